From an optimization exercise on the open Yosys and OpenROAD flow, aimed at small area; shortcuts taken in it are not production practice. RTL that was checked went through simulation tests only; none was proved equivalent to the original. Order is by start time. A run may have started before the one above it ended, and the first run may already hold edits. The series may have gaps, and a smaller design here may also do less where the tests do not look. Only the layout flow was run in run 10; the RTL was not checked for function there.

$ cat flow/design.v
package att_pkg;
    typedef logic [31:0] t_temp;      
    typedef logic [16:0] t_pct;       
    typedef logic [15:0] t_factor;    
    typedef logic [23:0] t_runs;
    typedef logic [15:0] t_count;
    typedef logic [1:0]  t_status;
    typedef logic [2:0]  t_cfg_idx;
    typedef logic [31:0] t_cfg_data;
    localparam t_cfg_idx CfgStepInitial   = 3'd0;
    localparam t_cfg_idx CfgStepFactor    = 3'd1;
    localparam t_cfg_idx CfgStepMinimum   = 3'd2;
    localparam t_cfg_idx CfgPctLow        = 3'd3;
    localparam t_cfg_idx CfgPctHigh       = 3'd4;
    localparam t_cfg_idx CfgRunsBase      = 3'd5;
    localparam t_cfg_idx CfgRunsIncrement = 3'd6;
    localparam t_cfg_idx CfgRunsCeiling   = 3'd7;
    localparam t_status StatusContinue = 2'd0;
    localparam t_status StatusSettled  = 2'd1;
    localparam t_status StatusGaveUp   = 2'd2;
    localparam logic KindStart   = 1'b0;
    localparam logic KindMeasure = 1'b1;
    typedef struct packed {
        logic accept_start;
        logic accept_measure;
        logic adjust;
        logic move;
        logic shrink;
        logic sub;
        logic div_init;
        logic div_step;
        logic calc;
        logic load_out;
    } t_cmd;
    typedef struct packed {
        logic over_band;
        logic below_band;
        logic temp_le_step;
        logic temp_lt_step;
    } t_sts;
endpackage
module att_ctrl (
    input  logic          i_clk,
    input  logic          i_rst_n,
    input  logic          i_in_valid,
    input  logic          i_in_kind,
    output logic          o_in_ready,
    output logic          o_out_valid,
    input  logic          i_out_ready,
    output att_pkg::t_cmd o_cmd,
    input  att_pkg::t_sts i_sts
);
    typedef enum logic [9:0] {
        S_IDLE   = 10'b0000000001,
        S_ADJUST = 10'b0000000010,
        S_MOVE   = 10'b0000000100,
        S_SHRINK = 10'b0000001000,
        S_TEST   = 10'b0000010000,
        S_SUB    = 10'b0000100000,
        S_DIVI   = 10'b0001000000,
        S_DIV    = 10'b0010000000,
        S_CALC   = 10'b0100000000,
        S_FINISH = 10'b1000000000
    } t_state;
    t_state     r_state, n_state;
    logic       r_out_valid, n_out_valid;
    att_pkg::t_cmd       cmd;
    always_comb begin
        n_state     = r_state;
        n_out_valid = r_out_valid && !i_out_ready;
        cmd         = '0;
        case (r_state)
            S_IDLE: begin
                if (i_in_valid) begin
                    if (i_in_kind == att_pkg::KindStart) begin
                        cmd.accept_start = 1'b1;
                        n_state          = S_FINISH;
                    end else begin
                        cmd.accept_measure = 1'b1;
                        n_state            = S_ADJUST;
                    end
                end
            end
            S_ADJUST: begin
                cmd.adjust = 1'b1;
                n_state    = S_MOVE;
            end
            S_MOVE: begin
                cmd.move = 1'b1;
                if (i_sts.over_band) begin
                    n_state = S_DIVI;
                end else if (i_sts.below_band) begin
                    n_state = i_sts.temp_le_step ? S_SHRINK : S_SUB;
                end else begin
                    n_state = S_DIVI;
                end
            end
            S_SHRINK: begin
                cmd.shrink = 1'b1;
                n_state    = S_TEST;
            end
            S_TEST: begin
                n_state = i_sts.temp_lt_step ? S_SHRINK : S_SUB;
            end
            S_SUB: begin
                cmd.sub = 1'b1;
                n_state = S_DIVI;
            end
            S_DIVI: begin
                cmd.div_init = 1'b1;
                n_state      = S_DIV;
            end
            S_DIV: begin
                cmd.div_step = 1'b1;
                n_state      = S_CALC;
            end
            S_CALC: begin
                cmd.calc = 1'b1;
                n_state  = S_FINISH;
            end
            S_FINISH: begin
                if (!r_out_valid || i_out_ready) begin
                    cmd.load_out = 1'b1;
                    n_out_valid  = 1'b1;
                    n_state      = S_IDLE;
                end
            end
            default: begin
                n_state = S_IDLE;
            end
        endcase
    end
    always_ff @(posedge i_clk) begin
        if (!i_rst_n) begin
            r_state     <= S_IDLE;
            r_out_valid <= 1'b0;
        end else begin
            r_state     <= n_state;
            r_out_valid <= n_out_valid;
        end
    end
    assign o_in_ready  = (r_state == S_IDLE);
    assign o_out_valid = r_out_valid;
    assign o_cmd       = cmd;
endmodule
module att_dp (
    input  logic                i_clk,
    input  logic                i_rst_n,
    input  logic                i_cfg_valid,
    input  att_pkg::t_cfg_idx   i_cfg_index,
    input  att_pkg::t_cfg_data  i_cfg_data,
    input  att_pkg::t_temp      i_start_temp,
    input  att_pkg::t_pct       i_measured_pct,
    input  att_pkg::t_cmd       i_cmd,
    output att_pkg::t_sts       o_sts,
    output att_pkg::t_temp      o_run_temp,
    output att_pkg::t_temp      o_end_temp,
    output att_pkg::t_runs      o_run_length,
    output att_pkg::t_status    o_status
);
    localparam logic [28:0] DivRecip = 29'd274877907;
    att_pkg::t_temp   r_step_initial;
    att_pkg::t_factor r_step_factor;
    att_pkg::t_temp   r_step_minimum;
    att_pkg::t_pct    r_pct_low;
    att_pkg::t_pct    r_pct_high;
    att_pkg::t_runs   r_runs_base;
    att_pkg::t_runs   r_runs_inc;
    att_pkg::t_runs   r_runs_ceiling;
    att_pkg::t_temp   r_temp;
    att_pkg::t_temp   r_step;
    logic    r_up;
    logic    r_down;
    att_pkg::t_count  r_count;
    att_pkg::t_runs   r_runs;
    att_pkg::t_pct    r_pct;
    att_pkg::t_status r_status;
    att_pkg::t_temp   r_end;
    logic [39:0] r_runs_prod;
    logic [32:0] r_div_x;
    att_pkg::t_temp       r_div_q;
    att_pkg::t_temp   r_out_temp;
    att_pkg::t_temp   r_out_end;
    att_pkg::t_runs   r_out_len;
    att_pkg::t_status r_out_status;
    logic [47:0] step_prod;
    att_pkg::t_temp       step_shrunk;
    logic [32:0] temp_sum;
    logic        over_band;
    logic        below_band;
    logic [61:0] div_prod;
    logic [40:0] runs_sum;
    logic [39:0] runs_mul;
    assign step_prod   = {16'b0, r_step} * {32'b0, r_step_factor};
    assign step_shrunk = step_prod[47:16];
    assign temp_sum    = {1'b0, r_temp} + {1'b0, r_step};
    assign over_band   = r_pct > r_pct_high;
    assign below_band  = r_pct < r_pct_low;
    assign div_prod    = {29'b0, r_div_x} * {33'b0, DivRecip};
    assign runs_mul    = {16'b0, r_runs_inc} * {24'b0, r_count};
    assign runs_sum    = {17'b0, r_runs_base} + {1'b0, r_runs_prod};
    always_ff @(posedge i_clk) begin
        if (!i_rst_n) begin
            r_step_initial <= 32'd65536;
            r_step_factor  <= 16'd32768;
            r_step_minimum <= 32'd1;
            r_pct_low      <= 17'd19661;
            r_pct_high     <= 17'd32768;
            r_runs_base    <= 24'd1000;
            r_runs_inc     <= 24'd100;
            r_runs_ceiling <= 24'd10000;
            r_temp         <= '0;
            r_step         <= '0;
            r_up           <= 1'b0;
            r_down         <= 1'b0;
            r_count        <= '0;
            r_runs         <= '0;
        end else begin
            if (i_cfg_valid) begin
                case (i_cfg_index)
                    att_pkg::CfgStepInitial:   r_step_initial <= i_cfg_data;
                    att_pkg::CfgStepFactor:    r_step_factor  <= i_cfg_data[15:0];
                    att_pkg::CfgStepMinimum:   r_step_minimum <= i_cfg_data;
                    att_pkg::CfgPctLow:        r_pct_low      <= i_cfg_data[16:0];
                    att_pkg::CfgPctHigh:       r_pct_high     <= i_cfg_data[16:0];
                    att_pkg::CfgRunsBase:      r_runs_base    <= i_cfg_data[23:0];
                    att_pkg::CfgRunsIncrement: r_runs_inc     <= i_cfg_data[23:0];
                    att_pkg::CfgRunsCeiling:   r_runs_ceiling <= i_cfg_data[23:0];
                    default: begin
                    end
                endcase
            end
            if (i_cmd.accept_start) begin
                r_temp  <= i_start_temp;
                r_step  <= r_step_initial;
                r_up    <= 1'b0;
                r_down  <= 1'b0;
                r_count <= '0;
                r_runs  <= r_runs_base;
            end
            if (i_cmd.accept_measure && (r_count != '1)) begin
                r_count <= r_count + 16'd1;
            end
            if (i_cmd.adjust && ((r_down && over_band) || (r_up && below_band))) begin
                r_step <= step_shrunk;
            end
            if (i_cmd.move) begin
                if (over_band) begin
                    r_up   <= 1'b1;
                    r_down <= 1'b0;
                    r_temp <= temp_sum[32] ? '1 : temp_sum[31:0];
                end else if (below_band) begin
                    r_up   <= 1'b0;
                    r_down <= 1'b1;
                end else begin
                    r_up   <= 1'b0;
                    r_down <= 1'b0;
                end
            end
            if (i_cmd.shrink) begin
                r_step <= step_shrunk;
            end
            if (i_cmd.sub) begin
                r_temp <= r_temp - r_step;
            end
            if (i_cmd.calc && (r_runs < r_runs_ceiling)) begin
                r_runs <= (runs_sum > 41'hFFFFFF) ? '1 : runs_sum[23:0];
            end
        end
    end
    always_ff @(posedge i_clk) begin
        if (i_cmd.accept_start) begin
            r_end    <= (i_start_temp != '0) ? i_start_temp - 32'd1 : '0;
            r_status <= att_pkg::StatusContinue;
        end
        if (i_cmd.accept_measure) begin
            r_pct    <= i_measured_pct;
            r_status <= att_pkg::StatusContinue;
        end
        if (i_cmd.move && !over_band && !below_band) begin
            r_status <= att_pkg::StatusSettled;
        end
        if (i_cmd.sub && (r_step < r_step_minimum)) begin
            r_status <= att_pkg::StatusGaveUp;
        end
        if (i_cmd.div_init) begin
            r_div_x     <= {1'b0, r_temp} + 33'd999;
            r_runs_prod <= runs_mul;
        end
        if (i_cmd.div_step) begin
            r_div_q <= {8'b0, div_prod[61:38]};
        end
        if (i_cmd.calc) begin
            r_end <= r_temp - r_div_q;
        end
        if (i_cmd.load_out) begin
            r_out_temp   <= r_temp;
            r_out_end    <= r_end;
            r_out_len    <= r_runs;
            r_out_status <= r_status;
        end
    end
    assign o_sts.over_band    = over_band;
    assign o_sts.below_band   = below_band;
    assign o_sts.temp_le_step = r_temp <= r_step;
    assign o_sts.temp_lt_step = r_temp < r_step;
    assign o_run_temp   = r_out_temp;
    assign o_end_temp   = r_out_end;
    assign o_run_length = r_out_len;
    assign o_status     = r_out_status;
endmodule
module acceptance_temperature_tuner (
    input  logic        i_clk,
    input  logic        i_rst_n,
    input  logic        i_in_valid,
    output logic        o_in_ready,
    input  logic        i_in_kind,
    input  logic [31:0] i_in_start_temp,
    input  logic [16:0] i_in_measured_pct,
    output logic        o_out_valid,
    input  logic        i_out_ready,
    output logic [31:0] o_out_run_temp,
    output logic [31:0] o_out_end_temp,
    output logic [23:0] o_out_run_length,
    output logic [1:0]  o_out_status,
    input  logic        i_cfg_valid,
    output logic        o_cfg_ready,
    input  logic [2:0]  i_cfg_index,
    input  logic [31:0] i_cfg_data
);
    att_pkg::t_cmd cmd;
    att_pkg::t_sts sts;
    assign o_cfg_ready = 1'b1;
    att_ctrl u_ctrl (
        .i_clk       (i_clk),
        .i_rst_n     (i_rst_n),
        .i_in_valid  (i_in_valid),
        .i_in_kind   (i_in_kind),
        .o_in_ready  (o_in_ready),
        .o_out_valid (o_out_valid),
        .i_out_ready (i_out_ready),
        .o_cmd       (cmd),
        .i_sts       (sts)
    );
    att_dp u_dp (
        .i_clk          (i_clk),
        .i_rst_n        (i_rst_n),
        .i_cfg_valid    (i_cfg_valid),
        .i_cfg_index    (i_cfg_index),
        .i_cfg_data     (i_cfg_data),
        .i_start_temp   (i_in_start_temp),
        .i_measured_pct (i_in_measured_pct),
        .i_cmd          (cmd),
        .o_sts          (sts),
        .o_run_temp     (o_out_run_temp),
        .o_end_temp     (o_out_end_temp),
        .o_run_length   (o_out_run_length),
        .o_status       (o_out_status)
    );
endmodule
$ cat flow/run.sh
#!/bin/bash
# synth_recipe.tcl (not shown) runs the flow's synth.tcl, then flattens the netlist and writes it again
# the make line also repeats each setting of config.mk as NAME=value (left out here)
make -C /OpenROAD-flow-scripts/flow DESIGN_CONFIG=/design/flow/config.mk WORK_HOME=/design/flow/orfs CLKGATE_MAP_FILE= SYNTH_SCRIPT=/design/flow/synth_recipe.tcl finish
$ cat flow/config.mk
export PLATFORM = sky130hd
export DESIGN_NAME = acceptance_temperature_tuner
export DESIGN_NICKNAME = acceptance_temperature_tuner
export VERILOG_FILES = /design/flow/design.v
export SDC_FILE = /design/flow/constraint.sdc
export NUM_CORES = 4
export LEC_CHECK = 0
export CAP_MARGIN = 20
export CORE_MARGIN = 2
export CORE_UTILIZATION = 40
export SLEW_MARGIN = 20
$ cat flow/constraint.sdc
create_clock -name core_clock -period 10.0 [get_ports {i_clk}]
set_input_delay 2.0000 -clock core_clock [delete_from_list [all_inputs] [get_ports {i_clk}]]
set_output_delay 2.0000 -clock core_clock [all_outputs]
set_load 0.01 [all_outputs]
==> metrics.cfg, run 1 <==
[run_status]
status = no timing/DRC/antenna violations

[synthesis]
syn_inst = 7766
yosysTopAreaCell = fa_1
yosysSeqAreaShare = 0.188
synth_area_leaders = fa_1 30%, ha_1 15%, edfxtp_1 10%, dfxtp_1 8.7%, inv_1 8.3%
yosysWarnings = 2
synth_flop_cell = dfxtp_1
synth_edf_count = 236
synth_nets = 9719
synth_top_area_share = 0.296
syn_avg_cell_area_um2 = 9.02
syn_area_mm2 = 0.0701
synth.distinct_cells = 85
async_flop_share = 0
ys_ff_latch = 541

[grt]
grt_pass1_wl_mm = 333
antenna_found_initial = 4
grtUsageTotal = 0.242
grt_pass1_vias = 56250
globalRouteOverflowTotal = 0
grt_max_degree = 103

[timing]
slew_headroom = 0.217
hold_viol = 0
clock_skew_ns = 0.0620
tns_ns = 0
maxClockFrequency_mhz = 119
setup_violations = 0
fin_crit_sh = 0.843
finalMaxSlewViolations = 0
min_period_ns = 8.43
worst_pin_slew_ns = 1.17
whs_ns = 0.417
rsz0062_at_grt = false

[cells_and_area]
multi_input_area_mm2 = 0.0499
fin_nets = 9737
seqCellArea_mm2 = 0.0132
final_cell_mix = 1553 x inv_1, 1205 x nand2_1, 1036 x fa_1
drive_above_1_share = 0.0333
final_common_cell = inv_1
fillers = 16944
syn2layout_area_growth_pct = 9.50

[worst_setup_path]
cp_num_buf_inv = 4
endpoint_kind = flip-flop
cp_top_family = adder cells
cp-startpoint = u_dp.r_div_x[13]
critPathMostFrequentCell = fa_1
r2r-start = u_dp.r_div_x[13]
critPathMaxStageDelay_ns = 0.84
cp_max_fo = 11
critPathLaunchType = flip-flop
crit_required_ns = 10.41
arrival_ns = 8.85
worstSetupPathType = reg -> reg
slowest_stage = edfxtp_1

[clocking]
cts_buffers = 69
cts_tree = built
path_clk_slew_ns = 0.06
h-tree-depth = 3
root_buffer = clkbuf_16
post_cts_buffers = 0
cts_resized = 0
cts.path.max_buffers = 3
worstSkewPairLatency_ns = 0.71
hold_buffers = 0
cts_sinks = 541

[placed_design]
port_buffers = 181
place.gp.congestion = 0.949
dp_hpwl_mm = 167

[routing]
routed_via_density = 5.26
drt_iter0_drc = 3801
drt_pass1_iterations = 5
drc = 0
wl_per_cell_um = 21.0
routed_wl_mm = 213
ant_nets = 0
vias = 53473

[die]
num_io_pins = 183
initial_core_util = 0.403
die_h_um = 423
die_x_um = 423
coreArea_mm2 = 0.174
std_cell_rows = 153
fp.dieArea_mm2 = 0.179

[flow_run]
drv_cap = 0

[min_path]
hold_start = u_dp.r_end[11]
worstHoldPathType = reg -> reg

cell usage after synthesis (50+ instances only):
cell type / instances
inv_1: 1554
nor2_1: 234
nand3_1: 97
xor2_1: 76
o211ai_1: 50
nor3_1: 59
ha_1: 827
a21o_1: 103
edfxtp_1: 236
dfxtp_1: 305
nand2_1: 1208
xnor2_1: 115
and2_1: 346
clkbuf_1: 304
a21oi_1: 395
o21ai_0: 160
fa_1: 1036
worst register-to-register path: stages, from the launching register on:
cell and delay, ns:
edfxtp_1 0.84, ha_1 0.39, fa_1 0.42, fa_1 0.49
inv_1 0.05, fa_1 0.47, inv_1 0.05, fa_1 0.48
fa_1 0.46, fa_1 0.51, inv_1 0.05, fa_1 0.47
inv_1 0.05, ha_1 0.28, a21oi_1 0.17, o21ai_0 0.14
a221oi_1 0.40, o22ai_1 0.18, a31oi_1 0.36, o21ai_0 0.27
a41oi_1 0.49, o21a_1 0.24, a31oi_1 0.18, a41o_1 0.34
o41ai_1 0.32, xnor2_1 0.10
logic make-up (layout without fill, tap and decap cells):
kind of cell | Yosys count | count (layout) | synth area share
simple gates | 2214 | 2214 | 0.145
compound gates | 1048 | 1048 | 0.0948
flops | 541 | 541 | 0.188
buf+inv | 1887 | 1962 | 0.102
xor+xnor | 191 | 191 | 0.0239
other cells | 1 | 2 | 0.0000535
mux | 21 | 21 | 0.00305
fa+ha+maj | 1863 | 1863 | 0.444
area by class of cell:
type / instances / share of cell area
clock buffer: 89 / 0.0244
timing repair buffer: 280 / 0.0333
tap: 2325 / 0.0379
clock inverter: 39 / 0.00636
inverter: 1554 / 0.0761
sequential: 541 / 0.172
antenna: 1 / 0.0000326
multi-input combinational: 5338 / 0.650
metal layers:
metal,GRT usage,up-vias,part of all wire
met5,0,-,0.000061
met4,0.0871,2,0.040
met3,0.0325,325,0.062
met2,0.406,1736,0.47
met1,0.319,26835,0.42
li1,-,24575,-
through the flow:
step / cells / worst slack [ns] / util / cell area, µm²
after floorplan: 7766 / 2.79 / - / 70100
final: 10167 / 1.57 / 0.441 / 76700
after CTS: 10165 / 1.54 / 0.441 / 76700
after detailed placement: 10037 / 1.54 / 0.427 / 74400
after global placement: 10037 / 1.63 / 0.427 / 74400
after global routing: 10166 / 1.16 / 0.441 / 76700
state kept, by name, summed over array words and instances (netlist names), 24 cells and up:
register and cells:
u_dp.r_runs 24, u_dp.r_div_x 33, u_dp.r_runs_base 24, u_dp.r_runs_ceiling 24, u_dp.r_div_q 24, u_dp.r_out_end 32, u_dp.r_out_temp 32, u_dp.r_step 32
u_dp.r_step_minimum 32, u_dp.r_runs_inc 24, u_dp.r_end 32, u_dp.r_temp 32, u_dp.r_runs_prod 40, u_dp.r_step_initial 32, u_dp.r_out_len 24
final timing paths:
kind,slack (ns),end,cells past startpoint
max,1.57,u_dp.r_div_q[20],25
min,0.42,u_dp.r_out_end[11],0
max reg2reg,1.57,u_dp.r_div_q[20],25
min reg2reg,0.42,u_dp.r_out_end[11],0
Power of run 1 is not shown: the default activity estimate is doubtful for this run.
==> inputs of run 2 (changes only) <==
==> flow/design.v (replaced) <==
package att_pkg;
    typedef logic [31:0] t_temp;      
    typedef logic [16:0] t_pct;       
    typedef logic [15:0] t_factor;    
    typedef logic [23:0] t_runs;
    typedef logic [15:0] t_count;
    typedef logic [1:0]  t_status;
    typedef logic [2:0]  t_cfg_idx;
    typedef logic [31:0] t_cfg_data;
    localparam t_cfg_idx CfgStepInitial   = 3'd0;
    localparam t_cfg_idx CfgStepFactor    = 3'd1;
    localparam t_cfg_idx CfgStepMinimum   = 3'd2;
    localparam t_cfg_idx CfgPctLow        = 3'd3;
    localparam t_cfg_idx CfgPctHigh       = 3'd4;
    localparam t_cfg_idx CfgRunsBase      = 3'd5;
    localparam t_cfg_idx CfgRunsIncrement = 3'd6;
    localparam t_cfg_idx CfgRunsCeiling   = 3'd7;
    localparam t_status StatusContinue = 2'd0;
    localparam t_status StatusSettled  = 2'd1;
    localparam t_status StatusGaveUp   = 2'd2;
    localparam logic KindStart   = 1'b0;
    localparam logic KindMeasure = 1'b1;
    typedef struct packed {
        logic accept_start;
        logic accept_measure;
        logic adjust;
        logic move;
        logic shrink;
        logic sub;
        logic div_init;
        logic div_step;
        logic calc;
        logic load_out;
    } t_cmd;
    typedef struct packed {
        logic over_band;
        logic below_band;
        logic temp_le_step;
        logic temp_lt_step;
    } t_sts;
endpackage
module acceptance_temperature_tuner (
    input  logic        i_clk,
    input  logic        i_rst_n,
    input  logic        i_in_valid,
    output logic        o_in_ready,
    input  logic        i_in_kind,
    input  logic [31:0] i_in_start_temp,
    input  logic [16:0] i_in_measured_pct,
    output logic        o_out_valid,
    input  logic        i_out_ready,
    output logic [31:0] o_out_run_temp,
    output logic [31:0] o_out_end_temp,
    output logic [23:0] o_out_run_length,
    output logic [1:0]  o_out_status,
    input  logic        i_cfg_valid,
    output logic        o_cfg_ready,
    input  logic [2:0]  i_cfg_index,
    input  logic [31:0] i_cfg_data
);
    localparam logic [41:0] EndMul = 42'd4393648464593;
    typedef enum logic [4:0] {
        S_IDLE = 5'd0,
        S_ST1  = 5'd1,
        S_ST2  = 5'd2,
        S_ST3  = 5'd3,
        S_ST4  = 5'd4,
        S_ST5  = 5'd5,
        S_ST6  = 5'd6,
        S_M1   = 5'd7,
        S_M2   = 5'd8,
        S_M3   = 5'd9,
        S_M5   = 5'd10,
        S_SH1  = 5'd11,
        S_SH2  = 5'd12,
        S_LCHK = 5'd13,
        S_MV0  = 5'd14,
        S_MV2  = 5'd15,
        S_SB0  = 5'd16,
        S_SB2  = 5'd17,
        S_SM1  = 5'd18,
        S_SM2  = 5'd19,
        S_RN1  = 5'd20,
        S_RN2  = 5'd21,
        S_RN4  = 5'd22,
        S_RN5  = 5'd23,
        S_EN1  = 5'd24,
        S_FIN  = 5'd25
    } t_state;
    logic [31:0] r_step_initial;
    logic [15:0] r_step_factor;
    logic [31:0] r_step_minimum;
    logic [16:0] r_pct_low;
    logic [16:0] r_pct_high;
    logic [23:0] r_runs_base;
    logic [23:0] r_runs_inc;
    logic [23:0] r_runs_ceiling;
    logic [31:0] r_temp;
    logic [31:0] r_step;
    logic [23:0] r_runs;
    logic [15:0] r_count;
    logic        r_up;
    logic        r_down;
    logic [31:0] r_acc;
    logic [1:0]  r_status;
    logic        r_out_valid;
    logic        r_over;
    logic        r_below;
    logic        r_loop;
    logic        r_sticky;
    logic [5:0]  r_cnt;
    t_state      r_state;
    logic sel_temp, sel_step, sel_count, sel_runs, sel_si, sel_sm, sel_rb, sel_ri;
    logic sel_rc, sel_pl, sel_ph, sel_pct, sel_st;
    logic inv, cin;
    logic [31:0] opb;
    logic [32:0] sum;
    logic [31:0] bus;
    logic        force1;
    logic ld_temp, ld_step, ld_runs, ld_count;
    logic acc_clr, acc_ld, acc_shr, acc_shl;
    logic cnt_clr, cnt_inc;
    t_state n_state;
    logic fbit, cbit, mbit;
    assign fbit = r_step_factor[r_cnt[3:0]];
    assign cbit = r_count[~r_cnt[3:0]];
    assign mbit = EndMul[r_cnt];
    assign opb = ({32{sel_temp}}  & r_temp)
               | ({32{sel_step}}  & r_step)
               | ({32{sel_count}} & {16'b0, r_count})
               | ({32{sel_runs}}  & {8'b0, r_runs})
               | ({32{sel_si}}    & r_step_initial)
               | ({32{sel_sm}}    & r_step_minimum)
               | ({32{sel_rb}}    & {8'b0, r_runs_base})
               | ({32{sel_ri}}    & {8'b0, r_runs_inc})
               | ({32{sel_rc}}    & {8'b0, r_runs_ceiling})
               | ({32{sel_pl}}    & {15'b0, r_pct_low})
               | ({32{sel_ph}}    & {15'b0, r_pct_high})
               | ({32{sel_pct}}   & {15'b0, i_in_measured_pct})
               | ({32{sel_st}}    & i_in_start_temp);
    assign sum = {1'b0, r_acc} + {1'b0, opb ^ {32{inv}}} + {32'b0, cin};
    assign bus = sum[31:0] | {32{force1}};
    logic adjust;
    assign adjust = (r_down && r_over) || (r_up && r_below);
    always_comb begin
        n_state   = r_state;
        sel_temp  = 1'b0;
        sel_step  = 1'b0;
        sel_count = 1'b0;
        sel_runs  = 1'b0;
        sel_si    = 1'b0;
        sel_sm    = 1'b0;
        sel_rb    = 1'b0;
        sel_ri    = 1'b0;
        sel_rc    = 1'b0;
        sel_pl    = 1'b0;
        sel_ph    = 1'b0;
        sel_pct   = 1'b0;
        sel_st    = 1'b0;
        inv       = 1'b0;
        cin       = 1'b0;
        force1    = 1'b0;
        ld_temp   = 1'b0;
        ld_step   = 1'b0;
        ld_runs   = 1'b0;
        ld_count  = 1'b0;
        acc_clr   = 1'b0;
        acc_ld    = 1'b0;
        acc_shr   = 1'b0;
        acc_shl   = 1'b0;
        cnt_clr   = 1'b0;
        cnt_inc   = 1'b0;
        o_in_ready = 1'b0;
        case (r_state)
            S_IDLE: begin
                cnt_clr = 1'b1;
                if (!r_out_valid) begin
                    acc_clr = 1'b1;
                    if (i_in_valid) n_state = i_in_kind ? S_M1 : S_ST1;
                end
            end
            S_ST1: begin
                o_in_ready = 1'b1;
                sel_st     = 1'b1;
                ld_temp    = i_in_valid;
                n_state    = i_in_valid ? S_ST2 : S_IDLE;
            end
            S_ST2: begin
                sel_si  = 1'b1;
                ld_step = 1'b1;
                n_state = S_ST3;
            end
            S_ST3: begin
                sel_rb  = 1'b1;
                ld_runs = 1'b1;
                n_state = S_ST4;
            end
            S_ST4: begin
                ld_count = 1'b1;
                n_state  = S_ST5;
            end
            S_ST5: begin
                sel_temp = 1'b1;
                acc_ld   = 1'b1;
                n_state  = S_ST6;
            end
            S_ST6: begin
                inv = 1'b1;
                if (sum[32]) acc_ld = 1'b1;
                else acc_clr = 1'b1;
                n_state = S_FIN;
            end
            S_M1: begin
                sel_pct = 1'b1;
                acc_ld  = 1'b1;
                n_state = S_M2;
            end
            S_M2: begin
                sel_pl  = 1'b1;
                inv     = 1'b1;
                cin     = 1'b1;
                n_state = S_M3;
            end
            S_M3: begin
                sel_ph     = 1'b1;
                inv        = 1'b1;
                o_in_ready = 1'b1;
                acc_clr    = 1'b1;
                n_state    = i_in_valid ? S_M5 : S_IDLE;
            end
            S_M5: begin
                sel_count = 1'b1;
                cin       = 1'b1;
                ld_count  = !sum[16];
                n_state   = adjust ? S_SH1 : S_MV0;
            end
            S_SH1: begin
                sel_step = fbit;
                acc_shr  = 1'b1;
                cnt_inc  = 1'b1;
                if (r_cnt[3:0] == 4'd15) n_state = S_SH2;
            end
            S_SH2: begin
                ld_step = 1'b1;
                cnt_clr = 1'b1;
                if (r_loop) begin
                    n_state = S_LCHK;
                end else begin
                    acc_clr = 1'b1;
                    n_state = S_MV0;
                end
            end
            S_LCHK: begin
                sel_temp = 1'b1;
                inv      = 1'b1;
                acc_clr  = 1'b1;
                n_state  = sum[32] ? S_SH1 : S_SB0;
            end
            S_MV0: begin
                if (r_over || r_below) begin
                    sel_temp = 1'b1;
                    acc_ld   = 1'b1;
                    n_state  = S_MV2;
                end else begin
                    n_state = S_RN1;
                end
            end
            S_MV2: begin
                sel_step = 1'b1;
                if (r_over) begin
                    force1  = sum[32];
                    ld_temp = 1'b1;
                    acc_clr = 1'b1;
                    n_state = S_RN1;
                end else begin
                    inv = 1'b1;
                    if (sum[32]) begin
                        n_state = S_SB2;
                    end else begin
                        acc_clr = 1'b1;
                        cnt_clr = 1'b1;
                        n_state = S_SH1;
                    end
                end
            end
            S_SB0: begin
                sel_temp = 1'b1;
                acc_ld   = 1'b1;
                n_state  = S_SB2;
            end
            S_SB2: begin
                sel_step = 1'b1;
                inv      = 1'b1;
                cin      = 1'b1;
                ld_temp  = 1'b1;
                acc_clr  = 1'b1;
                n_state  = S_SM1;
            end
            S_SM1: begin
                sel_step = 1'b1;
                acc_ld   = 1'b1;
                n_state  = S_SM2;
            end
            S_SM2: begin
                sel_sm  = 1'b1;
                inv     = 1'b1;
                cin     = 1'b1;
                acc_clr = 1'b1;
                n_state = S_RN1;
            end
            S_RN1: begin
                sel_runs = 1'b1;
                acc_ld   = 1'b1;
                n_state  = S_RN2;
            end
            S_RN2: begin
                sel_rc  = 1'b1;
                inv     = 1'b1;
                cin     = 1'b1;
                acc_clr = 1'b1;
                cnt_clr = 1'b1;
                n_state = sum[32] ? S_EN1 : S_RN4;
            end
            S_RN4: begin
                sel_ri  = cbit;
                cnt_inc = 1'b1;
                if (r_cnt[3:0] == 4'd15) begin
                    acc_ld  = 1'b1;
                    n_state = S_RN5;
                end else begin
                    acc_shl = 1'b1;
                end
            end
            S_RN5: begin
                sel_rb  = 1'b1;
                force1  = r_sticky || (sum[31:24] != 8'd0);
                ld_runs = 1'b1;
                acc_clr = 1'b1;
                cnt_clr = 1'b1;
                n_state = S_EN1;
            end
            S_EN1: begin
                sel_temp = mbit;
                acc_shr  = 1'b1;
                cnt_inc  = 1'b1;
                if (r_cnt == 6'd41) n_state = S_FIN;
            end
            S_FIN: begin
                n_state = S_IDLE;
            end
            default: begin
                n_state = S_IDLE;
            end
        endcase
    end
    always_ff @(posedge i_clk) begin
        if (!i_rst_n) begin
            r_step_initial <= 32'd65536;
            r_step_factor  <= 16'd32768;
            r_step_minimum <= 32'd1;
            r_pct_low      <= 17'd19661;
            r_pct_high     <= 17'd32768;
            r_runs_base    <= 24'd1000;
            r_runs_inc     <= 24'd100;
            r_runs_ceiling <= 24'd10000;
        end else if (i_cfg_valid) begin
            case (i_cfg_index)
                3'd0: r_step_initial <= i_cfg_data;
                3'd1: r_step_factor  <= i_cfg_data[15:0];
                3'd2: r_step_minimum <= i_cfg_data;
                3'd3: r_pct_low      <= i_cfg_data[16:0];
                3'd4: r_pct_high     <= i_cfg_data[16:0];
                3'd5: r_runs_base    <= i_cfg_data[23:0];
                3'd6: r_runs_inc     <= i_cfg_data[23:0];
                default: r_runs_ceiling <= i_cfg_data[23:0];
            endcase
        end
    end
    always_ff @(posedge i_clk) begin
        if (!i_rst_n) begin
            r_temp  <= '0;
            r_step  <= '0;
            r_runs  <= '0;
            r_count <= '0;
        end else begin
            if (ld_temp)  r_temp  <= bus;
            if (ld_step)  r_step  <= bus;
            if (ld_runs)  r_runs  <= bus[23:0];
            if (ld_count) r_count <= bus[15:0];
        end
    end
    always_ff @(posedge i_clk) begin
        if (!i_rst_n) begin
            r_state     <= S_IDLE;
            r_out_valid <= 1'b0;
            r_up        <= 1'b0;
            r_down      <= 1'b0;
        end else begin
            r_state <= n_state;
            if (r_state == S_FIN) r_out_valid <= 1'b1;
            else if (i_out_ready) r_out_valid <= 1'b0;
            if (r_state == S_ST4) begin
                r_up   <= 1'b0;
                r_down <= 1'b0;
            end
            if (r_state == S_MV0) begin
                r_up   <= r_over;
                r_down <= !r_over && r_below;
            end
        end
    end
    always_ff @(posedge i_clk) begin
        if (r_state == S_M2) r_below <= !sum[32];
        if (r_state == S_M3) r_over <= sum[32];
        if (r_state == S_ST4 || r_state == S_M3) r_status <= 2'd0;
        if (r_state == S_MV0 && !r_over && !r_below) r_status <= 2'd1;
        if (r_state == S_SM2 && !sum[32]) r_status <= 2'd2;
        if (r_state == S_MV2) r_loop <= 1'b1;
        else if (r_state == S_IDLE) r_loop <= 1'b0;
        if (r_state == S_RN2) r_sticky <= 1'b0;
        else if (r_state == S_RN4 && sum[31:24] != 8'd0) r_sticky <= 1'b1;
        if (cnt_clr) r_cnt <= '0;
        else if (cnt_inc) r_cnt <= r_cnt + 6'd1;
        if (acc_clr) r_acc <= '0;
        else if (acc_ld) r_acc <= sum[31:0];
        else if (acc_shr) r_acc <= sum[32:1];
        else if (acc_shl) r_acc <= {sum[30:0], 1'b0};
    end
    assign o_cfg_ready      = 1'b1;
    assign o_out_valid      = r_out_valid;
    assign o_out_run_temp   = r_temp;
    assign o_out_end_temp   = r_acc;
    assign o_out_run_length = r_runs;
    assign o_out_status     = r_status;
endmodule
==> run 2 against run 1 <==
  * Final cell count decreased by 71%
  * Setup slack improved by 1.1 ns
  * Register-to-register slack improved by 1.1 ns
  * Non-clock buffer count decreased by 60
  * Utilization increased by 4.7 points
  * Global-route usage increased by 5.4 points
  * Worst hold slack improved by 0.037 ns
  * Via count decreased by 67%
  * Still clean on timing, DRC and antenna
  * Flip-flop and latch count decreased by 199
  * Highest routed layer is now met4
==> metrics.cfg, run 2 <==
[worst_setup_path]
endpoint_kind = flip-flop
worstSetupPathType = reg -> reg
arrival_ns = 7.72
crit_chain = mux4_2 > mux4_2 > o21ai_0 > o21ai_2 > buf_4 > a221oi_1 > xnor2_1 > fa_1 > fa_1 > a211oi_2 > o211ai_1 > a21oi_1 > o21ai_4 > o2bb2ai_2 > inv_1 > nand3_1 > and2_2 > a21oi_1
cp_max_fo = 32
critPathLaunchType = flip-flop
critPathMaxStageDelay_ns = 0.94
slowest_stage = dfxtp_1
crit_required_ns = 10.42

[timing]
slew_headroom = 0.282
maxClockFrequency_mhz = 137
fin_crit_sh = 0.731
min_period_ns = 7.31
setup_violations = 0
clock_skew_ns = 0.0267
tns_ns = 0
finalMaxSlewViolations = 0
worst_pin_slew_ns = 1.08
hold_viol = 0
rsz0062_at_grt = false

[synthesis]
muxShareOfSynthArea = 0.0227
synth_edf_count = 2
yosysSeqAreaShare = 0.394
synth_nets = 2396
syn_inst = 2268
synth_comb_area_leader = compound AO/OA/AOI/OAI gates
synth_area_leaders = dfxtp_1 39%, nand2_1 12%, a21oi_1 9.3%, o21ai_0 3.3%, clkbuf_1 2.9%
syn_area_mm2 = 0.0174
synth_top_area_share = 0.390
yosysWarnings = 1
synth-simple-area-share = 0.206
synth_xor_area_frac = 0.0360
synthAdderAreaFrac = 0.0281
async_flop_share = 0
ys_ff_latch = 342
synth.distinct_cells = 88
syn_avg_cell_area_um2 = 7.69
synth_compound_area_frac = 0.263
synth_flop_cell = dfxtp_1
yosysMostFrequentCell = nand2_1
yosys-top-cells-count = 554 x nand2_1, 340 x dfxtp_1, 323 x a21oi_1, 137 x clkbuf_1, 132 x nor2_1
yosysTopAreaCell = dfxtp_1

[clocking]
cts.path.max_buffers = 3
cts_tree = built
worstSkewPairLatency_ns = 0.58
cts_sinks = 342
h-tree-depth = 2
path_clk_slew_ns = 0.06
post_cts_buffers = 0
cts_resized = 0
hold_buffers = 0
cts_buffers = 40
root_buffer = clkbuf_16

[cells_and_area]
syn2layout_area_growth_pct = 20.4
n_antenna_cell = 0
final_common_cell = nand2_1
drive_above_1_share = 0.0794
final_cell_mix = 552 x nand2_1, 340 x dfxtp_1, 321 x a21oi_1
fin_nets = 2478

[routing]
drc = 0
drt_iter0_drc = 1951
routed_wl_mm = 68.2
routed_via_density = 5.97
ant_nets = 0
vias = 17707
wl_per_cell_um = 23.0
drt_pass1_iterations = 6

[die]
num_io_pins = 183
initial_core_util = 0.405
fp.dieArea_mm2 = 0.0453
coreArea_mm2 = 0.0431
die_h_um = 213
std_cell_rows = 76
die_x_um = 213

[grt]
grt_max_degree = 100
grt_pass1_wl_mm = 101
globalRouteOverflowTotal = 0
antenna_found_initial = 0
grt_pass1_vias = 16437
grtUsageTotal = 0.296

[run_status]
status = no timing/DRC/antenna violations

[min_path]
worstHoldPathType = reg -> reg

[placed_design]
port_buffers = 181
place.gp.congestion = 0.921
dp_hpwl_mm = 46.6

[flow_run]
drv_cap = 0

## run 2: final timing paths
check / to / startpoint / cells after the start / slack (ns)
worst max-delay path: r_temp[0] / r_cnt[0] / 18 / 2.69
worst min register to register: r_step[29] / r_step[29] / 2 / 0.45
worst max register to register: r_temp[0] / r_cnt[0] / 18 / 2.69
worst min-delay path: r_step[29] / r_step[29] / 2 / 0.45
## run 2: cells by family after synthesis
logic type                 after synthesis
DFF                                    342
other                                    1
buffers and inverters                  209
muxes                                   27
AOI/OAI and AO/OA                      722
adders and majority gates               38
xor gates and xnor gates                70
and+or+nand+nor                        859
## run 2: final cells by class
type | count | area (µm²)
multi-input cells | 1717 | 9810
clock inverters | 12 | 173
well taps | 585 | 732
repair buffers | 220 | 2100
inverters | 29 | 114
flip-flops and latches | 342 | 6870
clock buffers | 61 | 1210
fillers | 4228 | 22100
## run 2: layer usage
metal  global-route usage  vias up  wire [µm]
met5                    0        -          0
met4                0.109        0       2200
met3               0.0591      126       6290
met2                0.461      884      30500
met1                0.403     8533      29100
li1                     -     8164          -
## run 2: worst max-delay path, delay by kind of cell, from the launching register on
| family | cells | cell delay, ns |
|---|---|---|
| AO/OA/AOI/OAI | 9 | 2.41 |
| multiplexers | 2 | 1.23 |
| adder cells (fa/ha/maj) | 2 | 0.95 |
| flip-flops | 1 | 0.94 |
| AND/OR/NAND/NOR | 2 | 0.93 |
| buffers and inverters | 2 | 0.51 |
| XOR/XNOR | 1 | 0.14 |
## run 2: stage by stage
stage	hold WS, ns	util	cells	cell area (µm²)	setup slack, ns
after CTS	0.451	0.487	2966	21000	2.33
after global routing	0.467	0.488	2966	21000	2.34
final	0.453	0.488	2966	21000	2.69
after detailed placement	0.444	0.455	2893	19600	1.90
after floorplan	0.432	-	2268	17400	3.98
after global placement	0.438	0.455	2893	19600	2.09
Power of run 2 is not shown: the default activity estimate is doubtful for this run.
==> inputs of run 3 (changes only) <==
--- a/flow/config.mk
+++ b/flow/config.mk
@@ -7,5 +7,6 @@
 export LEC_CHECK = 0
 export CAP_MARGIN = 20
 export CORE_MARGIN = 2
-export CORE_UTILIZATION = 40
+export CORE_UTILIZATION = 60
+export CTS_BUF_LIST = sky130_fd_sc_hd__clkbuf_8
 export SLEW_MARGIN = 20
==> run 3 against run 2 <==
  * Wire length down 6.6%
  * Count of clock-buffer cells in the layout up 3
  * Fmax up 0.65%
  * Still clean on timing, DRC and antenna
  * Setup slack better by 0.047 ns
  * Register-to-register slack better by 0.05 ns
  * Synthesized cell count unchanged
  * First-iteration DRC count up 31%
  * Via count up 4.2%
  * Flip-flop and latch count unchanged
==> metrics.cfg, run 3 <==
[run_status]
status = no timing/DRC/antenna violations

[clocking]
cts_resized = 0
cts.path.max_buffers = 3
cts_tree = built
h-tree-depth = 2
root_buffer = clkbuf_8
cts_sinks = 342
path_clk_slew_ns = 0.07
hold_buffers = 0
cts_buffers = 55
worstSkewPairLatency_ns = 0.63
post_cts_buffers = 0

[die]
fp.dieArea_mm2 = 0.0305
initial_core_util = 0.608
die_x_um = 175
die_h_um = 175
coreArea_mm2 = 0.0287
std_cell_rows = 62
num_io_pins = 183

[worst_setup_path]
r2r-start = r_cnt[0]
cp_max_fo = 32
endpoint_kind = flip-flop
cp-startpoint = r_cnt[0]
slowest_stage = dfxtp_1
worstSetupPathType = reg -> reg
arrival_ns = 7.79
critPathMaxStageDelay_ns = 0.93
reg2reg_depth = 19
timing.rr.end = r_acc[24]
critPathLaunchType = flip-flop
rrSetupSlack_ns = 2.74
crit_chain = mux4_2 > mux4_2 > o21ai_0 > o21ai_2 > buf_4 > a221oi_1 > xnor2_1 > fa_1 > fa_1 > a211oi_2 > o211ai_1 > a21oi_1 > o21ai_4 > o2bb2ai_1 > buf_4 > inv_1 > a21boi_2 > nand2b_1 > o21ai_0
crit_required_ns = 10.53

[min_path]
worstHoldPathType = reg -> reg
min_to = r_pct_high[9]
hold_start = r_pct_high[9]
hold_depth = 2

[routing]
routed_wl_mm = 63.6
routed_via_density = 6.62
vias = 18456
ant_nets = 0
drc = 0
drt_pass1_iterations = 9
drt_iter0_drc = 2554
wl_per_cell_um = 22.8

[timing]
maxClockFrequency_mhz = 138
tns_ns = 0
hold_viol = 0
clock_skew_ns = 0.0318
worst_pin_slew_ns = 1.10
min_period_ns = 7.26
rsz0062_at_grt = false
finalMaxSlewViolations = 0
fin_crit_sh = 0.726
slew_headroom = 0.265
setup_violations = 0

[grt]
globalRouteOverflowTotal = 0
antenna_found_initial = 0
grt_pass1_wl_mm = 97.3
grt_pass1_vias = 17176
grt_max_degree = 122
grtUsageTotal = 0.405

[synthesis]
yosysMostFrequentCell = nand2_1
synth_nets = 2396
synth_edf_count = 2
yosysWarnings = 1
yosys-top-cells-count = 554 x nand2_1, 340 x dfxtp_1, 323 x a21oi_1, 137 x clkbuf_1, 132 x nor2_1
yosysTopAreaCell = dfxtp_1
syn_avg_cell_area_um2 = 7.69
synth_area_leaders = dfxtp_1 39%, nand2_1 12%, a21oi_1 9.3%, o21ai_0 3.3%, clkbuf_1 2.9%
synth_top_area_share = 0.390
syn_area_mm2 = 0.0174
ys_ff_latch = 342
synth_flop_cell = dfxtp_1
yosysSeqAreaShare = 0.394
synth.distinct_cells = 88
syn_inst = 2268
async_flop_share = 0

[placed_design]
place.gp.congestion = 0.955
port_buffers = 181
dp_hpwl_mm = 42.6

[cells_and_area]
syn2layout_area_growth_pct = 16.8
final_common_cell = nand2_1
final_cell_mix = 552 x nand2_1, 340 x dfxtp_1, 321 x a21oi_1
drive_above_1_share = 0.0816
n_antenna_cell = 0
fin_nets = 2494
fillers = 2433

[flow_run]
drv_cap = 0

[run 3: routing by layer]
| metal | part of all wire | vias up | wire, µm | global-route usage |
|---|---|---|---|---|
| met1 | 0.38 | 8683 | 24200 | 0.543 |
| met4 | 0.043 | 0 | 2710 | 0.177 |
| met5 | 0 | - | 0 | 0 |
| li1 | - | 8205 | - | - |
| met3 | 0.13 | 219 | 8360 | 0.0827 |
| met2 | 0.45 | 1349 | 28400 | 0.635 |
[run 3: how the worst max path moves through the flow]
| stage | endpoint | slack, ns | depth (start not counted) |
|---|---|---|---|
| after floorplan | r_runs[12] | 3.98 | 18 |
| final | r_acc[24] | 2.74 | 19 |
| after global placement | r_acc[24] | 2.58 | 19 |
| after detailed placement | r_acc[24] | 2.43 | 19 |
| after CTS | r_acc[24] | 2.82 | 19 |
| after global routing | r_acc[24] | 2.40 | 23 |
[run 3: critical path, delay by kind of cell (launching register included)]
| kind | cells | cell delay, ns |
|---|---|---|
| AOI/OAI and AO/OA | 10 | 2.91 |
| xor gates and xnor gates | 1 | 0.13 |
| adders and majority gates | 2 | 0.94 |
| buffers and inverters | 3 | 0.65 |
| DFF | 1 | 0.93 |
| muxes | 2 | 1.21 |
| and+or+nand+nor | 1 | 0.37 |
[run 3: cell type report]
class                           count  area, µm²  area share
Timing Repair Buffer              221       2110       0.103
Clock buffer                       64        881      0.0432
Multi-Input combinational cell   1717       9780       0.480
Inverter                           29        114     0.00559
Sequential cell                   342       6870       0.337
Tap cell                          384        480      0.0236
Clock inverter                     29        148     0.00725
[run 3: metrics by stage]
step	util	setup slack (ns)	instances	hold WS, ns	instance area, µm²
floorplan	-	3.98	2268	0.432	17400
global placement	0.674	2.58	2693	0.439	19300
detailed placement	0.674	2.43	2693	0.444	19300
CTS	0.710	2.82	2786	0.452	20400
global route	0.710	2.40	2786	0.469	20400
finish	0.710	2.74	2786	0.453	20400
[run 3: cell families after synthesis]
logic type | count (synthesis) | synth area share
buffers and inverters | 209 | 0.0499
AND/OR/NAND/NOR | 859 | 0.206
AO/OA/AOI/OAI | 722 | 0.263
XOR/XNOR | 70 | 0.0360
other | 1 | 0.000215
flip-flops | 342 | 0.394
multiplexers | 27 | 0.0227
adder cells (fa/ha/maj) | 38 | 0.0281
Power of run 3 is not shown: the default activity estimate is doubtful for this run.
==> inputs of run 4 (changes only) <==
--- a/flow/config.mk
+++ b/flow/config.mk
@@ -7,6 +7,6 @@
 export LEC_CHECK = 0
 export CAP_MARGIN = 20
 export CORE_MARGIN = 2
-export CORE_UTILIZATION = 60
-export CTS_BUF_LIST = sky130_fd_sc_hd__clkbuf_8
+export CORE_UTILIZATION = 40
+export CTS_BUF_LIST = sky130_fd_sc_hd__clkbuf_4
 export SLEW_MARGIN = 20
==> run 4 against run 3 <==
  * Setup slack lost 0.058 ns
  * Count of clock-buffer cells in the layout rose by 85
  * Area after synthesis unchanged
  * Still clean
  * Flip-flop and latch count is the same
  * Via count decreased by 2.6%
  * Highest routed layer unchanged
  * Clock skew up 0.021 ns
  * Worst hold slack improved by 0.00054 ns
  * Critical path type unchanged
  * Global-route usage decreased by 11 points
  * Critical path depth decreased by 1
  * First-iteration DRC count shrank 22%
==> metrics.cfg, run 4 <==
[synthesis]
yosysSeqAreaShare = 0.394
yosysWarnings = 1
yosys-top-cells-count = 554 x nand2_1, 340 x dfxtp_1, 323 x a21oi_1, 137 x clkbuf_1, 132 x nor2_1
syn_inst = 2268
syn_avg_cell_area_um2 = 7.69
synth_edf_count = 2
synth_area_leaders = dfxtp_1 39%, nand2_1 12%, a21oi_1 9.3%, o21ai_0 3.3%, clkbuf_1 2.9%
synth_flop_cell = dfxtp_1
synth.distinct_cells = 88
yosysTopAreaCell = dfxtp_1
async_flop_share = 0
syn_area_mm2 = 0.0174
ys_ff_latch = 342
yosysMostFrequentCell = nand2_1
synth_top_area_share = 0.390
synth_nets = 2396

[clocking]
cts_sinks = 342
cts_buffers = 95
post_cts_buffers = 0
worstSkewPairLatency_ns = 0.84
root_buffer = clkbuf_4
hold_buffers = 0
path_clk_slew_ns = 0.06
h-tree-depth = 3
cts_resized = 0
cts.path.max_buffers = 3
cts_tree = built

[routing]
vias = 17985
wl_per_cell_um = 22.4
routed_via_density = 5.88
ant_nets = 0
drt_iter0_drc = 1986
drt_pass1_iterations = 6
drc = 0
routed_wl_mm = 68.5

[run_status]
status = no timing/DRC/antenna violations

[cells_and_area]
drive_above_1_share = 0.114
syn2layout_area_growth_pct = 19.4
final_common_cell = nand2_1
fin_nets = 2533
final_cell_mix = 552 x nand2_1, 340 x dfxtp_1, 321 x a21oi_1

[grt]
antenna_found_initial = 2
grt_pass1_vias = 16829
grt_max_degree = 100
grtUsageTotal = 0.298
globalRouteOverflowTotal = 0
grt_pass1_wl_mm = 102

[timing]
clock_skew_ns = 0.0526
worst_pin_slew_ns = 1.04
finalMaxSlewViolations = 0
rsz0062_at_grt = false
tns_ns = 0
maxClockFrequency_mhz = 137
fin_crit_sh = 0.732
slew_headroom = 0.299
min_period_ns = 7.32
hold_viol = 0
setup_violations = 0

[worst_setup_path]
endpoint_kind = flip-flop
cp-startpoint = r_cnt[0]
cp_max_fo = 32
r2r-start = r_cnt[0]
arrival_ns = 7.96
crit_required_ns = 10.64
worstSetupPathType = reg -> reg
critPathLaunchType = flip-flop

[die]
std_cell_rows = 76
die_x_um = 213
coreArea_mm2 = 0.0431
initial_core_util = 0.405
die_h_um = 213
num_io_pins = 183
fp.dieArea_mm2 = 0.0453

[placed_design]
port_buffers = 181
dp_hpwl_mm = 46.6
place.gp.congestion = 0.921

[flow_run]
drv_cap = 0

[min_path]
hold_start = r_runs_ceiling[1]
worstHoldPathType = reg -> reg

[run 4: changes by cell type in the layout (fill, tap and decap cells not counted), sizes merged]
cell | before | now
clkinv | 6 | 12
clkbuf | 64 | 149
inv | 50 | 29
buf | 41 | 40
diode | 0 | 2
bufinv | 0 | 1
[run 4: layout make-up]
type	instances	area, µm²
Antenna cell	2	5.00
Clock buffer	149	1120
Clock inverter	15	97.6
Fill cell	4315	22200
Inverter	29	114
Multi-Input combinational cell	1717	9810
Sequential cell	342	6870
Tap cell	585	732
Timing Repair Buffer	220	2100
[run 4: path summary, 6_finish.rpt]
kind	to	slack, ns	cells after the start
setup / recovery	r_temp[4]	2.68	18
hold / removal	r_runs_ceiling[1]	0.45	2
setup reg to reg	r_temp[4]	2.68	18
hold reg to reg	r_runs_ceiling[1]	0.45	2
[run 4: cell families after synthesis]
logic type                 after synthesis  share of synthesized area
xor gates and xnor gates                70                     0.0360
AOI/OAI and AO/OA                      722                      0.263
DFF                                    342                      0.394
buffers and inverters                  209                     0.0499
and+or+nand+nor                        859                      0.206
muxes                                   27                     0.0227
adders and majority gates               38                     0.0281
other                                    1                   0.000215
[run 4: critical path: stages (launching register included)]
cell	delay [ns]
dfxtp_1	0.94
mux4_2	0.64
mux4_2	0.59
o21ai_0	0.24
o21ai_2	0.08
buf_4	0.28
a221oi_1	0.34
xnor2_1	0.14
fa_1	0.47
fa_1	0.48
a211oi_2	0.26
o211ai_1	0.16
a21oi_1	0.43
o21ai_4	0.16
o2bb2ai_2	0.56
inv_1	0.24
nand3_1	0.18
and2_2	0.74
a21oi_1	0.17
[run 4: through the flow]
step	hold WS, ns	setup slack, ns	utilization	std cells	instance area (µm²)
after floorplan	0.432	3.98	-	2268	17400
after global placement	0.438	2.09	0.455	2893	19600
after detailed placement	0.444	1.90	0.455	2893	19600
after CTS	0.453	2.35	0.483	3057	20800
after global routing	0.468	2.35	0.484	3059	20800
final	0.454	2.68	0.484	3059	20800
[run 4: metal layers]
metal,part of all wire,vias to the layer above,wire [µm],track usage
met1,0.42,8610,28800,0.395
li1,-,8335,-,-
met2,0.45,882,30600,0.460
met3,0.098,158,6730,0.0765
met4,0.034,0,2360,0.125
met5,0,-,0,0
Power of run 4 is not shown: the default activity estimate is doubtful for this run.
==> inputs of run 5 (changes only) <==
--- a/flow/design.v
+++ b/flow/design.v
@@ -138,8 +138,33 @@
                | ({32{sel_ph}}    & {15'b0, r_pct_high})
                | ({32{sel_pct}}   & {15'b0, i_in_measured_pct})
                | ({32{sel_st}}    & i_in_start_temp);
-    assign sum = {1'b0, r_acc} + {1'b0, opb ^ {32{inv}}} + {32'b0, cin};
+    logic [31:0] addb;
+    logic [32:0] bk_g0, bk_p0, bk_g, bk_p;
+    assign addb = opb ^ {32{inv}};
+    assign bk_g0 = {r_acc & addb, cin};
+    assign bk_p0 = {r_acc ^ addb, 1'b0};
+    always_comb begin
+        bk_g = bk_g0;
+        bk_p = bk_p0;
+        for (int step = 1; step < 33; step = step * 2) begin
+            for (int k = 2 * step - 1; k < 33; k = k + 2 * step) begin
+                bk_g[k] = bk_g[k] | (bk_p[k] & bk_g[k - step]);
+                bk_p[k] = bk_p[k] & bk_p[k - step];
+            end
+        end
+        for (int step = 16; step >= 1; step = step / 2) begin
+            for (int k = 3 * step - 1; k < 33; k = k + 2 * step) begin
+                bk_g[k] = bk_g[k] | (bk_p[k] & bk_g[k - step]);
+                bk_p[k] = bk_p[k] & bk_p[k - step];
+            end
+        end
+    end
+    assign sum = {bk_g[32], bk_p0[32:1] ^ bk_g[31:0]};
     assign bus = sum[31:0] | {32{force1}};
+    logic [31:0] acc_d;
+    assign acc_d = ({32{acc_ld}}  & sum[31:0])
+                 | ({32{acc_shr}} & sum[32:1])
+                 | ({32{acc_shl}} & {sum[30:0], 1'b0});
     logic adjust;
     assign adjust = (r_down && r_over) || (r_up && r_below);
     always_comb begin
@@ -353,41 +378,49 @@
             end
         endcase
     end
-    always_ff @(posedge i_clk) begin
-        if (!i_rst_n) begin
-            r_step_initial <= 32'd65536;
-            r_step_factor  <= 16'd32768;
-            r_step_minimum <= 32'd1;
-            r_pct_low      <= 17'd19661;
-            r_pct_high     <= 17'd32768;
-            r_runs_base    <= 24'd1000;
-            r_runs_inc     <= 24'd100;
-            r_runs_ceiling <= 24'd10000;
-        end else if (i_cfg_valid) begin
-            case (i_cfg_index)
-                3'd0: r_step_initial <= i_cfg_data;
-                3'd1: r_step_factor  <= i_cfg_data[15:0];
-                3'd2: r_step_minimum <= i_cfg_data;
-                3'd3: r_pct_low      <= i_cfg_data[16:0];
-                3'd4: r_pct_high     <= i_cfg_data[16:0];
-                3'd5: r_runs_base    <= i_cfg_data[23:0];
-                3'd6: r_runs_inc     <= i_cfg_data[23:0];
-                default: r_runs_ceiling <= i_cfg_data[23:0];
-            endcase
+    logic [31:0] cfg_d0, cfg_d1;
+    logic [7:0]  cfg_en;
+    assign cfg_d0 = i_cfg_data & {32{i_rst_n}};
+    assign cfg_d1 = i_cfg_data | {32{~i_rst_n}};
+    always_comb begin
+        for (int k = 0; k < 8; k++) begin
+            cfg_en[k] = !i_rst_n || (i_cfg_valid && (i_cfg_index == 3'(k)));
         end
     end
+    localparam logic [31:0] RvStepInitial = 32'd65536;
+    localparam logic [31:0] RvStepFactor  = 32'd32768;
+    localparam logic [31:0] RvStepMinimum = 32'd1;
+    localparam logic [31:0] RvPctLow      = 32'd19661;
+    localparam logic [31:0] RvPctHigh     = 32'd32768;
+    localparam logic [31:0] RvRunsBase    = 32'd1000;
+    localparam logic [31:0] RvRunsInc     = 32'd100;
+    localparam logic [31:0] RvRunsCeiling = 32'd10000;
+    logic [31:0] cfg_si, cfg_sf, cfg_sm, cfg_pl, cfg_ph, cfg_rb, cfg_ri, cfg_rc;
+    assign cfg_si = (cfg_d1 & RvStepInitial) | (cfg_d0 & ~RvStepInitial);
+    assign cfg_sf = (cfg_d1 & RvStepFactor)  | (cfg_d0 & ~RvStepFactor);
+    assign cfg_sm = (cfg_d1 & RvStepMinimum) | (cfg_d0 & ~RvStepMinimum);
+    assign cfg_pl = (cfg_d1 & RvPctLow)      | (cfg_d0 & ~RvPctLow);
+    assign cfg_ph = (cfg_d1 & RvPctHigh)     | (cfg_d0 & ~RvPctHigh);
+    assign cfg_rb = (cfg_d1 & RvRunsBase)    | (cfg_d0 & ~RvRunsBase);
+    assign cfg_ri = (cfg_d1 & RvRunsInc)     | (cfg_d0 & ~RvRunsInc);
+    assign cfg_rc = (cfg_d1 & RvRunsCeiling) | (cfg_d0 & ~RvRunsCeiling);
     always_ff @(posedge i_clk) begin
-        if (!i_rst_n) begin
-            r_temp  <= '0;
-            r_step  <= '0;
-            r_runs  <= '0;
-            r_count <= '0;
-        end else begin
-            if (ld_temp)  r_temp  <= bus;
-            if (ld_step)  r_step  <= bus;
-            if (ld_runs)  r_runs  <= bus[23:0];
-            if (ld_count) r_count <= bus[15:0];
-        end
+        if (cfg_en[0]) r_step_initial <= cfg_si;
+        if (cfg_en[1]) r_step_factor  <= cfg_sf[15:0];
+        if (cfg_en[2]) r_step_minimum <= cfg_sm;
+        if (cfg_en[3]) r_pct_low      <= cfg_pl[16:0];
+        if (cfg_en[4]) r_pct_high     <= cfg_ph[16:0];
+        if (cfg_en[5]) r_runs_base    <= cfg_rb[23:0];
+        if (cfg_en[6]) r_runs_inc     <= cfg_ri[23:0];
+        if (cfg_en[7]) r_runs_ceiling <= cfg_rc[23:0];
+    end
+    logic [31:0] bus_d;
+    assign bus_d = bus & {32{i_rst_n}};
+    always_ff @(posedge i_clk) begin
+        if (ld_temp  || !i_rst_n) r_temp  <= bus_d;
+        if (ld_step  || !i_rst_n) r_step  <= bus_d;
+        if (ld_runs  || !i_rst_n) r_runs  <= bus_d[23:0];
+        if (ld_count || !i_rst_n) r_count <= bus_d[15:0];
     end
     always_ff @(posedge i_clk) begin
         if (!i_rst_n) begin
@@ -421,10 +454,7 @@
         else if (r_state == S_RN4 && sum[31:24] != 8'd0) r_sticky <= 1'b1;
         if (cnt_clr) r_cnt <= '0;
         else if (cnt_inc) r_cnt <= r_cnt + 6'd1;
-        if (acc_clr) r_acc <= '0;
-        else if (acc_ld) r_acc <= sum[31:0];
-        else if (acc_shr) r_acc <= sum[32:1];
-        else if (acc_shl) r_acc <= {sum[30:0], 1'b0};
+        if (acc_clr || acc_ld || acc_shr || acc_shl) r_acc <= acc_d;
     end
     assign o_cfg_ready      = 1'b1;
     assign o_out_valid      = r_out_valid;
==> flow/flow/run.sh (new file) <==
#!/bin/bash
# The standard layout (standard.sh: ORFS synthesis to finish), except that
# the port buffers are made from the smallest buffer cell instead of the
# clkdlybuf4s50_1 that buffer_ports picks by default. Every port still gets a
# buffer. ORFS writes each step's log under orfs/logs; the make output goes
# to standard.log here.
set -o pipefail
export BUFFER_PORTS_ARGS="-buffer_cell sky130_fd_sc_hd__buf_1"
bash standard.sh > standard.log 2>&1
==> flow/standard.sh (new file) <==
#!/bin/bash
# synth_recipe.tcl (not shown) runs the flow's synth.tcl, then flattens the netlist and writes it again
# the make line also repeats each setting of config.mk as NAME=value (left out here)
make -C /OpenROAD-flow-scripts/flow DESIGN_CONFIG=/design/flow/config.mk WORK_HOME=/design/flow/orfs CLKGATE_MAP_FILE= SYNTH_SCRIPT=/design/flow/synth_recipe.tcl "${@:-finish}"
--- a/flow/config.mk
+++ b/flow/config.mk
@@ -7,6 +7,8 @@
 export LEC_CHECK = 0
 export CAP_MARGIN = 20
 export CORE_MARGIN = 2
-export CORE_UTILIZATION = 40
-export CTS_BUF_LIST = sky130_fd_sc_hd__clkbuf_4
+export CORE_UTILIZATION = 60
+export CTS_BUF_LIST = sky130_fd_sc_hd__clkbuf_16
+export CTS_CLUSTER_DIAMETER = 70
+export CTS_CLUSTER_SIZE = 25
 export SLEW_MARGIN = 20
removed: flow/run.sh
==> run 5 against run 4 <==
  * Clock skew fell by 0.028 ns
  * Final cell count fell by 43%
  * Non-clock buffer count rose by 3
  * Global-route usage rose by 3.4 points
  * Die area fell by 37%
  * Setup slack got worse by 1.1 ns
  * Fmax fell by 13%
  * First-iteration DRC count fell by 13%
  * Area after synthesis fell by 7.1%
  * Flip-flop and latch count did not move
==> metrics.cfg, run 5 <==
[run_status]
status = no timing/DRC/antenna violations

[worst_setup_path]
cp_max_fo = 18
critPathLaunchType = flip-flop
cp_top_family = compound AO/OA/AOI/OAI gates
worstSetupPathType = reg -> reg
critPathMostFrequentCell = nor2_1
cp_num_buf_inv = 2
endpoint_kind = flip-flop
slowest_stage = dfxtp_1
critPathMaxStageDelay_ns = 0.74
arrival_ns = 8.71
crit_chain = mux4_1 > mux4_2 > and2_1 > buf_4 > nand2_1 > nand4_1 > a221oi_1 > xor2_1 > ha_1 > a211oi_1 > nor2_1 > a2111oi_0 > buf_4 > a31oi_1 > a221oi_1 > o21a_1 > o21ai_0 > fa_1 > nor2_1 > nand4_1 > nor2_1 > o32ai_1 > nand3_1 > a21boi_0
crit_required_ns = 10.27

[synthesis]
async_flop_share = 0
synth_nets = 1361
syn_avg_cell_area_um2 = 13.3
ys_ff_latch = 342
syn_inst = 1219
synth_area_leaders = edfxtp_1 60%, a22oi_1 6.0%, ha_1 2.7%, dfxtp_1 2.2%, fa_1 2.1%
yosysWarnings = 1
synth.distinct_cells = 65
synth_top_area_share = 0.600
syn_area_mm2 = 0.0162
synth_flop_cell = edfxtp_1
yosys-top-cells-count = 324 x edfxtp_1, 129 x a22oi_1, 79 x nand2_1, 64 x clkbuf_1, 45 x o21ai_0
yosysTopAreaCell = edfxtp_1
yosysSeqAreaShare = 0.622
yosysMostFrequentCell = edfxtp_1
synth_edf_count = 324

[routing]
routed_wl_mm = 47.2
vias = 11656
routed_via_density = 6.68
drt_pass1_iterations = 6
drt_iter0_drc = 1737
drc = 0
ant_nets = 0
wl_per_cell_um = 27.0

[timing]
min_period_ns = 8.44
setup_violations = 0
clock_skew_ns = 0.0244
rsz0062_at_grt = false
worst_pin_slew_ns = 1.05
hold_viol = 0
fin_ws_ns = 1.56
tns_ns = 0
maxClockFrequency_mhz = 119
slew_headroom = 0.295
finalMaxSlewViolations = 0
fin_crit_sh = 0.844
whs_ns = 0.466

[grt]
grt_pass1_vias = 11076
grt_pass1_wl_mm = 69.8
grtUsageTotal = 0.332
grt_max_degree = 56
antenna_found_initial = 1
globalRouteOverflowTotal = 0

[clocking]
path_clk_slew_ns = 0.10
cts_tree = built
cts_buffers = 23
hold_buffers = 0
cts_sinks = 342
h-tree-depth = 1
cts_resized = 0
worstSkewPairLatency_ns = 0.55
root_buffer = clkbuf_16
post_cts_buffers = 0
cts.path.max_buffers = 3

[die]
fp.dieArea_mm2 = 0.0284
num_io_pins = 183
die_x_um = 168
initial_core_util = 0.607
coreArea_mm2 = 0.0267
std_cell_rows = 60
die_h_um = 168

[placed_design]
dp_hpwl_mm = 32.4
place.gp.congestion = 0.895
port_buffers = 181
preCtsSetupSlack_ns = 1.72

[cells_and_area]
final_common_cell = edfxtp_1
final_cell_mix = 324 x edfxtp_1, 180 x buf_1, 129 x a22oi_1
drive_above_1_share = 0.0827
syn2layout_area_growth_pct = 12.3
fin_nets = 1528

[flow_run]
drv_cap = 0

[min_path]
worstHoldPathType = reg -> reg

run 5: worst paths after layout:
path / startpoint / end / slack, ns / depth (start not counted)
setup reg to reg: r_cnt[0] / r_count[8] / 1.56 / 24
setup / recovery: r_cnt[0] / r_count[8] / 1.56 / 24
hold / removal: r_status[0] / r_status[0] / 0.47 / 2
hold reg to reg: r_status[0] / r_status[0] / 0.47 / 2
run 5: kinds of logic after synthesis:
| family | Yosys count | share of synthesized area |
|---|---|---|
| xor gates and xnor gates | 59 | 0.0319 |
| adders and majority gates | 52 | 0.0480 |
| buffers and inverters | 112 | 0.0282 |
| DFF | 342 | 0.622 |
| muxes | 13 | 0.0184 |
| other | 1 | 0.000231 |
| AOI/OAI and AO/OA | 356 | 0.161 |
| and+or+nand+nor | 284 | 0.0901 |
run 5: worst reg2reg max path, delay by kind of cell, from the launching register on:
kind | cells | cell delay [ns]
compound gates | 9 | 3.09
simple gates | 8 | 1.52
mux | 2 | 1.09
fa+ha+maj | 2 | 0.93
flops | 1 | 0.74
buf+inv | 2 | 0.51
xor+xnor | 1 | 0.26
run 5: through the flow:
step,area (µm²),util,cells
final,18200,0.681,1745
after global routing,18200,0.681,1745
after CTS,18200,0.681,1744
after detailed placement,17400,0.651,1702
after global placement,17400,0.651,1702
after floorplan,16200,-,1219
run 5: per-layer routing:
layer | wire length [µm] | up-vias | share of wire | global-route usage
met1 | 19600 | 5709 | 0.42 | 0.496
met3 | 5150 | 81 | 0.11 | 0.0693
li1 | - | 5110 | - | -
met4 | 1030 | 0 | 0.022 | 0.0738
met2 | 21400 | 756 | 0.45 | 0.508
met5 | 0 | - | 0 | 0
run 5: layout make-up:
type                       count  area (µm²)
sequential                   342       10100
fill                        1978        8520
multi-input combinational    765        5790
timing repair buffer         223         998
clock buffer                  23         576
tap                          341         427
clock inverter                19         208
inverter                      31         116
antenna                        1        2.50
Power of run 5 is not shown: the default activity estimate is doubtful for this run.
==> inputs of run 6 (changes only) <==
--- a/flow/design.v
+++ b/flow/design.v
@@ -85,7 +85,8 @@
         S_RN4  = 5'd22,
         S_RN5  = 5'd23,
         S_EN1  = 5'd24,
-        S_FIN  = 5'd25
+        S_FIN  = 5'd25,
+        S_M2B  = 5'd26
     } t_state;
     logic [31:0] r_step_initial;
     logic [15:0] r_step_factor;
@@ -199,7 +200,9 @@
         case (r_state)
             S_IDLE: begin
                 cnt_clr = 1'b1;
-                if (!r_out_valid) begin
+                if (r_out_valid) begin
+                    acc_ld = 1'b1;
+                end else begin
                     acc_clr = 1'b1;
                     if (i_in_valid) n_state = i_in_kind ? S_M1 : S_ST1;
                 end
@@ -244,6 +247,12 @@
                 sel_pl  = 1'b1;
                 inv     = 1'b1;
                 cin     = 1'b1;
+                acc_clr = 1'b1;
+                n_state = S_M2B;
+            end
+            S_M2B: begin
+                sel_pct = 1'b1;
+                acc_ld  = 1'b1;
                 n_state = S_M3;
             end
             S_M3: begin
@@ -269,6 +278,7 @@
                 ld_step = 1'b1;
                 cnt_clr = 1'b1;
                 if (r_loop) begin
+                    acc_ld  = 1'b1;
                     n_state = S_LCHK;
                 end else begin
                     acc_clr = 1'b1;
@@ -287,6 +297,7 @@
                     acc_ld   = 1'b1;
                     n_state  = S_MV2;
                 end else begin
+                    acc_clr = 1'b1;
                     n_state = S_RN1;
                 end
             end
@@ -298,11 +309,11 @@
                     acc_clr = 1'b1;
                     n_state = S_RN1;
                 end else begin
-                    inv = 1'b1;
+                    inv     = 1'b1;
+                    acc_clr = 1'b1;
                     if (sum[32]) begin
-                        n_state = S_SB2;
+                        n_state = S_SB0;
                     end else begin
-                        acc_clr = 1'b1;
                         cnt_clr = 1'b1;
                         n_state = S_SH1;
                     end
@@ -371,6 +382,7 @@
                 if (r_cnt == 6'd41) n_state = S_FIN;
             end
             S_FIN: begin
+                acc_ld  = 1'b1;
                 n_state = S_IDLE;
             end
             default: begin
@@ -454,7 +466,7 @@
         else if (r_state == S_RN4 && sum[31:24] != 8'd0) r_sticky <= 1'b1;
         if (cnt_clr) r_cnt <= '0;
         else if (cnt_inc) r_cnt <= r_cnt + 6'd1;
-        if (acc_clr || acc_ld || acc_shr || acc_shl) r_acc <= acc_d;
+        r_acc <= acc_d;
     end
     assign o_cfg_ready      = 1'b1;
     assign o_out_valid      = r_out_valid;
==> run 6 against run 5 <==
  * Count of clock-buffer cells in the layout down 2
  * Wire length is 2.9% lower
  * Via count down 2.3%
  * Final area fell by 2.4%
  * Critical path depth grew 1
  * Synthesized cell count decreased by 1.1%
  * Clock skew fell by 0.00070 ns
  * Non-clock buffer count is 7 lower
  * Flip-flop and latch count unchanged
  * Setup slack worse by 0.42 ns
  * Area after synthesis is 1.7% lower
  * Fmax is 4.7% lower
==> metrics.cfg, run 6 <==
[routing]
wl_per_cell_um = 26.7
drt_iter0_drc = 1568
vias = 11391
drc = 0
routed_via_density = 6.64
routed_wl_mm = 45.8
ant_nets = 0
drt_pass1_iterations = 6

[clocking]
hold_buffers = 0
cts_buffers = 21
cts.path.max_buffers = 3
root_buffer = clkbuf_16
cts_resized = 0
cts_sinks = 342
post_cts_buffers = 0
path_clk_slew_ns = 0.09
worstSkewPairLatency_ns = 0.54
h-tree-depth = 1
cts_tree = built

[synthesis]
synth.distinct_cells = 72
syn_avg_cell_area_um2 = 13.2
yosysWarnings = 1
ys_ff_latch = 342
yosysMostFrequentCell = edfxtp_1
syn_inst = 1205
synth_flop_cell = edfxtp_1
yosysSeqAreaShare = 0.613
syn_area_mm2 = 0.0159
yosysTopAreaCell = edfxtp_1
async_flop_share = 0
synth_top_area_share = 0.550
synth_nets = 1347
synth_edf_count = 292
synth_area_leaders = edfxtp_1 55%, dfxtp_1 6.3%, a22oi_1 3.8%, nand2_1 2.9%, ha_1 2.7%
yosys-top-cells-count = 292 x edfxtp_1, 121 x nand2_1, 80 x a22oi_1, 58 x clkbuf_1, 51 x nor2_1

[timing]
hold_viol = 0
maxClockFrequency_mhz = 113
min_period_ns = 8.85
slew_headroom = 0.275
tns_ns = 0
rsz0062_at_grt = false
clock_skew_ns = 0.0237
fin_crit_sh = 0.885
finalMaxSlewViolations = 0
setup_violations = 0
worst_pin_slew_ns = 1.08

[min_path]
hold_depth = 2
worstHoldPathType = reg -> reg

[cells_and_area]
n_antenna_cell = 0
fin_nets = 1509
syn2layout_area_growth_pct = 11.6
drive_above_1_share = 0.0869
final_cell_mix = 292 x edfxtp_1, 180 x buf_1, 121 x nand2_1
fillers = 1952
seqCellArea_mm2 = 0.00977
final_common_cell = edfxtp_1
multi_input_area_mm2 = 0.00587

[grt]
globalRouteOverflowTotal = 0
antenna_found_initial = 0
grt_max_degree = 50
grt_pass1_wl_mm = 67.7
met3_usage = 0.0554
grtUsageTotal = 0.323
busiest_layer = met1
grt_pass1_vias = 10564
use_met1 = 0.507
met2_usage = 0.477

[worst_setup_path]
rrSetupSlack_ns = 1.15
worstSetupPathType = reg -> reg
arrival_ns = 9.04
r2r-start = r_cnt[0]
endpoint_kind = flip-flop
crit_required_ns = 10.18
timing.rr.end = r_step[6]
cp-endpoint = r_step[6]
critPathLaunchType = flip-flop
reg2reg_depth = 25
cp_max_fo = 25
cp-startpoint = r_cnt[0]

[placed_design]
dp_hpwl_mm = 31.6
port_buffers = 181
place.gp.congestion = 0.929

[die]
std_cell_rows = 59
die_h_um = 167
fp.dieArea_mm2 = 0.0279
initial_core_util = 0.611
coreArea_mm2 = 0.0261
num_io_pins = 183
die_x_um = 167

[run_status]
status = no timing/DRC/antenna violations

[flow_run]
drv_cap = 0

[run 6: cell types whose count changed after synthesis, moves of 12 or more]
cell / change
inv_1: -12
and3_1: -16
edfxtp_1: -32
a22oi_1: -49
a221oi_2: +21
dfxtp_1: +32
nand2_1: +42
a222oi_1: +14
[run 6: cell type report]
cell class	instances	area share
multi-input combinational	765	0.330
sequential	342	0.550
clock inverter	16	0.00943
inverter	21	0.00443
clock buffer	21	0.0296
tap	335	0.0236
timing repair buffer	216	0.0531
[run 6: worst max-delay path, stage by stage, from the launching register on]
cell	delay, ns
dfxtp_1	0.71
inv_1	0.21
ha_1	0.37
mux2i_1	0.13
o21ai_0	0.08
o21ai_0	0.14
o21ai_0	0.23
o41ai_4	0.75
buf_4	0.53
a221oi_2	0.15
xor2_1	0.19
ha_1	0.35
a2111oi_0	0.52
a211o_1	0.26
a21oi_1	0.08
o32a_1	0.39
o211a_1	0.23
or4_1	0.44
a41o_1	0.27
fa_1	0.53
nor2_1	0.13
nand4_1	0.10
nor4_1	0.46
o32ai_1	0.19
nand3_1	0.66
a21boi_0	0.39
[run 6: worst min-delay path by stage]
stage,start,endpoint,slack (ns)
finish,r_status[0],r_status[0],0.48
floorplan,r_sticky,r_sticky,0.47
detailed placement,r_status[0],r_status[0],0.46
global route,r_status[0],r_status[0],0.51
CTS,r_status[0],r_status[0],0.48
global placement,r_status[0],r_status[0],0.46
[run 6: metrics by stage]
stage / utilization / cell area (µm²) / worst slack (ns) / std cells / hold slack (ns)
after global routing: 0.682 / 17800 / 0.640 / 1716 / 0.513
after detailed placement: 0.656 / 17100 / 1.22 / 1679 / 0.463
final: 0.682 / 17800 / 1.15 / 1716 / 0.481
after floorplan: - / 15900 / 2.89 / 1205 / 0.469
after global placement: 0.656 / 17100 / 1.48 / 1679 / 0.456
after CTS: 0.682 / 17800 / 1.17 / 1716 / 0.479
[run 6: logic make-up after synthesis]
family | after synthesis | share of synthesized area
AOI/OAI and AO/OA | 322 | 0.164
xor gates and xnor gates | 61 | 0.0335
adders and majority gates | 52 | 0.0488
buffers and inverters | 98 | 0.0255
DFF | 342 | 0.613
muxes | 14 | 0.0183
other | 1 | 0.000235
and+or+nand+nor | 315 | 0.0963
[run 6: per-layer routing]
metal | vias to the layer above | part of all wire
met4 | 0 | 0.021
met2 | 643 | 0.44
met5 | - | 0
met3 | 69 | 0.11
li1 | 5017 | -
met1 | 5662 | 0.43
Power of run 6 is not shown: the default activity estimate is doubtful for this run.
==> inputs of run 7 (changes only) <==
--- a/flow/config.mk
+++ b/flow/config.mk
@@ -5,10 +5,10 @@
 export SDC_FILE = /design/flow/constraint.sdc
 export NUM_CORES = 4
 export LEC_CHECK = 0
-export CAP_MARGIN = 20
+export CAP_MARGIN = 0
 export CORE_MARGIN = 2
 export CORE_UTILIZATION = 60
 export CTS_BUF_LIST = sky130_fd_sc_hd__clkbuf_16
 export CTS_CLUSTER_DIAMETER = 70
 export CTS_CLUSTER_SIZE = 25
-export SLEW_MARGIN = 20
+export SLEW_MARGIN = 0
==> run 7 against run 6 <==
  * Still clean on timing, DRC and antenna
  * Sequential share of layout area is the same
  * Area after synthesis is the same
  * Count of clock-buffer cells in the layout is the same
  * Global-route usage is the same
  * Fmax is the same
  * Via count is the same
  * Setup slack is the same
  * First-iteration DRC count is the same
  * Critical path depth is the same
  * Critical endpoint unchanged
  * Largest cell class unchanged
  * Highest routed layer unchanged
==> metrics.cfg, run 7 <==
[run_status]
status = no timing/DRC/antenna violations

[cells_and_area]
final_cell_mix = 292 x edfxtp_1, 180 x buf_1, 121 x nand2_1
syn2layout_area_growth_pct = 11.6
final_common_cell = edfxtp_1
fin_nets = 1509
drive_above_1_share = 0.0869
final_core_util = 0.682
n_antenna_cell = 0
fin_area_mm2 = 0.0178

[placed_design]
dp_hpwl_mm = 31.6
place.gp.congestion = 0.929
post_dp_cell_area_mm2 = 0.0171
port_buffers = 181

[worst_setup_path]
worstSetupPathType = reg -> reg
crit_required_ns = 10.18
rrSetupSlack_ns = 1.15
timing.rr.end = r_step[6]
cp_num_buf_inv = 2
arrival_ns = 9.04
critPathMaxStageDelay_ns = 0.75
slowest_stage = o41ai_4
critPathLaunchType = flip-flop
cp-startpoint = r_cnt[0]
cp_max_fo = 25
cp_top_family = compound AO/OA/AOI/OAI gates
reg2reg_depth = 25
endpoint_kind = flip-flop
critPathMostFrequentCell = o21ai_0
r2r-start = r_cnt[0]

[synthesis]
yosysWarnings = 1
synth_nets = 1347
yosysSeqAreaShare = 0.613
synth_edf_count = 292
yosys-top-cells-count = 292 x edfxtp_1, 121 x nand2_1, 80 x a22oi_1, 58 x clkbuf_1, 51 x nor2_1
ys_ff_latch = 342
syn_inst = 1205
syn_avg_cell_area_um2 = 13.2
yosysTopAreaCell = edfxtp_1
synth_flop_cell = edfxtp_1
synth.distinct_cells = 72
synth_top_area_share = 0.550
synth_area_leaders = edfxtp_1 55%, dfxtp_1 6.3%, a22oi_1 3.8%, nand2_1 2.9%, ha_1 2.7%
async_flop_share = 0
yosysMostFrequentCell = edfxtp_1
syn_area_mm2 = 0.0159

[timing]
finalMaxSlewViolations = 0
setup_violations = 0
whs_ns = 0.481
worst_pin_slew_ns = 1.08
fin_crit_sh = 0.885
min_period_ns = 8.85
maxClockFrequency_mhz = 113
slew_headroom = 0.275
tns_ns = 0
rsz0062_at_grt = false
clock_skew_ns = 0.0237
hold_viol = 0

[clocking]
post_cts_buffers = 0
worstSkewPairLatency_ns = 0.54
path_clk_slew_ns = 0.09
cts_tree = built
h-tree-depth = 1
hold_buffers = 0
cts_buffers = 21
cts.path.max_buffers = 3
root_buffer = clkbuf_16
cts_sinks = 342
cts_resized = 0

[grt]
grt_max_degree = 50
antenna_found_initial = 0
grt_pass1_wl_mm = 67.7
globalRouteOverflowTotal = 0
grtUsageTotal = 0.323
grt_pass1_vias = 10564

[routing]
routed_via_density = 6.64
drc = 0
routed_wl_mm = 45.8
vias = 11391
ant_nets = 0
drt_pass1_iterations = 6
drt_iter0_drc = 1568
wl_per_cell_um = 26.7

[die]
initial_core_util = 0.611
die_h_um = 167
std_cell_rows = 59
die_x_um = 167
fp.dieArea_mm2 = 0.0279
coreArea_mm2 = 0.0261
num_io_pins = 183

[min_path]
hold_start = r_status[0]
hold_depth = 2
min_to = r_status[0]
worstHoldPathType = reg -> reg

[flow_run]
drv_cap = 0

run 7: worst max path at each step:
| stage | to | depth (start not counted) |
|---|---|---|
| 2_1_floorplan | r_acc[14] | 24 |
| 3_3_place_gp | r_step[6] | 25 |
| 3_5_place_dp | r_count[6] | 25 |
| 4_1_cts | r_step[6] | 25 |
| 5_1_grt | r_count[8] | 25 |
| 6_report | r_step[6] | 25 |
run 7: tightest hold or removal path, delay by kind of cell (launching register included):
| kind | cells | cell delay (ns) |
|---|---|---|
| AOI/OAI and AO/OA | 1 | 0.06 |
| DFF | 1 | 0.32 |
| and+or+nand+nor | 1 | 0.06 |
run 7: layer usage:
layer  GRT usage  vias to the layer above  routed length (µm)
li1            -                     5017                   -
met1       0.507                     5662               19800
met2       0.477                      643               20200
met3      0.0554                       69                4810
met4      0.0678                        0                 958
met5           0                        -                   0
run 7: metrics by stage:
step | std cells | worst slack, ns
finish | 1716 | 1.15
global route | 1716 | 0.640
CTS | 1716 | 1.17
detailed placement | 1679 | 1.22
global placement | 1679 | 1.48
floorplan | 1205 | 2.89
run 7: cell families after synthesis:
family,share of synthesized area
simple gates,0.0963
flops,0.613
compound gates,0.164
fa+ha+maj,0.0488
xor+xnor,0.0335
other cells,0.000235
buf+inv,0.0255
mux,0.0183
run 7: final cells by class:
cell class / count / area, µm²
sequential: 342 / 9770
fill: 1952 / 8280
multi-input combinational: 765 / 5870
timing repair buffer: 216 / 943
clock buffer: 21 / 526
tap: 335 / 419
clock inverter: 16 / 168
inverter: 21 / 78.8
Power of run 7 is not shown: the default activity estimate is doubtful for this run.
==> inputs of run 8 (changes only) <==
--- a/flow/config.mk
+++ b/flow/config.mk
@@ -8,7 +8,7 @@
 export CAP_MARGIN = 0
 export CORE_MARGIN = 2
 export CORE_UTILIZATION = 60
-export CTS_BUF_LIST = sky130_fd_sc_hd__clkbuf_16
-export CTS_CLUSTER_DIAMETER = 70
-export CTS_CLUSTER_SIZE = 25
+export CTS_BUF_LIST = sky130_fd_sc_hd__clkbuf_8
+export CTS_CLUSTER_DIAMETER = 50
+export CTS_CLUSTER_SIZE = 16
 export SLEW_MARGIN = 0
==> run 8 against run 7 <==
  * Worst hold slack lost 0.0013 ns
  * Register-to-register slack lost 0.04 ns
  * Critical endpoint unchanged
  * Clock skew grew 0.0066 ns
  * Critical path type unchanged
  * Utilization grew 0.29 points
  * Wire length grew 0.23%
  * Fmax shrank 0.49%
  * Global-route usage grew 0.24 points
  * Still clean
  * Final area grew 0.43%
  * Via count grew 0.29%
  * Critical path depth is the same
  * Area after synthesis is the same
==> metrics.cfg, run 8 <==
[run_status]
status = no timing/DRC/antenna violations

[grt]
grt_max_degree = 50
antenna_found_initial = 0
grtUsageTotal = 0.325
grt_pass1_vias = 10712
grt_pass1_wl_mm = 67.7
globalRouteOverflowTotal = 0

[worst_setup_path]
critPathMostFrequentCell = o21ai_0
crit_required_ns = 10.19
cp_max_fo = 25
slowest_stage = o41ai_4
worstSetupPathType = reg -> reg
cp.depth = 25
arrival_ns = 9.09
endpoint_kind = flip-flop
critPathLaunchType = flip-flop
cp-endpoint = r_step[6]
cp_top_family = compound AO/OA/AOI/OAI gates
critPathMaxStageDelay_ns = 0.75
cp-startpoint = r_cnt[0]
r2r-start = r_cnt[0]
reg2reg_depth = 25
cp_num_buf_inv = 2
timing.rr.end = r_step[6]
rrSetupSlack_ns = 1.10

[timing]
rsz0062_at_grt = false
hold_viol = 0
min_period_ns = 8.90
maxClockFrequency_mhz = 112
setup_violations = 0
worst_pin_slew_ns = 1.06
slew_headroom = 0.289
clock_skew_ns = 0.0304
fin_crit_sh = 0.890
finalMaxSlewViolations = 0
tns_ns = 0

[flow_run]
drv_cap = 0

[synthesis]
yosysSeqAreaShare = 0.613
syn_area_mm2 = 0.0159
synth_edf_count = 292
ys_ff_latch = 342
muxShareOfSynthArea = 0.0183
syn_avg_cell_area_um2 = 13.2
synth.distinct_cells = 72
synth_top_area_share = 0.550
synth_compound_area_frac = 0.164
yosysMostFrequentCell = edfxtp_1
synth_flop_cell = edfxtp_1
async_flop_share = 0
synthAdderAreaFrac = 0.0488
synth-simple-area-share = 0.0963
yosysTopAreaCell = edfxtp_1
yosysWarnings = 1
synth_xor_area_frac = 0.0335
syn_inst = 1205
synth_area_leaders = edfxtp_1 55%, dfxtp_1 6.3%, a22oi_1 3.8%, nand2_1 2.9%, ha_1 2.7%
synth_comb_area_leader = compound AO/OA/AOI/OAI gates
yosys-top-cells-count = 292 x edfxtp_1, 121 x nand2_1, 80 x a22oi_1, 58 x clkbuf_1, 51 x nor2_1
synth_nets = 1347

[placed_design]
placed_cells = 1679
port_buffers = 181
dp_hpwl_mm = 31.6
place.gp.congestion = 0.929

[cells_and_area]
syn2layout_area_growth_pct = 12.1
multi_input_area_mm2 = 0.00587
n_antenna_cell = 0
fin_cells = 1741
fillers = 1940
drive_above_1_share = 0.102
seqCellArea_mm2 = 0.00977
final_cell_mix = 292 x edfxtp_1, 180 x buf_1, 121 x nand2_1
fin_nets = 1523
final_common_cell = edfxtp_1

[die]
die_h_um = 167
die_x_um = 167
coreArea_mm2 = 0.0261
num_io_pins = 183
std_cell_rows = 59
initial_core_util = 0.611
fp.dieArea_mm2 = 0.0279

[routing]
routed_via_density = 6.56
drt_pass1_iterations = 7
ant_nets = 0
drc = 0
vias = 11424
routed_wl_mm = 45.9
drt_iter0_drc = 1433
wl_per_cell_um = 26.3

[clocking]
cts_resized = 0
hold_buffers = 0
cts_sinks = 342
cts_tree = built
post_cts_buffers = 0
cts_buffers = 35
worstSkewPairLatency_ns = 0.56
path_clk_slew_ns = 0.09
h-tree-depth = 2
cts.path.max_buffers = 3
root_buffer = clkbuf_8

[min_path]
worstHoldPathType = reg -> reg

run 8: cell counts after synthesis:
Identical to the previous run, type by type.
run 8: routing by layer:
metal  track usage  vias up  share of wire
li1              -     5063              -
met1         0.487     5589           0.41
met2         0.477      698           0.45
met3        0.0898       74           0.12
met4        0.0750        0          0.021
met5             0        -              0
run 8: area by class of cell:
| class | count | area share |
|---|---|---|
| clock buffers | 37 | 0.0285 |
| clock inverters | 25 | 0.0146 |
| inverters | 21 | 0.00442 |
| multi-input cells | 765 | 0.329 |
| flip-flops and latches | 342 | 0.547 |
| well taps | 335 | 0.0235 |
| repair buffers | 216 | 0.0528 |
run 8: worst min-delay path by stage:
stage,start,endpoint,cells past startpoint,slack [ns]
after global routing,r_status[0],r_status[0],2,0.51
after global placement,r_status[0],r_status[0],2,0.46
after CTS,r_status[0],r_status[0],2,0.48
after detailed placement,r_status[0],r_status[0],2,0.46
after floorplan,r_sticky,r_sticky,2,0.47
final,r_status[0],r_status[0],2,0.48
run 8: logic make-up (layout without fill, tap and decap cells):
kind of cell,after synthesis,in the layout
XOR/XNOR,61,61
AND/OR/NAND/NOR,315,315
adder cells (fa/ha/maj),52,52
buffers and inverters,98,299
multiplexers,14,14
other,1,1
flip-flops,342,342
AO/OA/AOI/OAI,322,322
run 8: tightest hold or removal path, cell delays in order (launching register included):
cell and delay, ns:
dfxtp_1 0.32, nand2_1 0.06, a22oi_1 0.06
run 8: per-stage QoR:
step / setup slack (ns) / hold WS, ns / cell area (µm²) / utilization
after detailed placement: 1.22 / 0.463 / 17100 / 0.656
after global placement: 1.48 / 0.456 / 17100 / 0.656
after CTS: 1.18 / 0.479 / 17900 / 0.685
after global routing: 0.653 / 0.513 / 17900 / 0.685
final: 1.10 / 0.480 / 17900 / 0.685
after floorplan: 2.89 / 0.469 / 15900 / -
Power of run 8 is not shown: the default activity estimate is doubtful for this run.
==> inputs of run 9 (changes only) <==
==> flow/config.mk (replaced) <==
export PLATFORM = sky130hd
export DESIGN_NAME = acceptance_temperature_tuner
export DESIGN_NICKNAME = acceptance_temperature_tuner
export VERILOG_FILES = /design/flow/design.v
export SDC_FILE = /design/flow/constraint.sdc
export NUM_CORES = 4
export LEC_CHECK = 0
export CAP_MARGIN = 20
export CORE_MARGIN = 2
export CORE_UTILIZATION = 60
export CTS_BUF_LIST = sky130_fd_sc_hd__clkbuf_16
export CTS_CLUSTER_DIAMETER = 60
export CTS_CLUSTER_SIZE = 32
export SLEW_MARGIN = 20
==> run 9 against run 8 <==
  * Critical path type unchanged
  * Wire length increased by 0.38%
  * Utilization rose by 0.72 points
  * Critical path depth did not move
  * Worst hold slack got worse by 0.0013 ns
  * Global-route usage is 0.13 points lower
  * Critical endpoint unchanged
  * Final cell count down 0.75%
  * Highest routed layer unchanged
==> metrics.cfg, run 9 <==
[synthesis]
synth_area_leaders = edfxtp_1 55%, dfxtp_1 6.3%, a22oi_1 3.8%, nand2_1 2.9%, ha_1 2.7%
synth_xor_area_frac = 0.0335
synth_flop_cell = edfxtp_1
ys_ff_latch = 342
synth_top_area_share = 0.550
yosysMostFrequentCell = edfxtp_1
syn_avg_cell_area_um2 = 13.2
synth_nets = 1347
yosysWarnings = 1
yosysSeqAreaShare = 0.613
yosysTopAreaCell = edfxtp_1
async_flop_share = 0
synth_edf_count = 292
syn_inst = 1205
synthAdderAreaFrac = 0.0488
yosys-top-cells-count = 292 x edfxtp_1, 121 x nand2_1, 80 x a22oi_1, 58 x clkbuf_1, 51 x nor2_1
synth.distinct_cells = 72
synth_comb_area_leader = compound AO/OA/AOI/OAI gates
synth_compound_area_frac = 0.164
synth-simple-area-share = 0.0963
syn_area_mm2 = 0.0159
muxShareOfSynthArea = 0.0183

[die]
die_h_um = 167
die_x_um = 167
coreArea_mm2 = 0.0261
std_cell_rows = 59
num_io_pins = 183
initial_core_util = 0.611
fp.dieArea_mm2 = 0.0279

[timing]
rsz0062_at_grt = false
fin_crit_sh = 0.897
clock_skew_ns = 0.0145
hold_viol = 0
min_period_ns = 8.97
setup_violations = 0
finalMaxSlewViolations = 0
slew_headroom = 0.320
tns_ns = 0
maxClockFrequency_mhz = 112
worst_pin_slew_ns = 1.01

[routing]
routed_via_density = 6.61
drc = 0
drt_pass1_iterations = 5
vias = 11428
routed_wl_mm = 46.0
drt_iter0_drc = 1577
ant_nets = 0
wl_per_cell_um = 26.6

[clocking]
cts_sinks = 342
cts_buffers = 27
cts_tree = built
root_buffer = clkbuf_16
h-tree-depth = 1
hold_buffers = 0
path_clk_slew_ns = 0.08
post_cts_buffers = 0
worstSkewPairLatency_ns = 0.55
cts_resized = 0
cts.path.max_buffers = 3

[placed_design]
place.gp.congestion = 0.929
dp_hpwl_mm = 31.6
port_buffers = 181

[worst_setup_path]
worstSetupPathType = reg -> reg
timing.rr.end = r_step[6]
r2r-start = r_cnt[0]
cp_max_fo = 25
critPathMostFrequentCell = o21ai_0
cp_num_buf_inv = 2
crit_required_ns = 10.18
cp_top_family = compound AO/OA/AOI/OAI gates
arrival_ns = 9.15
cp-endpoint = r_step[6]
reg2reg_depth = 25
endpoint_kind = flip-flop
cp-startpoint = r_cnt[0]
cp.depth = 25
rrSetupSlack_ns = 1.03
slowest_stage = o41ai_4
critPathLaunchType = flip-flop
critPathMaxStageDelay_ns = 0.73

[grt]
grt_pass1_vias = 10709
grt_max_degree = 50
antenna_found_initial = 0
globalRouteOverflowTotal = 0
grt_pass1_wl_mm = 67.8
grtUsageTotal = 0.324

[run_status]
status = no timing/DRC/antenna violations

[min_path]
worstHoldPathType = reg -> reg

[cells_and_area]
final_cell_mix = 292 x edfxtp_1, 180 x buf_1, 121 x nand2_1
fin_nets = 1515
final_common_cell = edfxtp_1
syn2layout_area_growth_pct = 13.2
fillers = 1903
n_antenna_cell = 0
drive_above_1_share = 0.0940

[flow_run]
drv_cap = 0

## run 9: tightest hold or removal path, stage by stage (launching register included)
cell and delay, ns:
dfxtp_1 0.32, nand2_1 0.06, a22oi_1 0.06
## run 9: area by class of cell
cell class              count  area [µm²]  share of cell area
flip-flops and latches    342        9770               0.542
well taps                 335         419              0.0232
repair buffers            216         943              0.0523
inverters                  21        78.8             0.00437
multi-input cells         765        5870               0.326
clock inverters            22         280              0.0155
clock buffers              27         676              0.0375
## run 9: cell families after synthesis
family          after synthesis
flops                       342
compound gates              322
simple gates                315
buf+inv                      98
xor+xnor                     61
fa+ha+maj                    52
mux                          14
other cells                   1
## run 9: stage by stage
stage	cells	area, µm²	setup slack [ns]	util	hold WS, ns
after detailed placement	1679	17100	1.22	0.656	0.463
final	1728	18000	1.03	0.692	0.479
after global routing	1728	18000	0.651	0.692	0.512
after floorplan	1205	15900	2.89	-	0.469
after global placement	1679	17100	1.48	0.656	0.456
after CTS	1728	18000	1.09	0.692	0.477
## run 9: how the worst min path moves through the flow
stage / cells past startpoint / slack, ns / from / endpoint
final: 2 / 0.48 / r_status[0] / r_status[0]
after global routing: 2 / 0.51 / r_status[0] / r_status[0]
after CTS: 2 / 0.48 / r_status[0] / r_status[0]
after detailed placement: 2 / 0.46 / r_status[0] / r_status[0]
after global placement: 2 / 0.46 / r_status[0] / r_status[0]
after floorplan: 2 / 0.47 / r_sticky / r_sticky
## run 9: per-layer routing
metal  part of all wire  vias up  GRT usage
li1                   -     5040          -
met3               0.12       77     0.0803
met5                  0        -          0
met2               0.45      661      0.482
met4              0.022        0     0.0701
met1               0.42     5650      0.488
Power of run 9 is not shown: the default activity estimate is doubtful for this run.
==> inputs of run 10 (changes only) <==
--- a/flow/design.v
+++ b/flow/design.v
@@ -61,32 +61,35 @@
     localparam logic [41:0] EndMul = 42'd4393648464593;
     typedef enum logic [4:0] {
         S_IDLE = 5'd0,
-        S_ST1  = 5'd1,
-        S_ST2  = 5'd2,
-        S_ST3  = 5'd3,
-        S_ST4  = 5'd4,
-        S_ST5  = 5'd5,
-        S_ST6  = 5'd6,
-        S_M1   = 5'd7,
-        S_M2   = 5'd8,
-        S_M3   = 5'd9,
-        S_M5   = 5'd10,
-        S_SH1  = 5'd11,
-        S_SH2  = 5'd12,
-        S_LCHK = 5'd13,
-        S_MV0  = 5'd14,
-        S_MV2  = 5'd15,
-        S_SB0  = 5'd16,
-        S_SB2  = 5'd17,
-        S_SM1  = 5'd18,
-        S_SM2  = 5'd19,
-        S_RN1  = 5'd20,
-        S_RN2  = 5'd21,
-        S_RN4  = 5'd22,
-        S_RN5  = 5'd23,
-        S_EN1  = 5'd24,
-        S_FIN  = 5'd25,
-        S_M2B  = 5'd26
+        S_RF   = 5'd1,
+        S_ST1  = 5'd2,
+        S_ST2  = 5'd3,
+        S_ST3  = 5'd4,
+        S_ST4  = 5'd5,
+        S_ST5  = 5'd6,
+        S_ST6  = 5'd7,
+        S_M1   = 5'd8,
+        S_M2   = 5'd9,
+        S_M2B  = 5'd10,
+        S_M3   = 5'd11,
+        S_M5   = 5'd12,
+        S_SH1  = 5'd13,
+        S_SH2  = 5'd14,
+        S_LCHK = 5'd15,
+        S_MV0  = 5'd16,
+        S_MV2  = 5'd17,
+        S_SATT = 5'd18,
+        S_SB0  = 5'd19,
+        S_SB2  = 5'd20,
+        S_SM1  = 5'd21,
+        S_SM2  = 5'd22,
+        S_RN1  = 5'd23,
+        S_RN2  = 5'd24,
+        S_RN4  = 5'd25,
+        S_RN5  = 5'd26,
+        S_SATR = 5'd27,
+        S_EN1  = 5'd28,
+        S_FIN  = 5'd29
     } t_state;
     logic [31:0] r_step_initial;
     logic [15:0] r_step_factor;
@@ -102,6 +105,7 @@
     logic [15:0] r_count;
     logic        r_up;
     logic        r_down;
+    logic        r_fresh;
     logic [31:0] r_acc;
     logic [1:0]  r_status;
     logic        r_out_valid;
@@ -116,20 +120,23 @@
     logic inv, cin;
     logic [31:0] opb;
     logic [32:0] sum;
-    logic [31:0] bus;
-    logic        force1;
     logic ld_temp, ld_step, ld_runs, ld_count;
-    logic acc_clr, acc_ld, acc_shr, acc_shl;
+    logic acc_ld, acc_shr, acc_shl;
     logic cnt_clr, cnt_inc;
     t_state n_state;
     logic fbit, cbit, mbit;
     assign fbit = r_step_factor[r_cnt[3:0]];
     assign cbit = r_count[~r_cnt[3:0]];
     assign mbit = EndMul[r_cnt];
-    assign opb = ({32{sel_temp}}  & r_temp)
-               | ({32{sel_step}}  & r_step)
-               | ({32{sel_count}} & {16'b0, r_count})
-               | ({32{sel_runs}}  & {8'b0, r_runs})
+    logic use_temp, use_step, use_count, use_runs;
+    assign use_temp  = sel_temp  && !r_fresh;
+    assign use_step  = sel_step  && !r_fresh;
+    assign use_count = sel_count && !r_fresh;
+    assign use_runs  = sel_runs  && !r_fresh;
+    assign opb = ({32{use_temp}}  & r_temp)
+               | ({32{use_step}}  & r_step)
+               | ({32{use_count}} & {16'b0, r_count})
+               | ({32{use_runs}}  & {8'b0, r_runs})
                | ({32{sel_si}}    & r_step_initial)
                | ({32{sel_sm}}    & r_step_minimum)
                | ({32{sel_rb}}    & {8'b0, r_runs_base})
@@ -161,7 +168,6 @@
         end
     end
     assign sum = {bk_g[32], bk_p0[32:1] ^ bk_g[31:0]};
-    assign bus = sum[31:0] | {32{force1}};
     logic [31:0] acc_d;
     assign acc_d = ({32{acc_ld}}  & sum[31:0])
                  | ({32{acc_shr}} & sum[32:1])
@@ -185,12 +191,10 @@
         sel_st    = 1'b0;
         inv       = 1'b0;
         cin       = 1'b0;
-        force1    = 1'b0;
         ld_temp   = 1'b0;
         ld_step   = 1'b0;
         ld_runs   = 1'b0;
         ld_count  = 1'b0;
-        acc_clr   = 1'b0;
         acc_ld    = 1'b0;
         acc_shr   = 1'b0;
         acc_shl   = 1'b0;
@@ -202,11 +206,20 @@
                 cnt_clr = 1'b1;
                 if (r_out_valid) begin
                     acc_ld = 1'b1;
-                end else begin
-                    acc_clr = 1'b1;
-                    if (i_in_valid) n_state = i_in_kind ? S_M1 : S_ST1;
+                end else if (i_in_valid) begin
+                    n_state = S_RF;
                 end
             end
+            S_RF: begin
+                cnt_inc = 1'b1;
+                case (r_cnt[1:0])
+                    2'd0: begin sel_temp  = 1'b1; ld_temp  = 1'b1; end
+                    2'd1: begin sel_step  = 1'b1; ld_step  = 1'b1; end
+                    2'd2: begin sel_runs  = 1'b1; ld_runs  = 1'b1; end
+                    default: begin sel_count = 1'b1; ld_count = 1'b1; end
+                endcase
+                if (r_cnt[1:0] == 2'd3) n_state = i_in_kind ? S_M1 : S_ST1;
+            end
             S_ST1: begin
                 o_in_ready = 1'b1;
                 sel_st     = 1'b1;
@@ -233,9 +246,8 @@
                 n_state  = S_ST6;
             end
             S_ST6: begin
-                inv = 1'b1;
-                if (sum[32]) acc_ld = 1'b1;
-                else acc_clr = 1'b1;
+                inv     = 1'b1;
+                acc_ld  = sum[32];
                 n_state = S_FIN;
             end
             S_M1: begin
@@ -247,7 +259,6 @@
                 sel_pl  = 1'b1;
                 inv     = 1'b1;
                 cin     = 1'b1;
-                acc_clr = 1'b1;
                 n_state = S_M2B;
             end
             S_M2B: begin
@@ -259,13 +270,13 @@
                 sel_ph     = 1'b1;
                 inv        = 1'b1;
                 o_in_ready = 1'b1;
-                acc_clr    = 1'b1;
                 n_state    = i_in_valid ? S_M5 : S_IDLE;
             end
             S_M5: begin
                 sel_count = 1'b1;
                 cin       = 1'b1;
                 ld_count  = !sum[16];
+                cnt_clr   = 1'b1;
                 n_state   = adjust ? S_SH1 : S_MV0;
             end
             S_SH1: begin
@@ -281,14 +292,12 @@
                     acc_ld  = 1'b1;
                     n_state = S_LCHK;
                 end else begin
-                    acc_clr = 1'b1;
                     n_state = S_MV0;
                 end
             end
             S_LCHK: begin
                 sel_temp = 1'b1;
                 inv      = 1'b1;
-                acc_clr  = 1'b1;
                 n_state  = sum[32] ? S_SH1 : S_SB0;
             end
             S_MV0: begin
@@ -297,20 +306,16 @@
                     acc_ld   = 1'b1;
                     n_state  = S_MV2;
                 end else begin
-                    acc_clr = 1'b1;
                     n_state = S_RN1;
                 end
             end
             S_MV2: begin
                 sel_step = 1'b1;
                 if (r_over) begin
-                    force1  = sum[32];
                     ld_temp = 1'b1;
-                    acc_clr = 1'b1;
-                    n_state = S_RN1;
+                    n_state = sum[32] ? S_SATT : S_RN1;
                 end else begin
-                    inv     = 1'b1;
-                    acc_clr = 1'b1;
+                    inv = 1'b1;
                     if (sum[32]) begin
                         n_state = S_SB0;
                     end else begin
@@ -319,6 +324,11 @@
                     end
                 end
             end
+            S_SATT: begin
+                inv     = 1'b1;
+                ld_temp = 1'b1;
+                n_state = S_RN1;
+            end
             S_SB0: begin
                 sel_temp = 1'b1;
                 acc_ld   = 1'b1;
@@ -329,7 +339,6 @@
                 inv      = 1'b1;
                 cin      = 1'b1;
                 ld_temp  = 1'b1;
-                acc_clr  = 1'b1;
                 n_state  = S_SM1;
             end
             S_SM1: begin
@@ -341,7 +350,6 @@
                 sel_sm  = 1'b1;
                 inv     = 1'b1;
                 cin     = 1'b1;
-                acc_clr = 1'b1;
                 n_state = S_RN1;
             end
             S_RN1: begin
@@ -353,7 +361,6 @@
                 sel_rc  = 1'b1;
                 inv     = 1'b1;
                 cin     = 1'b1;
-                acc_clr = 1'b1;
                 cnt_clr = 1'b1;
                 n_state = sum[32] ? S_EN1 : S_RN4;
             end
@@ -369,10 +376,17 @@
             end
             S_RN5: begin
                 sel_rb  = 1'b1;
-                force1  = r_sticky || (sum[31:24] != 8'd0);
-                ld_runs = 1'b1;
-                acc_clr = 1'b1;
                 cnt_clr = 1'b1;
+                if (r_sticky || (sum[31:24] != 8'd0)) begin
+                    n_state = S_SATR;
+                end else begin
+                    ld_runs = 1'b1;
+                    n_state = S_EN1;
+                end
+            end
+            S_SATR: begin
+                inv     = 1'b1;
+                ld_runs = 1'b1;
                 n_state = S_EN1;
             end
             S_EN1: begin
@@ -426,13 +440,11 @@
         if (cfg_en[6]) r_runs_inc     <= cfg_ri[23:0];
         if (cfg_en[7]) r_runs_ceiling <= cfg_rc[23:0];
     end
-    logic [31:0] bus_d;
-    assign bus_d = bus & {32{i_rst_n}};
     always_ff @(posedge i_clk) begin
-        if (ld_temp  || !i_rst_n) r_temp  <= bus_d;
-        if (ld_step  || !i_rst_n) r_step  <= bus_d;
-        if (ld_runs  || !i_rst_n) r_runs  <= bus_d[23:0];
-        if (ld_count || !i_rst_n) r_count <= bus_d[15:0];
+        if (ld_temp)  r_temp  <= sum[31:0];
+        if (ld_step)  r_step  <= sum[31:0];
+        if (ld_runs)  r_runs  <= sum[23:0];
+        if (ld_count) r_count <= sum[15:0];
     end
     always_ff @(posedge i_clk) begin
         if (!i_rst_n) begin
@@ -440,6 +452,7 @@
             r_out_valid <= 1'b0;
             r_up        <= 1'b0;
             r_down      <= 1'b0;
+            r_fresh     <= 1'b1;
         end else begin
             r_state <= n_state;
             if (r_state == S_FIN) r_out_valid <= 1'b1;
@@ -452,6 +465,7 @@
                 r_up   <= r_over;
                 r_down <= !r_over && r_below;
             end
+            if (r_state == S_RF && r_cnt[1:0] == 2'd3) r_fresh <= 1'b0;
         end
     end
     always_ff @(posedge i_clk) begin
==> run 10 against run 9 <==
  * Still clean on timing, DRC and antenna
  * Flip-flop and latch count increased by 1
  * Synthesized cell count grew 4.4%
  * First-iteration DRC count is 1.3% lower
  * Via count is 2.8% higher
  * Non-clock buffer count increased by 4
  * Setup slack improved by 0.88 ns
  * Fmax is 11% higher
  * Critical path depth decreased by 1
  * Sequential share of layout area is 0.40 points lower
  * Critical path type unchanged
  * Critical endpoint is now r_runs[2]
  * Highest routed layer unchanged
==> metrics.cfg, run 10 <==
[run_status]
status = no timing/DRC/antenna violations

[routing]
highest_layer = met4
drt_iter0_drc = 1556
wl_per_cell_um = 26.4
vias = 11747
wl_met1_mm = 19.0
routed_via_density = 6.59
routed_wl_mm = 47.1
ant_nets = 0
met3_length_mm = 3.69
drc = 0
wl_met2_mm = 22.8
drt_pass1_iterations = 5

[timing]
finalMaxSlewViolations = 0
maxClockFrequency_mhz = 124
clock_skew_ns = 0.0276
tns_ns = 0
hold_viol = 0
slew_headroom = 0.265
setup_violations = 0
rsz0062_at_grt = false
fin_crit_sh = 0.809
worst_pin_slew_ns = 1.09
min_period_ns = 8.09

[cells_and_area]
seqCellArea_mm2 = 0.00979
syn2layout_area_growth_pct = 13.4
n_antenna_cell = 0
multi_input_area_mm2 = 0.00589
fillers = 1920
fin_nets = 1571
final_common_cell = edfxtp_1
final_cell_mix = 292 x edfxtp_1, 180 x buf_1, 88 x nand2_1
drive_above_1_share = 0.0871

[worst_setup_path]
cp_max_fo = 30
arrival_ns = 8.31
crit_required_ns = 10.22
worstSetupPathType = reg -> reg
critPathLaunchType = flip-flop
endpoint_kind = flip-flop

[grt]
globalRouteOverflowTotal = 0
grtUsageTotal = 0.337
grt_max_degree = 57
antenna_found_initial = 0
grt_pass1_vias = 11465
grt_pass1_wl_mm = 70.9

[clocking]
h-tree-depth = 1
cts.path.max_buffers = 3
path_clk_slew_ns = 0.09
worstSkewPairLatency_ns = 0.58
hold_buffers = 0
root_buffer = clkbuf_16
cts_resized = 0
cts_tree = built
cts_buffers = 26
post_cts_buffers = 0
cts_sinks = 343

[placed_design]
dp_hpwl_mm = 33.0
port_buffers = 181
place.gp.congestion = 0.946

[synthesis]
yosysWarnings = 1
ys_ff_latch = 343
synth_flop_cell = edfxtp_1
synth_nets = 1402
yosysTopAreaCell = edfxtp_1
synth_edf_count = 292
syn_inst = 1258
syn_area_mm2 = 0.0161
synth_area_leaders = edfxtp_1 55%, dfxtp_1 6.4%, ha_1 2.9%, a221o_1 2.6%, a22oi_1 2.4%
yosysSeqAreaShare = 0.610
yosys-top-cells-count = 292 x edfxtp_1, 88 x nand2_1, 54 x clkbuf_1, 51 x a22oi_1, 51 x dfxtp_1
syn_avg_cell_area_um2 = 12.8
yosysMostFrequentCell = edfxtp_1
synth.distinct_cells = 74
async_flop_share = 0
synth_top_area_share = 0.546

[die]
fp.dieArea_mm2 = 0.0281
std_cell_rows = 59
die_h_um = 168
coreArea_mm2 = 0.0261
num_io_pins = 183
die_x_um = 168
initial_core_util = 0.614

[flow_run]
drv_cap = 0

[min_path]
worstHoldPathType = reg -> reg

-- run 10: critical path: stages (launching register included) --
cell and delay [ns]:
dfxtp_1 0.89, buf_4 0.35, nor3_2 0.05, buf_4 0.28
a32o_1 0.31, a221o_1 0.25, or4b_1 0.58, a221o_1 0.34
a221o_1 0.31, xnor2_1 0.27, ha_1 0.30, and4_1 0.21
a21oi_1 0.15, nand2_1 0.09, o211ai_1 0.44, o31a_1 0.36
o21ai_0 0.15, fa_1 0.42, xnor2_1 0.32, inv_1 0.13
or4_1 0.40, nor3_1 0.48, o21bai_1 0.18, o21ai_2 0.08
buf_4 0.35
-- run 10: metal layers --
metal  global-route usage  up-vias
met5                    0        -
li1                     -     5241
met4                0.104        0
met2                0.561      637
met3               0.0371       89
met1                0.472     5780
-- run 10: cells by family after synthesis --
kind of cell / count (synthesis) / synth area share
DFF: 343 / 0.610
and+or+nand+nor: 338 / 0.110
AOI/OAI and AO/OA: 333 / 0.157
buffers and inverters: 115 / 0.0298
xor gates and xnor gates: 58 / 0.0316
adders and majority gates: 54 / 0.0500
muxes: 16 / 0.0113
other: 1 / 0.000234
-- run 10: path summary, 6_finish.rpt --
| kind | from | cells past startpoint | slack, ns | end |
|---|---|---|---|---|
| max reg2reg | r_state[4] | 24 | 1.91 | r_runs[2] |
| min reg2reg | r_status[0] | 2 | 0.48 | r_status[0] |
| min | r_status[0] | 2 | 0.48 | r_status[0] |
| max | r_state[4] | 24 | 1.91 | r_runs[2] |
-- run 10: layout make-up --
| type | instances | share of cell area |
|---|---|---|
| clock buffers | 26 | 0.0357 |
| clock inverters | 22 | 0.0193 |
| inverters | 36 | 0.00742 |
| multi-input cells | 800 | 0.324 |
| flip-flops and latches | 343 | 0.538 |
| well taps | 335 | 0.0230 |
| repair buffers | 220 | 0.0535 |
-- run 10: through the flow --
| stage | utilization | hold slack [ns] | instances | area (µm²) | worst slack, ns |
|---|---|---|---|---|---|
| floorplan | - | 0.455 | 1258 | 16100 | 2.31 |
| global placement | 0.659 | 0.464 | 1734 | 17200 | 1.75 |
| detailed placement | 0.659 | 0.466 | 1734 | 17200 | 1.62 |
| CTS | 0.697 | 0.481 | 1782 | 18200 | 2.01 |
| global route | 0.697 | 0.497 | 1782 | 18200 | 1.47 |
| finish | 0.697 | 0.478 | 1782 | 18200 | 1.91 |
Power of run 10 is not shown: the default activity estimate is doubtful for this run.
==> inputs of run 11 (changes only) <==
==> flow/design.v: back to that of run 6 <==
--- a/flow/config.mk
+++ b/flow/config.mk
@@ -9,6 +9,6 @@
 export CORE_MARGIN = 2
 export CORE_UTILIZATION = 60
 export CTS_BUF_LIST = sky130_fd_sc_hd__clkbuf_16
-export CTS_CLUSTER_DIAMETER = 60
-export CTS_CLUSTER_SIZE = 32
+export CTS_CLUSTER_DIAMETER = 120
+export CTS_CLUSTER_SIZE = 26
 export SLEW_MARGIN = 20
==> run 11 against run 10 <==
  * Setup slack worse by 0.75 ns
  * Global-route usage is 1.6 points lower
  * Critical path type unchanged
  * Via count is 3.1% lower
  * Critical path depth is 1 higher
  * Largest cell class unchanged
  * Highest routed layer unchanged
  * Critical endpoint is now r_step[6]
  * Non-clock buffer count is 4 lower
  * Synthesized cell count is 4.2% lower
  * Register-to-register slack worse by 0.75 ns
  * First-iteration DRC count is 3.1% lower
  * Die area is 0.77% lower
  * Sequential share of layout area is 1.8 points higher
==> metrics.cfg, run 11 <==
[timing]
worst_pin_slew_ns = 1.04
rsz0062_at_grt = false
setup_violations = 0
fin_ws_ns = 1.16
finalMaxSlewViolations = 0
maxClockFrequency_mhz = 113
clock_skew_ns = 0.0251
slew_headroom = 0.306
hold_viol = 0
fin_crit_sh = 0.884
min_period_ns = 8.84
tns_ns = 0

[synthesis]
yosysTopAreaCell = edfxtp_1
synth_nets = 1347
synth_area_leaders = edfxtp_1 55%, dfxtp_1 6.3%, a22oi_1 3.8%, nand2_1 2.9%, ha_1 2.7%
yosysWarnings = 1
ys_ff_latch = 342
synth_top_area_share = 0.550
syn_avg_cell_area_um2 = 13.2
yosysMostFrequentCell = edfxtp_1
syn_inst = 1205
synth_flop_cell = edfxtp_1
syn_area_mm2 = 0.0159
async_flop_share = 0
synth_edf_count = 292
synth.distinct_cells = 72
yosysSeqAreaShare = 0.613
yosys-top-cells-count = 292 x edfxtp_1, 121 x nand2_1, 80 x a22oi_1, 58 x clkbuf_1, 51 x nor2_1

[die]
std_cell_rows = 59
die_h_um = 167
die_x_um = 167
initial_core_util = 0.611
fp.dieArea_mm2 = 0.0279
num_io_pins = 183
coreArea_mm2 = 0.0261

[cells_and_area]
n_antenna_cell = 0
fillers = 1973
drive_above_1_share = 0.0771
final_common_cell = edfxtp_1
fin_nets = 1505
final_cell_mix = 292 x edfxtp_1, 180 x buf_1, 121 x nand2_1
syn2layout_area_growth_pct = 10.3

[grt]
antenna_found_initial = 0
grt_pass1_wl_mm = 67.2
globalRouteOverflowTotal = 0
grt_pass1_vias = 10520
grt_max_degree = 50
grtUsageTotal = 0.321

[clocking]
post_cts_buffers = 0
root_buffer = clkbuf_16
hold_buffers = 0
cts_tree = built
cts.path.max_buffers = 3
h-tree-depth = 1
worstSkewPairLatency_ns = 0.52
cts_buffers = 17
cts_resized = 0
path_clk_slew_ns = 0.11
cts_sinks = 342

[worst_setup_path]
cp-startpoint = r_cnt[0]
cp_max_fo = 25
critPathLaunchType = flip-flop
crit_required_ns = 10.18
endpoint_kind = flip-flop
critPathMostFrequentCell = o21ai_0
arrival_ns = 9.02
slowest_stage = o41ai_4
r2r-start = r_cnt[0]
critPathMaxStageDelay_ns = 0.74
worstSetupPathType = reg -> reg

[run_status]
status = no timing/DRC/antenna violations

[routing]
drt_iter0_drc = 1508
routed_via_density = 6.66
drc = 0
routed_wl_mm = 45.4
wl_per_cell_um = 26.6
drt_pass1_iterations = 6
vias = 11383
ant_nets = 0

[placed_design]
port_buffers = 181
place.gp.congestion = 0.929
dp_hpwl_mm = 31.6
preCtsSetupSlack_ns = 1.22

[min_path]
worstHoldPathType = reg -> reg
hold_start = r_status[0]

[flow_run]
drv_cap = 0

## run 11: cell type report
cell class	instances	area (µm²)	share of cell area
Clock buffer	17	425	0.0242
Clock inverter	13	70.1	0.00399
Inverter	21	78.8	0.00448
Multi-Input combinational cell	765	5870	0.334
Sequential cell	342	9770	0.556
Tap cell	335	419	0.0238
Timing Repair Buffer	216	943	0.0537
## run 11: logic make-up after synthesis
family,synth area share
AO/OA/AOI/OAI,0.164
AND/OR/NAND/NOR,0.0963
XOR/XNOR,0.0335
other,0.000235
multiplexers,0.0183
flip-flops,0.613
adder cells (fa/ha/maj),0.0488
buffers and inverters,0.0255
## run 11: per-stage QoR
step                      cell area [µm²]  hold slack (ns)  cells   util
after detailed placement            17100            0.463   1679  0.656
after CTS                           17600            0.480   1709  0.675
final                               17600            0.483   1709  0.675
after global routing                17600            0.515   1709  0.675
after floorplan                     15900            0.469   1205      -
after global placement              17100            0.456   1679  0.656
## run 11: worst max-delay path: cells and delay by family, from the launching register on
| kind | cells | cell delay [ns] |
|---|---|---|
| AO/OA/AOI/OAI | 13 | 3.67 |
| flip-flops | 1 | 0.72 |
| XOR/XNOR | 1 | 0.19 |
| multiplexers | 1 | 0.13 |
| buffers and inverters | 2 | 0.74 |
| adder cells (fa/ha/maj) | 3 | 1.24 |
| AND/OR/NAND/NOR | 5 | 1.78 |
## run 11: worst paths after layout
check,slack (ns),endpoint,cells past startpoint
worst max-delay path,1.16,r_step[6],25
worst min-delay path,0.48,r_status[0],2
worst max register to register,1.16,r_step[6],25
worst min register to register,0.48,r_status[0],2
## run 11: routing by layer
metal  track usage  routed length [µm]  vias up
met5             0                   0        -
met3        0.0730                5030       66
li1              -                   -     5013
met4        0.0716                1070        0
met2         0.469               20200      681
met1         0.495               19200     5623
Power of run 11 is not shown: the default activity estimate is doubtful for this run.
==> inputs of run 12 (changes only) <==
--- a/flow/config.mk
+++ b/flow/config.mk
@@ -9,6 +9,6 @@
 export CORE_MARGIN = 2
 export CORE_UTILIZATION = 60
 export CTS_BUF_LIST = sky130_fd_sc_hd__clkbuf_16
-export CTS_CLUSTER_DIAMETER = 120
-export CTS_CLUSTER_SIZE = 26
+export CTS_CLUSTER_DIAMETER = 90
+export CTS_CLUSTER_SIZE = 30
 export SLEW_MARGIN = 20
==> run 12 against run 11 <==
  * Non-clock buffer count unchanged
  * Global-route usage rose by 0.19 points
  * Clock skew rose by 0.014 ns
  * Sequential share of layout area barely moved
  * Flip-flop and latch count is the same
  * Via count rose by 0.37%
  * First-iteration DRC count increased by 8.8%
  * Largest cell class unchanged
  * Die area unchanged
  * Final cell count shrank 0.12%
  * Final area hardly changed
  * Critical path depth stayed put
  * Wire length increased by 0.72%
==> metrics.cfg, run 12 <==
[run_status]
status = no timing/DRC/antenna violations

[synthesis]
yosysSeqAreaShare = 0.613
yosysWarnings = 1
yosys-top-cells-count = 292 x edfxtp_1, 121 x nand2_1, 80 x a22oi_1, 58 x clkbuf_1, 51 x nor2_1
synth_nets = 1347
async_flop_share = 0
yosysTopAreaCell = edfxtp_1
synth_edf_count = 292
yosysMostFrequentCell = edfxtp_1
syn_inst = 1205
synth_top_area_share = 0.550
synth_flop_cell = edfxtp_1
ys_ff_latch = 342
syn_avg_cell_area_um2 = 13.2
syn_area_mm2 = 0.0159
synth.distinct_cells = 72
synth_area_leaders = edfxtp_1 55%, dfxtp_1 6.3%, a22oi_1 3.8%, nand2_1 2.9%, ha_1 2.7%

[worst_setup_path]
crit_required_ns = 10.18
worstSetupPathType = reg -> reg
critPathLaunchType = flip-flop
arrival_ns = 9.09
cp_max_fo = 25
endpoint_kind = flip-flop

[die]
coreArea_mm2 = 0.0261
num_io_pins = 183
fp.dieArea_mm2 = 0.0279
std_cell_rows = 59
die_h_um = 167
die_x_um = 167
initial_core_util = 0.611

[clocking]
post_cts_buffers = 0
path_clk_slew_ns = 0.11
worstSkewPairLatency_ns = 0.55
root_buffer = clkbuf_16
hold_buffers = 0
cts_sinks = 342
h-tree-depth = 1
cts_buffers = 16
cts_tree = built
cts.path.max_buffers = 3
cts_resized = 0

[grt]
grt_pass1_wl_mm = 67.7
grtUsageTotal = 0.323
grt_max_degree = 50
antenna_found_initial = 0
globalRouteOverflowTotal = 0
grt_pass1_vias = 10511

[routing]
drt_pass1_iterations = 6
routed_wl_mm = 45.8
drt_iter0_drc = 1640
vias = 11425
wl_per_cell_um = 26.8
drc = 0
ant_nets = 0
routed_via_density = 6.69

[cells_and_area]
multi_input_area_mm2 = 0.00587
fillers = 1979
n_antenna_cell = 0
final_core_util = 0.675
fin_nets = 1504
final_cell_mix = 292 x edfxtp_1, 180 x buf_1, 121 x nand2_1
drive_above_1_share = 0.0787
syn2layout_area_growth_pct = 10.3
seqCellArea_mm2 = 0.00977
final_common_cell = edfxtp_1

[placed_design]
port_buffers = 181
preCtsSetupSlack_ns = 1.22
place.gp.congestion = 0.929
dp_hpwl_mm = 31.6

[timing]
tns_ns = 0
whs_ns = 0.485
fin_crit_sh = 0.891
hold_viol = 0
worst_pin_slew_ns = 1.02
finalMaxSlewViolations = 0
clock_skew_ns = 0.0392
slew_headroom = 0.316
setup_violations = 0
maxClockFrequency_mhz = 112
rsz0062_at_grt = false
min_period_ns = 8.91
fin_ws_ns = 1.09

[flow_run]
drv_cap = 0

[min_path]
worstHoldPathType = reg -> reg

## run 12: critical path: stages (launching register included)
cell and delay [ns]:
dfxtp_1 0.73, inv_1 0.22, ha_1 0.37, mux2i_1 0.13, o21ai_0 0.09, o21ai_0 0.17, o21ai_0 0.22, o41ai_4 0.75
buf_4 0.53, a221oi_2 0.14, xor2_1 0.19, ha_1 0.35, a2111oi_0 0.54, a211o_1 0.26, a21oi_1 0.08, o32a_1 0.39
o211a_1 0.23, or4_1 0.44, a41o_1 0.27, fa_1 0.52, nor2_1 0.13, nand4_1 0.10, nor4_1 0.45, o32ai_1 0.19
nand3_1 0.65, a21boi_0 0.40
## run 12: worst paths after layout
check	start	endpoint	slack [ns]	depth (start not counted)
max	r_cnt[0]	r_temp[6]	1.09	25
min	r_status[0]	r_status[0]	0.48	2
max reg2reg	r_cnt[0]	r_temp[6]	1.09	25
min reg2reg	r_status[0]	r_status[0]	0.48	2
## run 12: per-layer routing
layer	part of all wire	global-route usage	vias up
li1	-	-	5006
met4	0.024	0.0712	0
met5	0	0	-
met3	0.10	0.0494	70
met1	0.43	0.510	5671
met2	0.45	0.476	678
## run 12: cell families (layout without fill, tap and decap cells)
family                     count (synthesis)  count (layout)  share of synthesized area
AOI/OAI and AO/OA                        322             322                      0.164
DFF                                      342             342                      0.613
xor gates and xnor gates                  61              61                     0.0335
and+or+nand+nor                          315             315                     0.0963
buffers and inverters                     98             265                     0.0255
muxes                                     14              14                     0.0183
adders and majority gates                 52              52                     0.0488
other                                      1               1                   0.000235
## run 12: through the flow
stage	cell area (µm²)	cells
6_report	17600	1707
5_1_grt	17600	1707
4_1_cts	17600	1707
3_5_place_dp	17100	1679
3_3_place_gp	17100	1679
2_1_floorplan	15900	1205
## run 12: layout make-up
type	instances	share of cell area
tap	335	0.0238
sequential	342	0.556
inverter	21	0.00448
clock inverter	12	0.00548
clock buffer	16	0.0228
timing repair buffer	216	0.0537
multi-input combinational	765	0.334
Power of run 12 is not shown: the default activity estimate is doubtful for this run.
==> inputs of run 13 (changes only) <==
--- a/flow/config.mk
+++ b/flow/config.mk
@@ -8,7 +8,7 @@
 export CAP_MARGIN = 20
 export CORE_MARGIN = 2
 export CORE_UTILIZATION = 60
-export CTS_BUF_LIST = sky130_fd_sc_hd__clkbuf_16
-export CTS_CLUSTER_DIAMETER = 90
-export CTS_CLUSTER_SIZE = 30
+export CTS_BUF_LIST = sky130_fd_sc_hd__clkbuf_8
+export CTS_CLUSTER_DIAMETER = 120
+export CTS_CLUSTER_SIZE = 18
 export SLEW_MARGIN = 20
==> run 13 against run 12 <==
  * Flip-flop and latch count unchanged
  * Worst hold slack gained 0.0019 ns
  * Via count decreased by 0.86%
  * Die area did not move
  * Sequential share of layout area increased by 0.39 points
  * Clock skew is 0.014 ns lower
  * Final cell count up 0.70%
  * Area after synthesis unchanged
  * Critical endpoint unchanged
==> metrics.cfg, run 13 <==
[clocking]
cts_resized = 0
hold_buffers = 0
cts_tree = built
root_buffer = clkbuf_8
h-tree-depth = 1
worstSkewPairLatency_ns = 0.60
cts.path.max_buffers = 3
post_cts_buffers = 0
cts_buffers = 22
path_clk_slew_ns = 0.12
cts_sinks = 342

[timing]
whs_ns = 0.487
fin_crit_sh = 0.884
finalMaxSlewViolations = 0
worst_pin_slew_ns = 1.03
setup_violations = 0
maxClockFrequency_mhz = 113
slew_headroom = 0.312
clock_skew_ns = 0.0254
tns_ns = 0
hold_viol = 0
min_period_ns = 8.84
rsz0062_at_grt = false

[worst_setup_path]
rrSetupSlack_ns = 1.16
cp-startpoint = r_cnt[0]
critPathMostFrequentCell = o21ai_0
endpoint_kind = flip-flop
cp-endpoint = r_temp[6]
cp_top_family = compound AO/OA/AOI/OAI gates
r2r-start = r_cnt[0]
critPathLaunchType = flip-flop
reg2reg_depth = 25
timing.rr.end = r_temp[6]
worstSetupPathType = reg -> reg
arrival_ns = 9.08
cp.depth = 25
cp_num_buf_inv = 2
crit_required_ns = 10.25
cp_max_fo = 25
slowest_stage = o41ai_4
critPathMaxStageDelay_ns = 0.74

[die]
fp.dieArea_mm2 = 0.0279
die_x_um = 167
die_h_um = 167
num_io_pins = 183
coreArea_mm2 = 0.0261
initial_core_util = 0.611
std_cell_rows = 59

[synthesis]
syn_inst = 1205
ys_ff_latch = 342
synth_nets = 1347
yosysMostFrequentCell = edfxtp_1
yosysSeqAreaShare = 0.613
syn_area_mm2 = 0.0159
async_flop_share = 0
synth_flop_cell = edfxtp_1
synth_area_leaders = edfxtp_1 55%, dfxtp_1 6.3%, a22oi_1 3.8%, nand2_1 2.9%, ha_1 2.7%
synth.distinct_cells = 72
syn_avg_cell_area_um2 = 13.2
yosysWarnings = 1
yosys-top-cells-count = 292 x edfxtp_1, 121 x nand2_1, 80 x a22oi_1, 58 x clkbuf_1, 51 x nor2_1
synth_top_area_share = 0.550
yosysTopAreaCell = edfxtp_1
synth_edf_count = 292

[grt]
grtUsageTotal = 0.323
grt_max_degree = 50
antenna_found_initial = 0
grt_pass1_vias = 10520
grt_pass1_wl_mm = 67.6
globalRouteOverflowTotal = 0

[routing]
drc = 0
vias = 11327
routed_wl_mm = 45.7
routed_via_density = 6.59
drt_iter0_drc = 1530
wl_per_cell_um = 26.6
ant_nets = 0
drt_pass1_iterations = 7

[flow_run]
drv_cap = 0

[cells_and_area]
n_antenna_cell = 0
fin_nets = 1510
drive_above_1_share = 0.0795
final_cell_mix = 292 x edfxtp_1, 180 x buf_1, 121 x nand2_1
final_common_cell = edfxtp_1
syn2layout_area_growth_pct = 9.58
fillers = 2006
final_core_util = 0.670

[min_path]
hold_depth = 2
worstHoldPathType = reg -> reg

[run_status]
status = no timing/DRC/antenna violations

[placed_design]
port_buffers = 181
dp_hpwl_mm = 31.6
place.gp.congestion = 0.929

[run 13: cell types whose count changed in the layout (fill, tap and decap cells not counted)]
cell and change:
clkbuf_16 -16, inv_1 +11, clkinv_8 -2, clkinv_1 -1, clkinv_2 -1, clkbuf_8 +22, inv_6 +1, inv_12 -2
[run 13: logic make-up after synthesis]
group | after synthesis | synth area share
multiplexers | 14 | 0.0183
buffers and inverters | 98 | 0.0255
AO/OA/AOI/OAI | 322 | 0.164
AND/OR/NAND/NOR | 315 | 0.0963
XOR/XNOR | 61 | 0.0335
flip-flops | 342 | 0.613
adder cells (fa/ha/maj) | 52 | 0.0488
other | 1 | 0.000235
[run 13: metrics by stage]
stage / cell area, µm² / setup slack, ns / cells
after detailed placement: 17100 / 1.22 / 1679
after global routing: 17500 / 0.652 / 1719
after CTS: 17500 / 1.18 / 1719
after global placement: 17100 / 1.48 / 1679
final: 17500 / 1.16 / 1719
after floorplan: 15900 / 2.89 / 1205
[run 13: metal layers]
layer | vias to the layer above | track usage | routed length [µm]
met5 | - | 0 | 0
met3 | 65 | 0.0715 | 4960
met4 | 0 | 0.0735 | 1060
li1 | 5019 | - | -
met2 | 664 | 0.471 | 20200
met1 | 5579 | 0.500 | 19500
[run 13: cell type report]
class | count | area [µm²] | share of cell area
clock buffers | 22 | 303 | 0.0173
clock inverters | 18 | 72.6 | 0.00416
repair buffers | 216 | 943 | 0.0540
inverters | 21 | 78.8 | 0.00452
multi-input cells | 765 | 5870 | 0.336
well taps | 335 | 419 | 0.0240
flip-flops and latches | 342 | 9770 | 0.560
[run 13: worst min-delay path by stage]
| stage | startpoint | endpoint | slack [ns] |
|---|---|---|---|
| 2_1_floorplan | r_sticky | r_sticky | 0.47 |
| 3_3_place_gp | r_status[0] | r_status[0] | 0.46 |
| 3_5_place_dp | r_status[0] | r_status[0] | 0.46 |
| 4_1_cts | r_status[0] | r_status[0] | 0.48 |
| 5_1_grt | r_status[0] | r_status[0] | 0.52 |
| 6_report | r_status[0] | r_status[0] | 0.49 |
[run 13: worst reg2reg max path, stage by stage, from the launching register on]
cell       delay, ns
dfxtp_1         0.73
inv_1           0.22
ha_1            0.37
mux2i_1         0.13
o21ai_0         0.08
o21ai_0         0.15
o21ai_0         0.20
o41ai_4         0.74
buf_4           0.53
a221oi_2        0.15
xor2_1          0.19
ha_1            0.35
a2111oi_0       0.54
a211o_1         0.26
a21oi_1         0.08
o32a_1          0.39
o211a_1         0.23
or4_1           0.43
a41o_1          0.27
fa_1            0.53
nor2_1          0.13
nand4_1         0.10
nor4_1          0.46
o32ai_1         0.18
nand3_1         0.65
a21boi_0        0.41
Power of run 13 is not shown: the default activity estimate is doubtful for this run.
==> inputs of run 14 (changes only) <==
--- a/flow/config.mk
+++ b/flow/config.mk
@@ -7,8 +7,8 @@
 export LEC_CHECK = 0
 export CAP_MARGIN = 20
 export CORE_MARGIN = 2
-export CORE_UTILIZATION = 60
+export CORE_UTILIZATION = 75
 export CTS_BUF_LIST = sky130_fd_sc_hd__clkbuf_8
 export CTS_CLUSTER_DIAMETER = 120
-export CTS_CLUSTER_SIZE = 18
+export CTS_CLUSTER_SIZE = 16
 export SLEW_MARGIN = 20
==> run 14 against run 13 <==
  * Count of clock-buffer cells in the layout is 3 higher
  * Utilization is 16 points higher
  * Flip-flop and latch count stayed put
  * Synthesized cell count stayed put
  * Clock skew is 0.011 ns higher
  * Worst hold slack worse by 0.0041 ns
  * Final area hardly changed
  * Fmax is 2.5% higher
  * Final cell count is 3.3% lower
==> metrics.cfg, run 14 <==
[worst_setup_path]
critPathMaxStageDelay_ns = 0.80
rrSetupSlack_ns = 1.38
crit_required_ns = 10.23
timing.rr.end = r_temp[14]
arrival_ns = 8.85
cp-startpoint = r_cnt[0]
r2r-start = r_cnt[0]
cp_max_fo = 24
endpoint_kind = flip-flop
critPathMostFrequentCell = o21ai_0
critPathLaunchType = flip-flop
reg2reg_depth = 26
worstSetupPathType = reg -> reg
slowest_stage = o41ai_4

[timing]
rsz0062_at_grt = false
setup_violations = 0
maxClockFrequency_mhz = 116
fin_ws_ns = 1.38
fin_crit_sh = 0.862
clock_skew_ns = 0.0360
finalMaxSlewViolations = 0
hold_viol = 0
min_period_ns = 8.62
slew_headroom = 0.316
tns_ns = 0
worst_pin_slew_ns = 1.02

[min_path]
worstHoldPathType = reg -> reg
hold_depth = 2
hold_start = r_status[0]
min_to = r_status[0]

[synthesis]
synth_area_leaders = edfxtp_1 55%, dfxtp_1 6.3%, a22oi_1 3.8%, nand2_1 2.9%, ha_1 2.7%
synth_top_area_share = 0.550
synth_nets = 1347
yosysSeqAreaShare = 0.613
yosysWarnings = 1
syn_area_mm2 = 0.0159
synth_flop_cell = edfxtp_1
synth.distinct_cells = 72
yosys-top-cells-count = 292 x edfxtp_1, 121 x nand2_1, 80 x a22oi_1, 58 x clkbuf_1, 51 x nor2_1
syn_inst = 1205
synth_edf_count = 292
ys_ff_latch = 342
yosysMostFrequentCell = edfxtp_1
async_flop_share = 0
syn_avg_cell_area_um2 = 13.2
yosysTopAreaCell = edfxtp_1

[routing]
routed_wl_mm = 44.8
drt_iter0_drc = 1540
ant_nets = 0
drc = 0
wl_per_cell_um = 26.9
vias = 11890
routed_via_density = 7.15
drt_pass1_iterations = 7

[cells_and_area]
fillers = 1120
syn2layout_area_growth_pct = 9.51
drive_above_1_share = 0.0814
final_cell_mix = 292 x edfxtp_1, 180 x buf_1, 121 x nand2_1
n_antenna_cell = 0
final_common_cell = edfxtp_1
fin_nets = 1511

[flow_run]
drv_cap = 0

[grt]
globalRouteOverflowTotal = 0
grt_pass1_vias = 11274
grt_pass1_wl_mm = 66.7
antenna_found_initial = 0
grt_max_degree = 58
grtUsageTotal = 0.402

[run_status]
status = no timing/DRC/antenna violations

[clocking]
post_cts_buffers = 0
root_buffer = clkbuf_8
hold_buffers = 0
cts_resized = 0
worstSkewPairLatency_ns = 0.59
cts_sinks = 342
h-tree-depth = 1
cts.path.max_buffers = 3
cts_buffers = 25
cts_tree = built
path_clk_slew_ns = 0.11

[placed_design]
dp_hpwl_mm = 30.8
port_buffers = 181
preCtsSetupSlack_ns = 1.50
place.gp.congestion = 0.936

[die]
initial_core_util = 0.760
num_io_pins = 183
std_cell_rows = 53
die_x_um = 150
die_h_um = 150
coreArea_mm2 = 0.0210
fp.dieArea_mm2 = 0.0224

[run 14: layout make-up]
type | instances | area [µm²] | area share
multi-input combinational | 765 | 5890 | 0.338
tap | 275 | 344 | 0.0197
clock inverter | 21 | 90.1 | 0.00516
inverter | 21 | 78.8 | 0.00452
clock buffer | 25 | 344 | 0.0197
sequential | 342 | 9770 | 0.560
timing repair buffer | 214 | 928 | 0.0532
[run 14: critical path: cells and delay by family (launching register included)]
family	cells	cell delay (ns)
AOI/OAI and AO/OA	13	3.27
and+or+nand+nor	6	1.91
adders and majority gates	3	1.18
buffers and inverters	2	0.74
DFF	1	0.73
xor gates and xnor gates	1	0.28
muxes	1	0.13
[run 14: worst max-delay path by stage]
stage / slack [ns] / to
floorplan: 2.89 / r_acc[14]
global placement: 1.88 / r_count[8]
detailed placement: 1.50 / r_count[8]
CTS: 1.49 / r_count[6]
global route: 0.72 / r_count[6]
finish: 1.38 / r_temp[14]
[run 14: per-layer routing]
metal	GRT usage	share of wire	vias up
li1	-	-	5016
met1	0.590	0.36	5649
met2	0.606	0.46	1076
met3	0.0899	0.15	149
met4	0.135	0.038	0
met5	0	0	-
[run 14: logic make-up (layout without fill, tap and decap cells)]
group,after synthesis,after routing,share of synthesized area
fa+ha+maj,52,52,0.0488
simple gates,315,315,0.0963
xor+xnor,61,61,0.0335
compound gates,322,322,0.164
other cells,1,1,0.000235
mux,14,14,0.0183
flops,342,342,0.613
buf+inv,98,281,0.0255
[run 14: stage by stage]
| step | utilization | hold WS [ns] | instance area (µm²) | instances |
|---|---|---|---|---|
| after floorplan | - | 0.469 | 15900 | 1205 |
| after global placement | 0.811 | 0.457 | 17000 | 1617 |
| after detailed placement | 0.812 | 0.462 | 17000 | 1617 |
| after CTS | 0.833 | 0.479 | 17400 | 1663 |
| after global routing | 0.833 | 0.502 | 17400 | 1663 |
| final | 0.833 | 0.483 | 17400 | 1663 |
Power of run 14 is not shown: the default activity estimate is doubtful for this run.
==> inputs of run 15 (changes only) <==
--- a/flow/config.mk
+++ b/flow/config.mk
@@ -7,8 +7,8 @@
 export LEC_CHECK = 0
 export CAP_MARGIN = 20
 export CORE_MARGIN = 2
-export CORE_UTILIZATION = 75
+export CORE_UTILIZATION = 60
 export CTS_BUF_LIST = sky130_fd_sc_hd__clkbuf_8
 export CTS_CLUSTER_DIAMETER = 120
-export CTS_CLUSTER_SIZE = 16
+export CTS_CLUSTER_SIZE = 15
 export SLEW_MARGIN = 20
==> run 15 against run 14 <==
  * Utilization is 16 points lower
  * Critical path depth is 1 lower
  * Final area is 0.52% higher
  * Register-to-register slack worse by 0.26 ns
  * Wire length is 2.0% higher
  * Highest routed layer unchanged
  * Still clean
  * Count of clock-buffer cells in the layout is 1 higher
  * Die area is 24% higher
  * Largest cell class unchanged
==> metrics.cfg, run 15 <==
[min_path]
worstHoldPathType = reg -> reg
min_to = r_status[0]
hold_start = r_status[0]
hold_depth = 2

[worst_setup_path]
cp_max_fo = 25
reg2reg_depth = 25
crit_required_ns = 10.26
timing.rr.end = r_temp[6]
worstSetupPathType = reg -> reg
critPathLaunchType = flip-flop
rrSetupSlack_ns = 1.12
endpoint_kind = flip-flop
arrival_ns = 9.13
r2r-start = r_cnt[0]

[die]
coreArea_mm2 = 0.0261
die_h_um = 167
initial_core_util = 0.611
std_cell_rows = 59
die_x_um = 167
fp.dieArea_mm2 = 0.0279
num_io_pins = 183

[timing]
rsz0062_at_grt = false
setup_violations = 0
fin_crit_sh = 0.888
maxClockFrequency_mhz = 113
clock_skew_ns = 0.0303
worst_pin_slew_ns = 1.04
slew_headroom = 0.302
finalMaxSlewViolations = 0
min_period_ns = 8.88
hold_viol = 0
tns_ns = 0
whs_ns = 0.484

[synthesis]
synth.distinct_cells = 72
yosysMostFrequentCell = edfxtp_1
synth_flop_cell = edfxtp_1
yosys-top-cells-count = 292 x edfxtp_1, 121 x nand2_1, 80 x a22oi_1, 58 x clkbuf_1, 51 x nor2_1
ys_ff_latch = 342
synth_edf_count = 292
syn_inst = 1205
yosysTopAreaCell = edfxtp_1
synth_nets = 1347
syn_area_mm2 = 0.0159
synth_area_leaders = edfxtp_1 55%, dfxtp_1 6.3%, a22oi_1 3.8%, nand2_1 2.9%, ha_1 2.7%
async_flop_share = 0
yosysWarnings = 1
syn_avg_cell_area_um2 = 13.2
yosysSeqAreaShare = 0.613
synth_top_area_share = 0.550

[clocking]
root_buffer = clkbuf_8
cts.path.max_buffers = 3
cts_buffers = 26
hold_buffers = 0
cts_sinks = 342
cts_tree = built
worstSkewPairLatency_ns = 0.62
cts_resized = 0
h-tree-depth = 1
post_cts_buffers = 0
path_clk_slew_ns = 0.11

[grt]
grt_max_degree = 50
globalRouteOverflowTotal = 0
grt_pass1_wl_mm = 67.7
antenna_found_initial = 0
grt_pass1_vias = 10611
grtUsageTotal = 0.323

[cells_and_area]
fin_nets = 1514
final_cell_mix = 292 x edfxtp_1, 180 x buf_1, 121 x nand2_1
syn2layout_area_growth_pct = 10.1
n_antenna_cell = 0
final_common_cell = edfxtp_1
drive_above_1_share = 0.0826
fin_area_mm2 = 0.0175

[placed_design]
port_buffers = 181
post_dp_cell_area_mm2 = 0.0171
dp_hpwl_mm = 31.6
place.gp.congestion = 0.929

[routing]
drt_iter0_drc = 1581
wl_per_cell_um = 26.4
routed_wl_mm = 45.6
drc = 0
ant_nets = 0
vias = 11442
drt_pass1_iterations = 6
routed_via_density = 6.63

[flow_run]
drv_cap = 0

[run_status]
status = no timing/DRC/antenna violations

## run 15: cell counts after synthesis
Identical to the previous run, type by type.
## run 15: worst max-delay path by stage
stage,startpoint,endpoint,slack [ns],cells past startpoint
3_3_place_gp,r_cnt[0],r_step[6],1.48,25
2_1_floorplan,i_in_start_temp[9],r_acc[14],2.89,24
4_1_cts,r_cnt[0],r_temp[6],1.18,25
5_1_grt,r_cnt[0],r_count[8],0.66,25
3_5_place_dp,r_cnt[0],r_count[6],1.22,25
6_report,r_cnt[0],r_temp[6],1.12,25
## run 15: logic make-up after synthesis
kind of cell / Yosys count / synth area share
fa+ha+maj: 52 / 0.0488
mux: 14 / 0.0183
compound gates: 322 / 0.164
xor+xnor: 61 / 0.0335
flops: 342 / 0.613
other cells: 1 / 0.000235
simple gates: 315 / 0.0963
buf+inv: 98 / 0.0255
## run 15: area by class of cell
cell class | instances | area, µm²
clock inverters | 22 | 96.3
well taps | 335 | 419
multi-input cells | 765 | 5870
repair buffers | 216 | 943
clock buffers | 26 | 358
flip-flops and latches | 342 | 9770
fillers | 1993 | 8520
inverters | 21 | 78.8
## run 15: stage by stage
step / util / std cells / setup WS (ns)
global placement: 0.656 / 1679 / 1.48
global route: 0.673 / 1727 / 0.661
finish: 0.673 / 1727 / 1.12
floorplan: - / 1205 / 2.89
CTS: 0.673 / 1727 / 1.18
detailed placement: 0.656 / 1679 / 1.22
## run 15: per-layer routing
metal,share of wire,vias up,track usage
li1,-,5031,-
met1,0.43,5677,0.503
met2,0.44,666,0.476
met3,0.10,68,0.0599
met4,0.024,0,0.0708
met5,0,-,0
## run 15: critical path: stages, from the launching register on
cell and delay, ns:
dfxtp_1 0.72, inv_1 0.22, ha_1 0.37, mux2i_1 0.13
o21ai_0 0.08, o21ai_0 0.15, o21ai_0 0.21, o41ai_4 0.74
buf_4 0.54, a221oi_2 0.15, xor2_1 0.19, ha_1 0.35
a2111oi_0 0.53, a211o_1 0.26, a21oi_1 0.08, o32a_1 0.39
o211a_1 0.23, or4_1 0.44, a41o_1 0.27, fa_1 0.53
nor2_1 0.12, nand4_1 0.10, nor4_1 0.46, o32ai_1 0.19
nand3_1 0.67, a21boi_0 0.40
Power of run 15 is not shown: the default activity estimate is doubtful for this run.
==> inputs of run 16 (changes only) <==
--- a/flow/config.mk
+++ b/flow/config.mk
@@ -7,7 +7,7 @@
 export LEC_CHECK = 0
 export CAP_MARGIN = 20
 export CORE_MARGIN = 2
-export CORE_UTILIZATION = 60
+export CORE_UTILIZATION = 70
 export CTS_BUF_LIST = sky130_fd_sc_hd__clkbuf_8
 export CTS_CLUSTER_DIAMETER = 120
 export CTS_CLUSTER_SIZE = 15
==> run 16 against run 15 <==
  * Clock skew decreased by 0.0037 ns
  * Global-route usage up 4.6 points
  * Setup slack improved by 0.17 ns
  * Count of clock-buffer cells in the layout unchanged
  * Final area is 0.19% lower
  * Final cell count decreased by 3.0%
  * First-iteration DRC count is 3.9% higher
  * Sequential share of layout area is 0.11 points higher
  * Fmax increased by 1.9%
  * Synthesized cell count did not move
==> metrics.cfg, run 16 <==
[run_status]
status = no timing/DRC/antenna violations

[timing]
slew_headroom = 0.284
clock_skew_ns = 0.0266
worst_pin_slew_ns = 1.07
setup_violations = 0
min_period_ns = 8.71
hold_viol = 0
rsz0062_at_grt = false
maxClockFrequency_mhz = 115
finalMaxSlewViolations = 0
tns_ns = 0
fin_crit_sh = 0.871

[cells_and_area]
seqCellArea_mm2 = 0.00977
multi_input_area_mm2 = 0.00590
fin_area_mm2 = 0.0175
fin_nets = 1513
final_common_cell = edfxtp_1
n_antenna_cell = 0
syn2layout_area_growth_pct = 9.86
final_cell_mix = 292 x edfxtp_1, 180 x buf_1, 121 x nand2_1
fillers = 1412
drive_above_1_share = 0.0820

[routing]
drc = 0
routed_wl_mm = 44.1
drt_iter0_drc = 1642
drt_pass1_iterations = 5
ant_nets = 0
vias = 11514
wl_per_cell_um = 26.3
routed_via_density = 6.87

[grt]
grt_pass1_wl_mm = 66.1
globalRouteOverflowTotal = 0
antenna_found_initial = 0
grtUsageTotal = 0.369
grt_pass1_vias = 10971
grt_max_degree = 84

[min_path]
hold_depth = 2
worstHoldPathType = reg -> reg

[synthesis]
ys_ff_latch = 342
syn_inst = 1205
yosysWarnings = 1
syn_area_mm2 = 0.0159
synth_area_leaders = edfxtp_1 55%, dfxtp_1 6.3%, a22oi_1 3.8%, nand2_1 2.9%, ha_1 2.7%
yosysSeqAreaShare = 0.613
synth.distinct_cells = 72
yosys-top-cells-count = 292 x edfxtp_1, 121 x nand2_1, 80 x a22oi_1, 58 x clkbuf_1, 51 x nor2_1
synth_flop_cell = edfxtp_1
synth_edf_count = 292
syn_avg_cell_area_um2 = 13.2
synth_nets = 1347
yosysMostFrequentCell = edfxtp_1
yosysTopAreaCell = edfxtp_1
async_flop_share = 0
synth_top_area_share = 0.550

[clocking]
cts_tree = built
worstSkewPairLatency_ns = 0.60
path_clk_slew_ns = 0.11
root_buffer = clkbuf_8
post_cts_buffers = 0
cts_buffers = 26
cts_resized = 0
cts.path.max_buffers = 3
hold_buffers = 0
cts_sinks = 342
h-tree-depth = 1

[worst_setup_path]
reg2reg_depth = 26
cp_max_fo = 23
critPathLaunchType = flip-flop
crit_required_ns = 10.23
endpoint_kind = flip-flop
arrival_ns = 8.94
worstSetupPathType = reg -> reg

[placed_design]
post_dp_cell_area_mm2 = 0.0170
dp_hpwl_mm = 30.5
port_buffers = 181
place.gp.congestion = 0.948

[die]
die_h_um = 155
num_io_pins = 183
std_cell_rows = 55
coreArea_mm2 = 0.0225
die_x_um = 155
fp.dieArea_mm2 = 0.0240
initial_core_util = 0.708

[flow_run]
drv_cap = 0

==> run 16: changes by cell type in the layout (fill, tap and decap cells not counted), sizes merged <==
cell / change
inv: +1
buf: -1
clkinv: -1
==> run 16: cell type report <==
class	count	share of cell area
sequential	342	0.558
multi-input combinational	765	0.337
timing repair buffer	215	0.0546
clock buffer	26	0.0204
tap	285	0.0204
clock inverter	22	0.00508
inverter	21	0.00450
==> run 16: cells by family after synthesis <==
logic type	Yosys count	share of synthesized area
multiplexers	14	0.0183
adder cells (fa/ha/maj)	52	0.0488
flip-flops	342	0.613
AND/OR/NAND/NOR	315	0.0963
buffers and inverters	98	0.0255
AO/OA/AOI/OAI	322	0.164
XOR/XNOR	61	0.0335
other	1	0.000235
==> run 16: final timing paths <==
path | startpoint | endpoint | slack (ns)
setup / recovery | r_cnt[0] | r_step[10] | 1.29
hold / removal | r_status[0] | r_status[0] | 0.49
setup reg to reg | r_cnt[0] | r_step[10] | 1.29
hold reg to reg | r_status[0] | r_status[0] | 0.49
==> run 16: worst max-delay path, stage by stage (launching register included) <==
cell and delay, ns:
dfxtp_1 0.72, inv_1 0.22, ha_1 0.36, mux2i_1 0.14
o21ai_0 0.09, o21ai_0 0.15, o21ai_0 0.18, o41ai_4 0.85
buf_4 0.51, a221oi_2 0.14, xor2_1 0.24, ha_1 0.29
and4_1 0.24, o2bb2ai_1 0.13, a21oi_1 0.20, a21oi_1 0.11
o32a_1 0.39, o211a_1 0.23, or4_1 0.44, a41o_1 0.28
fa_1 0.54, nor2_1 0.12, nand4_1 0.10, nor4_1 0.44
o32ai_1 0.19, nand3_1 0.63, a21boi_0 0.40
==> run 16: routing by layer <==
metal	GRT usage	vias to the layer above	part of all wire
met1	0.555	5573	0.39
met4	0.101	0	0.023
met2	0.559	850	0.46
li1	-	5018	-
met3	0.0749	73	0.13
met5	0	-	0
==> run 16: stage by stage <==
step / util / instances / hold slack (ns) / setup WS (ns)
after floorplan: - / 1205 / 0.469 / 2.89
after global placement: 0.757 / 1627 / 0.453 / 1.74
after CTS: 0.777 / 1675 / 0.490 / 1.39
after detailed placement: 0.757 / 1627 / 0.472 / 1.44
after global routing: 0.778 / 1676 / 0.546 / 0.779
final: 0.778 / 1676 / 0.488 / 1.29
Power of run 16 is not shown: the default activity estimate is doubtful for this run.
==> inputs of run 17 (changes only) <==
--- a/flow/config.mk
+++ b/flow/config.mk
@@ -7,8 +7,8 @@
 export LEC_CHECK = 0
 export CAP_MARGIN = 20
 export CORE_MARGIN = 2
-export CORE_UTILIZATION = 70
-export CTS_BUF_LIST = sky130_fd_sc_hd__clkbuf_8
+export CORE_UTILIZATION = 60
+export CTS_BUF_LIST = sky130_fd_sc_hd__clkbuf_4 sky130_fd_sc_hd__clkbuf_8
 export CTS_CLUSTER_DIAMETER = 120
 export CTS_CLUSTER_SIZE = 15
 export SLEW_MARGIN = 20
==> run 17 against run 16 <==
  * Critical path type unchanged
  * Setup slack worse by 0.094 ns
  * First-iteration DRC count down 0.30%
  * Area after synthesis unchanged
  * Global-route usage down 4.6 points
  * Die area up 16%
  * Still clean
==> metrics.cfg, run 17 <==
[worst_setup_path]
worstSetupPathType = reg -> reg
cp_num_buf_inv = 2
critPathLaunchType = flip-flop
arrival_ns = 9.05
cp_top_family = compound AO/OA/AOI/OAI gates
crit_required_ns = 10.25
critPathMostFrequentCell = o21ai_0
endpoint_kind = flip-flop
critPathMaxStageDelay_ns = 0.74
slowest_stage = o41ai_4
cp_max_fo = 25

[synthesis]
synth_comb_area_leader = compound AO/OA/AOI/OAI gates
yosysWarnings = 1
synth_nets = 1347
syn_avg_cell_area_um2 = 13.2
yosysTopAreaCell = edfxtp_1
yosys-top-cells-count = 292 x edfxtp_1, 121 x nand2_1, 80 x a22oi_1, 58 x clkbuf_1, 51 x nor2_1
syn_inst = 1205
muxShareOfSynthArea = 0.0183
yosysMostFrequentCell = edfxtp_1
synth_edf_count = 292
synth_flop_cell = edfxtp_1
synthAdderAreaFrac = 0.0488
synth_xor_area_frac = 0.0335
synth_area_leaders = edfxtp_1 55%, dfxtp_1 6.3%, a22oi_1 3.8%, nand2_1 2.9%, ha_1 2.7%
syn_area_mm2 = 0.0159
synth_top_area_share = 0.550
synth.distinct_cells = 72
async_flop_share = 0
synth-simple-area-share = 0.0963
synth_compound_area_frac = 0.164
yosysSeqAreaShare = 0.613
ys_ff_latch = 342

[min_path]
worstHoldPathType = reg -> reg

[routing]
routed_wl_mm = 45.6
drt_pass1_iterations = 6
drt_iter0_drc = 1637
routed_via_density = 6.60
wl_per_cell_um = 26.4
ant_nets = 0
vias = 11400
drc = 0

[timing]
slew_headroom = 0.307
maxClockFrequency_mhz = 114
hold_viol = 0
finalMaxSlewViolations = 0
tns_ns = 0
clock_skew_ns = 0.0294
setup_violations = 0
fin_crit_sh = 0.880
min_period_ns = 8.80
worst_pin_slew_ns = 1.04
rsz0062_at_grt = false

[die]
num_io_pins = 183
std_cell_rows = 59
fp.dieArea_mm2 = 0.0279
die_x_um = 167
initial_core_util = 0.611
coreArea_mm2 = 0.0261
die_h_um = 167

[clocking]
cts_buffers = 26
cts_resized = 0
root_buffer = clkbuf_8
cts_tree = built
post_cts_buffers = 0
worstSkewPairLatency_ns = 0.61
h-tree-depth = 1
path_clk_slew_ns = 0.11
hold_buffers = 0
cts_sinks = 342
cts.path.max_buffers = 3

[placed_design]
placed_cells = 1679
port_buffers = 181
place.gp.congestion = 0.929
dp_hpwl_mm = 31.6

[grt]
grt_pass1_vias = 10596
antenna_found_initial = 0
grtUsageTotal = 0.322
globalRouteOverflowTotal = 0
grt_pass1_wl_mm = 67.7
grt_max_degree = 50

[cells_and_area]
fin_nets = 1514
final_common_cell = edfxtp_1
fillers = 1978
final_core_util = 0.676
syn2layout_area_growth_pct = 10.5
multi_input_area_mm2 = 0.00587
n_antenna_cell = 0
drive_above_1_share = 0.0970
seqCellArea_mm2 = 0.00977
fin_cells = 1727
final_cell_mix = 292 x edfxtp_1, 180 x buf_1, 121 x nand2_1

[run_status]
status = no timing/DRC/antenna violations

[flow_run]
drv_cap = 0

[run 17: cell counts after synthesis]
No cell type changed its count.
[run 17: logic make-up after synthesis]
kind of cell,count (synthesis)
muxes,14
buffers and inverters,98
adders and majority gates,52
AOI/OAI and AO/OA,322
xor gates and xnor gates,61
other,1
DFF,342
and+or+nand+nor,315
[run 17: area by class of cell]
class,instances,share of cell area
clock buffer,46,0.0288
timing repair buffer,216,0.0536
tap,335,0.0238
sequential,342,0.555
multi-input combinational,765,0.333
inverter,21,0.00448
clock inverter,2,0.00121
[run 17: path summary, 6_finish.rpt]
check | startpoint | end | slack [ns] | cells after the start
worst max-delay path | r_cnt[0] | r_temp[6] | 1.20 | 25
worst min-delay path | r_status[0] | r_status[0] | 0.48 | 2
worst max register to register | r_cnt[0] | r_temp[6] | 1.20 | 25
worst min register to register | r_status[0] | r_status[0] | 0.48 | 2
[run 17: per-stage QoR]
step           cell area [µm²]  hold slack, ns  setup slack [ns]
3_5_place_dp             17100           0.463              1.22
5_1_grt                  17600           0.516             0.665
6_report                 17600           0.483              1.20
4_1_cts                  17600           0.481              1.18
2_1_floorplan            15900           0.469              2.89
3_3_place_gp             17100           0.456              1.48
[run 17: worst min-delay path, delay by kind of cell, from the launching register on]
family / cells / cell delay, ns
and+or+nand+nor: 1 / 0.06
AOI/OAI and AO/OA: 1 / 0.06
DFF: 1 / 0.32
[run 17: metal layers]
layer,track usage,vias to the layer above,share of wire
met5,0,-,0
met4,0.0701,0,0.024
met3,0.0592,68,0.11
met2,0.474,693,0.44
met1,0.506,5609,0.42
li1,-,5030,-
Power of run 17 is not shown: the default activity estimate is doubtful for this run.

separate check: timing with driven ports:
No port has a modelled driver above. Below, the same layouts with a new extraction and two added sets of constraints.
Step 1 assumes that a clkbuf_16 drives the clock port and a buf_2 every other input.
Step 2, shift: input delay + t, output delay - t, t = (earliest + latest rising clock arrival at the registers) / 2. This alone moves slack from input paths to output paths.
Three values: ideal ports, drivers, drivers and shift; two values: the first two.
run	t, ns	slack for setup (ns)	slew at the worst register clock pin (ns)	pins driven straight from the clock port
run 1	0.756	1.566 / 1.566 / 1.566	0.08 / 0.08	1
run 2	0.625	2.694 / 2.694 / 2.259	0.06 / 0.06	1
run 3	0.661	2.741 / 2.741 / 2.392	0.07 / 0.07	1
run 4	0.867	2.683 / 2.683 / 2.220	0.07 / 0.07	1
run 5	0.590	1.564 / 1.564 / 1.564	0.10 / 0.10	1
run 6	0.583	1.147 / 1.147 / 1.147	0.10 / 0.10	1
run 7	0.583	1.147 / 1.147 / 1.147	0.10 / 0.10	1
run 8	0.591	1.103 / 1.103 / 1.103	0.10 / 0.10	1
run 9	0.599	1.033 / 1.033 / 1.033	0.08 / 0.08	1
run 10	0.615	1.910 / 1.910 / 1.526	0.10 / 0.10	1
run 11	0.559	1.160 / 1.160 / 1.160	0.11 / 0.11	1
run 12	0.582	1.087 / 1.087 / 1.087	0.12 / 0.12	1
run 13	0.634	1.164 / 1.164 / 1.164	0.12 / 0.12	1
run 14	0.620	1.382 / 1.382 / 1.382	0.12 / 0.12	1
run 15	0.650	1.124 / 1.124 / 1.124	0.11 / 0.11	1
run 16	0.631	1.291 / 1.291 / 1.291	0.11 / 0.11	1
run 17	0.646	1.198 / 1.198 / 1.198	0.11 / 0.11	1
After both steps every run listed still meets setup and hold. For run 4, which loses most, drivers alone change the setup slack by 0.000 ns; drivers and shift together by -0.463 ns.
